From an optimization exercise on the open Yosys and OpenROAD flow, aimed at small area; shortcuts taken in it are not production practice. At most, simulation tests tie the RTL to the original design; equivalence was not proved. The runs stand in the order in which they began. Some may have run side by side, so a run need not build on the results above it, and the first need not be the original design. Some runs may be left out. An edit can pass the tests and still lose a function that they never use. No functional check of the RTL was part of runs 3 to 5, 11 and 12. Power is estimated from default activity; no workload was simulated.

<file path="flow/design.v">
`default_nettype none
package ohlc_pkg;
  localparam int unsigned TIME_W  = 32;
  localparam int unsigned PRICE_W = 40;
  localparam int unsigned BW_W    = 17;
  localparam int unsigned END_W   = TIME_W + 1;
  localparam logic [BW_W-1:0] BIN_WIDTH_RESET = BW_W'(3600);
  localparam int unsigned     MAX_GAP_BARS_DEF = 16;
  localparam int unsigned APB_DATA_W = 32;
  localparam int unsigned APB_ADDR_W = 2;
  localparam logic [APB_ADDR_W-1:0] REG_BIN_WIDTH = APB_ADDR_W'(0);
  localparam int unsigned DIV_STEPS = TIME_W;
  localparam int unsigned DIV_CNT_W = $clog2(DIV_STEPS + 1);
  typedef enum logic [1:0] {
    KIND_FIRST  = 2'd0,
    KIND_NORMAL = 2'd1,
    KIND_GAP    = 2'd2
  } bar_kind_e;
  typedef struct packed {
    logic [TIME_W-1:0]  bar_time;
    logic [PRICE_W-1:0] bar_open;
    logic [PRICE_W-1:0] bar_high;
    logic [PRICE_W-1:0] bar_low;
    logic [PRICE_W-1:0] bar_close;
    bar_kind_e          bar_kind;
    logic               gaps_dropped;
    logic               last_result;
  } bar_t;
  typedef struct packed {
    logic latch;        
    logic first_bar;    
    logic update;       
    logic div_start;    
    logic div_short;    
    logic setup;        
    logic emit_cur;     
    logic emit_gap;     
    logic emit_eob;     
  } ctrl_cmd_t;
  typedef struct packed {
    logic started;
    logic beyond;
    logic small_step;
    logic has_trade;
    logic eob;
    logic shown_zero;
    logic gap_cnt_zero;
    logic gap_cnt_last;
    logic out_free;
    logic div_done;
  } ctrl_stat_t;
endpackage
`default_nettype wire
`default_nettype none
import ohlc_pkg::*;
module ohlc_div (
  input  wire logic              clk_i,
  input  wire logic              rst_ni,
  input  wire logic              start_i,
  input  wire logic              short_i,
  input  wire logic [TIME_W-1:0] dividend_i,
  input  wire logic [BW_W-1:0]   divisor_i,
  output logic                   done_o,
  output logic [TIME_W-1:0]      quo_o,
  output logic [BW_W-1:0]        rem_o
);
  logic [DIV_CNT_W-1:0] cnt_q;
  logic [TIME_W-1:0]    quo_q;
  logic [BW_W-1:0]      rem_q;
  logic [BW_W:0]        shifted;
  logic [BW_W:0]        diff;
  logic                 fits;
  logic [BW_W-1:0]      rem_step;
  always_comb begin
    shifted  = {rem_q, quo_q[TIME_W-1]};
    diff     = shifted - {1'b0, divisor_i};
    fits     = shifted >= {1'b0, divisor_i};
    rem_step = fits ? diff[BW_W-1:0] : shifted[BW_W-1:0];
  end
  always_ff @(posedge clk_i or negedge rst_ni) begin
    if (!rst_ni) begin
      cnt_q <= '0;
    end else if (start_i) begin
      cnt_q <= short_i ? '0 : DIV_CNT_W'(DIV_STEPS);
    end else if (cnt_q != '0) begin
      cnt_q <= cnt_q - DIV_CNT_W'(1);
    end
  end
  always_ff @(posedge clk_i) begin
    if (start_i) begin
      if (short_i) begin
        quo_q <= '0;
        rem_q <= dividend_i[BW_W-1:0];
      end else begin
        quo_q <= dividend_i;
        rem_q <= '0;
      end
    end else if (cnt_q != '0) begin
      quo_q <= {quo_q[TIME_W-2:0], fits};
      rem_q <= rem_step;
    end
  end
  assign done_o = (cnt_q == '0);
  assign quo_o  = quo_q;
  assign rem_o  = rem_q;
endmodule
`default_nettype wire
`default_nettype none
import ohlc_pkg::*;
module ohlc_ctrl (
  input  wire logic       clk_i,
  input  wire logic       rst_ni,
  input  wire logic       in_valid_i,
  output logic            in_ready_o,
  input  ohlc_pkg::ctrl_stat_t stat_i,
  output ohlc_pkg::ctrl_cmd_t cmd_o
);
  typedef enum logic [7:0] {
    ST_IDLE   = 8'b0000_0001,
    ST_DECIDE = 8'b0000_0010,
    ST_DIV    = 8'b0000_0100,
    ST_SETUP  = 8'b0000_1000,
    ST_CUR    = 8'b0001_0000,
    ST_GAP    = 8'b0010_0000,
    ST_UPD    = 8'b0100_0000,
    ST_EOB    = 8'b1000_0000
  } ctrl_state_e;
  ctrl_state_e state_q;
  ctrl_state_e state_d;
  always_comb begin
    state_d    = state_q;
    cmd_o      = '0;
    in_ready_o = 1'b0;
    case (state_q)
      ST_IDLE: begin
        in_ready_o = 1'b1;
        if (in_valid_i) begin
          cmd_o.latch = 1'b1;
          state_d     = ST_DECIDE;
        end
      end
      ST_DECIDE: begin
        if (!stat_i.started) begin
          if (stat_i.out_free) begin
            cmd_o.first_bar = 1'b1;
            state_d         = ST_IDLE;
          end
        end else if (stat_i.beyond) begin
          cmd_o.div_start = 1'b1;
          cmd_o.div_short = stat_i.small_step;
          state_d         = ST_DIV;
        end else begin
          cmd_o.update = 1'b1;
          state_d      = stat_i.eob ? ST_EOB : ST_IDLE;
        end
      end
      ST_DIV: begin
        if (stat_i.div_done) begin
          state_d = ST_SETUP;
        end
      end
      ST_SETUP: begin
        cmd_o.setup = 1'b1;
        if (stat_i.has_trade) begin
          state_d = ST_CUR;
        end else if (!stat_i.shown_zero) begin
          state_d = ST_GAP;
        end else begin
          state_d = ST_UPD;
        end
      end
      ST_CUR: begin
        if (stat_i.out_free) begin
          cmd_o.emit_cur = 1'b1;
          state_d        = stat_i.gap_cnt_zero ? ST_UPD : ST_GAP;
        end
      end
      ST_GAP: begin
        if (stat_i.out_free) begin
          cmd_o.emit_gap = 1'b1;
          if (stat_i.gap_cnt_last) begin
            state_d = ST_UPD;
          end
        end
      end
      ST_UPD: begin
        cmd_o.update = 1'b1;
        state_d      = stat_i.eob ? ST_EOB : ST_IDLE;
      end
      ST_EOB: begin
        if (stat_i.out_free) begin
          cmd_o.emit_eob = 1'b1;
          state_d        = ST_IDLE;
        end
      end
      default: begin
        state_d = ST_IDLE;
      end
    endcase
  end
  always_ff @(posedge clk_i or negedge rst_ni) begin
    if (!rst_ni) begin
      state_q <= ST_IDLE;
    end else begin
      state_q <= state_d;
    end
  end
endmodule
`default_nettype wire
`default_nettype none
import ohlc_pkg::*;
module ohlc_dp #(
  parameter int unsigned MAX_GAP_BARS = MAX_GAP_BARS_DEF
) (
  input  wire logic               clk_i,
  input  wire logic               rst_ni,
  input  ohlc_pkg::ctrl_cmd_t         cmd_i,
  output ohlc_pkg::ctrl_stat_t         stat_o,
  input  wire logic [BW_W-1:0]    bin_width_i,
  input  wire logic [TIME_W-1:0]  trade_time_i,
  input  wire logic [PRICE_W-1:0] trade_price_i,
  input  wire logic               end_of_batch_i,
  input  wire logic               out_ready_i,
  output logic                    out_valid_o,
  output ohlc_pkg::bar_t          bar_o
);
  localparam int unsigned GAP_W = $clog2(MAX_GAP_BARS + 2);
  logic [TIME_W-1:0]  t_q;
  logic [PRICE_W-1:0] p_q;
  logic               eob_q;
  logic               started_q;
  logic               has_trade_q;
  logic               drop_flag_q;
  logic               drop_pend_q;
  logic [END_W-1:0]   bin_end_q;
  logic [PRICE_W-1:0] cur_open_q;
  logic [PRICE_W-1:0] cur_high_q;
  logic [PRICE_W-1:0] cur_low_q;
  logic [PRICE_W-1:0] last_price_q;
  logic [TIME_W-1:0]  last_time_q;
  logic [TIME_W-1:0]  last_bar_key_q;
  logic [TIME_W-1:0]  gap_key_q;
  logic [GAP_W-1:0]   gap_cnt_q;
  logic               out_valid_q;
  ohlc_pkg::bar_t     bar_q;
  ohlc_pkg::bar_t     bar_n;
  logic               load;
  logic [BW_W-1:0]    w_eff;
  logic [END_W-1:0]   t_ext;
  logic [END_W-1:0]   dm1;
  logic               beyond;
  logic               small_step;
  logic [END_W-1:0]   gaps;
  logic               drop;
  logic [GAP_W-1:0]   shown;
  logic [END_W-1:0]   new_end;
  logic [TIME_W-1:0]  gap_key_next;
  logic               div_done;
  logic [TIME_W-1:0]  quo;
  logic [BW_W-1:0]    rem;
  always_comb begin
    w_eff        = (bin_width_i == '0) ? BW_W'(1) : bin_width_i;
    t_ext        = {1'b0, t_q};
    beyond       = t_ext > bin_end_q;
    dm1          = t_ext - bin_end_q - END_W'(1);
    small_step   = dm1 < END_W'(w_eff);
    gaps         = END_W'(quo) + END_W'(!has_trade_q);
    drop         = gaps > END_W'(MAX_GAP_BARS);
    shown        = drop ? GAP_W'(MAX_GAP_BARS) : gaps[GAP_W-1:0];
    new_end      = t_ext + END_W'(w_eff) - END_W'(1) - END_W'(rem);
    gap_key_next = gap_key_q + TIME_W'(w_eff);
  end
  ohlc_div u_div (
    .clk_i      (clk_i),
    .rst_ni     (rst_ni),
    .start_i    (cmd_i.div_start),
    .short_i    (cmd_i.div_short),
    .dividend_i (dm1[TIME_W-1:0]),
    .divisor_i  (w_eff),
    .done_o     (div_done),
    .quo_o      (quo),
    .rem_o      (rem)
  );
  always_comb begin
    bar_n.bar_time     = last_time_q;
    bar_n.bar_open     = cur_open_q;
    bar_n.bar_high     = cur_high_q;
    bar_n.bar_low      = cur_low_q;
    bar_n.bar_close    = last_price_q;
    bar_n.bar_kind     = KIND_NORMAL;
    bar_n.gaps_dropped = drop_flag_q;
    bar_n.last_result  = 1'b1;
    if (cmd_i.first_bar) begin
      bar_n.bar_time  = t_q;
      bar_n.bar_open  = p_q;
      bar_n.bar_high  = p_q;
      bar_n.bar_low   = p_q;
      bar_n.bar_close = p_q;
      bar_n.bar_kind  = KIND_FIRST;
    end else if (cmd_i.emit_cur) begin
      bar_n.last_result = (gap_cnt_q == '0) && !eob_q;
    end else if (cmd_i.emit_gap) begin
      bar_n.bar_time    = gap_key_next;
      bar_n.bar_open    = last_price_q;
      bar_n.bar_high    = last_price_q;
      bar_n.bar_low     = last_price_q;
      bar_n.bar_kind    = KIND_GAP;
      bar_n.last_result = (gap_cnt_q == GAP_W'(1)) && !eob_q;
    end
    load = cmd_i.first_bar | cmd_i.emit_cur | cmd_i.emit_gap | cmd_i.emit_eob;
  end
  always_ff @(posedge clk_i or negedge rst_ni) begin
    if (!rst_ni) begin
      started_q   <= 1'b0;
      has_trade_q <= 1'b0;
      drop_flag_q <= 1'b0;
      drop_pend_q <= 1'b0;
      gap_cnt_q   <= '0;
      out_valid_q <= 1'b0;
    end else begin
      if (cmd_i.first_bar) begin
        started_q   <= !eob_q;
        has_trade_q <= 1'b0;
        drop_flag_q <= 1'b0;
      end else if (cmd_i.setup) begin
        has_trade_q <= 1'b0;
        drop_pend_q <= drop;
        gap_cnt_q   <= shown;
      end else if (cmd_i.update) begin
        has_trade_q <= 1'b1;
        drop_flag_q <= drop_flag_q | drop_pend_q;
        drop_pend_q <= 1'b0;
      end else if (cmd_i.emit_cur) begin
        drop_flag_q <= 1'b0;
      end else if (cmd_i.emit_gap) begin
        drop_flag_q <= 1'b0;
        gap_cnt_q   <= gap_cnt_q - GAP_W'(1);
      end else if (cmd_i.emit_eob) begin
        started_q   <= 1'b0;
        has_trade_q <= 1'b0;
        drop_flag_q <= 1'b0;
      end
      if (load) begin
        out_valid_q <= 1'b1;
      end else if (out_ready_i) begin
        out_valid_q <= 1'b0;
      end
    end
  end
  always_ff @(posedge clk_i) begin
    if (cmd_i.latch) begin
      t_q   <= trade_time_i;
      p_q   <= trade_price_i;
      eob_q <= end_of_batch_i;
    end
    if (cmd_i.first_bar) begin
      bin_end_q      <= t_ext + END_W'(w_eff);
      last_price_q   <= p_q;
      last_time_q    <= t_q;
      last_bar_key_q <= t_q;
    end
    if (cmd_i.setup) begin
      bin_end_q <= new_end;
      gap_key_q <= has_trade_q ? last_time_q : last_bar_key_q;
    end
    if (cmd_i.update) begin
      if (!has_trade_q) begin
        cur_open_q <= last_price_q;
        cur_high_q <= p_q;
        cur_low_q  <= p_q;
      end else begin
        if (p_q > cur_high_q) begin
          cur_high_q <= p_q;
        end
        if (p_q < cur_low_q) begin
          cur_low_q <= p_q;
        end
      end
      last_price_q <= p_q;
      last_time_q  <= t_q;
    end
    if (cmd_i.emit_cur) begin
      last_bar_key_q <= last_time_q;
    end
    if (cmd_i.emit_gap) begin
      gap_key_q <= gap_key_next;
    end
    if (load) begin
      bar_q <= bar_n;
    end
  end
  always_comb begin
    stat_o.started      = started_q;
    stat_o.beyond       = beyond;
    stat_o.small_step   = small_step;
    stat_o.has_trade    = has_trade_q;
    stat_o.eob          = eob_q;
    stat_o.shown_zero   = (shown == '0);
    stat_o.gap_cnt_zero = (gap_cnt_q == '0);
    stat_o.gap_cnt_last = (gap_cnt_q == GAP_W'(1));
    stat_o.out_free     = !out_valid_q || out_ready_i;
    stat_o.div_done     = div_done;
  end
  assign out_valid_o = out_valid_q;
  assign bar_o       = bar_q;
endmodule
`default_nettype wire
`default_nettype none
import ohlc_pkg::*;
module ohlc_bar_aggregator_top #(
  parameter int unsigned MAX_GAP_BARS = MAX_GAP_BARS_DEF
) (
  input  wire logic                  clk_i,
  input  wire logic                  rst_ni,
  input  wire logic                  trade_valid_i,
  output logic                       trade_ready_o,
  input  wire logic [TIME_W-1:0]     trade_time_i,
  input  wire logic [PRICE_W-1:0]    trade_price_i,
  input  wire logic                  trade_end_of_batch_i,
  output logic                       bar_valid_o,
  input  wire logic                  bar_ready_i,
  output logic [TIME_W-1:0]          bar_time_o,
  output logic [PRICE_W-1:0]         bar_open_o,
  output logic [PRICE_W-1:0]         bar_high_o,
  output logic [PRICE_W-1:0]         bar_low_o,
  output logic [PRICE_W-1:0]         bar_close_o,
  output logic [1:0]                 bar_kind_o,
  output logic                       bar_gaps_dropped_o,
  output logic                       bar_last_result_o,
  input  wire logic                  psel,
  input  wire logic                  penable,
  input  wire logic                  pwrite,
  input  wire logic [APB_ADDR_W-1:0] paddr,
  input  wire logic [APB_DATA_W-1:0] pwdata,
  output logic [APB_DATA_W-1:0]      prdata,
  output logic                       pready
);
  logic [BW_W-1:0] bin_width_q;
  ohlc_pkg::ctrl_cmd_t cmd;
  ohlc_pkg::ctrl_stat_t stat;
  ohlc_pkg::bar_t  bar;
  logic            in_ready;
  logic            out_valid;
  always_ff @(posedge clk_i or negedge rst_ni) begin
    if (!rst_ni) begin
      bin_width_q <= BIN_WIDTH_RESET;
    end else if (psel && penable && pwrite && (paddr == REG_BIN_WIDTH)) begin
      bin_width_q <= pwdata[BW_W-1:0];
    end
  end
  assign pready = 1'b1;
  assign prdata = (paddr == REG_BIN_WIDTH) ? APB_DATA_W'(bin_width_q) : '0;
  ohlc_ctrl u_ctrl (
    .clk_i      (clk_i),
    .rst_ni     (rst_ni),
    .in_valid_i (trade_valid_i),
    .in_ready_o (in_ready),
    .stat_i     (stat),
    .cmd_o      (cmd)
  );
  ohlc_dp #(
    .MAX_GAP_BARS (MAX_GAP_BARS)
  ) u_dp (
    .clk_i          (clk_i),
    .rst_ni         (rst_ni),
    .cmd_i          (cmd),
    .stat_o         (stat),
    .bin_width_i    (bin_width_q),
    .trade_time_i   (trade_time_i),
    .trade_price_i  (trade_price_i),
    .end_of_batch_i (trade_end_of_batch_i),
    .out_ready_i    (bar_ready_i),
    .out_valid_o    (out_valid),
    .bar_o          (bar)
  );
  assign trade_ready_o      = in_ready;
  assign bar_valid_o        = out_valid;
  assign bar_time_o         = bar.bar_time;
  assign bar_open_o         = bar.bar_open;
  assign bar_high_o         = bar.bar_high;
  assign bar_low_o          = bar.bar_low;
  assign bar_close_o        = bar.bar_close;
  assign bar_kind_o         = bar.bar_kind;
  assign bar_gaps_dropped_o = bar.gaps_dropped;
  assign bar_last_result_o  = bar.last_result;
endmodule
`default_nettype wire
</file>
<file path="flow/run.sh">
#!/bin/bash
# synth_recipe.tcl (not shown) runs the flow's synth.tcl, then flattens the netlist and writes it again
# the make line also repeats each setting of config.mk as NAME=value (left out here)
make -C /OpenROAD-flow-scripts/flow DESIGN_CONFIG=/design/flow/config.mk WORK_HOME=/design/flow/orfs CLKGATE_MAP_FILE= SYNTH_SCRIPT=/design/flow/synth_recipe.tcl finish
</file>
<file path="flow/config.mk">
export PLATFORM = sky130hd
export DESIGN_NAME = ohlc_bar_aggregator_top
export DESIGN_NICKNAME = ohlc_bar_aggregator_top
export VERILOG_FILES = /design/flow/design.v
export SDC_FILE = /design/flow/constraint.sdc
export NUM_CORES = 4
export LEC_CHECK = 0
export CAP_MARGIN = 20
export CORE_MARGIN = 2
export CORE_UTILIZATION = 40
export PLACE_DENSITY = 0.6
export SLEW_MARGIN = 20
</file>
<file path="flow/constraint.sdc">
create_clock -name core_clock -period 10.0 [get_ports {clk_i}]
set_input_delay 2.0000 -clock core_clock [delete_from_list [all_inputs] [get_ports {clk_i}]]
set_output_delay 2.0000 -clock core_clock [all_outputs]
set_load 0.01 [all_outputs]
</file>
==> results of run 1 <==
-- registers in the layout (all words and copies together) (netlist names), 5 cells and up --
name / cells
u_dp.last_price_q: 40
u_dp.bin_end_q: 33
bin_width_q: 17
u_dp.bar_q: 196
u_dp.cur_high_q: 40
u_dp.gap_cnt_q: 5
u_dp.last_time_q: 32
u_dp.gap_key_q: 32
u_ctrl.state_q: 8
u_dp.u_div.rem_q: 17
u_dp.cur_open_q: 40
u_dp.u_div.cnt_q: 6
u_dp.t_q: 32
u_dp.u_div.quo_q: 32
u_dp.cur_low_q: 40
u_dp.p_q: 40
u_dp.last_bar_key_q: 32
-- power by group --
group | internal (mW) | total (mW) | switching, mW
clock network | 1.63 | 2.79 | 1.16
logic | 1.87 | 4.56 | 2.69
registers | 3.89 | 4.41 | 0.523
total | 7.40 | 11.8 | 4.37
-- worst register-to-register path: stages, from the launching register on --
cell	delay, ps
dfrtp_1	580
nor4_1	270
nand3_1	190
o21ai_0	640
ha_1	340
fa_1	260
a211oi_1	120
o211ai_1	270
o21ai_0	190
o21a_1	240
o21bai_1	140
a21oi_1	100
xnor2_1	160
ha_1	250
nor2_1	120
nand2_1	50
a21oi_1	130
o211ai_1	170
a41oi_1	390
o211a_1	250
and3_1	270
o2111ai_1	290
nand2b_1	250
xnor2_1	140
-- routing by layer --
metal | GRT usage [%] | wire [um] | part of all wire [%] | vias up
li1 | - | - | - | 12347
met1 | 27.8 | 42200 | 44 | 12358
met2 | 35.8 | 46200 | 48 | 744
met3 | 3.54 | 5520 | 5.7 | 152
met4 | 7.39 | 2790 | 2.9 | 6
met5 | 0 | 35 | 0.036 | -
-- stage by stage --
step	setup slack [ps]	instances	util, %	instance area [um^2]
after floorplan	2850	3234	-	34900
after global placement	3960	4576	45.1	39000
after detailed placement	4090	4576	45.1	39000
after CTS	4040	4713	48.1	41600
after global routing	3580	4715	48.1	41600
final	3960	4715	48.1	41600
-- layout make-up --
type                       count  area share (%)
antenna                        2          0.0120
clock buffer                 101            4.99
clock inverter                36            1.12
inverter                     211            1.91
multi-input combinational   2219            35.0
sequential                   648            45.4
tap                         1155            3.48
timing repair buffer         343            8.10
-- how the worst max path moves through the flow --
stage / startpoint / to / slack (ps) / cells past startpoint
floorplan: bar_ready_i / u_dp.bar_q[0]$_SDFFCE_PP1P_ / 2850 / 3
finish: bin_width_q[16]$_DFFE_PN0P_ / u_dp.bin_end_q[29]$_DFFE_PP_ / 3960 / 23
CTS: bin_width_q[15]$_DFFE_PN0P_ / u_dp.bin_end_q[29]$_DFFE_PP_ / 4040 / 23
global route: bin_width_q[16]$_DFFE_PN0P_ / u_dp.bin_end_q[29]$_DFFE_PP_ / 3580 / 23
global placement: bin_width_q[15]$_DFFE_PN0P_ / u_dp.bin_end_q[29]$_DFFE_PP_ / 3960 / 23
detailed placement: bin_width_q[15]$_DFFE_PN0P_ / u_dp.bin_end_q[29]$_DFFE_PP_ / 4090 / 21
-- layout by cell type, fill, tap and decap left out, types with 29 or more instances in the layout --
| master | netlist | final |
|---|---|---|
| ha_1 | 202 | 202 |
| o21ai_0 | 157 | 157 |
| a211oi_1 | 36 | 36 |
| a21oi_1 | 317 | 316 |
| dfxtp_1 | 40 | 40 |
| nor2b_1 | 36 | 36 |
| a21o_1 | 75 | 75 |
| clkdlybuf4s50_1 | 0 | 312 |
| nor3_1 | 48 | 45 |
| mux2_2 | 77 | 77 |
| nor2_1 | 144 | 143 |
| xnor2_1 | 84 | 84 |
| nand3_1 | 62 | 62 |
| buf_4 | 17 | 29 |
| edfxtp_1 | 567 | 567 |
| nand4_1 | 45 | 45 |
| dfrtp_1 | 36 | 35 |
| xor2_1 | 43 | 43 |
| nand2_1 | 453 | 449 |
| clkbuf_16 | 0 | 75 |
| inv_1 | 210 | 210 |
-- logic make-up after synthesis --
family	after synthesis	share of synthesized area, %
simple gates	944	12.8
compound gates	823	14.7
flops	648	54.2
buf+inv	367	4.33
fa+ha+maj	207	7.55
xor+xnor	128	3.24
mux	101	3.18
other cells	2	0.0216
==> flow_metrics.env, run 1 <==
export IMPL_status="complete, no violations"
export IMPL_syn_area_per_cell_um2=10.8
export IMPL_r2r_end="u_dp.bin_end_q[29]$_DFFE_PP_"
export IMPL_crit_path_max_fanout=5
export IMPL_grt_usage_pct=21.3
export IMPL_crit_buf_inv=0
export IMPL_critPathTopFamily="compound AO/OA/AOI/OAI gates"
export IMPL_cts_made_buffers=74
export IMPL_drtIter0Drc=1750
export IMPL_multi_input_area_um2=14600
export IMPL_drc=0
export IMPL_vias=25607
export IMPL_holdWs_ps=446
export IMPL_rows=108
export IMPL_whs_endpoint="u_dp.cur_open_q[35]$_DFFE_PP_"
export IMPL_grt_max_degree=141
export IMPL_setup_tns_ps=0
export IMPL_synth_area_leaders="edfxtp_1 49%, ha_1 7.3%, nand2_1 4.9%"
export IMPL_r2r_cells=23
export IMPL_power_density_nw_per_um2=283
export IMPL_reg2reg_from="bin_width_q[16]$_DFFE_PN0P_"
export IMPL_core_area_um2=86500
export IMPL_io_pins=345
export IMPL_critPathSlowestCell="o21ai_0"
export IMPL_place_congestion=0.895
export IMPL_crit_path_cell_trace="nor4_1 > nand3_1 > o21ai_0 > ha_1 > fa_1 > a211oi_1 > o211ai_1 > o21ai_0 > o21a_1 > o21bai_1 > a21oi_1 > xnor2_1 > ha_1 > nor2_1 > nand2_1 > a21oi_1 > o211ai_1 > a41oi_1 > o211a_1 > and3_1 > o2111ai_1 > nand2b_1 > xnor2_1"
export IMPL_port_buffers=313
export IMPL_max_slew_worst_pin_slew_ps=901
export IMPL_drv_slew=0
export IMPL_drv_cap=0
export IMPL_die_height_um=299
export IMPL_fillCellCount=7962
export IMPL_place_hpwl_mm=68.6
export IMPL_path_clk_slew_ps=60
export IMPL_die_w_um=299
export IMPL_worst_skew_pair_late_latency_ps=630
export IMPL_synthArstFlopShare_pct=6.33
export IMPL_die_area_um2=89400
export IMPL_rsz0062_at_grt="no"
export IMPL_cp_arrival_ps=6400
export IMPL_grt_pass1_vias=25186
export IMPL_timing_final_crit_share_pct=60.4
export IMPL_layout_drive_gt1_share_pct=7.84
export IMPL_synthesis_instances=3220
export IMPL_worstSetupPathType="flop to flop"
export IMPL_leakagePower_nw=16.3
export IMPL_yosysTopAreaCellShare_pct=48.9
export IMPL_clockRootBuffer="clkbuf_16"
export IMPL_cts_resized=0
export IMPL_ir_drop_uv=128
export IMPL_drt_first_pass_iters=7
export IMPL_vias_per_cell=5.43
export IMPL_ys_ff_latch=648
export IMPL_clk_path_buf_depth=3
export IMPL_cts_tree="done"
export IMPL_yosysWarnings=4
export IMPL_max_stage_delay_ps=640
export IMPL_syn_to_final_growth_pct=19.4
export IMPL_htreeDepth=3
export IMPL_post_synth_top_area_cell="edfxtp_1"
export IMPL_hold_violations=0
export IMPL_num_nets_final=3818
export IMPL_ff_latch_area_um2=18900
export IMPL_fin_crit_ps=6040
export IMPL_grt_overflow=0
export IMPL_totalWireLength_mm=96.8
export IMPL_initial_core_util_pct=40.2
export IMPL_hp_class="flop to flop"
export IMPL_antenna_found_initial=6
export IMPL_fmax_ghz=0.166
export IMPL_grt_pass1_wl_mm=148
export IMPL_synth_area_um2=34800
export IMPL_rrSetupSlack_ps=3960
export IMPL_wl_per_cell_um=20.5
export IMPL_clock_sinks=648
export IMPL_postCtsHoldBufs=0
export IMPL_slew_headroom_pct=39.9
export IMPL_yosysMostFrequentCell="edfxtp_1"
export IMPL_power_mw=11.8
export IMPL_end_kind="flop"
export IMPL_ys_top_cells_by_count="567 x edfxtp_1, 453 x nand2_1, 317 x a21oi_1"
export IMPL_antenna_left=0
export IMPL_yosys_most_used_dff="edfxtp_1"
export IMPL_cp_start_kind="flop"
export IMPL_setup_viol=0
export IMPL_postCtsSetupRepairBufs=0
export IMPL_holdPathStages=0
export IMPL_finClkSkew_ps=35.1
export IMPL_cp_required_ps=10360
export IMPL_synth_edff_count=567
export IMPL_hold_start="u_dp.last_price_q[35]$_DFF_P_"
export IMPL_synth_seq_area_share_pct=54.2
export IMPL_synth_cell_types=100
==> inputs of run 2 (changes only) <==
==> flow/design.v (replaced) <==
`default_nettype none
package ohlc_pkg;
  localparam int unsigned TIME_W  = 32;
  localparam int unsigned PRICE_W = 40;
  localparam int unsigned BW_W    = 17;
  localparam int unsigned END_W   = TIME_W + 1;
  localparam logic [BW_W-1:0] BIN_WIDTH_RESET = BW_W'(3600);
  localparam int unsigned     MAX_GAP_BARS_DEF = 16;
  localparam int unsigned APB_DATA_W = 32;
  localparam int unsigned APB_ADDR_W = 2;
endpackage
`default_nettype wire
`default_nettype none
import ohlc_pkg::*;
module ohlc_bar_aggregator_top (
  input  wire logic                  clk_i,
  input  wire logic                  rst_ni,
  input  wire logic                  trade_valid_i,
  output logic                       trade_ready_o,
  input  wire logic [TIME_W-1:0]     trade_time_i,
  input  wire logic [PRICE_W-1:0]    trade_price_i,
  input  wire logic                  trade_end_of_batch_i,
  output logic                       bar_valid_o,
  input  wire logic                  bar_ready_i,
  output logic [TIME_W-1:0]          bar_time_o,
  output logic [PRICE_W-1:0]         bar_open_o,
  output logic [PRICE_W-1:0]         bar_high_o,
  output logic [PRICE_W-1:0]         bar_low_o,
  output logic [PRICE_W-1:0]         bar_close_o,
  output logic [1:0]                 bar_kind_o,
  output logic                       bar_gaps_dropped_o,
  output logic                       bar_last_result_o,
  input  wire logic                  psel,
  input  wire logic                  penable,
  input  wire logic                  pwrite,
  input  wire logic [APB_ADDR_W-1:0] paddr,
  input  wire logic [APB_DATA_W-1:0] pwdata,
  output logic [APB_DATA_W-1:0]      prdata,
  output logic                       pready
);
  localparam logic [3:0] S_IDLE = 4'd0;    
  localparam logic [3:0] S_F1   = 4'd1;    
  localparam logic [3:0] S_F2   = 4'd2;    
  localparam logic [3:0] S_FB   = 4'd3;    
  localparam logic [3:0] S_DIV0 = 4'd4;    
  localparam logic [3:0] S_DIV  = 4'd5;    
  localparam logic [3:0] S_NB1  = 4'd6;    
  localparam logic [3:0] S_SET  = 4'd7;    
  localparam logic [3:0] S_GINC = 4'd8;    
  localparam logic [3:0] S_GAP  = 4'd9;    
  localparam logic [3:0] S_PST1 = 4'd10;   
  localparam logic [3:0] S_PST2 = 4'd11;   
  localparam logic [3:0] S_U1   = 4'd12;   
  localparam logic [3:0] S_U2   = 4'd13;   
  localparam logic [3:0] S_NB2  = 4'd14;   
  localparam int unsigned GAP_W = 5;
  logic [BW_W-1:0]    bw_q;
  logic [3:0]         st_q;
  logic [3:0]         st_d;
  logic               open_q;
  logic               drop_q;
  logic               filled_q;
  logic               eob_q;
  logic [4:0]         cnt_q;
  logic               nbit_q;
  logic [GAP_W-1:0]   gcnt_q;
  logic [BW_W-1:0]    rem_q;
  logic [END_W-1:0]   e_q;
  logic [TIME_W-1:0]  t_q;
  logic [PRICE_W-1:0] p_q;
  logic [PRICE_W-1:0] o_q;
  logic [PRICE_W-1:0] h_q;
  logic [PRICE_W-1:0] l_q;
  always_ff @(posedge clk_i or negedge rst_ni) begin
    if (!rst_ni) begin
      bw_q <= BIN_WIDTH_RESET;
    end else if (psel && penable && pwrite && (paddr == 2'd0)) begin
      bw_q <= pwdata[BW_W-1:0];
    end
  end
  assign pready = 1'b1;
  assign prdata = (paddr == 2'd0) ? APB_DATA_W'(bw_q) : '0;
  logic [BW_W-1:0]    w;
  logic               beyond;
  logic [END_W-1:0]   n;
  logic [BW_W:0]      a;
  logic [BW_W+1:0]    dsub;
  logic               fits;
  logic [BW_W-1:0]    rn;
  logic [BW_W-1:0]    s;
  logic [5:0]         q2;
  logic [GAP_W-1:0]   qn;
  logic [GAP_W:0]     g;
  logic               drop_c;
  logic [GAP_W-1:0]   shown;
  logic               sel_tw;
  logic [TIME_W-1:0]  xop;
  logic [BW_W-1:0]    yop;
  logic [END_W-1:0]   sum;
  logic               take_x;
  always_comb begin
    w      = (bw_q == '0) ? BW_W'(1) : bw_q;
    beyond = {1'b0, trade_time_i} > e_q;
    n      = {1'b0, trade_time_i} - e_q - END_W'(1);
    a      = (st_q == S_PST2) ? {1'b0, rem_q} : {rem_q, nbit_q};
    dsub   = {1'b0, a} - {2'b00, w};
    fits   = !dsub[BW_W+1];
    rn     = fits ? dsub[BW_W-1:0] : a[BW_W-1:0];
    s      = ~dsub[BW_W-1:0];           
    q2     = {gcnt_q, fits};
    qn     = (q2 > 6'd17) ? GAP_W'(17) : q2[GAP_W-1:0];
    g      = {1'b0, gcnt_q} + {5'd0, !filled_q};
    drop_c = g > 6'd16;
    shown  = drop_c ? GAP_W'(16) : g[GAP_W-1:0];
    sel_tw = (st_q == S_F2) || (st_q == S_GINC) || (st_q == S_PST2);
    xop    = sel_tw ? t_q : trade_time_i;
    yop    = (st_q == S_PST2) ? s : (sel_tw ? w : '0);
    sum    = {1'b0, xop} + {16'd0, yop};
    take_x = ((st_q == S_NB1) && bar_ready_i) || ((st_q == S_SET) && !filled_q);
  end
  always_ff @(posedge clk_i) begin
    nbit_q <= n[~cnt_q];
  end
  always_ff @(posedge clk_i or negedge rst_ni) begin
    if (!rst_ni) begin
      cnt_q <= '0;
    end else begin
      cnt_q <= cnt_q + 5'd1;
    end
  end
  always_comb begin
    st_d = st_q;
    case (st_q)
      S_IDLE: begin
        if (trade_valid_i) begin
          if (!open_q)      st_d = S_F1;
          else if (!beyond) st_d = S_U1;
          else              st_d = S_DIV0;
        end
      end
      S_F1:   st_d = S_F2;
      S_F2:   st_d = S_FB;
      S_FB:   if (bar_ready_i) st_d = S_IDLE;
      S_DIV0: if (cnt_q == 5'd0) st_d = S_DIV;
      S_DIV:  if (cnt_q == 5'd0) st_d = filled_q ? S_NB1 : S_SET;
      S_NB1:  if (bar_ready_i) st_d = S_SET;
      S_SET:  st_d = (shown != '0) ? S_GINC : S_PST1;
      S_GINC: st_d = S_GAP;
      S_GAP:  if (bar_ready_i) st_d = (gcnt_q == GAP_W'(1)) ? S_PST1 : S_GINC;
      S_PST1: st_d = S_PST2;
      S_PST2: st_d = S_U2;
      S_U1:   st_d = S_U2;
      S_U2:   st_d = eob_q ? S_NB2 : S_IDLE;
      S_NB2:  if (bar_ready_i) st_d = S_IDLE;
      default: st_d = S_IDLE;
    endcase
  end
  always_ff @(posedge clk_i or negedge rst_ni) begin
    if (!rst_ni) begin
      st_q   <= S_IDLE;
      open_q <= 1'b0;
      drop_q <= 1'b0;
    end else begin
      st_q <= st_d;
      if (st_q == S_F1) open_q <= !trade_end_of_batch_i;
      if ((st_q == S_NB2) && bar_ready_i) open_q <= 1'b0;
      if (((st_q == S_NB1) || (st_q == S_NB2)) && bar_ready_i) drop_q <= 1'b0;
      if (st_q == S_SET) drop_q <= drop_q | drop_c;
    end
  end
  always_ff @(posedge clk_i) begin
    if ((st_q == S_F2) || (st_q == S_SET)) filled_q <= 1'b0;
    if (st_q == S_U2) filled_q <= 1'b1;
    if ((st_q == S_U1) || take_x) eob_q <= trade_end_of_batch_i;
    if (st_q == S_DIV0) begin
      gcnt_q <= '0;
      rem_q  <= '0;
    end
    if (st_q == S_DIV) begin
      gcnt_q <= qn;
      rem_q  <= rn;
    end
    if (st_q == S_SET)  gcnt_q <= shown;
    if ((st_q == S_GAP) && bar_ready_i) gcnt_q <= gcnt_q - GAP_W'(1);
    if ((st_q == S_F2) || (st_q == S_PST2) || take_x) e_q <= sum;
    if ((st_q == S_F1) || (st_q == S_GINC) || (st_q == S_U1)) t_q <= sum[TIME_W-1:0];
    if (st_q == S_PST1) t_q <= e_q[TIME_W-1:0];
    if ((st_q == S_F1) || (st_q == S_U1) || take_x) p_q <= trade_price_i;
    if ((st_q == S_F2) || take_x || ((st_q == S_U1) && !filled_q)) o_q <= p_q;
    if ((st_q == S_F2) || take_x ||
        ((st_q == S_U2) && (!filled_q || (p_q > h_q)))) h_q <= p_q;
    if ((st_q == S_F2) || take_x ||
        ((st_q == S_U2) && (!filled_q || (p_q < l_q)))) l_q <= p_q;
  end
  always_comb begin
    trade_ready_o      = (st_q == S_F1) || (st_q == S_U1) || take_x;
    bar_valid_o        = (st_q == S_FB) || (st_q == S_NB1) || (st_q == S_GAP) || (st_q == S_NB2);
    bar_kind_o         = (st_q == S_FB) ? 2'd0 : ((st_q == S_GAP) ? 2'd2 : 2'd1);
    bar_gaps_dropped_o = drop_q && (st_q != S_GAP);
    case (st_q)
      S_NB1:   bar_last_result_o = (gcnt_q == '0) && !trade_end_of_batch_i;
      S_GAP:   bar_last_result_o = (gcnt_q == GAP_W'(1)) && !eob_q;
      default: bar_last_result_o = 1'b1;
    endcase
    bar_time_o  = t_q;
    bar_open_o  = o_q;
    bar_high_o  = h_q;
    bar_low_o   = l_q;
    bar_close_o = (st_q == S_GAP) ? o_q : p_q;
  end
endmodule
`default_nettype wire
==> run 2 against run 1 <==
Still clean. Via count fell by 45%. Wire length is 47% lower. Total power down 39%. Critical path type unchanged.
==> flow_metrics.env, run 2 <==
export IMPL_cp_required_ps=10290
export IMPL_vias=14126
export IMPL_setup_viol=0
export IMPL_met3_usage_pct=3.51
export IMPL_core_area_um2=43300
export IMPL_status="complete, no violations"
export IMPL_final_area_um2=22400
export IMPL_vias_per_cell=5.38
export IMPL_ys_top_cells_by_count="248 x edfxtp_1, 185 x nand2_1, 158 x inv_1"
export IMPL_timing_final_crit_share_pct=69.6
export IMPL_crit_top_cell="o21ai_0"
export IMPL_hp_class="flop to flop"
export IMPL_ir_drop_uv=164
export IMPL_antenna_found_initial=1
export IMPL_holdWs_ps=494
export IMPL_die_height_um=214
export IMPL_fmax_ghz=0.144
export IMPL_synthesis_instances=1719
export IMPL_drtIter0Drc=971
export IMPL_worstSetupPathType="flop to flop"
export IMPL_synth_xor_area_share_pct=3.88
export IMPL_pre_cts_slack_ps=3180
export IMPL_clk_path_buf_depth=3
export IMPL_post_synth_and_or_nand_nor_area_fraction_pct=12.8
export IMPL_io_pins=345
export IMPL_layout_drive_gt1_share_pct=7.78
export IMPL_max_slew_worst_pin_slew_ps=985
export IMPL_num_nets_final=2287
export IMPL_post_synth_top_area_cell="edfxtp_1"
export IMPL_yosys_area_share_adder_pct=11.1
export IMPL_slew_headroom_pct=34.3
export IMPL_power_mw=7.18
export IMPL_drv_cap=0
export IMPL_synth_edff_count=248
export IMPL_die_area_um2=45700
export IMPL_busiest_layer="met2"
export IMPL_clock_sinks=278
export IMPL_end_kind="flop"
export IMPL_ys_ff_latch=278
export IMPL_clockRootBuffer="clkbuf_16"
export IMPL_syn_area_per_cell_um2=10.2
export IMPL_grt_max_degree=53
export IMPL_synth_area_leaders="edfxtp_1 42%, ha_1 11%, mux2_2 4.0%"
export IMPL_rsz0062_at_grt="no"
export IMPL_htreeDepth=2
export IMPL_totalWireLength_mm=51.0
export IMPL_critPathSlowestCell="dfrtp_1"
export IMPL_grt_met2_usage_pct=35.8
export IMPL_grt_pass1_vias=13826
export IMPL_wl_per_cell_um=19.4
export IMPL_cts_tree="done"
export IMPL_postCtsSetupRepairBufs=0
export IMPL_drt_first_pass_iters=5
export IMPL_yosysTopAreaCellShare_pct=42.3
export IMPL_leakagePower_nw=9.05
export IMPL_yosysWarnings=1
export IMPL_cp_start_kind="flop"
export IMPL_yosysMostFrequentCell="edfxtp_1"
export IMPL_power_density_nw_per_um2=321
export IMPL_antenna_left=0
export IMPL_gr_usage_met1_pct=30.0
export IMPL_muxShareOfSynthArea_pct=5.24
export IMPL_n_antenna_cell=0
export IMPL_drc=0
export IMPL_crit_path_max_fanout=33
export IMPL_drv_slew=0
export IMPL_initial_core_util_pct=40.7
export IMPL_grt_pass1_wl_mm=78.1
export IMPL_setup_tns_ps=0
export IMPL_postCtsHoldBufs=0
export IMPL_synth_seq_area_share_pct=46.6
export IMPL_final_cell_mix="313 x clkdlybuf4s50_1, 248 x edfxtp_1, 184 x nand2_1"
export IMPL_grt_usage_pct=22.1
export IMPL_rows=76
export IMPL_worst_skew_pair_late_latency_ps=550
export IMPL_synth_area_um2=17600
export IMPL_cts_resized=0
export IMPL_cts_made_buffers=34
export IMPL_synth_compound_area_share_pct=14.8
export IMPL_die_w_um=214
export IMPL_final_common_cell="clkdlybuf4s50_1"
export IMPL_finClkSkew_ps=15.6
export IMPL_yosys_most_used_dff="edfxtp_1"
export IMPL_cp_arrival_ps=7250
export IMPL_synthArstFlopShare_pct=10.1
export IMPL_grt_overflow=0
export IMPL_place_hpwl_mm=37.8
export IMPL_fin_ws_ps=3040
export IMPL_synth_comb_area_leader="compound AO/OA/AOI/OAI gates"
export IMPL_place_congestion=0.862
export IMPL_synth_cell_types=83
export IMPL_port_buffers=313
export IMPL_fin_crit_ps=6960
export IMPL_max_stage_delay_ps=760
export IMPL_syn_to_final_growth_pct=27.2
export IMPL_path_clk_slew_ps=50
export IMPL_hold_violations=0
export IMPL_post_dp_cell_area_um2=21300
## run 2: critical path: cells and delay by family, from the launching register on
family          cells  cell delay (ps)
fa+ha+maj           3              940
buf+inv             2              630
simple gates        6             1150
flops               1              760
xor+xnor            2              300
mux                 2              480
compound gates     12             2410
## run 2: final timing paths
check / startpoint / endpoint / slack [ps] / cells after the start
max: st_q[3]$_DFFE_PN0P_ / t_q[30]$_DFFE_PP_ / 3040 / 27
min: filled_q$_SDFFE_PN1P_ / filled_q$_SDFFE_PN1P_ / 490 / 2
max reg2reg: st_q[3]$_DFFE_PN0P_ / t_q[30]$_DFFE_PP_ / 3040 / 27
min reg2reg: filled_q$_SDFFE_PN1P_ / filled_q$_SDFFE_PN1P_ / 490 / 2
max in group asynchronous: rst_ni / bw_q[11]$_DFFE_PN1P_ / 7760 / 2
min in group asynchronous: rst_ni / cnt_q[3]$_DFF_PN0_ / 1870 / 2
## run 2: report_power, final
part	switching, mW	internal [mW]	total [mW]
clock network	0.499	0.730	1.23
registers	0.326	1.89	2.22
logic	2.10	1.64	3.73
## run 2: logic make-up after synthesis
group	Yosys count
simple gates	482
other cells	2
flops	278
mux	83
buf+inv	239
xor+xnor	77
fa+ha+maj	155
compound gates	403
## run 2: per-stage QoR
step	cells	utilization, %
global placement	2567	49.2
floorplan	1733	-
detailed placement	2567	49.2
CTS	2628	51.7
global route	2628	51.7
finish	2628	51.7
## run 2: layout make-up
cell class,count,area [um^2]
Clock buffer,46,927
Multi-Input combinational cell,1216,8530
Sequential cell,278,8190
Timing Repair Buffer,327,3240
Tap cell,585,732
Inverter,161,604
Clock inverter,15,164
Fill cell,3958,20900
## run 2: layer usage
layer | routed length, um | part of all wire [%] | vias up
li1 | - | - | 6832
met1 | 23400 | 46 | 6859
met2 | 23700 | 46 | 349
met3 | 2350 | 4.6 | 84
met4 | 1560 | 3.1 | 2
met5 | 9 | 0.018 | -
==> inputs of run 3 (changes only) <==
--- a/flow/design.v
+++ b/flow/design.v
@@ -99,10 +99,31 @@
   logic [END_W-1:0]   sum;
   logic               take_x;
+  logic [END_W:0]     nc;      
+  logic [BW_W+2:0]    dc;      
+  logic [END_W:0]     sc;      
+  logic [PRICE_W:0]   hc;      
+  logic [PRICE_W:0]   lc;      
+  logic               p_gt_h;
+  logic               p_lt_l;
   always_comb begin
     w      = (bw_q == '0) ? BW_W'(1) : bw_q;
-    beyond = {1'b0, trade_time_i} > e_q;
-    n      = {1'b0, trade_time_i} - e_q - END_W'(1);
+    nc[0] = 1'b0;
+    for (int i = 0; i < END_W; i++) begin
+      logic x, y;
+      x = (i < TIME_W) ? trade_time_i[i] : 1'b0;
+      y = ~e_q[i];
+      n[i]    = x ^ y ^ nc[i];
+      nc[i+1] = (x & y) | (x & nc[i]) | (y & nc[i]);
+    end
+    beyond = nc[END_W];
     a      = (st_q == S_PST2) ? {1'b0, rem_q} : {rem_q, nbit_q};
-    dsub   = {1'b0, a} - {2'b00, w};
+    dc[0] = 1'b1;
+    for (int i = 0; i < BW_W + 2; i++) begin
+      logic x, y;
+      x = (i < BW_W + 1) ? a[i] : 1'b0;
+      y = (i < BW_W) ? ~w[i] : 1'b1;
+      dsub[i]  = x ^ y ^ dc[i];
+      dc[i+1]  = (x & y) | (x & dc[i]) | (y & dc[i]);
+    end
     fits   = !dsub[BW_W+1];
     rn     = fits ? dsub[BW_W-1:0] : a[BW_W-1:0];
@@ -116,5 +137,20 @@
     xop    = sel_tw ? t_q : trade_time_i;
     yop    = (st_q == S_PST2) ? s : (sel_tw ? w : '0);
-    sum    = {1'b0, xop} + {16'd0, yop};
+    sc[0] = 1'b0;
+    for (int i = 0; i < END_W; i++) begin
+      logic x, y;
+      x = (i < TIME_W) ? xop[i] : 1'b0;
+      y = (i < BW_W) ? yop[i] : 1'b0;
+      sum[i]   = x ^ y ^ sc[i];
+      sc[i+1]  = (x & y) | (x & sc[i]) | (y & sc[i]);
+    end
+    hc[0] = 1'b0;
+    lc[0] = 1'b0;
+    for (int i = 0; i < PRICE_W; i++) begin
+      hc[i+1] = (p_q[i] & ~h_q[i]) | (p_q[i] & hc[i]) | (~h_q[i] & hc[i]);
+      lc[i+1] = (l_q[i] & ~p_q[i]) | (l_q[i] & lc[i]) | (~p_q[i] & lc[i]);
+    end
+    p_gt_h = hc[PRICE_W];
+    p_lt_l = lc[PRICE_W];
     take_x = ((st_q == S_NB1) && bar_ready_i) || ((st_q == S_SET) && !filled_q);
   end
@@ -189,7 +225,7 @@
     if ((st_q == S_F2) || take_x || ((st_q == S_U1) && !filled_q)) o_q <= p_q;
     if ((st_q == S_F2) || take_x ||
-        ((st_q == S_U2) && (!filled_q || (p_q > h_q)))) h_q <= p_q;
+        ((st_q == S_U2) && (!filled_q || p_gt_h))) h_q <= p_q;
     if ((st_q == S_F2) || take_x ||
-        ((st_q == S_U2) && (!filled_q || (p_q < l_q)))) l_q <= p_q;
+        ((st_q == S_U2) && (!filled_q || p_lt_l))) l_q <= p_q;
   end
   always_comb begin
==> flow/flow/run.sh (new file) <==
#!/bin/bash
set -euo pipefail
export BUFFER_PORTS_ARGS="-buffer_cell sky130_fd_sc_hd__buf_1"
bash standard.sh > standard.log 2>&1
==> flow/standard.sh (new file) <==
#!/bin/bash
# synth_recipe.tcl (not shown) runs the flow's synth.tcl, then flattens the netlist and writes it again
# the make line also repeats each setting of config.mk as NAME=value (left out here)
make -C /OpenROAD-flow-scripts/flow DESIGN_CONFIG=/design/flow/config.mk WORK_HOME=/design/flow/orfs CLKGATE_MAP_FILE= SYNTH_SCRIPT=/design/flow/synth_recipe.tcl "${@:-finish}"
removed: flow/run.sh
==> run 3 against run 2 <==
Now fails the layout checks on negative setup slack. Core utilization is 1.3 points lower. Worst setup slack worse by 6600 ps. Sequential share of layout area is 7.7 points higher.
==> flow_metrics.env, run 3 <==
export IMPL_drv_slew=0
export IMPL_placed_cells=2015
export IMPL_holdWs_ps=506
export IMPL_clock_sinks=278
export IMPL_r2r_cells=39
export IMPL_grt_usage_pct=20.6
export IMPL_vias=10804
export IMPL_synthesis_instances=1232
export IMPL_wl_per_cell_um=19.4
export IMPL_die_height_um=197
export IMPL_final_cell_mix="311 x buf_1, 248 x edfxtp_1, 144 x nand2_1"
export IMPL_ys_top_cells_by_count="248 x edfxtp_1, 145 x nand2_1, 114 x inv_1"
export IMPL_slew_headroom_pct=27.5
export IMPL_place_hpwl_mm=29.8
export IMPL_instances_no_fill=2083
export IMPL_crit_top_cell="fa_2"
export IMPL_syn_area_per_cell_um2=12.1
export IMPL_synth_area_leaders="edfxtp_1 50%, fa_1 8.3%, dfrtp_1 4.0%"
export IMPL_antenna_found_initial=2
export IMPL_cts_tree="done"
export IMPL_layout_drive_gt1_share_pct=17.5
export IMPL_die_area_um2=38800
export IMPL_cts_made_buffers=34
export IMPL_holdPathStages=0
export IMPL_r2r_end="nbit_q$_DFF_P_"
export IMPL_worst_skew_pair_late_latency_ps=520
export IMPL_io_pins=345
export IMPL_reg2reg_from="e_q[0]$_DFFE_PP_"
export IMPL_final_area_um2=18500
export IMPL_cp_arrival_ps=14040
export IMPL_htreeDepth=2
export IMPL_syn_to_final_growth_pct=24.2
export IMPL_power_mw=5.53
export IMPL_setup_tns_ps=-9570
export IMPL_worstSetupPathType="input port to flop"
export IMPL_final_common_cell="buf_1"
export IMPL_leakagePower_nw=6.56
export IMPL_ir_drop_uv=173
export IMPL_yosys_most_used_dff="edfxtp_1"
export IMPL_final_util_pct=50.5
export IMPL_check_faults="negative setup slack"
export IMPL_fin_ws_ps=-3600
export IMPL_cp_required_ps=10450
export IMPL_clockRootBuffer="clkbuf_16"
export IMPL_synth_seq_area_share_pct=54.9
export IMPL_end_kind="flop"
export IMPL_crit_path_max_fanout=2
export IMPL_die_w_um=197
export IMPL_status="failed layout checks"
export IMPL_setup_viol=11
export IMPL_num_nets_final=1791
export IMPL_drc=0
export IMPL_fin_crit_ps=13600
export IMPL_pre_cts_slack_ps=-4210
export IMPL_drtIter0Drc=615
export IMPL_port_buffers=313
export IMPL_yosysMostFrequentCell="edfxtp_1"
export IMPL_crit_path_start="trade_time_i[0]"
export IMPL_whs_endpoint="o_q[32]$_DFFE_PP_"
export IMPL_hp_class="flop to flop"
export IMPL_rsz0062_at_grt="yes"
export IMPL_grt_overflow=0
export IMPL_post_dp_cell_area_um2=17200
export IMPL_hold_violations=0
export IMPL_synthArstFlopShare_pct=10.1
export IMPL_grt_max_degree=73
export IMPL_core_area_um2=36700
export IMPL_fillCellCount=3288
export IMPL_max_stage_delay_ps=460
export IMPL_yosysTopAreaCellShare_pct=49.9
export IMPL_place_congestion=0.855
export IMPL_fmax_ghz=0.0735
export IMPL_max_slew_worst_pin_slew_ps=1060
export IMPL_rrSetupSlack_ps=-2530
export IMPL_path_clk_slew_ps=60
export IMPL_ys_ff_latch=278
export IMPL_vias_per_cell=5.19
export IMPL_grt_pass1_wl_mm=61.5
export IMPL_synth_area_um2=14900
export IMPL_antenna_left=0
export IMPL_post_synth_top_area_cell="edfxtp_1"
export IMPL_clk_path_buf_depth=3
export IMPL_finClkSkew_ps=16.5
export IMPL_totalWireLength_mm=40.4
export IMPL_timing_final_crit_share_pct=136
export IMPL_hold_start="p_q[32]$_DFFE_PP_"
export IMPL_synth_edff_count=248
export IMPL_drt_first_pass_iters=5
export IMPL_cp_start_kind="input port"
export IMPL_drv_cap=0
export IMPL_power_density_nw_per_um2=299
export IMPL_synth_cell_types=78
export IMPL_initial_core_util_pct=40.6
export IMPL_critPathSlowestCell="mux4_2"
export IMPL_grt_pass1_vias=10835
export IMPL_yosysWarnings=1
export IMPL_rows=70
run 3: changes by cell type in the layout (fill, tap and decap cells not counted), moves of 38 or more:
cell	change
clkdlybuf4s50_1	-313
fa_2	+61
ha_1	-145
xnor2_1	-38
nor2_1	-48
nor3_1	-41
buf_4	+49
a21oi_1	-66
inv_1	-51
nand2_1	-40
buf_1	+311
a21o_1	-54
run 3: report_power, final:
group	internal [mW]	total [mW]	switching, mW
Clock	0.736	1.21	0.474
Combinational	0.887	2.20	1.31
Sequential	1.82	2.12	0.297
Total	3.44	5.53	2.08
run 3: cell type report:
class	count	area, um^2	share of cell area (%)
clock inverter	9	123	0.662
timing repair buffer	377	1690	9.12
sequential	278	8190	44.2
antenna	2	5.00	0.0270
tap	468	586	3.16
inverter	117	439	2.37
multi-input combinational	782	6530	35.3
clock buffer	50	952	5.14
run 3: kinds of logic (layout without fill, tap and decap cells):
group	count (synthesis)	in the layout	share of synthesized area, %
and+or+nand+nor	338	338	10.9
DFF	278	278	54.9
AOI/OAI and AO/OA	234	234	10.0
buffers and inverters	186	553	5.33
adders and majority gates	106	106	11.7
muxes	79	79	6.55
xor gates and xnor gates	9	9	0.529
other	2	18	0.0504
run 3: how the worst max path moves through the flow:
stage	end	slack, ps	cells past startpoint
detailed placement	nbit_q$_DFF_P_	-4210	39
global route	nbit_q$_DFF_P_	-3860	39
CTS	nbit_q$_DFF_P_	-3570	39
floorplan	nbit_q$_DFF_P_	-3630	38
finish	nbit_q$_DFF_P_	-3600	39
global placement	nbit_q$_DFF_P_	-4110	39
run 3: routing by layer:
layer | global-route usage [%] | wire length, um | part of all wire, %
met5 | 0 | 16 | 0.040
met4 | 5.43 | 922 | 2.3
met3 | 5.67 | 2740 | 6.8
met2 | 32.7 | 18800 | 47
met1 | 28.2 | 17900 | 44
run 3: worst max-delay path, delay by kind of cell:
| kind | cells | cell delay [ps] |
|---|---|---|
| buffers and inverters | 4 | 210 |
| multiplexers | 3 | 1030 |
| adder cells (fa/ha/maj) | 32 | 10770 |
run 3: timing repair:
action / 4_1_cts / 5_1_grt
resized for setup: 26 / 19
setup buffers: 4 / 2
setup endpoints to repair: 16 / 15
pin swaps: 20 / 16
hold buffers: 0 / 0
==> inputs of run 4 (changes only) <==
--- a/flow/design.v
+++ b/flow/design.v
@@ -95,4 +95,8 @@
   logic [GAP_W-1:0]   shown;
   logic               sel_tw;
+  logic [1:0]         ncf_q;   
+  logic [1:0]         scf_q;   
+  logic [1:0]         wt_q;    
+  logic               ok;
   logic [TIME_W-1:0]  xop;
   logic [BW_W-1:0]    yop;
@@ -110,9 +114,10 @@
     nc[0] = 1'b0;
     for (int i = 0; i < END_W; i++) begin
-      logic x, y;
+      logic x, y, c;
       x = (i < TIME_W) ? trade_time_i[i] : 1'b0;
       y = ~e_q[i];
-      n[i]    = x ^ y ^ nc[i];
-      nc[i+1] = (x & y) | (x & nc[i]) | (y & nc[i]);
+      c = (i == 11) ? ncf_q[0] : ((i == 22) ? ncf_q[1] : nc[i]);
+      n[i]    = x ^ y ^ c;
+      nc[i+1] = (x & y) | (x & c) | (y & c);
     end
     beyond = nc[END_W];
@@ -120,5 +125,5 @@
     dc[0] = 1'b1;
     for (int i = 0; i < BW_W + 2; i++) begin
-      logic x, y;
+      logic x, y, c;
       x = (i < BW_W + 1) ? a[i] : 1'b0;
       y = (i < BW_W) ? ~w[i] : 1'b1;
@@ -139,9 +144,10 @@
     sc[0] = 1'b0;
     for (int i = 0; i < END_W; i++) begin
-      logic x, y;
+      logic x, y, c;
       x = (i < TIME_W) ? xop[i] : 1'b0;
       y = (i < BW_W) ? yop[i] : 1'b0;
-      sum[i]   = x ^ y ^ sc[i];
-      sc[i+1]  = (x & y) | (x & sc[i]) | (y & sc[i]);
+      c = (i == 11) ? (scf_q[0] & sel_tw) : ((i == 22) ? (scf_q[1] & sel_tw) : sc[i]);
+      sum[i]   = x ^ y ^ c;
+      sc[i+1]  = (x & y) | (x & c) | (y & c);
     end
     hc[0] = 1'b0;
@@ -155,5 +161,10 @@
     take_x = ((st_q == S_NB1) && bar_ready_i) || ((st_q == S_SET) && !filled_q);
   end
+  assign ok = (wt_q == 2'd2);
   always_ff @(posedge clk_i) begin
+    ncf_q <= {nc[22], nc[11]};
+    scf_q <= {sc[22], sc[11]};
+    if ((st_d != st_q) || ((st_q == S_IDLE) && !trade_valid_i)) wt_q <= 2'd0;
+    else if (!ok) wt_q <= wt_q + 2'd1;
     nbit_q <= n[~cnt_q];
   end
@@ -169,5 +180,5 @@
     case (st_q)
       S_IDLE: begin
-        if (trade_valid_i) begin
+        if (trade_valid_i && ok) begin
           if (!open_q)      st_d = S_F1;
           else if (!beyond) st_d = S_U1;
@@ -176,5 +187,5 @@
       end
       S_F1:   st_d = S_F2;
-      S_F2:   st_d = S_FB;
+      S_F2:   if (ok) st_d = S_FB;
       S_FB:   if (bar_ready_i) st_d = S_IDLE;
       S_DIV0: if (cnt_q == 5'd0) st_d = S_DIV;
@@ -182,8 +193,8 @@
       S_NB1:  if (bar_ready_i) st_d = S_SET;
       S_SET:  st_d = (shown != '0) ? S_GINC : S_PST1;
-      S_GINC: st_d = S_GAP;
+      S_GINC: if (ok) st_d = S_GAP;
       S_GAP:  if (bar_ready_i) st_d = (gcnt_q == GAP_W'(1)) ? S_PST1 : S_GINC;
       S_PST1: st_d = S_PST2;
-      S_PST2: st_d = S_U2;
+      S_PST2: if (ok) st_d = S_U2;
       S_U1:   st_d = S_U2;
       S_U2:   st_d = eob_q ? S_NB2 : S_IDLE;
@@ -219,6 +230,6 @@
     if (st_q == S_SET)  gcnt_q <= shown;
     if ((st_q == S_GAP) && bar_ready_i) gcnt_q <= gcnt_q - GAP_W'(1);
-    if ((st_q == S_F2) || (st_q == S_PST2) || take_x) e_q <= sum;
-    if ((st_q == S_F1) || (st_q == S_GINC) || (st_q == S_U1)) t_q <= sum[TIME_W-1:0];
+    if ((((st_q == S_F2) || (st_q == S_PST2)) && ok) || take_x) e_q <= sum;
+    if ((st_q == S_F1) || ((st_q == S_GINC) && ok) || (st_q == S_U1)) t_q <= sum[TIME_W-1:0];
     if (st_q == S_PST1) t_q <= e_q[TIME_W-1:0];
     if ((st_q == S_F1) || (st_q == S_U1) || take_x) p_q <= trade_price_i;
--- a/flow/config.mk
+++ b/flow/config.mk
@@ -9,4 +9,5 @@
 export CORE_MARGIN = 2
 export CORE_UTILIZATION = 40
+export CTS_BUF_LIST = sky130_fd_sc_hd__clkbuf_4
 export PLACE_DENSITY = 0.6
 export SLEW_MARGIN = 20
==> run 4 against run 3 <==
The run now finishes clean. Core utilization down 2.1 points. Flip-flop and latch count up 6. Sequential power up 6%. Via count up 7.8%. Cell count up 9.1%. Largest power group unchanged. Critical path depth down 7. Die area up 3.3%. Fmax up 42%. Wire length up 7.1%. Sequential share of layout area up 1.2 points. Critical path type is now flop to flop. First-iteration DRC count up 28%. Clock-buffer cell count up 66.
==> flow_metrics.env, run 4 <==
export IMPL_port_buffers=313
export IMPL_yosys_most_used_dff="edfxtp_1"
export IMPL_max_slew_worst_pin_slew_ps=1240
export IMPL_num_nets_final=1907
export IMPL_cts_made_buffers=81
export IMPL_clock_sinks=284
export IMPL_rsz0062_at_grt="no"
export IMPL_antenna_found_initial=3
export IMPL_ff_latch_area_um2=8310
export IMPL_ir_drop_uv=173
export IMPL_core_area_um2=37800
export IMPL_power_density_nw_per_um2=320
export IMPL_die_height_um=200
export IMPL_antenna_left=0
export IMPL_end_kind="flop"
export IMPL_crit_path_start="bw_q[12]$_DFFE_PN0P_"
export IMPL_swShare_pct=41.7
export IMPL_path_clk_slew_ps=70
export IMPL_rows=71
export IMPL_multi_input_area_um2=6350
export IMPL_synth_area_um2=15400
export IMPL_clk_path_buf_depth=3
export IMPL_grt_pass1_vias=11994
export IMPL_worst_skew_pair_late_latency_ps=760
export IMPL_setup_viol=0
export IMPL_synth_area_leaders="edfxtp_1 48%, fa_1 8.1%, nand2_1 5.4%"
export IMPL_totalWireLength_mm=43.2
export IMPL_post_dp_cell_area_um2=17300
export IMPL_hold_violations=0
export IMPL_timing_final_crit_share_pct=95.6
export IMPL_rrSetupSlack_ps=440
export IMPL_place_hpwl_mm=30.7
export IMPL_final_common_cell="buf_1"
export IMPL_post_synth_top_area_cell="edfxtp_1"
export IMPL_crit_top_cell="fa_2"
export IMPL_fmax_ghz=0.105
export IMPL_leakagePower_nw=7.02
export IMPL_grt_overflow=0
export IMPL_fillCellCount=3572
export IMPL_max_stage_delay_ps=530
export IMPL_synthArstFlopShare_pct=9.86
export IMPL_final_area_um2=18300
export IMPL_yosysTopAreaCellShare_pct=48.3
export IMPL_power_switching_mw=2.45
export IMPL_drv_slew=0
export IMPL_final_util_pct=48.4
export IMPL_ys_top_cells_by_count="248 x edfxtp_1, 221 x nand2_1, 129 x inv_1"
export IMPL_drc=0
export IMPL_htreeDepth=3
export IMPL_yosysMostFrequentCell="edfxtp_1"
export IMPL_synth_edff_count=248
export IMPL_crit_path_max_fanout=2
export IMPL_r2r_cells=32
export IMPL_cp_arrival_ps=10010
export IMPL_cp_required_ps=10450
export IMPL_crit_end="t_q[21]$_DFFE_PP_"
export IMPL_ys_ff_latch=284
export IMPL_critPathSlowestCell="fa_1"
export IMPL_grt_pass1_wl_mm=67.3
export IMPL_synthesis_instances=1318
export IMPL_pwr_share_seq_pct=38.4
export IMPL_synth_seq_area_share_pct=53.9
export IMPL_r2r_end="t_q[21]$_DFFE_PP_"
export IMPL_cp_start_kind="flop"
export IMPL_power_frac_comb_pct=43.9
export IMPL_fin_crit_ps=9560
export IMPL_drtIter0Drc=788
export IMPL_status="complete, no violations"
export IMPL_syn_to_final_growth_pct=18.7
export IMPL_synth_cell_types=87
export IMPL_grt_max_degree=72
export IMPL_io_pins=345
export IMPL_layout_drive_gt1_share_pct=13.5
export IMPL_die_w_um=200
export IMPL_wl_per_cell_um=19.0
export IMPL_vias=11648
export IMPL_drt_first_pass_iters=8
export IMPL_yosysWarnings=1
export IMPL_reg2reg_from="bw_q[12]$_DFFE_PN0P_"
export IMPL_final_cell_mix="312 x buf_1, 248 x edfxtp_1, 221 x nand2_1"
export IMPL_vias_per_cell=5.12
export IMPL_finClkSkew_ps=48.1
export IMPL_slew_headroom_pct=14.9
export IMPL_place_congestion=0.883
export IMPL_worstSetupPathType="flop to flop"
export IMPL_hp_class="flop to flop"
export IMPL_power_internal_mw=3.42
export IMPL_holdPathStages=0
export IMPL_syn_area_per_cell_um2=11.7
export IMPL_clockRootBuffer="clkbuf_4"
export IMPL_die_area_um2=40100
export IMPL_initial_core_util_pct=40.7
export IMPL_grt_usage_pct=21.4
export IMPL_cts_tree="done"
export IMPL_clockPowerShare_pct=17.7
export IMPL_drv_cap=0
==> run 4: changes by cell type after synthesis, moves of 7 or more <==
cell / delta
clkbuf_1: -11
o2111ai_1: -7
nand2_1: +76
mux2_1: +16
o22ai_1: +7
a21oi_1: -8
inv_1: +15
a22o_1: +8
mux2_2: -30
nand3_1: -8
o21ai_1: -7
==> run 4: per-layer routing <==
metal  global-route usage (%)  wire length, um
met5                        0               16
met2                     34.4            20400
met3                     7.83             4090
met4                     6.88             1000
met1                     26.9            17700
==> run 4: cells by family after synthesis <==
family	Yosys count	synth area share (%)
other	2	0.0487
muxes	66	5.30
adders and majority gates	105	11.3
and+or+nand+nor	412	12.6
DFF	284	53.9
buffers and inverters	200	6.14
AOI/OAI and AO/OA	241	10.3
xor gates and xnor gates	8	0.454
==> run 4: critical path: cells and delay by family, from the launching register on <==
kind	cells	cell delay, ps
adder cells (fa/ha/maj)	23	7800
flip-flops	1	400
AO/OA/AOI/OAI	3	400
buffers and inverters	4	350
AND/OR/NAND/NOR	2	320
==> run 4: power by group through the flow <==
stage | registers, mW | clock network [mW] | logic [mW]
5_1_grt | 2.31 | 1.13 | 2.87
6_report | 2.25 | 1.04 | 2.58
2_1_floorplan | 2.34 | 0 | 1.52
3_5_place_dp | 2.27 | 0 | 2.55
3_3_place_gp | 2.26 | 0 | 2.52
4_1_cts | 2.25 | 1.07 | 2.59
==> run 4: how the worst min path moves through the flow <==
stage,startpoint,to,slack [ps]
after CTS,p_q[30]$_DFFE_PP_,l_q[30]$_DFFE_PP_,460
final,p_q[30]$_DFFE_PP_,l_q[30]$_DFFE_PP_,480
after detailed placement,p_q[30]$_DFFE_PP_,h_q[30]$_DFFE_PP_,480
after global routing,p_q[30]$_DFFE_PP_,l_q[30]$_DFFE_PP_,490
after global placement,p_q[29]$_DFFE_PP_,o_q[29]$_DFFE_PP_,480
after floorplan,drop_q$_DFFE_PN0P_,drop_q$_DFFE_PN0P_,440
==> run 4: stage by stage <==
step,hold slack (ps),cells,setup TNS [ps],power [mW],setup slack [ps]
global placement,482,2131,-1870,4.78,-531
CTS,460,2269,0,5.91,40.2
global route,488,2273,0,6.31,57.0
floorplan,441,1332,0,3.86,4.85
detailed placement,483,2131,-2940,4.82,-660
finish,477,2273,0,5.86,440
==> run 4: repair_timing <==
| action | CTS | global route |
|---|---|---|
| setup buffers | 0 | 0 |
| setup endpoints to repair | 8 | 3 |
| hold buffers | 0 | 0 |
| resized for setup | 13 | 5 |
| pin swaps | 1 | 5 |
==> run 4: area by class of cell <==
class	instances	share of cell area (%)
antenna	3	0.0410
clock buffer	116	4.76
clock inverter	22	0.465
inverter	129	2.65
multi-input combinational	848	34.7
sequential	284	45.4
tap	511	3.49
timing repair buffer	360	8.46
==> inputs of run 5 (changes only) <==
==> flow/flow/run.sh (replaced) <==
#!/bin/bash
set -euo pipefail
export BUFFER_PORTS_ARGS="-buffer_cell sky130_fd_sc_hd__buf_1"
export CTS_ARGS="-sink_clustering_enable -repair_clock_nets -dont_use_dummy_load -buf_list sky130_fd_sc_hd__clkbuf_4"
bash standard.sh > standard.log 2>&1
==> run 5 against run 4 <==
Still clean. Combinational power barely moved. Non-clock buffer count unchanged. Wire length shrank 0.84%. Global-route usage fell by 0.13 points. Worst hold slack got worse by 11 ps. First-iteration DRC count down 6.0%. Fmax shrank 0.35%. Cell area fell by 1.9%. Clock-buffer cell count down 35. Sequential power barely moved. Cell count decreased by 2.6%. Critical path type unchanged. Largest cell class unchanged. Largest power group unchanged.
==> flow_metrics.env, run 5 <==
export IMPL_end_kind="flop"
export IMPL_core_area_um2=37800
export IMPL_die_w_um=200
export IMPL_ys_top_cells_by_count="248 x edfxtp_1, 221 x nand2_1, 129 x inv_1"
export IMPL_layout_drive_gt1_share_pct=11.5
export IMPL_grt_overflow=0
export IMPL_max_stage_delay_ps=530
export IMPL_clockRootBuffer="clkbuf_4"
export IMPL_hp_class="flop to flop"
export IMPL_setup_viol=0
export IMPL_yosys_area_share_adder_pct=11.3
export IMPL_io_pins=345
export IMPL_cts_made_buffers=81
export IMPL_rsz0062_at_grt="no"
export IMPL_crit_path_max_fanout=2
export IMPL_port_buffers=313
export IMPL_grt_max_degree=72
export IMPL_final_area_um2=17900
export IMPL_post_synth_and_or_nand_nor_area_fraction_pct=12.6
export IMPL_critPathTopFamily="adder cells"
export IMPL_synth_comb_area_leader="simple AND/OR/NAND/NOR gates"
export IMPL_yosys_most_used_dff="edfxtp_1"
export IMPL_htreeDepth=3
export IMPL_r2r_end="t_q[21]$_DFFE_PP_"
export IMPL_final_cell_mix="312 x buf_1, 248 x edfxtp_1, 221 x nand2_1"
export IMPL_syn_to_final_growth_pct=16.4
export IMPL_drv_cap=0
export IMPL_antenna_left=0
export IMPL_crit_top_cell="fa_2"
export IMPL_rrSetupSlack_ps=410
export IMPL_fmax_ghz=0.104
export IMPL_fillCellCount=3587
export IMPL_power_density_nw_per_um2=314
export IMPL_cp_depth=32
export IMPL_initial_core_util_pct=40.7
export IMPL_synth_compound_area_share_pct=10.3
export IMPL_crit_path_start="bw_q[12]$_DFFE_PN0P_"
export IMPL_fin_ws_ps=407
export IMPL_setup_tns_ps=0
export IMPL_place_hpwl_mm=30.7
export IMPL_yosysMostFrequentCell="edfxtp_1"
export IMPL_vias=11453
export IMPL_place_congestion=0.883
export IMPL_final_common_cell="buf_1"
export IMPL_num_nets_final=1907
export IMPL_ys_ff_latch=284
export IMPL_max_slew_worst_pin_slew_ps=1250
export IMPL_critPathSlowestCell="fa_1"
export IMPL_synth_xor_area_share_pct=0.454
export IMPL_path_clk_slew_ps=60
export IMPL_yosysTopAreaCellShare_pct=48.3
export IMPL_wl_per_cell_um=19.3
export IMPL_reg2reg_from="bw_q[12]$_DFFE_PN0P_"
export IMPL_vias_per_cell=5.17
export IMPL_synth_cell_types=87
export IMPL_clk_path_buf_depth=3
export IMPL_drc=0
export IMPL_clock_sinks=284
export IMPL_synthesis_instances=1318
export IMPL_finClkSkew_ps=64.6
export IMPL_grt_pass1_wl_mm=66.8
export IMPL_synth_area_um2=15400
export IMPL_drt_first_pass_iters=5
export IMPL_die_height_um=200
export IMPL_grt_pass1_vias=11881
export IMPL_ir_drop_uv=148
export IMPL_status="complete, no violations"
export IMPL_leakagePower_nw=6.81
export IMPL_cp_start_kind="flop"
export IMPL_drtIter0Drc=741
export IMPL_fin_crit_ps=9590
export IMPL_antenna_found_initial=2
export IMPL_post_dp_cell_area_um2=17300
export IMPL_holdWs_ps=466
export IMPL_rows=71
export IMPL_cts_tree="done"
export IMPL_crit_buf_inv=4
export IMPL_pre_cts_slack_ps=-660
export IMPL_synth_edff_count=248
export IMPL_worstSetupPathType="flop to flop"
export IMPL_timing_final_crit_share_pct=95.9
export IMPL_cp_required_ps=10430
export IMPL_muxShareOfSynthArea_pct=5.30
export IMPL_r2r_cells=32
export IMPL_grt_usage_pct=21.3
export IMPL_cp_arrival_ps=10020
export IMPL_final_util_pct=47.4
export IMPL_worst_skew_pair_late_latency_ps=740
export IMPL_crit_end="t_q[21]$_DFFE_PP_"
export IMPL_hold_violations=0
export IMPL_yosysWarnings=1
export IMPL_die_area_um2=40100
export IMPL_synth_seq_area_share_pct=53.9
export IMPL_post_synth_top_area_cell="edfxtp_1"
export IMPL_synth_area_leaders="edfxtp_1 48%, fa_1 8.1%, nand2_1 5.4%"
export IMPL_slew_headroom_pct=14.3
export IMPL_synthArstFlopShare_pct=9.86
export IMPL_syn_area_per_cell_um2=11.7
export IMPL_drv_slew=0
export IMPL_totalWireLength_mm=42.9
## run 5: cell counts after synthesis
Identical to the previous run, type by type.
## run 5: metrics by stage
| stage | power, mW | instances |
|---|---|---|
| CTS | 5.68 | 2212 |
| finish | 5.63 | 2215 |
| global route | 6.07 | 2215 |
| detailed placement | 4.82 | 2131 |
| floorplan | 3.86 | 1332 |
| global placement | 4.78 | 2131 |
## run 5: worst min path at each step
stage                            start                  to  slack (ps)  depth (start not counted)
CTS                  p_q[30]$_DFFE_PP_   h_q[30]$_DFFE_PP_         460                          0
global route         p_q[30]$_DFFE_PP_   h_q[30]$_DFFE_PP_         480                          0
floorplan           drop_q$_DFFE_PN0P_  drop_q$_DFFE_PN0P_         440                          2
finish               p_q[30]$_DFFE_PP_   h_q[30]$_DFFE_PP_         470                          0
detailed placement   p_q[30]$_DFFE_PP_   h_q[30]$_DFFE_PP_         480                          0
global placement     p_q[29]$_DFFE_PP_   o_q[29]$_DFFE_PP_         480                          0
## run 5: routing by layer
| metal | GRT usage (%) | up-vias | wire [um] |
|---|---|---|---|
| met5 | 0 | - | 16 |
| met3 | 7.79 | 62 | 4060 |
| li1 | - | 5409 | - |
| met4 | 6.96 | 2 | 912 |
| met1 | 26.9 | 5521 | 17700 |
| met2 | 34.0 | 459 | 20200 |
## run 5: power breakdown
part | leakage, nW | switching, mW | total, mW | internal [mW]
Sequential | 2.71 | 0.300 | 2.25 | 1.95
Clock | 0.373 | 0.442 | 0.808 | 0.366
Combinational | 3.72 | 1.64 | 2.57 | 0.934
Total | 6.81 | 2.38 | 5.63 | 3.25
## run 5: final cells by class
cell class | count | area, um^2 | share of cell area, %
antenna | 2 | 5.00 | 0.0279
clock buffer | 81 | 608 | 3.39
inverter | 129 | 484 | 2.70
multi-input combinational | 848 | 6350 | 35.4
sequential | 284 | 8310 | 46.3
tap | 511 | 639 | 3.56
timing repair buffer | 360 | 1550 | 8.63
## run 5: worst reg2reg max path, delay by kind of cell (launching register included)
family | cells | cell delay (ps)
AOI/OAI and AO/OA | 3 | 390
buffers and inverters | 4 | 350
adders and majority gates | 23 | 7870
and+or+nand+nor | 2 | 320
DFF | 1 | 400
## run 5: cells by family (layout without fill, tap and decap cells)
kind of cell / Yosys count / in the layout
other: 2 / 18
and+or+nand+nor: 412 / 412
AOI/OAI and AO/OA: 241 / 241
muxes: 66 / 66
DFF: 284 / 284
xor gates and xnor gates: 8 / 8
adders and majority gates: 105 / 105
buffers and inverters: 200 / 570
## run 5: repair_timing
action,in CTS,in global routing
setup buffers,0,0
resized for setup,13,4
setup endpoints to repair,9,3
pin swaps,1,4
cloned,0,0
hold buffers,0,0
==> inputs of run 6 (changes only) <==
--- a/flow/design.v
+++ b/flow/design.v
@@ -82,8 +82,8 @@
   assign prdata = (paddr == 2'd0) ? APB_DATA_W'(bw_q) : '0;
   logic [BW_W-1:0]    w;
-  logic               beyond;
-  logic [END_W-1:0]   n;
+  wire                beyond;
+  wire  [END_W-1:0]   n;
   logic [BW_W:0]      a;
-  logic [BW_W+1:0]    dsub;
+  wire  [BW_W+1:0]    dsub;
   logic               fits;
   logic [BW_W-1:0]    rn;
@@ -101,34 +101,20 @@
   logic [TIME_W-1:0]  xop;
   logic [BW_W-1:0]    yop;
-  logic [END_W-1:0]   sum;
+  wire  [END_W-1:0]   sum;
   logic               take_x;
-  logic [END_W:0]     nc;      
-  logic [BW_W+2:0]    dc;      
-  logic [END_W:0]     sc;      
-  logic [PRICE_W:0]   hc;      
-  logic [PRICE_W:0]   lc;      
-  logic               p_gt_h;
-  logic               p_lt_l;
+  wire  [END_W:0]     nc;      
+  wire  [BW_W+2:0]    dc;      
+  wire  [END_W:0]     sc;      
+  wire  [PRICE_W:0]   hc;      
+  wire  [PRICE_W:0]   lc;      
+  wire                p_gt_h;
+  wire                p_lt_l;
   always_comb begin
     w      = (bw_q == '0) ? BW_W'(1) : bw_q;
-    nc[0] = 1'b0;
-    for (int i = 0; i < END_W; i++) begin
-      logic x, y, c;
-      x = (i < TIME_W) ? trade_time_i[i] : 1'b0;
-      y = ~e_q[i];
-      c = (i == 11) ? ncf_q[0] : ((i == 22) ? ncf_q[1] : nc[i]);
-      n[i]    = x ^ y ^ c;
-      nc[i+1] = (x & y) | (x & c) | (y & c);
-    end
-    beyond = nc[END_W];
     a      = (st_q == S_PST2) ? {1'b0, rem_q} : {rem_q, nbit_q};
-    dc[0] = 1'b1;
-    for (int i = 0; i < BW_W + 2; i++) begin
-      logic x, y, c;
-      x = (i < BW_W + 1) ? a[i] : 1'b0;
-      y = (i < BW_W) ? ~w[i] : 1'b1;
-      dsub[i]  = x ^ y ^ dc[i];
-      dc[i+1]  = (x & y) | (x & dc[i]) | (y & dc[i]);
-    end
+    sel_tw = (st_q == S_F2) || (st_q == S_GINC) || (st_q == S_PST2);
+    xop    = sel_tw ? t_q : trade_time_i;
+  end
+  always_comb begin
     fits   = !dsub[BW_W+1];
     rn     = fits ? dsub[BW_W-1:0] : a[BW_W-1:0];
@@ -139,26 +125,39 @@
     drop_c = g > 6'd16;
     shown  = drop_c ? GAP_W'(16) : g[GAP_W-1:0];
-    sel_tw = (st_q == S_F2) || (st_q == S_GINC) || (st_q == S_PST2);
-    xop    = sel_tw ? t_q : trade_time_i;
     yop    = (st_q == S_PST2) ? s : (sel_tw ? w : '0);
-    sc[0] = 1'b0;
-    for (int i = 0; i < END_W; i++) begin
-      logic x, y, c;
-      x = (i < TIME_W) ? xop[i] : 1'b0;
-      y = (i < BW_W) ? yop[i] : 1'b0;
-      c = (i == 11) ? (scf_q[0] & sel_tw) : ((i == 22) ? (scf_q[1] & sel_tw) : sc[i]);
-      sum[i]   = x ^ y ^ c;
-      sc[i+1]  = (x & y) | (x & c) | (y & c);
-    end
-    hc[0] = 1'b0;
-    lc[0] = 1'b0;
-    for (int i = 0; i < PRICE_W; i++) begin
-      hc[i+1] = (p_q[i] & ~h_q[i]) | (p_q[i] & hc[i]) | (~h_q[i] & hc[i]);
-      lc[i+1] = (l_q[i] & ~p_q[i]) | (l_q[i] & lc[i]) | (~p_q[i] & lc[i]);
-    end
-    p_gt_h = hc[PRICE_W];
-    p_lt_l = lc[PRICE_W];
     take_x = ((st_q == S_NB1) && bar_ready_i) || ((st_q == S_SET) && !filled_q);
   end
+  wire [END_W-1:0] nx = {1'b0, trade_time_i};
+  wire [END_W-1:0] ny = ~e_q;
+  assign nc[0] = 1'b0;
+  for (genvar i = 0; i < END_W; i++) begin : g_n
+    wire c = (i == 11) ? ncf_q[0] : ((i == 22) ? ncf_q[1] : nc[i]);
+    assign n[i]    = nx[i] ^ ny[i] ^ c;
+    assign nc[i+1] = (nx[i] & ny[i]) | (nx[i] & c) | (ny[i] & c);
+  end
+  assign beyond = nc[END_W];
+  wire [BW_W+1:0] dx = {1'b0, a};
+  wire [BW_W+1:0] dy = {2'b11, ~w};
+  assign dc[0] = 1'b1;
+  for (genvar i = 0; i < BW_W + 2; i++) begin : g_d
+    assign dsub[i]  = dx[i] ^ dy[i] ^ dc[i];
+    assign dc[i+1]  = (dx[i] & dy[i]) | (dx[i] & dc[i]) | (dy[i] & dc[i]);
+  end
+  wire [END_W-1:0] sx = {1'b0, xop};
+  wire [END_W-1:0] sy = {16'd0, yop};
+  assign sc[0] = 1'b0;
+  for (genvar i = 0; i < END_W; i++) begin : g_s
+    wire c = (i == 11) ? (scf_q[0] & sel_tw) : ((i == 22) ? (scf_q[1] & sel_tw) : sc[i]);
+    assign sum[i]   = sx[i] ^ sy[i] ^ c;
+    assign sc[i+1]  = (sx[i] & sy[i]) | (sx[i] & c) | (sy[i] & c);
+  end
+  assign hc[0] = 1'b0;
+  assign lc[0] = 1'b0;
+  for (genvar i = 0; i < PRICE_W; i++) begin : g_c
+    assign hc[i+1] = (p_q[i] & ~h_q[i]) | (p_q[i] & hc[i]) | (~h_q[i] & hc[i]);
+    assign lc[i+1] = (l_q[i] & ~p_q[i]) | (l_q[i] & lc[i]) | (~p_q[i] & lc[i]);
+  end
+  assign p_gt_h = hc[PRICE_W];
+  assign p_lt_l = lc[PRICE_W];
   assign ok = (wt_q == 2'd2);
   always_ff @(posedge clk_i) begin
==> run 6 against run 5 <==
Still clean. Flip-flop and latch count is the same. Wire length shrank 2.3%. Synthesized cell count is 1.8% lower. Sequential power is 2% higher. Critical endpoint unchanged. Largest cell class unchanged.
==> flow_metrics.env, run 6 <==
export IMPL_instances_no_fill=2186
export IMPL_ys_ff_latch=284
export IMPL_worst_skew_pair_late_latency_ps=770
export IMPL_pre_cts_slack_ps=-573
export IMPL_crit_path_max_fanout=2
export IMPL_worstSetupPathType="flop to flop"
export IMPL_grt_overflow=0
export IMPL_final_area_um2=17700
export IMPL_clock_sinks=284
export IMPL_die_height_um=199
export IMPL_hp_class="flop to flop"
export IMPL_hold_start="drop_q$_DFFE_PN0P_"
export IMPL_setup_viol=0
export IMPL_yosys_most_used_dff="edfxtp_1"
export IMPL_ir_drop_uv=176
export IMPL_wl_per_cell_um=19.2
export IMPL_antenna_found_initial=3
export IMPL_hold_violations=0
export IMPL_rows=71
export IMPL_cp_required_ps=10460
export IMPL_synth_seq_area_share_pct=54.9
export IMPL_end_kind="flop"
export IMPL_place_congestion=0.866
export IMPL_syn_to_final_growth_pct=17.0
export IMPL_finClkSkew_ps=108
export IMPL_multi_input_area_um2=6210
export IMPL_die_w_um=199
export IMPL_post_synth_top_area_cell="edfxtp_1"
export IMPL_vias=11306
export IMPL_leakagePower_nw=6.60
export IMPL_power_density_nw_per_um2=318
export IMPL_whs_endpoint="drop_q$_DFFE_PN0P_"
export IMPL_rrSetupSlack_ps=320
export IMPL_timing_final_crit_share_pct=96.8
export IMPL_vias_per_cell=5.17
export IMPL_grt_max_degree=89
export IMPL_r2r_end="t_q[21]$_DFFE_PP_"
export IMPL_post_dp_cell_area_um2=17000
export IMPL_crit_top_cell="fa_2"
export IMPL_synthArstFlopShare_pct=9.86
export IMPL_htreeDepth=3
export IMPL_postCtsHoldBufs=0
export IMPL_yosysWarnings=1
export IMPL_grt_pass1_wl_mm=63.9
export IMPL_drtIter0Drc=698
export IMPL_io_pins=345
export IMPL_path_clk_slew_ps=60
export IMPL_cts_made_buffers=79
export IMPL_die_area_um2=39400
export IMPL_holdPathStages=2
export IMPL_status="complete, no violations"
export IMPL_fmax_ghz=0.103
export IMPL_drv_cap=0
export IMPL_clk_path_buf_depth=3
export IMPL_synth_edff_count=248
export IMPL_drt_first_pass_iters=5
export IMPL_max_stage_delay_ps=580
export IMPL_clockRootBuffer="clkbuf_4"
export IMPL_synthesis_instances=1294
export IMPL_drv_slew=0
export IMPL_antenna_left=0
export IMPL_cts_tree="done"
export IMPL_grt_usage_pct=21.3
export IMPL_final_cell_mix="312 x buf_1, 248 x edfxtp_1, 231 x nand2_1"
export IMPL_ff_latch_area_um2=8310
export IMPL_ys_top_cells_by_count="248 x edfxtp_1, 231 x nand2_1, 120 x inv_1"
export IMPL_synth_cell_types=73
export IMPL_cp_arrival_ps=10140
export IMPL_grt_pass1_vias=11333
export IMPL_final_common_cell="buf_1"
export IMPL_critPathSlowestCell="fa_2"
export IMPL_final_util_pct=47.2
export IMPL_cp_start_kind="flop"
export IMPL_totalWireLength_mm=41.9
export IMPL_rsz0062_at_grt="no"
export IMPL_postCtsSetupRepairBufs=0
export IMPL_fillCellCount=3623
export IMPL_yosysTopAreaCellShare_pct=49.2
export IMPL_synth_area_um2=15100
export IMPL_place_hpwl_mm=30.3
export IMPL_fin_ws_ps=322
export IMPL_fin_crit_ps=9680
export IMPL_reg2reg_from="bw_q[4]$_DFFE_PN1P_"
export IMPL_port_buffers=313
export IMPL_slew_headroom_pct=30.8
export IMPL_initial_core_util_pct=40.4
export IMPL_placed_cells=2104
export IMPL_synth_area_leaders="edfxtp_1 49%, fa_1 8.2%, nand2_1 5.7%"
export IMPL_setup_tns_ps=0
export IMPL_yosysMostFrequentCell="edfxtp_1"
export IMPL_max_slew_worst_pin_slew_ps=1010
export IMPL_num_nets_final=1877
export IMPL_core_area_um2=37500
export IMPL_r2r_cells=31
export IMPL_syn_area_per_cell_um2=11.7
export IMPL_drc=0
export IMPL_layout_drive_gt1_share_pct=12.5
## run 6: changes by cell type after synthesis, moves of 4 or more
cell,change
mux2_2,+26
nand2_1,+10
nand2b_1,-4
a211oi_1,-5
inv_1,-9
buf_6,-4
clkbuf_1,+8
nor2_1,-4
nand3_1,-5
mux2_1,-26
clkbuf_8,-5
## run 6: logic make-up after synthesis
group           count (synthesis)  share of synthesized area (%)
xor+xnor                        8                          0.463
compound gates                232                           9.99
mux                            67                           5.47
buf+inv                       190                           5.37
fa+ha+maj                     107                           11.6
flops                         284                           54.9
simple gates                  404                           12.1
other cells                     2                         0.0496
## run 6: metrics by stage
stage | hold WS [ps] | power (mW)
2_1_floorplan | 442 | 3.86
3_3_place_gp | 477 | 4.78
3_5_place_dp | 485 | 4.83
4_1_cts | 485 | 5.69
5_1_grt | 521 | 6.06
6_report | 490 | 5.63
## run 6: worst max-delay path by stage
stage | startpoint | to | depth (start not counted)
final | bw_q[4]$_DFFE_PN1P_ | t_q[21]$_DFFE_PP_ | 31
after CTS | bw_q[15]$_DFFE_PN0P_ | t_q[21]$_DFFE_PP_ | 31
after floorplan | st_q[3]$_DFF_PN0_ | t_q[21]$_DFFE_PP_ | 32
after detailed placement | bw_q[5]$_DFFE_PN0P_ | t_q[21]$_DFFE_PP_ | 31
after global routing | bw_q[12]$_DFFE_PN0P_ | t_q[21]$_DFFE_PP_ | 31
after global placement | bw_q[5]$_DFFE_PN0P_ | t_q[21]$_DFFE_PP_ | 31
## run 6: repair_timing
| action | in CTS | in global routing |
|---|---|---|
| pin swaps | 2 | 6 |
| resized for setup | 18 | 5 |
| endpoints found under the setup margin | 7 | 3 |
## run 6: worst max-delay path: cells and delay by family (launching register included)
family	cells	cell delay [ps]
fa+ha+maj	23	8020
compound gates	3	460
buf+inv	3	200
flops	1	370
simple gates	2	370
## run 6: final cells by class
type	instances	share of cell area, %
Timing Repair Buffer	354	8.38
Antenna cell	3	0.0424
Sequential cell	284	47.0
Multi-Input combinational cell	834	35.1
Inverter	121	2.57
Clock buffer	79	3.35
Tap cell	511	3.61
## run 6: power breakdown
| part | switching, mW | internal [mW] |
|---|---|---|
| combinational | 1.59 | 0.933 |
| sequential | 0.314 | 1.98 |
| clock | 0.444 | 0.358 |
## run 6: per-layer routing
layer	vias up	GRT usage [%]	part of all wire, %
met5	-	0	0.038
met4	2	7.30	2.2
met3	64	7.56	9.7
met2	446	34.1	47
met1	5468	26.8	41
li1	5326	-	-
==> inputs of run 7 (changes only) <==
==> flow/flow/run.sh (replaced) <==
#!/bin/bash
set -euo pipefail
export BUFFER_PORTS_ARGS="-buffer_cell sky130_fd_sc_hd__buf_1"
export CTS_ARGS="-sink_clustering_enable -repair_clock_nets -dont_use_dummy_load -buf_list sky130_fd_sc_hd__clkbuf_4 -sink_clustering_size 9 -sink_clustering_max_diameter 80"
bash standard.sh > standard.log 2>&1
--- a/flow/config.mk
+++ b/flow/config.mk
@@ -6,4 +6,5 @@
 export NUM_CORES = 4
 export LEC_CHECK = 0
+export ABC_AREA = 1
 export CAP_MARGIN = 20
 export CORE_MARGIN = 2
==> run 7 against run 6 <==
Critical path depth is 3 higher. Register-to-register slack better by 40 ps. Largest power group unchanged. First-iteration DRC count is 5.7% higher. Sequential power is 3% lower. Sequential share of layout area is 2.0 points higher. Combinational power is 7% lower. Cell area is 4.2% lower. Synthesized cell count is 6.8% higher. Global-route usage is 2.0 points lower. Worst hold slack worse by 24 ps. Largest cell class unchanged. Cell count is 0.32% higher. Worst setup slack better by 38 ps.
==> flow_metrics.env, run 7 <==
export IMPL_initial_core_util_pct=40.4
export IMPL_place_congestion=0.847
export IMPL_cp_required_ps=10360
export IMPL_syn_area_per_cell_um2=10.7
export IMPL_vias=10923
export IMPL_timing_final_crit_share_pct=96.4
export IMPL_holdPathStages=2
export IMPL_slew_headroom_pct=31.5
export IMPL_clk_path_buf_depth=3
export IMPL_max_slew_worst_pin_slew_ps=1020
export IMPL_grt_max_degree=85
export IMPL_drtIter0Drc=738
export IMPL_max_stage_delay_ps=590
export IMPL_grt_pass1_wl_mm=58.3
export IMPL_grt_overflow=0
export IMPL_route_met3_wl_mm=2.57
export IMPL_cts_made_buffers=37
export IMPL_vias_per_cell=4.98
export IMPL_r2r_end="t_q[21]$_DFFE_PP_"
export IMPL_port_buffers=313
export IMPL_holdWs_ps=466
export IMPL_path_clk_slew_ps=90
export IMPL_synth_area_leaders="edfxtp_1 50%, fa_1 8.4%, nand2_1 6.6%"
export IMPL_status="complete, no violations"
export IMPL_fmax_ghz=0.104
export IMPL_power_density_nw_per_um2=303
export IMPL_place_hpwl_mm=27.8
export IMPL_leakagePower_nw=6.83
export IMPL_clockPowerShare_pct=10.6
export IMPL_pwr_share_seq_pct=43.7
export IMPL_final_area_um2=17000
export IMPL_io_pins=345
export IMPL_fin_crit_ps=9640
export IMPL_yosys_area_share_adder_pct=10.7
export IMPL_postCtsSetupRepairBufs=0
export IMPL_cp_depth=34
export IMPL_antenna_left=0
export IMPL_synth_xor_area_share_pct=0.474
export IMPL_yosysMostFrequentCell="nand2_1"
export IMPL_r2r_cells=34
export IMPL_critPathTopFamily="adder cells"
export IMPL_power_internal_mw=3.02
export IMPL_drv_slew=0
export IMPL_post_synth_top_area_cell="edfxtp_1"
export IMPL_critPathSlowestCell="fa_2"
export IMPL_worstSetupPathType="flop to flop"
export IMPL_yosysTopAreaCellShare_pct=50.4
export IMPL_die_w_um=196
export IMPL_drt_first_pass_iters=5
export IMPL_end_kind="flop"
export IMPL_crit_path_max_fanout=2
export IMPL_power_mw=5.14
export IMPL_post_dp_cell_area_um2=16600
export IMPL_yosys_most_used_dff="edfxtp_1"
export IMPL_rrSetupSlack_ps=360
export IMPL_synth_compound_area_share_pct=10.9
export IMPL_dr_max_layer_used="met5"
export IMPL_synthesis_instances=1382
export IMPL_power_switching_mw=2.11
export IMPL_setup_viol=0
export IMPL_htreeDepth=2
export IMPL_die_height_um=196
export IMPL_ir_drop_uv=177
export IMPL_clock_sinks=284
export IMPL_crit_buf_inv=5
export IMPL_yosysWarnings=1
export IMPL_hold_violations=0
export IMPL_die_area_um2=38500
export IMPL_synth_cell_types=43
export IMPL_cp_arrival_ps=10000
export IMPL_cts_tree="done"
export IMPL_antenna_found_initial=3
export IMPL_muxShareOfSynthArea_pct=2.42
export IMPL_synth_seq_area_share_pct=56.3
export IMPL_reg2reg_from="bw_q[3]$_DFFE_PN0P_"
export IMPL_wl_per_cell_um=17.2
export IMPL_hold_start="wt_q[0]$_SDFFE_PP0N_"
export IMPL_clockRootBuffer="clkbuf_4"
export IMPL_drc=0
export IMPL_final_common_cell="buf_1"
export IMPL_final_cell_mix="313 x buf_1, 255 x nand2_1, 248 x edfxtp_1"
export IMPL_wl_met1_mm=16.4
export IMPL_grt_usage_pct=19.3
export IMPL_fin_ws_ps=361
export IMPL_post_synth_and_or_nand_nor_area_fraction_pct=10.8
export IMPL_ys_top_cells_by_count="258 x nand2_1, 248 x edfxtp_1, 174 x inv_1"
export IMPL_synth_comb_area_leader="compound AO/OA/AOI/OAI gates"
export IMPL_synth_edff_count=248
export IMPL_totalWireLength_mm=37.6
export IMPL_crit_top_cell="fa_2"
export IMPL_layout_drive_gt1_share_pct=11.5
export IMPL_power_frac_comb_pct=45.8
export IMPL_ys_ff_latch=284
export IMPL_core_area_um2=36500
export IMPL_num_nets_final=1928
export IMPL_synthArstFlopShare_pct=9.86
export IMPL_fillCellCount=3502
export IMPL_cp_start_kind="flop"
export IMPL_syn_to_final_growth_pct=14.9
export IMPL_swShare_pct=41.1
export IMPL_synth_area_um2=14800
export IMPL_worst_skew_pair_late_latency_ps=680
export IMPL_finClkSkew_ps=76.0
export IMPL_rows=70
export IMPL_drv_cap=0
export IMPL_hp_class="flop to flop"
export IMPL_met2WireLength_mm=17.9
export IMPL_pre_cts_slack_ps=-279
export IMPL_grt_pass1_vias=10862
export IMPL_whs_endpoint="wt_q[0]$_SDFFE_PP0N_"
export IMPL_final_util_pct=46.5
## run 7: how the worst max path moves through the flow
stage | from | to | slack (ps)
CTS | bw_q[3]$_DFFE_PN0P_ | t_q[21]$_DFFE_PP_ | 30
global placement | bw_q[2]$_DFFE_PN0P_ | t_q[21]$_DFFE_PP_ | -250
detailed placement | bw_q[2]$_DFFE_PN0P_ | t_q[21]$_DFFE_PP_ | -280
finish | bw_q[3]$_DFFE_PN0P_ | t_q[21]$_DFFE_PP_ | 360
global route | bw_q[3]$_DFFE_PN0P_ | t_q[21]$_DFFE_PP_ | -20
floorplan | st_q[2]$_DFF_PN0_ | t_q[21]$_DFFE_PP_ | 50
## run 7: per-stage QoR
step | cells | TNS (ps)
2_1_floorplan | 1396 | 0
3_3_place_gp | 2153 | -502
3_5_place_dp | 2154 | -581
4_1_cts | 2191 | 0
5_1_grt | 2193 | -18.5
6_report | 2193 | 0
## run 7: cell type report
cell class | count | area, um^2 | area share [%]
clock buffers | 37 | 278 | 1.64
flip-flops and latches | 284 | 8310 | 49.0
inverters | 235 | 965 | 5.69
multi-input cells | 821 | 5390 | 31.8
diodes | 2 | 5.00 | 0.0295
repair buffers | 346 | 1430 | 8.43
well taps | 468 | 586 | 3.45
## run 7: worst register-to-register path, delay by kind of cell (launching register included)
family / cells / cell delay (ps)
buffers and inverters: 5 / 340
and+or+nand+nor: 3 / 490
AOI/OAI and AO/OA: 3 / 290
adders and majority gates: 23 / 7860
DFF: 1 / 390
## run 7: cell families (layout without fill, tap and decap cells)
| kind of cell | Yosys count | count (layout) |
|---|---|---|
| adder cells (fa/ha/maj) | 89 | 89 |
| XOR/XNOR | 8 | 8 |
| multiplexers | 32 | 32 |
| AO/OA/AOI/OAI | 266 | 266 |
| flip-flops | 284 | 284 |
| buffers and inverters | 291 | 618 |
| AND/OR/NAND/NOR | 410 | 410 |
| other | 2 | 18 |
## run 7: power by group through the flow
stage | Combinational [mW] | Sequential (mW) | Clock [mW]
after global routing | 2.66 | 2.29 | 0.613
after detailed placement | 2.36 | 2.27 | 0
after global placement | 2.32 | 2.26 | 0
final | 2.35 | 2.24 | 0.542
after CTS | 2.39 | 2.24 | 0.579
after floorplan | 1.44 | 2.34 | 0
## run 7: repair_timing
item | 4_1_cts | 5_1_grt
pin swaps | 2 | 12
hold buffers | 0 | 0
setup endpoints to repair | 3 | 3
gates resized for setup | 7 | 6
## run 7: layer usage
metal / track usage, % / vias to the layer above
li1: - / 5309
met1: 25.2 / 5151
met2: 33.1 / 400
met3: 3.68 / 61
met4: 5.30 / 2
met5: 0 / -
==> inputs of run 8 (changes only) <==
==> flow/flow/run.sh (replaced) <==
#!/bin/bash
set -euo pipefail
export BUFFER_PORTS_ARGS="-buffer_cell sky130_fd_sc_hd__buf_1"
export CTS_ARGS="-sink_clustering_enable -repair_clock_nets -dont_use_dummy_load -buf_list {sky130_fd_sc_hd__clkbuf_4 sky130_fd_sc_hd__clkbuf_8} -sink_clustering_size 12 -sink_clustering_max_diameter 100"
bash standard.sh > standard.log 2>&1
==> run 8 against run 7 <==
Fmax grew 0.23%. Die area is the same. Core utilization grew 0.25 points. Global-route usage shrank 0.22 points. Clock-buffer cell count shrank 10. Critical path type unchanged. Largest cell class unchanged.
==> flow_metrics.env, run 8 <==
export IMPL_power_density_nw_per_um2=306
export IMPL_status="complete, no violations"
export IMPL_leakagePower_nw=6.85
export IMPL_r2r_end="t_q[21]$_DFFE_PP_"
export IMPL_yosysWarnings=1
export IMPL_drc=0
export IMPL_fmax_ghz=0.104
export IMPL_htreeDepth=1
export IMPL_synth_area_leaders="edfxtp_1 50%, fa_1 8.4%, nand2_1 6.6%"
export IMPL_post_synth_top_area_cell="edfxtp_1"
export IMPL_postCtsSetupRepairBufs=0
export IMPL_grt_pass1_vias=10775
export IMPL_post_dp_cell_area_um2=16600
export IMPL_totalWireLength_mm=37.5
export IMPL_final_common_cell="buf_1"
export IMPL_clock_sinks=284
export IMPL_cp_start_kind="flop"
export IMPL_hold_violations=0
export IMPL_grt_max_degree=85
export IMPL_cp_required_ps=10330
export IMPL_port_buffers=313
export IMPL_crit_path_start="bw_q[3]$_DFFE_PN0P_"
export IMPL_max_stage_delay_ps=590
export IMPL_cts_tree="done"
export IMPL_max_slew_worst_pin_slew_ps=1020
export IMPL_place_hpwl_mm=27.8
export IMPL_grt_usage_pct=19.1
export IMPL_holdPathStages=2
export IMPL_whs_endpoint="wt_q[0]$_SDFFE_PP0N_"
export IMPL_pre_cts_slack_ps=-279
export IMPL_synth_cell_types=43
export IMPL_antenna_found_initial=1
export IMPL_fillCellCount=3492
export IMPL_holdWs_ps=464
export IMPL_final_util_pct=46.7
export IMPL_synth_edff_count=248
export IMPL_clockRootBuffer="clkbuf_8"
export IMPL_syn_area_per_cell_um2=10.7
export IMPL_finClkSkew_ps=46.7
export IMPL_hp_class="flop to flop"
export IMPL_ys_top_cells_by_count="258 x nand2_1, 248 x edfxtp_1, 174 x inv_1"
export IMPL_wl_per_cell_um=17.2
export IMPL_syn_to_final_growth_pct=15.5
export IMPL_core_area_um2=36500
export IMPL_crit_top_cell="fa_2"
export IMPL_crit_path_max_fanout=2
export IMPL_die_height_um=196
export IMPL_grt_overflow=0
export IMPL_die_w_um=196
export IMPL_setup_viol=0
export IMPL_path_clk_slew_ps=80
export IMPL_power_mw=5.21
export IMPL_num_nets_final=1918
export IMPL_io_pins=345
export IMPL_synthesis_instances=1382
export IMPL_clk_path_buf_depth=3
export IMPL_yosysTopAreaCellShare_pct=50.4
export IMPL_postCtsHoldBufs=0
export IMPL_timing_final_crit_share_pct=96.2
export IMPL_end_kind="flop"
export IMPL_yosys_most_used_dff="edfxtp_1"
export IMPL_final_area_um2=17100
export IMPL_layout_drive_gt1_share_pct=11.0
export IMPL_drt_first_pass_iters=5
export IMPL_rrSetupSlack_ps=380
export IMPL_ir_drop_uv=169
export IMPL_place_congestion=0.847
export IMPL_rows=70
export IMPL_cts_made_buffers=27
export IMPL_synth_area_um2=14800
export IMPL_r2r_cells=34
export IMPL_grt_pass1_wl_mm=58.2
export IMPL_fin_crit_ps=9620
export IMPL_fin_ws_ps=383
export IMPL_drtIter0Drc=718
export IMPL_antenna_left=0
export IMPL_synthArstFlopShare_pct=9.86
export IMPL_vias=10856
export IMPL_cp_arrival_ps=9950
export IMPL_hold_start="wt_q[0]$_SDFFE_PP0N_"
export IMPL_synth_seq_area_share_pct=56.3
export IMPL_yosysMostFrequentCell="nand2_1"
export IMPL_reg2reg_from="bw_q[3]$_DFFE_PN0P_"
export IMPL_final_cell_mix="313 x buf_1, 255 x nand2_1, 248 x edfxtp_1"
export IMPL_die_area_um2=38500
export IMPL_initial_core_util_pct=40.4
export IMPL_worst_skew_pair_late_latency_ps=590
export IMPL_vias_per_cell=4.98
export IMPL_ys_ff_latch=284
export IMPL_worstSetupPathType="flop to flop"
export IMPL_critPathSlowestCell="fa_2"
export IMPL_slew_headroom_pct=31.6
export IMPL_drv_cap=0
export IMPL_drv_slew=0
## run 8: cell counts after synthesis
Identical to the previous run, type by type.
## run 8: cells by family (layout without fill, tap and decap cells)
logic type               count (synthesis)  after routing  synth area share, %
multiplexers                            32             32                 2.42
buffers and inverters                  291            608                 8.36
other                                    2             17               0.0509
XOR/XNOR                                 8              8                0.475
AND/OR/NAND/NOR                        410            410                 10.8
flip-flops                             284            284                 56.3
adder cells (fa/ha/maj)                 89             89                 10.7
AO/OA/AOI/OAI                          266            266                 10.9
## run 8: timing repair
item	CTS	global route
pin swaps	1	12
setup endpoints to repair	3	4
gates cloned	0	0
hold endpoints to repair	0	0
gates resized for setup	6	7
## run 8: power by group
part	switching, mW	total, mW	internal [mW]
Combinational	1.47	2.36	0.884
Clock	0.374	0.613	0.240
Sequential	0.273	2.24	1.97
Total	2.12	5.21	3.09
## run 8: final cells by class
cell class | count | area (um^2) | share of cell area (%)
well taps | 468 | 586 | 3.43
repair buffers | 346 | 1430 | 8.38
clock buffers | 27 | 372 | 2.18
inverters | 235 | 965 | 5.66
multi-input cells | 821 | 5390 | 31.6
diodes | 1 | 2.50 | 0.0147
flip-flops and latches | 284 | 8310 | 48.7
## run 8: metal layers
metal  part of all wire, %  up-vias  GRT usage (%)  wire, um
met5                     0        -              0         0
met4                   2.0        0           4.29       753
met3                   7.1       50           3.27      2660
met2                    48      397           33.0     17800
met1                    43     5146           25.3     16300
li1                      -     5263              -         -
## run 8: worst max-delay path by stage
| stage | end | slack, ps |
|---|---|---|
| 2_1_floorplan | t_q[21]$_DFFE_PP_ | 50 |
| 3_3_place_gp | t_q[21]$_DFFE_PP_ | -250 |
| 3_5_place_dp | t_q[21]$_DFFE_PP_ | -280 |
| 4_1_cts | t_q[21]$_DFFE_PP_ | 2 |
| 5_1_grt | t_q[21]$_DFFE_PP_ | -6 |
| 6_report | t_q[21]$_DFFE_PP_ | 380 |
## run 8: critical path: cells and delay by family (launching register included)
kind | cells | cell delay, ps
simple gates | 3 | 490
buf+inv | 5 | 340
fa+ha+maj | 23 | 7870
compound gates | 3 | 290
flops | 1 | 390
## run 8: stage by stage
step                cells  TNS (ps)
floorplan            1396         0
global placement     2153      -502
detailed placement   2154      -581
finish               2182         0
CTS                  2181         0
global route         2182     -6.29
==> inputs of run 9 (changes only) <==
--- a/flow/config.mk
+++ b/flow/config.mk
@@ -9,6 +9,6 @@
 export CAP_MARGIN = 20
 export CORE_MARGIN = 2
-export CORE_UTILIZATION = 40
+export CORE_UTILIZATION = 65
 export CTS_BUF_LIST = sky130_fd_sc_hd__clkbuf_4
-export PLACE_DENSITY = 0.6
+export PLACE_DENSITY = 0.8
 export SLEW_MARGIN = 20
==> run 9 against run 8 <==
Still clean. Combinational power about the same. Flip-flop and latch count stayed put. Fmax is 1.0% lower. Non-clock buffer count grew 3. Core utilization increased by 28 points. Critical path type unchanged. Largest cell class unchanged. Highest routed layer unchanged.
==> flow_metrics.env, run 9 <==
export IMPL_fin_ws_ps=281
export IMPL_drt_first_pass_iters=5
export IMPL_die_height_um=155
export IMPL_vias_per_cell=5.61
export IMPL_timing_final_crit_share_pct=97.2
export IMPL_cts_made_buffers=27
export IMPL_fillCellCount=1610
export IMPL_grt_max_degree=69
export IMPL_cts_tree="done"
export IMPL_layout_drive_gt1_share_pct=11.2
export IMPL_reg2reg_from="st_q[2]$_DFF_PN0_"
export IMPL_gr_usage_met1_pct=37.9
export IMPL_clk_path_buf_depth=3
export IMPL_syn_area_per_cell_um2=10.7
export IMPL_clockPowerShare_pct=11.6
export IMPL_grt_pass1_wl_mm=56.8
export IMPL_worstSetupPathType="flop to flop"
export IMPL_postCtsHoldBufs=0
export IMPL_pre_cts_slack_ps=-268
export IMPL_whs_endpoint="wt_q[0]$_SDFFE_PP0N_"
export IMPL_ys_top_cells_by_count="258 x nand2_1, 248 x edfxtp_1, 174 x inv_1"
export IMPL_swShare_pct=40.7
export IMPL_hold_violations=0
export IMPL_max_slew_worst_pin_slew_ps=1060
export IMPL_max_stage_delay_ps=580
export IMPL_place_congestion=0.921
export IMPL_fmax_ghz=0.103
export IMPL_met3_usage_pct=4.29
export IMPL_yosysWarnings=1
export IMPL_r2r_cells=33
export IMPL_r2r_end="t_q[21]$_DFFE_PP_"
export IMPL_synth_seq_area_share_pct=56.3
export IMPL_rrSetupSlack_ps=280
export IMPL_post_dp_cell_area_um2=16400
export IMPL_core_area_um2=22500
export IMPL_critPathSlowestCell="fa_2"
export IMPL_pwr_share_seq_pct=42.8
export IMPL_power_switching_mw=2.13
export IMPL_antenna_left=0
export IMPL_power_frac_comb_pct=45.5
export IMPL_place_hpwl_mm=26.5
export IMPL_power_density_nw_per_um2=310
export IMPL_yosys_most_used_dff="edfxtp_1"
export IMPL_die_w_um=155
export IMPL_leakagePower_nw=6.87
export IMPL_fin_crit_ps=9720
export IMPL_vias=11256
export IMPL_initial_core_util_pct=65.6
export IMPL_final_cell_mix="313 x buf_1, 255 x nand2_1, 248 x edfxtp_1"
export IMPL_clockRootBuffer="clkbuf_8"
export IMPL_grt_met2_usage_pct=53.5
export IMPL_synth_area_leaders="edfxtp_1 50%, fa_1 8.4%, nand2_1 6.6%"
export IMPL_port_buffers=313
export IMPL_busiest_layer="met2"
export IMPL_drtIter0Drc=1177
export IMPL_synthArstFlopShare_pct=9.86
export IMPL_drc=0
export IMPL_antenna_found_initial=4
export IMPL_final_common_cell="buf_1"
export IMPL_grt_overflow=0
export IMPL_ys_ff_latch=284
export IMPL_crit_path_max_fanout=2
export IMPL_grt_pass1_vias=10978
export IMPL_status="complete, no violations"
export IMPL_cp_arrival_ps=10020
export IMPL_hp_class="flop to flop"
export IMPL_drv_cap=0
export IMPL_final_util_pct=74.9
export IMPL_holdWs_ps=479
export IMPL_rows=55
export IMPL_slew_headroom_pct=29.2
export IMPL_crit_top_cell="fa_2"
export IMPL_end_kind="flop"
export IMPL_holdPathStages=2
export IMPL_num_nets_final=1921
export IMPL_power_internal_mw=3.10
export IMPL_cp_required_ps=10300
export IMPL_hold_start="wt_q[0]$_SDFFE_PP0N_"
export IMPL_grt_usage_pct=30.2
export IMPL_synth_cell_types=43
export IMPL_ir_drop_uv=226
export IMPL_die_area_um2=23900
export IMPL_wl_per_cell_um=18.0
export IMPL_final_area_um2=16900
export IMPL_worst_skew_pair_late_latency_ps=590
export IMPL_syn_to_final_growth_pct=14.2
export IMPL_drv_slew=0
export IMPL_yosysTopAreaCellShare_pct=50.4
export IMPL_clock_sinks=284
export IMPL_finClkSkew_ps=38.1
export IMPL_totalWireLength_mm=36.1
export IMPL_post_synth_top_area_cell="edfxtp_1"
export IMPL_yosysMostFrequentCell="nand2_1"
export IMPL_synth_edff_count=248
export IMPL_cp_start_kind="flop"
export IMPL_path_clk_slew_ps=90
export IMPL_synthesis_instances=1382
export IMPL_htreeDepth=1
export IMPL_synth_area_um2=14800
export IMPL_io_pins=345
export IMPL_setup_viol=0
-- run 9: cell counts after synthesis --
Identical to the previous run, type by type.
-- run 9: timing repair --
action,4_1_cts,5_1_grt
setup buffers,1,2
pin swaps,2,10
endpoints found under the setup margin,4,4
resized for setup,10,6
-- run 9: area by class of cell --
class | instances | area, um^2 | share of cell area [%]
Clock buffer | 27 | 372 | 2.20
Antenna cell | 5 | 12.5 | 0.0742
Sequential cell | 284 | 8310 | 49.3
Inverter | 235 | 965 | 5.72
Multi-Input combinational cell | 821 | 5390 | 32.0
Tap cell | 285 | 357 | 2.12
Timing Repair Buffer | 349 | 1450 | 8.59
-- run 9: critical path, delay by kind of cell, from the launching register on --
family	cells	cell delay, ps
flops	1	410
mux	1	280
compound gates	2	200
simple gates	3	270
fa+ha+maj	23	8010
buf+inv	4	250
-- run 9: worst max path at each step --
| stage | start | endpoint | slack (ps) | cells past startpoint |
|---|---|---|---|---|
| floorplan | st_q[2]$_DFF_PN0_ | t_q[21]$_DFFE_PP_ | 50 | 34 |
| global route | st_q[2]$_DFF_PN0_ | t_q[21]$_DFFE_PP_ | -60 | 33 |
| global placement | bw_q[2]$_DFFE_PN0P_ | t_q[21]$_DFFE_PP_ | -60 | 34 |
| CTS | st_q[2]$_DFF_PN0_ | t_q[21]$_DFFE_PP_ | 7 | 33 |
| detailed placement | st_q[2]$_DFF_PN0_ | t_q[21]$_DFFE_PP_ | -270 | 33 |
| finish | st_q[2]$_DFF_PN0_ | t_q[21]$_DFFE_PP_ | 280 | 33 |
-- run 9: metrics by stage --
step / total power [mW] / TNS [ps] / std cells
CTS: 5.22 / 0 / 1999
global placement: 4.47 / -61.9 / 1970
finish: 5.23 / 0 / 2006
global route: 5.60 / -57.2 / 2005
detailed placement: 4.59 / -577 / 1971
floorplan: 3.77 / 0 / 1396
-- run 9: power groups by stage --
stage,combinational (mW),sequential [mW],clock [mW]
floorplan,1.44,2.34,0
global placement,2.24,2.23,0
detailed placement,2.34,2.26,0
CTS,2.37,2.23,0.617
global route,2.66,2.28,0.656
finish,2.38,2.24,0.609
-- run 9: routing by layer --
layer | vias up | share of wire [%]
li1 | 5279 | -
met2 | 553 | 51
met1 | 5337 | 38
met4 | 0 | 3.8
met3 | 87 | 7.5
met5 | - | 0
-- run 9: kinds of logic after synthesis --
family	synth area share [%]
xor+xnor	0.475
other cells	0.0509
mux	2.42
fa+ha+maj	10.7
compound gates	10.9
flops	56.3
simple gates	10.8
buf+inv	8.36
==> inputs of run 10 (changes only) <==
--- a/flow/config.mk
+++ b/flow/config.mk
@@ -7,8 +7,8 @@
 export LEC_CHECK = 0
 export ABC_AREA = 1
-export CAP_MARGIN = 20
+export CAP_MARGIN = 0
 export CORE_MARGIN = 2
-export CORE_UTILIZATION = 65
+export CORE_UTILIZATION = 40
 export CTS_BUF_LIST = sky130_fd_sc_hd__clkbuf_4
-export PLACE_DENSITY = 0.8
-export SLEW_MARGIN = 20
+export PLACE_DENSITY = 0.6
+export SLEW_MARGIN = 0
==> run 10 against run 9 <==
Still clean. Sequential power barely moved. Register-to-register slack improved by 120 ps. Sequential share of layout area fell by 0.53 points. Synthesized area did not move. Global-route usage fell by 11 points. Combinational power barely moved. Clock power barely moved. Critical path depth rose by 1. Critical endpoint unchanged. Largest power group unchanged.
==> flow_metrics.env, run 10 <==
export IMPL_drv_cap=0
export IMPL_grt_overflow=0
export IMPL_crit_path_max_fanout=2
export IMPL_dr_max_layer_used="met4"
export IMPL_hold_violations=0
export IMPL_cp_arrival_ps=9930
export IMPL_path_clk_slew_ps=90
export IMPL_final_cell_mix="313 x buf_1, 255 x nand2_1, 248 x edfxtp_1"
export IMPL_hp_class="flop to flop"
export IMPL_post_synth_top_area_cell="edfxtp_1"
export IMPL_core_area_um2=36500
export IMPL_syn_area_per_cell_um2=10.7
export IMPL_htreeDepth=1
export IMPL_critPathSlowestCell="fa_2"
export IMPL_grt_usage_pct=19.0
export IMPL_wl_met1_mm=16.2
export IMPL_cts_tree="done"
export IMPL_cts_made_buffers=27
export IMPL_drv_slew=0
export IMPL_drtIter0Drc=752
export IMPL_crit_top_cell="fa_2"
export IMPL_holdWs_ps=463
export IMPL_die_height_um=196
export IMPL_timing_final_crit_share_pct=96.0
export IMPL_yosys_most_used_dff="edfxtp_1"
export IMPL_cp_required_ps=10330
export IMPL_setup_tns_ps=0
export IMPL_rows=70
export IMPL_vias_per_cell=4.99
export IMPL_fin_crit_ps=9600
export IMPL_totalWireLength_mm=37.5
export IMPL_grt_max_degree=85
export IMPL_postCtsHoldBufs=0
export IMPL_yosysWarnings=1
export IMPL_port_buffers=313
export IMPL_layout_drive_gt1_share_pct=10.9
export IMPL_synth_area_um2=14800
export IMPL_setup_viol=0
export IMPL_yosysMostFrequentCell="nand2_1"
export IMPL_die_area_um2=38500
export IMPL_power_density_nw_per_um2=305
export IMPL_clk_path_buf_depth=3
export IMPL_grt_pass1_vias=10662
export IMPL_initial_core_util_pct=40.4
export IMPL_num_nets_final=1917
export IMPL_synth_edff_count=248
export IMPL_syn_to_final_growth_pct=15.4
export IMPL_drt_first_pass_iters=5
export IMPL_fmax_ghz=0.104
export IMPL_io_pins=345
export IMPL_vias=10891
export IMPL_synthesis_instances=1382
export IMPL_synthArstFlopShare_pct=9.86
export IMPL_grt_pass1_wl_mm=57.9
export IMPL_leakagePower_nw=6.85
export IMPL_ys_top_cells_by_count="258 x nand2_1, 248 x edfxtp_1, 174 x inv_1"
export IMPL_worst_skew_pair_late_latency_ps=590
export IMPL_antenna_found_initial=1
export IMPL_antenna_left=0
export IMPL_postCtsSetupRepairBufs=0
export IMPL_clockRootBuffer="clkbuf_8"
export IMPL_drc=0
export IMPL_power_mw=5.21
export IMPL_max_stage_delay_ps=590
export IMPL_status="complete, no violations"
export IMPL_die_w_um=196
export IMPL_synth_seq_area_share_pct=56.3
export IMPL_finClkSkew_ps=38.0
export IMPL_end_kind="flop"
export IMPL_yosysTopAreaCellShare_pct=50.4
export IMPL_route_met3_wl_mm=2.76
export IMPL_final_common_cell="buf_1"
export IMPL_ir_drop_uv=170
export IMPL_slew_headroom_pct=22.9
export IMPL_synth_cell_types=43
export IMPL_wl_per_cell_um=17.2
export IMPL_max_slew_worst_pin_slew_ps=1150
export IMPL_place_congestion=0.847
export IMPL_place_hpwl_mm=27.8
export IMPL_cp_start_kind="flop"
export IMPL_met2WireLength_mm=17.8
export IMPL_synth_area_leaders="edfxtp_1 50%, fa_1 8.4%, nand2_1 6.6%"
export IMPL_clock_sinks=284
export IMPL_worstSetupPathType="flop to flop"
export IMPL_ys_ff_latch=284
-- run 10: area by class of cell --
class / count / area, um^2
fillers: 3512 / 19500
inverters: 235 / 965
flip-flops and latches: 284 / 8310
clock buffers: 27 / 372
diodes: 2 / 5.00
well taps: 468 / 586
multi-input cells: 821 / 5390
repair buffers: 345 / 1420
-- run 10: routing by layer --
layer  GRT usage (%)  vias up
met1            25.3     5180
met3            3.16       49
met4            4.35        0
met2            32.5      399
met5               0        -
li1                -     5263
-- run 10: what timing repair did --
action,CTS,global route
pin swaps,2,10
resized for setup,5,8
endpoints found under the setup margin,3,4
-- run 10: final timing paths --
check	slack, ps	to	startpoint	depth (start not counted)
setup / recovery	400	t_q[21]$_DFFE_PP_	bw_q[3]$_DFFE_PN0P_	34
hold / removal	460	wt_q[0]$_SDFFE_PP0N_	wt_q[0]$_SDFFE_PP0N_	2
setup reg to reg	400	t_q[21]$_DFFE_PP_	bw_q[3]$_DFFE_PN0P_	34
hold reg to reg	460	wt_q[0]$_SDFFE_PP0N_	wt_q[0]$_SDFFE_PP0N_	2
max in group asynchronous	8210	bw_q[4]$_DFFE_PN1P_	rst_ni	2
min in group asynchronous	1420	bw_q[12]$_DFFE_PN0P_	rst_ni	2
-- run 10: report_power, final --
| part | switching [mW] | internal [mW] | total [mW] |
|---|---|---|---|
| Combinational | 1.47 | 0.881 | 2.35 |
| Clock | 0.370 | 0.240 | 0.610 |
| Sequential | 0.273 | 1.97 | 2.25 |
| Total | 2.11 | 3.09 | 5.21 |
-- run 10: through the flow --
stage          util, %  instance area [um^2]  setup slack [ps]  std cells
4_1_cts           46.6                 17000              2.09       2180
6_report          46.7                 17000               397       2182
3_3_place_gp      45.5                 16600              -251       2153
5_1_grt           46.7                 17000             -5.23       2181
3_5_place_dp      45.5                 16600              -262       2153
2_1_floorplan        -                 14900              47.7       1396
-- run 10: kinds of logic after synthesis --
group	Yosys count	synth area share, %
xor gates and xnor gates	8	0.475
DFF	284	56.3
and+or+nand+nor	410	10.8
buffers and inverters	291	8.36
adders and majority gates	89	10.7
AOI/OAI and AO/OA	266	10.9
muxes	32	2.42
other	2	0.0509
-- run 10: critical path, delay by kind of cell, from the launching register on --
kind	cells	cell delay, ps
AO/OA/AOI/OAI	3	280
AND/OR/NAND/NOR	3	480
flip-flops	1	390
buffers and inverters	5	330
adder cells (fa/ha/maj)	23	7910
==> inputs of run 11 (changes only) <==
--- a/flow/design.v
+++ b/flow/design.v
@@ -83,5 +83,4 @@
   logic [BW_W-1:0]    w;
   wire                beyond;
-  wire  [END_W-1:0]   n;
   logic [BW_W:0]      a;
   wire  [BW_W+1:0]    dsub;
@@ -95,13 +94,13 @@
   logic [GAP_W-1:0]   shown;
   logic               sel_tw;
-  logic [1:0]         ncf_q;   
+  logic               cmp;     
+  logic               use_cf;
   logic [1:0]         scf_q;   
   logic [1:0]         wt_q;    
   logic               ok;
   logic [TIME_W-1:0]  xop;
-  logic [BW_W-1:0]    yop;
+  logic [END_W-1:0]   yop;
   wire  [END_W-1:0]   sum;
   logic               take_x;
-  wire  [END_W:0]     nc;      
   wire  [BW_W+2:0]    dc;      
   wire  [END_W:0]     sc;      
@@ -115,4 +114,6 @@
     sel_tw = (st_q == S_F2) || (st_q == S_GINC) || (st_q == S_PST2);
     xop    = sel_tw ? t_q : trade_time_i;
+    cmp    = (st_q == S_IDLE) || (st_q == S_DIV0) || (st_q == S_DIV);
+    use_cf = sel_tw || cmp;
   end
   always_comb begin
@@ -125,16 +126,7 @@
     drop_c = g > 6'd16;
     shown  = drop_c ? GAP_W'(16) : g[GAP_W-1:0];
-    yop    = (st_q == S_PST2) ? s : (sel_tw ? w : '0);
+    yop    = (st_q == S_PST2) ? END_W'(s) : (sel_tw ? END_W'(w) : (cmp ? ~e_q : '0));
     take_x = ((st_q == S_NB1) && bar_ready_i) || ((st_q == S_SET) && !filled_q);
   end
-  wire [END_W-1:0] nx = {1'b0, trade_time_i};
-  wire [END_W-1:0] ny = ~e_q;
-  assign nc[0] = 1'b0;
-  for (genvar i = 0; i < END_W; i++) begin : g_n
-    wire c = (i == 11) ? ncf_q[0] : ((i == 22) ? ncf_q[1] : nc[i]);
-    assign n[i]    = nx[i] ^ ny[i] ^ c;
-    assign nc[i+1] = (nx[i] & ny[i]) | (nx[i] & c) | (ny[i] & c);
-  end
-  assign beyond = nc[END_W];
   wire [BW_W+1:0] dx = {1'b0, a};
   wire [BW_W+1:0] dy = {2'b11, ~w};
@@ -145,11 +137,12 @@
   end
   wire [END_W-1:0] sx = {1'b0, xop};
-  wire [END_W-1:0] sy = {16'd0, yop};
+  wire [END_W-1:0] sy = yop;
   assign sc[0] = 1'b0;
   for (genvar i = 0; i < END_W; i++) begin : g_s
-    wire c = (i == 11) ? (scf_q[0] & sel_tw) : ((i == 22) ? (scf_q[1] & sel_tw) : sc[i]);
+    wire c = (i == 11) ? (scf_q[0] & use_cf) : ((i == 22) ? (scf_q[1] & use_cf) : sc[i]);
     assign sum[i]   = sx[i] ^ sy[i] ^ c;
     assign sc[i+1]  = (sx[i] & sy[i]) | (sx[i] & c) | (sy[i] & c);
   end
+  assign beyond = sc[END_W];
   assign hc[0] = 1'b0;
   assign lc[0] = 1'b0;
@@ -162,9 +155,8 @@
   assign ok = (wt_q == 2'd2);
   always_ff @(posedge clk_i) begin
-    ncf_q <= {nc[22], nc[11]};
     scf_q <= {sc[22], sc[11]};
     if ((st_d != st_q) || ((st_q == S_IDLE) && !trade_valid_i)) wt_q <= 2'd0;
     else if (!ok) wt_q <= wt_q + 2'd1;
-    nbit_q <= n[~cnt_q];
+    nbit_q <= sum[~cnt_q];
   end
   always_ff @(posedge clk_i or negedge rst_ni) begin
==> run 11 against run 10 <==
The layout now fails its checks (negative setup slack). Cell count is 2.9% higher. Synthesized area is 2.5% lower. Clock skew is 17 ps higher.
==> flow_metrics.env, run 11 <==
export IMPL_status="failed layout checks"
export IMPL_check_faults="negative setup slack"
export IMPL_worst_skew_pair_late_latency_ps=600
export IMPL_wl_per_cell_um=17.5
export IMPL_fmax_ghz=0.0973
export IMPL_place_hpwl_mm=28.4
export IMPL_die_w_um=194
export IMPL_syn_area_per_cell_um2=9.90
export IMPL_cp_arrival_ps=10780
export IMPL_die_area_um2=37500
export IMPL_fin_crit_ps=10280
export IMPL_n_antenna_cell=0
export IMPL_path_clk_slew_ps=90
export IMPL_yosysTopAreaCellShare_pct=51.7
export IMPL_final_cell_mix="423 x nand2_1, 313 x buf_1, 248 x edfxtp_1"
export IMPL_crit_path_max_fanout=2
export IMPL_power_density_nw_per_um2=376
export IMPL_post_synth_and_or_nand_nor_area_fraction_pct=15.1
export IMPL_slew_headroom_pct=23.5
export IMPL_muxShareOfSynthArea_pct=0.209
export IMPL_synth_area_leaders="edfxtp_1 52%, nand2_1 11%, fa_1 6.5%"
export IMPL_vias_per_cell=4.96
export IMPL_max_slew_worst_pin_slew_ps=1140
export IMPL_synth_seq_area_share_pct=57.4
export IMPL_post_dp_cell_area_um2=16300
export IMPL_power_frac_comb_pct=53.2
export IMPL_end_kind="flop"
export IMPL_grt_overflow=0
export IMPL_final_common_cell="nand2_1"
export IMPL_synth_cell_types=43
export IMPL_power_mw=6.31
export IMPL_hp_class="flop to flop"
export IMPL_grt_max_degree=88
export IMPL_clockPowerShare_pct=9.9
export IMPL_hold_violations=0
export IMPL_yosys_most_used_dff="edfxtp_1"
export IMPL_totalWireLength_mm=39.3
export IMPL_ys_ff_latch=282
export IMPL_grt_pass1_vias=10664
export IMPL_postCtsHoldBufs=0
export IMPL_ir_drop_uv=183
export IMPL_max_stage_delay_ps=590
export IMPL_core_area_um2=35500
export IMPL_synthArstFlopShare_pct=9.93
export IMPL_drtIter0Drc=816
export IMPL_cts_made_buffers=27
export IMPL_die_height_um=194
export IMPL_synth_edff_count=248
export IMPL_setup_viol=2
export IMPL_critPathSlowestCell="fa_2"
export IMPL_drv_slew=0
export IMPL_num_nets_final=1959
export IMPL_leakagePower_nw=6.75
export IMPL_power_internal_mw=3.52
export IMPL_initial_core_util_pct=40.6
export IMPL_synth_xor_area_share_pct=0.608
export IMPL_synthesis_instances=1454
export IMPL_vias=11149
export IMPL_pwr_share_seq_pct=37.0
export IMPL_drc=0
export IMPL_drv_cap=0
export IMPL_clock_sinks=282
export IMPL_drt_first_pass_iters=5
export IMPL_antenna_left=0
export IMPL_antenna_found_initial=0
export IMPL_fin_ws_ps=-280
export IMPL_cts_tree="done"
export IMPL_clockRootBuffer="clkbuf_8"
export IMPL_grt_usage_pct=20.2
export IMPL_crit_top_cell="fa_2"
export IMPL_swShare_pct=44.2
export IMPL_synth_comb_area_leader="simple AND/OR/NAND/NOR gates"
export IMPL_place_congestion=0.892
export IMPL_ys_top_cells_by_count="426 x nand2_1, 248 x edfxtp_1, 149 x inv_1"
export IMPL_worstSetupPathType="flop to flop"
export IMPL_layout_drive_gt1_share_pct=9.86
export IMPL_synth_area_um2=14400
export IMPL_yosys_area_share_adder_pct=7.49
export IMPL_clk_path_buf_depth=3
export IMPL_holdWs_ps=469
export IMPL_final_area_um2=16800
export IMPL_synth_compound_area_share_pct=11.1
export IMPL_finClkSkew_ps=55.3
export IMPL_cp_start_kind="flop"
export IMPL_grt_pass1_wl_mm=60.5
export IMPL_timing_final_crit_share_pct=103
export IMPL_post_synth_top_area_cell="edfxtp_1"
export IMPL_rsz0062_at_grt="yes"
export IMPL_htreeDepth=1
export IMPL_yosysMostFrequentCell="nand2_1"
export IMPL_io_pins=345
export IMPL_yosysWarnings=1
export IMPL_port_buffers=313
export IMPL_syn_to_final_growth_pct=16.3
export IMPL_power_switching_mw=2.78
export IMPL_rows=69
export IMPL_cp_required_ps=10500
-- run 11: cell count changes in the layout (fill, tap and decap cells not counted), sizes merged, moves of 4 or more --
| cell | before | now |
|---|---|---|
| inv | 227 | 196 |
| ha | 27 | 11 |
| o22ai | 52 | 42 |
| fa | 62 | 47 |
| nor2 | 118 | 102 |
| nand2 | 258 | 426 |
| o311ai | 7 | 3 |
| buf | 345 | 353 |
| a21oi | 40 | 48 |
| mux2 | 30 | 0 |
-- run 11: final cells by class --
class                      instances  area [um^2]
clock buffer                      27          372
multi-input combinational        918         5200
tap                              461          577
sequential                       282         8270
fill                            3416        18700
inverter                         205          852
timing repair buffer             353         1480
-- run 11: worst max-delay path, delay by kind of cell (launching register included) --
family	cells	cell delay, ps
fa+ha+maj	23	8430
simple gates	5	700
compound gates	5	530
flops	1	400
buf+inv	3	140
-- run 11: path summary, 6_finish.rpt --
check | startpoint | endpoint | slack, ps | cells after the start
worst max-delay path | bw_q[0]$_DFFE_PN0P_ | nbit_q$_DFF_P_ | -280 | 36
worst min-delay path | wt_q[0]$_SDFFE_PP0N_ | wt_q[0]$_SDFFE_PP0N_ | 470 | 2
worst max register to register | bw_q[0]$_DFFE_PN0P_ | nbit_q$_DFF_P_ | -280 | 36
worst min register to register | wt_q[0]$_SDFFE_PP0N_ | wt_q[0]$_SDFFE_PP0N_ | 470 | 2
max in group asynchronous | rst_ni | bw_q[9]$_DFFE_PN1P_ | 8200 | 2
min in group asynchronous | rst_ni | drop_q$_DFFE_PN0P_ | 1430 | 2
-- run 11: metrics by stage --
step / worst slack, ps / std cells / TNS, ps / utilization, %
after floorplan: -132 / 1468 / -132 / -
after global placement: -382 / 2216 / -689 / 45.9
after detailed placement: -441 / 2216 / -887 / 45.9
after CTS: -305 / 2245 / -620 / 47.1
after global routing: -595 / 2246 / -1180 / 47.2
final: -280 / 2246 / -365 / 47.2
-- run 11: kinds of logic after synthesis --
logic type,count (synthesis)
multiplexers,3
flip-flops,282
buffers and inverters,268
XOR/XNOR,10
adder cells (fa/ha/maj),58
AO/OA/AOI/OAI,268
AND/OR/NAND/NOR,563
other,2
-- run 11: power by group through the flow --
stage	Sequential, mW	Combinational (mW)	Clock [mW]
floorplan	2.44	2.08	0
global placement	2.34	3.25	0
detailed placement	2.35	3.33	0
CTS	2.33	3.37	0.645
global route	2.38	3.81	0.687
finish	2.33	3.35	0.622
-- run 11: timing repair --
| action | in CTS | in global routing |
|---|---|---|
| setup buffers | 2 | 4 |
| setup endpoints to repair | 3 | 5 |
| gates resized for setup | 10 | 9 |
| pin swaps | 9 | 7 |
| hold endpoints to repair | 0 | 0 |
-- run 11: per-layer routing --
metal	global-route usage, %	vias to the layer above	wire length, um
met5	0	-	0
met3	2.70	58	2230
met2	32.9	323	18400
li1	-	5455	-
met4	4.72	0	840
met1	28.9	5313	17800
==> inputs of run 12 (changes only) <==
--- a/flow/design.v
+++ b/flow/design.v
@@ -96,5 +96,5 @@
   logic               cmp;     
   logic               use_cf;
-  logic [1:0]         scf_q;   
+  logic [2:0]         scf_q;   
   logic [1:0]         wt_q;    
   logic               ok;
@@ -140,5 +140,7 @@
   assign sc[0] = 1'b0;
   for (genvar i = 0; i < END_W; i++) begin : g_s
-    wire c = (i == 11) ? (scf_q[0] & use_cf) : ((i == 22) ? (scf_q[1] & use_cf) : sc[i]);
+    wire c = (i == 11) ? (scf_q[0] & use_cf) :
+             (i == 17) ? (scf_q[1] & use_cf) :
+             (i == 25) ? (scf_q[2] & use_cf) : sc[i];
     assign sum[i]   = sx[i] ^ sy[i] ^ c;
     assign sc[i+1]  = (sx[i] & sy[i]) | (sx[i] & c) | (sy[i] & c);
@@ -153,7 +155,7 @@
   assign p_gt_h = hc[PRICE_W];
   assign p_lt_l = lc[PRICE_W];
-  assign ok = (wt_q == 2'd2);
+  assign ok = (wt_q == 2'd3);
   always_ff @(posedge clk_i) begin
-    scf_q <= {sc[22], sc[11]};
+    scf_q <= {sc[25], sc[17], sc[11]};
     if ((st_d != st_q) || ((st_q == S_IDLE) && !trade_valid_i)) wt_q <= 2'd0;
     else if (!ok) wt_q <= wt_q + 2'd1;
==> run 12 against run 11 <==
Now clean on timing, DRC and antenna. First-iteration DRC count up 10%. Synthesized area rose by 0.45%. Critical path type unchanged. Worst setup slack better by 720 ps. Via count rose by 0.17%. Worst hold slack better by 2.3 ps. Wire length decreased by 1.8%. Critical path depth shrank 7.
==> flow_metrics.env, run 12 <==
export IMPL_post_dp_cell_area_um2=16500
export IMPL_placed_cells=2197
export IMPL_ff_latch_area_um2=8290
export IMPL_yosys_most_used_dff="edfxtp_1"
export IMPL_drv_slew=0
export IMPL_path_clk_slew_ps=90
export IMPL_max_stage_delay_ps=600
export IMPL_synthArstFlopShare_pct=9.89
export IMPL_fillCellCount=3378
export IMPL_cp_start_kind="flop"
export IMPL_antenna_left=0
export IMPL_ys_top_cells_by_count="335 x nand2_1, 248 x edfxtp_1, 146 x inv_1"
export IMPL_multi_input_area_um2=5190
export IMPL_cp_required_ps=10470
export IMPL_drt_first_pass_iters=5
export IMPL_num_nets_final=1938
export IMPL_core_area_um2=35600
export IMPL_initial_core_util_pct=40.7
export IMPL_leakagePower_nw=6.74
export IMPL_yosysMostFrequentCell="nand2_1"
export IMPL_power_mw=6.08
export IMPL_fmax_ghz=0.105
export IMPL_place_hpwl_mm=28.3
export IMPL_die_height_um=194
export IMPL_vias_per_cell=5.01
export IMPL_cts_made_buffers=27
export IMPL_htreeDepth=1
export IMPL_drv_cap=0
export IMPL_final_cell_mix="333 x nand2_1, 312 x buf_1, 248 x edfxtp_1"
export IMPL_postCtsHoldBufs=0
export IMPL_cts_tree="done"
export IMPL_place_congestion=0.885
export IMPL_finClkSkew_ps=68.1
export IMPL_grt_pass1_wl_mm=59.4
export IMPL_slew_headroom_pct=24.5
export IMPL_hp_class="flop to flop"
export IMPL_status="complete, no violations"
export IMPL_drc=0
export IMPL_grt_max_degree=88
export IMPL_post_synth_top_area_cell="edfxtp_1"
export IMPL_ys_ff_latch=283
export IMPL_clockRootBuffer="clkbuf_8"
export IMPL_timing_final_crit_share_pct=95.6
export IMPL_ir_drop_uv=171
export IMPL_final_common_cell="nand2_1"
export IMPL_vias=11168
export IMPL_fin_crit_ps=9560
export IMPL_wl_per_cell_um=17.3
export IMPL_rsz0062_at_grt="no"
export IMPL_crit_top_cell="fa_2"
export IMPL_drtIter0Drc=898
export IMPL_synthesis_instances=1415
export IMPL_synth_edff_count=248
export IMPL_synth_cell_types=44
export IMPL_syn_area_per_cell_um2=10.2
export IMPL_worstSetupPathType="flop to flop"
export IMPL_worst_skew_pair_late_latency_ps=600
export IMPL_hold_violations=0
export IMPL_instances_no_fill=2227
export IMPL_antenna_found_initial=2
export IMPL_port_buffers=313
export IMPL_syn_to_final_growth_pct=16.9
export IMPL_grt_pass1_vias=10818
export IMPL_yosysTopAreaCellShare_pct=51.5
export IMPL_cp_arrival_ps=10030
export IMPL_layout_drive_gt1_share_pct=12.1
export IMPL_grt_overflow=0
export IMPL_yosysWarnings=1
export IMPL_critPathSlowestCell="fa_2"
export IMPL_die_area_um2=37700
export IMPL_grt_usage_pct=19.7
export IMPL_end_kind="flop"
export IMPL_die_w_um=194
export IMPL_rows=69
export IMPL_synth_seq_area_share_pct=57.3
export IMPL_clk_path_buf_depth=3
export IMPL_synth_area_um2=14500
export IMPL_totalWireLength_mm=38.6
export IMPL_power_density_nw_per_um2=359
export IMPL_max_slew_worst_pin_slew_ps=1130
export IMPL_synth_area_leaders="edfxtp_1 51%, nand2_1 8.7%, fa_1 6.5%"
export IMPL_crit_path_max_fanout=2
export IMPL_final_area_um2=16900
export IMPL_io_pins=345
export IMPL_clock_sinks=283
export IMPL_setup_viol=0
## run 12: changes by cell type in the layout (fill, tap and decap cells not counted), sizes merged, moves of 3 or more
cell / before / now
buf: 353 / 367
inv: 196 / 204
nor2: 102 / 114
o21ai: 117 / 132
xor2: 8 / 5
o22ai: 42 / 36
nand3: 18 / 21
mux2: 0 / 29
nand2: 426 / 335
## run 12: worst max-delay path: cells and delay by family (launching register included)
family / cells / cell delay [ps]
and+or+nand+nor: 3 / 510
adders and majority gates: 18 / 7530
buffers and inverters: 2 / 130
DFF: 1 / 400
AOI/OAI and AO/OA: 6 / 900
## run 12: final cells by class
cell class	count	area share (%)
flip-flops and latches	283	49.0
multi-input cells	872	30.7
repair buffers	368	9.40
inverters	214	5.24
well taps	461	3.41
clock buffers	27	2.20
diodes	2	0.0296
## run 12: where the power goes
part           leakage [nW]  internal, mW  total [mW]  switching (mW)
logic                  3.89          1.18        3.16            1.98
clock network         0.194         0.240       0.625           0.385
registers              2.66          2.03        2.29           0.259
total                  6.74          3.45        6.08            2.63
## run 12: layer usage
layer / track usage (%) / vias to the layer above / wire (um) / part of all wire, %
met1: 26.6 / 5323 / 16600 / 43
met3: 3.70 / 72 / 2520 / 6.5
met4: 5.95 / 0 / 1140 / 3.0
met2: 32.3 / 370 / 18300 / 48
met5: 0 / - / 0 / 0
li1: - / 5403 / - / -
## run 12: final timing paths
kind / from / end / slack, ps / cells past startpoint
hold / removal: wt_q[1]$_SDFFE_PP0N_ / wt_q[1]$_SDFFE_PP0N_ / 470 / 2
max in group asynchronous: rst_ni / bw_q[5]$_DFFE_PN0P_ / 7920 / 1
setup reg to reg: bw_q[13]$_DFFE_PN0P_ / nbit_q$_DFF_P_ / 440 / 29
setup / recovery: bw_q[13]$_DFFE_PN0P_ / nbit_q$_DFF_P_ / 440 / 29
min in group asynchronous: rst_ni / open_q$_DFFE_PN0P_ / 1500 / 1
hold reg to reg: wt_q[1]$_SDFFE_PP0N_ / wt_q[1]$_SDFFE_PP0N_ / 470 / 2
## run 12: stage by stage
step | setup TNS [ps] | util, % | hold WS (ps) | setup WS, ps
after floorplan | 0 | - | 440 | 50.0
after global placement | -636 | 46.3 | 446 | -413
after detailed placement | -1300 | 46.3 | 461 | -638
after CTS | 0 | 47.5 | 474 | 19.1
after global routing | 0 | 47.5 | 489 | 92.2
final | 0 | 47.5 | 471 | 438
## run 12: logic make-up (layout without fill, tap and decap cells)
kind of cell	Yosys count	in the layout	synth area share, %
xor+xnor	6	6	0.363
flops	283	283	57.3
mux	33	33	2.53
buf+inv	274	609	8.10
compound gates	277	277	11.3
other cells	2	18	0.0519
simple gates	482	482	12.9
fa+ha+maj	58	58	7.46
## run 12: what timing repair did
item                       4_1_cts  5_1_grt
setup endpoints to repair        4        2
pin swaps                        4        5
setup buffers                    1        0
resized for setup               19        7
==> inputs of run 13 (changes only) <==
--- a/flow/design.v
+++ b/flow/design.v
@@ -111,5 +111,5 @@
   always_comb begin
     w      = (bw_q == '0) ? BW_W'(1) : bw_q;
-    a      = (st_q == S_PST2) ? {1'b0, rem_q} : {rem_q, nbit_q};
+    a      = (st_q == S_PST1) ? {1'b0, rem_q} : {rem_q, nbit_q};
     sel_tw = (st_q == S_F2) || (st_q == S_GINC) || (st_q == S_PST2);
     xop    = sel_tw ? t_q : trade_time_i;
@@ -126,5 +126,5 @@
     drop_c = g > 6'd16;
     shown  = drop_c ? GAP_W'(16) : g[GAP_W-1:0];
-    yop    = (st_q == S_PST2) ? END_W'(s) : (sel_tw ? END_W'(w) : (cmp ? ~e_q : '0));
+    yop    = (st_q == S_PST2) ? END_W'(rem_q) : (sel_tw ? END_W'(w) : (cmp ? ~e_q : '0));
     take_x = ((st_q == S_NB1) && bar_ready_i) || ((st_q == S_SET) && !filled_q);
   end
@@ -225,5 +225,8 @@
     if ((((st_q == S_F2) || (st_q == S_PST2)) && ok) || take_x) e_q <= sum;
     if ((st_q == S_F1) || ((st_q == S_GINC) && ok) || (st_q == S_U1)) t_q <= sum[TIME_W-1:0];
-    if (st_q == S_PST1) t_q <= e_q[TIME_W-1:0];
+    if (st_q == S_PST1) begin
+      t_q   <= e_q[TIME_W-1:0];
+      rem_q <= s;
+    end
     if ((st_q == S_F1) || (st_q == S_U1) || take_x) p_q <= trade_price_i;
     if ((st_q == S_F2) || take_x || ((st_q == S_U1) && !filled_q)) o_q <= p_q;
--- a/flow/config.mk
+++ b/flow/config.mk
@@ -9,5 +9,5 @@
 export CAP_MARGIN = 0
 export CORE_MARGIN = 2
-export CORE_UTILIZATION = 40
+export CORE_UTILIZATION = 38
 export CTS_BUF_LIST = sky130_fd_sc_hd__clkbuf_4
 export PLACE_DENSITY = 0.6
==> run 13 against run 12 <==
Global-route usage up 0.76 points. Sequential power up 3%. Critical path type unchanged. Flip-flop and latch count unchanged. Worst setup slack got worse by 52 ps. Total power increased by 5.0%. Critical path depth decreased by 2. Sequential share of layout area grew 1.0 points. Die area increased by 5.3%. Clock power is essentially flat. Wire length up 6.2%. Still clean on timing, DRC and antenna. Synthesized cell count is 3.4% higher. Register-to-register slack worse by 50 ps.
==> flow_metrics.env, run 13 <==
export IMPL_setup_viol=0
export IMPL_synth_seq_area_share_pct=57.2
export IMPL_place_hpwl_mm=29.6
export IMPL_rsz0062_at_grt="no"
export IMPL_r2r_end="rem_q[16]$_DFFE_PP_"
export IMPL_pwr_share_seq_pct=37.0
export IMPL_fin_ws_ps=387
export IMPL_place_congestion=0.917
export IMPL_synthesis_instances=1463
export IMPL_grt_usage_pct=20.5
export IMPL_whs_endpoint="wt_q[1]$_SDFFE_PP0N_"
export IMPL_hold_start="wt_q[1]$_SDFFE_PP0N_"
export IMPL_yosysTopAreaCellShare_pct=51.4
export IMPL_syn_to_final_growth_pct=14.3
export IMPL_cts_resized=0
export IMPL_muxShareOfSynthArea_pct=0.691
export IMPL_clock_sinks=283
export IMPL_post_synth_top_area_cell="edfxtp_1"
export IMPL_postCtsHoldBufs=0
export IMPL_status="complete, no violations"
export IMPL_rows=71
export IMPL_final_common_cell="nand2_1"
export IMPL_cp_arrival_ps=9960
export IMPL_synth_xor_area_share_pct=0.483
export IMPL_drv_slew=0
export IMPL_io_pins=345
export IMPL_clk_path_buf_depth=3
export IMPL_num_nets_final=1930
export IMPL_ir_drop_uv=179
export IMPL_worst_skew_pair_late_latency_ps=600
export IMPL_holdWs_ps=472
export IMPL_synthArstFlopShare_pct=9.89
export IMPL_htreeDepth=1
export IMPL_ys_ff_latch=283
export IMPL_finClkSkew_ps=31.9
export IMPL_drc=0
export IMPL_reg2reg_from="st_q[0]$_DFF_PN0_"
export IMPL_drv_cap=0
export IMPL_n_antenna_cell=0
export IMPL_layout_drive_gt1_share_pct=8.26
export IMPL_antenna_found_initial=1
export IMPL_synth_compound_area_share_pct=11.9
export IMPL_synth_cell_types=40
export IMPL_leakagePower_nw=6.53
export IMPL_die_area_um2=39700
export IMPL_clockPowerShare_pct=9.8
export IMPL_synth_area_um2=14500
export IMPL_fin_crit_ps=9610
export IMPL_drtIter0Drc=668
export IMPL_port_buffers=313
export IMPL_crit_path_max_fanout=13
export IMPL_ys_top_cells_by_count="385 x nand2_1, 248 x edfxtp_1, 128 x inv_1"
export IMPL_fmax_ghz=0.104
export IMPL_totalWireLength_mm=41.0
export IMPL_power_switching_mw=2.91
export IMPL_hp_class="flop to flop"
export IMPL_rrSetupSlack_ps=390
export IMPL_power_density_nw_per_um2=385
export IMPL_swShare_pct=45.6
export IMPL_yosysMostFrequentCell="nand2_1"
export IMPL_cp_required_ps=10340
export IMPL_pre_cts_slack_ps=421
export IMPL_die_height_um=199
export IMPL_end_kind="flop"
export IMPL_synth_comb_area_leader="simple AND/OR/NAND/NOR gates"
export IMPL_final_cell_mix="382 x nand2_1, 313 x buf_1, 248 x edfxtp_1"
export IMPL_yosysWarnings=1
export IMPL_power_frac_comb_pct=53.2
export IMPL_synth_edff_count=248
export IMPL_vias=11233
export IMPL_path_clk_slew_ps=90
export IMPL_grt_pass1_vias=10996
export IMPL_syn_area_per_cell_um2=9.91
export IMPL_post_synth_and_or_nand_nor_area_fraction_pct=14.2
export IMPL_grt_pass1_wl_mm=62.2
export IMPL_die_w_um=199
export IMPL_cp_start_kind="flop"
export IMPL_timing_final_crit_share_pct=96.1
export IMPL_antenna_left=0
export IMPL_slew_headroom_pct=34.2
export IMPL_cts_tree="done"
export IMPL_postCtsSetupRepairBufs=0
export IMPL_power_internal_mw=3.47
export IMPL_cts_made_buffers=27
export IMPL_max_slew_worst_pin_slew_ps=986
export IMPL_yosys_most_used_dff="edfxtp_1"
export IMPL_hold_violations=0
export IMPL_post_dp_cell_area_um2=16200
export IMPL_yosys_area_share_adder_pct=7.44
export IMPL_core_area_um2=37600
export IMPL_synth_area_leaders="edfxtp_1 51%, nand2_1 10%, fa_1 6.5%"
export IMPL_drt_first_pass_iters=5
export IMPL_grt_overflow=0
export IMPL_vias_per_cell=4.96
export IMPL_r2r_cells=27
export IMPL_clockRootBuffer="clkbuf_8"
export IMPL_holdPathStages=2
export IMPL_grt_max_degree=87
export IMPL_wl_per_cell_um=18.1
export IMPL_initial_core_util_pct=38.6
export IMPL_final_area_um2=16600
export IMPL_setup_tns_ps=0
export IMPL_worstSetupPathType="flop to flop"
## run 13: worst max-delay path, stage by stage, from the launching register on
cell and delay, ps:
dfrtp_1 430, nor2_1 230, inv_2 100, nor2_4 160
o21ai_1 100, ha_1 220, fa_1 460, fa_1 460
fa_1 470, fa_1 470, fa_1 470, fa_1 470
fa_1 480, fa_1 470, fa_1 470, fa_1 460
fa_1 480, fa_1 470, fa_1 470, fa_1 460
fa_1 460, fa_1 420, inv_1 60, a21oi_1 50
inv_2 110, buf_12 140, nand2_1 60, a32o_1 250
## run 13: area by class of cell
cell class                      instances  area (um^2)
Clock buffer                           27          372
Fill cell                            3739        21000
Inverter                              215          807
Multi-Input combinational cell        899         5120
Sequential cell                       283         8290
Tap cell                              511          639
Timing Repair Buffer                  332         1330
## run 13: power groups by stage
| stage | logic (mW) | clock network [mW] | registers, mW |
|---|---|---|---|
| after floorplan | 2.18 | 0 | 2.43 |
| after global placement | 3.35 | 0 | 2.37 |
| after detailed placement | 3.41 | 0 | 2.38 |
| after CTS | 3.43 | 0.651 | 2.36 |
| after global routing | 3.87 | 0.678 | 2.41 |
| final | 3.40 | 0.625 | 2.36 |
## run 13: logic make-up after synthesis
kind of cell,after synthesis
other,2
flip-flops,283
AO/OA/AOI/OAI,277
buffers and inverters,295
AND/OR/NAND/NOR,530
XOR/XNOR,8
multiplexers,10
adder cells (fa/ha/maj),58
## run 13: per-stage QoR
step / instances / utilization (%) / power, mW
after global placement: 2239 / 43.1 / 5.72
after CTS: 2266 / 44.1 / 6.45
after global routing: 2267 / 44.1 / 6.95
after floorplan: 1477 / - / 4.62
final: 2267 / 44.1 / 6.39
after detailed placement: 2239 / 43.1 / 5.79
## run 13: how the worst max path moves through the flow
stage	from	to	slack (ps)	cells after the start
after floorplan	st_q[1]$_DFF_PN0_	rem_q[1]$_DFFE_PP_	100	29
after global routing	st_q[3]$_DFF_PN0_	rem_q[16]$_DFFE_PP_	30	28
after detailed placement	st_q[1]$_DFF_PN0_	rem_q[16]$_DFFE_PP_	420	28
after global placement	st_q[1]$_DFF_PN0_	rem_q[16]$_DFFE_PP_	430	28
final	st_q[0]$_DFF_PN0_	rem_q[16]$_DFFE_PP_	390	27
after CTS	st_q[1]$_DFF_PN0_	rem_q[16]$_DFFE_PP_	350	28
## run 13: layer usage
metal / share of wire (%) / GRT usage, %
met5: 0.032 / 0
met1: 41 / 25.4
met4: 2.0 / 4.95
met2: 47 / 34.9
met3: 9.6 / 6.23
==> inputs of run 14 (changes only) <==
--- a/flow/config.mk
+++ b/flow/config.mk
@@ -9,5 +9,5 @@
 export CAP_MARGIN = 0
 export CORE_MARGIN = 2
-export CORE_UTILIZATION = 38
+export CORE_UTILIZATION = 45
 export CTS_BUF_LIST = sky130_fd_sc_hd__clkbuf_4
 export PLACE_DENSITY = 0.6
==> run 14 against run 13 <==
Sequential power about the same. Worst hold slack got worse by 4.9 ps. Worst setup slack gained 24 ps. Largest power group unchanged. Critical endpoint unchanged. Die area is 15% lower. Via count fell by 0.26%. Clock power hardly changed. First-iteration DRC count increased by 18%.
==> flow_metrics.env, run 14 <==
export IMPL_hold_start="p_q[39]$_DFFE_PP_"
export IMPL_grt_pass1_wl_mm=61.4
export IMPL_worstSetupPathType="flop to flop"
export IMPL_synthArstFlopShare_pct=9.89
export IMPL_power_mw=6.36
export IMPL_yosysMostFrequentCell="nand2_1"
export IMPL_synth_area_um2=14500
export IMPL_hp_class="flop to flop"
export IMPL_timing_final_crit_share_pct=95.9
export IMPL_yosys_most_used_dff="edfxtp_1"
export IMPL_vias_per_cell=5.20
export IMPL_swShare_pct=45.5
export IMPL_power_frac_comb_pct=53.0
export IMPL_die_height_um=183
export IMPL_final_util_pct=51.9
export IMPL_core_area_um2=31600
export IMPL_pre_cts_slack_ps=313
export IMPL_instances_no_fill=2154
export IMPL_cp_start_kind="flop"
export IMPL_syn_to_final_growth_pct=13.3
export IMPL_power_switching_mw=2.90
export IMPL_drt_first_pass_iters=5
export IMPL_hold_violations=0
export IMPL_fin_crit_ps=9590
export IMPL_vias=11204
export IMPL_postCtsSetupRepairBufs=0
export IMPL_drc=0
export IMPL_power_density_nw_per_um2=388
export IMPL_r2r_cells=27
export IMPL_yosysWarnings=1
export IMPL_clockRootBuffer="clkbuf_8"
export IMPL_synth_cell_types=40
export IMPL_ir_drop_uv=206
export IMPL_clk_path_buf_depth=3
export IMPL_whs_endpoint="h_q[39]$_DFFE_PP_"
export IMPL_rsz0062_at_grt="no"
export IMPL_grt_overflow=0
export IMPL_initial_core_util_pct=45.8
export IMPL_post_synth_top_area_cell="edfxtp_1"
export IMPL_rows=65
export IMPL_worst_skew_pair_late_latency_ps=610
export IMPL_clockPowerShare_pct=9.9
export IMPL_holdPathStages=0
export IMPL_status="complete, no violations"
export IMPL_synth_edff_count=248
export IMPL_grt_pass1_vias=10958
export IMPL_pwr_share_seq_pct=37.1
export IMPL_place_congestion=0.886
export IMPL_yosysTopAreaCellShare_pct=51.4
export IMPL_fmax_ghz=0.104
export IMPL_antenna_left=0
export IMPL_drv_cap=0
export IMPL_die_w_um=183
export IMPL_htreeDepth=1
export IMPL_placed_cells=2126
export IMPL_reg2reg_from="st_q[3]$_DFF_PN0_"
export IMPL_setup_tns_ps=0
export IMPL_synth_seq_area_share_pct=57.2
export IMPL_antenna_found_initial=1
export IMPL_rrSetupSlack_ps=410
export IMPL_slew_headroom_pct=24.9
export IMPL_grt_usage_pct=23.7
export IMPL_cp_arrival_ps=9900
export IMPL_place_hpwl_mm=29.0
export IMPL_final_common_cell="nand2_1"
export IMPL_syn_area_per_cell_um2=9.91
export IMPL_leakagePower_nw=6.51
export IMPL_layout_drive_gt1_share_pct=8.22
export IMPL_r2r_end="rem_q[16]$_DFFE_PP_"
export IMPL_crit_path_max_fanout=18
export IMPL_ys_ff_latch=283
export IMPL_wl_per_cell_um=18.6
export IMPL_num_nets_final=1925
export IMPL_path_clk_slew_ps=90
export IMPL_cp_required_ps=10310
export IMPL_synth_area_leaders="edfxtp_1 51%, nand2_1 10%, fa_1 6.5%"
export IMPL_port_buffers=313
export IMPL_synthesis_instances=1463
export IMPL_cts_tree="done"
export IMPL_clock_sinks=283
export IMPL_totalWireLength_mm=40.1
export IMPL_final_cell_mix="382 x nand2_1, 312 x buf_1, 248 x edfxtp_1"
export IMPL_drv_slew=0
export IMPL_power_internal_mw=3.46
export IMPL_max_slew_worst_pin_slew_ps=1120
export IMPL_setup_viol=0
export IMPL_ys_top_cells_by_count="385 x nand2_1, 248 x edfxtp_1, 128 x inv_1"
export IMPL_cts_made_buffers=27
export IMPL_end_kind="flop"
export IMPL_io_pins=345
export IMPL_finClkSkew_ps=69.0
export IMPL_grt_max_degree=87
export IMPL_drtIter0Drc=786
export IMPL_die_area_um2=33700
export IMPL_fin_ws_ps=411
==> run 14: cell counts after synthesis <==
No cell type changed its count.
==> run 14: cell families after synthesis <==
kind of cell / share of synthesized area (%)
other: 0.0518
xor gates and xnor gates: 0.483
adders and majority gates: 7.44
DFF: 57.2
and+or+nand+nor: 14.2
buffers and inverters: 8.05
muxes: 0.691
AOI/OAI and AO/OA: 11.9
==> run 14: power groups by stage <==
stage | logic [mW] | registers, mW | clock network (mW)
2_1_floorplan | 2.18 | 2.43 | 0
3_3_place_gp | 3.34 | 2.37 | 0
3_5_place_dp | 3.38 | 2.38 | 0
4_1_cts | 3.41 | 2.36 | 0.645
5_1_grt | 3.85 | 2.41 | 0.680
6_report | 3.37 | 2.36 | 0.627
==> run 14: stage by stage <==
stage | instance area (um^2) | hold slack [ps]
2_1_floorplan | 14500 | 440
3_3_place_gp | 16000 | 446
3_5_place_dp | 16000 | 465
4_1_cts | 16400 | 445
5_1_grt | 16400 | 473
6_report | 16400 | 467
==> run 14: layout make-up <==
| class | count | area, um^2 |
|---|---|---|
| diodes | 1 | 2.50 |
| fillers | 2932 | 15200 |
| repair buffers | 327 | 1280 |
| multi-input cells | 899 | 5140 |
| well taps | 402 | 503 |
| clock buffers | 27 | 372 |
| inverters | 215 | 821 |
| flip-flops and latches | 283 | 8300 |
==> run 14: per-layer routing <==
layer | track usage (%) | vias up | wire, um
met2 | 40.9 | 466 | 19300
met3 | 6.72 | 59 | 3810
li1 | - | 5424 | -
met4 | 6.75 | 0 | 1060
met5 | 0 | - | 0
met1 | 28.9 | 5255 | 15900
==> run 14: how the worst max path moves through the flow <==
| stage | from | end | cells after the start |
|---|---|---|---|
| floorplan | st_q[1]$_DFF_PN0_ | rem_q[1]$_DFFE_PP_ | 29 |
| global placement | st_q[1]$_DFF_PN0_ | rem_q[16]$_DFFE_PP_ | 27 |
| detailed placement | st_q[1]$_DFF_PN0_ | rem_q[16]$_DFFE_PP_ | 27 |
| CTS | st_q[3]$_DFF_PN0_ | rem_q[16]$_DFFE_PP_ | 27 |
| global route | st_q[3]$_DFF_PN0_ | rem_q[16]$_DFFE_PP_ | 27 |
| finish | st_q[3]$_DFF_PN0_ | rem_q[16]$_DFFE_PP_ | 27 |
==> run 14: what timing repair did <==
item	in CTS	in global routing
endpoints found under the setup margin	0	18
hold buffers	0	0
resized for setup	0	6
==> run 14: critical path, stage by stage, from the launching register on <==
cell and delay (ps):
dfrtp_2 420, inv_2 40, nor2_1 110, inv_2 90, nor2_4 170, o21ai_1 100
ha_1 230, fa_1 460, fa_1 460, fa_1 460, fa_1 470, fa_1 480
fa_1 470, fa_1 470, fa_1 470, fa_1 480, fa_1 470, fa_1 480
fa_1 470, fa_1 470, fa_1 460, fa_1 450, fa_1 420, inv_1 60
a21oi_1 40, bufinv_8 270, nand2_1 70, a32o_1 250
==> inputs of run 15 (changes only) <==
--- a/flow/config.mk
+++ b/flow/config.mk
@@ -9,6 +9,6 @@
 export CAP_MARGIN = 0
 export CORE_MARGIN = 2
-export CORE_UTILIZATION = 45
+export CORE_UTILIZATION = 55
 export CTS_BUF_LIST = sky130_fd_sc_hd__clkbuf_4
-export PLACE_DENSITY = 0.6
+export PLACE_DENSITY = 0.7
 export SLEW_MARGIN = 0
==> run 15 against run 14 <==
Sequential share of layout area increased by 0.28 points. Largest cell class unchanged. Cell count decreased by 3.1%. Non-clock buffer count unchanged. Still clean.
==> flow_metrics.env, run 15 <==
export IMPL_swShare_pct=45.6
export IMPL_die_w_um=166
export IMPL_path_clk_slew_ps=100
export IMPL_end_kind="flop"
export IMPL_power_frac_comb_pct=53.2
export IMPL_timing_final_crit_share_pct=96.1
export IMPL_vias_per_cell=5.43
export IMPL_synth_area_leaders="edfxtp_1 51%, nand2_1 10%, fa_1 6.5%"
export IMPL_fin_ws_ps=393
export IMPL_synth_edff_count=248
export IMPL_hold_start="wt_q[1]$_SDFFE_PP0N_"
export IMPL_fin_crit_ps=9610
export IMPL_wl_per_cell_um=18.5
export IMPL_place_congestion=0.893
export IMPL_clock_sinks=283
export IMPL_drv_slew=0
export IMPL_layout_drive_gt1_share_pct=8.11
export IMPL_status="complete, no violations"
export IMPL_synthArstFlopShare_pct=9.89
export IMPL_antenna_left=0
export IMPL_whs_endpoint="wt_q[1]$_SDFFE_PP0N_"
export IMPL_n_antenna_cell=0
export IMPL_finClkSkew_ps=29.0
export IMPL_syn_to_final_growth_pct=12.6
export IMPL_cts_tree="done"
export IMPL_grt_pass1_wl_mm=60.1
export IMPL_cp_required_ps=10320
export IMPL_rows=59
export IMPL_drtIter0Drc=957
export IMPL_rsz0062_at_grt="no"
export IMPL_port_buffers=313
export IMPL_ys_ff_latch=283
export IMPL_critPathTopFamily="adder cells"
export IMPL_cp_start_kind="flop"
export IMPL_syn_area_per_cell_um2=9.91
export IMPL_yosys_most_used_dff="edfxtp_1"
export IMPL_holdPathStages=2
export IMPL_r2r_end="rem_q[2]$_DFFE_PP_"
export IMPL_grt_usage_pct=27.5
export IMPL_critPathSlowestCell="fa_1"
export IMPL_power_density_nw_per_um2=390
export IMPL_crit_top_cell="fa_1"
export IMPL_yosysTopAreaCellShare_pct=51.4
export IMPL_vias=11338
export IMPL_num_nets_final=1926
export IMPL_holdWs_ps=472
export IMPL_hp_class="flop to flop"
export IMPL_pwr_share_seq_pct=37.1
export IMPL_initial_core_util_pct=55.8
export IMPL_io_pins=345
export IMPL_final_common_cell="nand2_1"
export IMPL_setup_viol=0
export IMPL_worstSetupPathType="flop to flop"
export IMPL_max_slew_worst_pin_slew_ps=1160
export IMPL_power_switching_mw=2.90
export IMPL_crit_buf_inv=5
export IMPL_grt_pass1_vias=11022
export IMPL_totalWireLength_mm=38.6
export IMPL_htreeDepth=1
export IMPL_setup_tns_ps=0
export IMPL_clockRootBuffer="clkbuf_8"
export IMPL_synth_seq_area_share_pct=57.2
export IMPL_reg2reg_from="st_q[3]$_DFF_PN0_"
export IMPL_pre_cts_slack_ps=202
export IMPL_core_area_um2=26000
export IMPL_ir_drop_uv=255
export IMPL_clk_path_buf_depth=3
export IMPL_post_synth_top_area_cell="edfxtp_1"
export IMPL_leakagePower_nw=6.52
export IMPL_ys_top_cells_by_count="385 x nand2_1, 248 x edfxtp_1, 128 x inv_1"
export IMPL_instances_no_fill=2087
export IMPL_cp_arrival_ps=9930
export IMPL_drt_first_pass_iters=5
export IMPL_place_hpwl_mm=27.4
export IMPL_power_internal_mw=3.47
export IMPL_hold_violations=0
export IMPL_final_cell_mix="382 x nand2_1, 312 x buf_1, 248 x edfxtp_1"
export IMPL_cts_made_buffers=27
export IMPL_synth_cell_types=40
export IMPL_die_area_um2=27700
export IMPL_die_height_um=166
export IMPL_synth_area_um2=14500
export IMPL_worst_skew_pair_late_latency_ps=580
export IMPL_r2r_cells=29
export IMPL_drc=0
export IMPL_yosysMostFrequentCell="nand2_1"
export IMPL_placed_cells=2059
export IMPL_fmax_ghz=0.104
export IMPL_antenna_found_initial=0
export IMPL_clockPowerShare_pct=9.7
export IMPL_synthesis_instances=1463
export IMPL_grt_overflow=0
export IMPL_grt_max_degree=87
export IMPL_yosysWarnings=1
export IMPL_crit_path_max_fanout=11
export IMPL_drv_cap=0
export IMPL_rrSetupSlack_ps=390
export IMPL_postCtsSetupRepairBufs=0
export IMPL_max_stage_delay_ps=480
export IMPL_slew_headroom_pct=22.5
## run 15: cell counts after synthesis
No cell type changed its count.
## run 15: stage by stage
| stage | instance area [um^2] | power (mW) | util (%) |
|---|---|---|---|
| 2_1_floorplan | 14500 | 4.62 | - |
| 3_3_place_gp | 15900 | 5.64 | 61.3 |
| 3_5_place_dp | 15900 | 5.73 | 61.3 |
| 4_1_cts | 16300 | 6.36 | 62.7 |
| 5_1_grt | 16300 | 6.91 | 62.8 |
| 6_report | 16300 | 6.37 | 62.8 |
## run 15: per-layer routing
layer	global-route usage [%]	up-vias	share of wire, %
li1	-	5429	-
met1	36.0	5272	40
met2	45.1	558	47
met3	7.32	79	9.8
met4	9.03	0	3.4
met5	0	-	0
## run 15: how the worst max path moves through the flow
stage	from	end	slack (ps)	depth (start not counted)
2_1_floorplan	st_q[1]$_DFF_PN0_	rem_q[1]$_DFFE_PP_	100	29
3_3_place_gp	st_q[3]$_DFF_PN0_	rem_q[16]$_DFFE_PP_	270	28
3_5_place_dp	st_q[3]$_DFF_PN0_	rem_q[16]$_DFFE_PP_	200	28
4_1_cts	st_q[3]$_DFF_PN0_	rem_q[2]$_DFFE_PP_	170	28
5_1_grt	st_q[3]$_DFF_PN0_	rem_q[2]$_DFFE_PP_	30	29
6_report	st_q[3]$_DFF_PN0_	rem_q[2]$_DFFE_PP_	390	29
## run 15: tightest hold or removal path, delay by kind of cell (launching register included)
kind,cells,cell delay [ps]
AOI/OAI and AO/OA,1,50
and+or+nand+nor,1,50
DFF,1,320
## run 15: area by class of cell
cell class / count / area [um^2]
fillers: 2214 / 9670
flip-flops and latches: 283 / 8290
multi-input cells: 899 / 5120
repair buffers: 327 / 1280
inverters: 215 / 821
well taps: 335 / 419
clock buffers: 27 / 372
repair inverters: 1 / 5.00
## run 15: logic make-up (layout without fill, tap and decap cells)
kind of cell,after synthesis,in the layout,share of synthesized area (%)
xor gates and xnor gates,8,8,0.483
AOI/OAI and AO/OA,277,277,11.9
other,2,16,0.0518
muxes,10,10,0.691
adders and majority gates,58,58,7.44
DFF,283,283,57.2
and+or+nand+nor,530,530,14.2
buffers and inverters,295,570,8.05
## run 15: repair_timing
action / CTS / global route
hold buffers: 0 / 0
setup endpoints to repair: 0 / 17
gates resized for setup: 0 / 4
## run 15: power by group through the flow
stage	clock (mW)	sequential, mW	combinational, mW
2_1_floorplan	0	2.43	2.18
3_3_place_gp	0	2.36	3.28
3_5_place_dp	0	2.37	3.35
4_1_cts	0.631	2.36	3.38
5_1_grt	0.669	2.41	3.83
6_report	0.620	2.36	3.39
==> inputs of run 16 (changes only) <==
==> flow/flow/run.sh (replaced) <==
#!/bin/bash
set -euo pipefail
export BUFFER_PORTS_ARGS="-buffer_cell sky130_fd_sc_hd__buf_1"
export CTS_ARGS="-sink_clustering_enable -repair_clock_nets -dont_use_dummy_load -buf_list {sky130_fd_sc_hd__clkbuf_8} -sink_clustering_size 16 -sink_clustering_max_diameter 120"
bash standard.sh > standard.log 2>&1
--- a/flow/config.mk
+++ b/flow/config.mk
@@ -9,6 +9,6 @@
 export CAP_MARGIN = 0
 export CORE_MARGIN = 2
-export CORE_UTILIZATION = 55
+export CORE_UTILIZATION = 45
 export CTS_BUF_LIST = sky130_fd_sc_hd__clkbuf_4
-export PLACE_DENSITY = 0.7
+export PLACE_DENSITY = 0.6
 export SLEW_MARGIN = 0
==> run 16 against run 15 <==
Combinational power about the same. Cell area about the same. Flip-flop and latch count unchanged. Worst hold slack improved by 7.5 ps. Synthesized cell count unchanged. Core utilization decreased by 11 points. Sequential share of layout area about the same. Die area increased by 22%. Critical path depth decreased by 2. Critical path type unchanged. Critical endpoint is now rem_q[16]$_DFFE_PP_.
==> flow_metrics.env, run 16 <==
export IMPL_drv_slew=0
export IMPL_clockRootBuffer="clkbuf_8"
export IMPL_worst_skew_pair_late_latency_ps=570
export IMPL_setup_tns_ps=0
export IMPL_clock_sinks=283
export IMPL_cp_required_ps=10310
export IMPL_max_slew_worst_pin_slew_ps=1140
export IMPL_holdWs_ps=479
export IMPL_pwr_share_seq_pct=37.5
export IMPL_status="complete, no violations"
export IMPL_final_cell_mix="382 x nand2_1, 312 x buf_1, 248 x edfxtp_1"
export IMPL_antenna_left=0
export IMPL_grt_pass1_wl_mm=61.4
export IMPL_rsz0062_at_grt="no"
export IMPL_swShare_pct=45.8
export IMPL_holdPathStages=2
export IMPL_num_nets_final=1919
export IMPL_ys_ff_latch=283
export IMPL_drtIter0Drc=794
export IMPL_hold_violations=0
export IMPL_port_buffers=313
export IMPL_core_area_um2=31600
export IMPL_whs_endpoint="wt_q[1]$_SDFFE_PP0N_"
export IMPL_postCtsSetupRepairBufs=0
export IMPL_synthesis_instances=1463
export IMPL_power_switching_mw=2.88
export IMPL_hold_start="wt_q[1]$_SDFFE_PP0N_"
export IMPL_ys_top_cells_by_count="385 x nand2_1, 248 x edfxtp_1, 128 x inv_1"
export IMPL_timing_final_crit_share_pct=95.7
export IMPL_fmax_ghz=0.105
export IMPL_grt_overflow=0
export IMPL_cp_start_kind="flop"
export IMPL_instances_no_fill=2148
export IMPL_antenna_found_initial=1
export IMPL_fin_crit_ps=9570
export IMPL_cts_made_buffers=21
export IMPL_ir_drop_uv=184
export IMPL_hp_class="flop to flop"
export IMPL_vias=11094
export IMPL_place_congestion=0.886
export IMPL_synth_edff_count=248
export IMPL_post_dp_cell_area_um2=16000
export IMPL_fillCellCount=2933
export IMPL_power_density_nw_per_um2=385
export IMPL_clockPowerShare_pct=8.9
export IMPL_final_util_pct=51.6
export IMPL_die_height_um=183
export IMPL_leakagePower_nw=6.47
export IMPL_grt_pass1_vias=10901
export IMPL_slew_headroom_pct=23.9
export IMPL_finClkSkew_ps=32.3
export IMPL_yosysWarnings=1
export IMPL_synth_cell_types=40
export IMPL_die_area_um2=33700
export IMPL_setup_viol=0
export IMPL_place_hpwl_mm=29.0
export IMPL_totalWireLength_mm=40.1
export IMPL_grt_usage_pct=23.7
export IMPL_fin_ws_ps=432
export IMPL_synth_area_leaders="edfxtp_1 51%, nand2_1 10%, fa_1 6.5%"
export IMPL_pre_cts_slack_ps=313
export IMPL_yosys_most_used_dff="edfxtp_1"
export IMPL_r2r_cells=27
export IMPL_crit_path_max_fanout=18
export IMPL_rows=65
export IMPL_cts_tree="done"
export IMPL_post_synth_top_area_cell="edfxtp_1"
export IMPL_wl_per_cell_um=18.6
export IMPL_grt_max_degree=87
export IMPL_drv_cap=0
export IMPL_syn_area_per_cell_um2=9.91
export IMPL_clk_path_buf_depth=3
export IMPL_vias_per_cell=5.16
export IMPL_power_internal_mw=3.41
export IMPL_reg2reg_from="st_q[3]$_DFF_PN0_"
export IMPL_drc=0
export IMPL_final_area_um2=16300
export IMPL_final_common_cell="nand2_1"
export IMPL_r2r_end="rem_q[16]$_DFFE_PP_"
export IMPL_synth_area_um2=14500
export IMPL_yosysMostFrequentCell="nand2_1"
export IMPL_yosysTopAreaCellShare_pct=51.4
export IMPL_io_pins=345
export IMPL_worstSetupPathType="flop to flop"
export IMPL_layout_drive_gt1_share_pct=7.85
export IMPL_power_mw=6.29
export IMPL_cp_arrival_ps=9880
export IMPL_htreeDepth=1
export IMPL_placed_cells=2126
export IMPL_initial_core_util_pct=45.8
export IMPL_drt_first_pass_iters=5
export IMPL_power_frac_comb_pct=53.6
export IMPL_rrSetupSlack_ps=430
export IMPL_path_clk_slew_ps=110
export IMPL_synth_seq_area_share_pct=57.2
export IMPL_synthArstFlopShare_pct=9.89
export IMPL_end_kind="flop"
export IMPL_syn_to_final_growth_pct=12.6
export IMPL_die_w_um=183
==> run 16: cell count changes in the layout (fill, tap and decap cells not counted) <==
cell and change:
dfrtp_2 +1, o21ai_2 -1, dfrtp_1 -1, buf_6 -1
clkinv_2 -1, diode_2 +1, fa_2 -1, buf_4 +1
clkbuf_8 -6, fa_1 +1, nor2_1 -2, nor2_2 +2
o21ai_4 +1
==> run 16: how the worst max path moves through the flow <==
stage                      start                  end  slack, ps  depth (start not counted)
3_3_place_gp   st_q[1]$_DFF_PN0_  rem_q[16]$_DFFE_PP_        360                         27
5_1_grt        st_q[3]$_DFF_PN0_  rem_q[16]$_DFFE_PP_        0.5                         27
6_report       st_q[3]$_DFF_PN0_  rem_q[16]$_DFFE_PP_        430                         27
4_1_cts        st_q[1]$_DFF_PN0_  rem_q[16]$_DFFE_PP_        260                         27
2_1_floorplan  st_q[1]$_DFF_PN0_   rem_q[1]$_DFFE_PP_        100                         29
3_5_place_dp   st_q[1]$_DFF_PN0_  rem_q[16]$_DFFE_PP_        310                         27
==> run 16: cells by family (layout without fill, tap and decap cells) <==
| kind of cell | Yosys count | in the layout | synth area share [%] |
|---|---|---|---|
| AOI/OAI and AO/OA | 277 | 277 | 11.9 |
| xor gates and xnor gates | 8 | 8 | 0.483 |
| adders and majority gates | 58 | 58 | 7.44 |
| buffers and inverters | 295 | 563 | 8.05 |
| DFF | 283 | 283 | 57.2 |
| muxes | 10 | 10 | 0.691 |
| other | 2 | 17 | 0.0518 |
| and+or+nand+nor | 530 | 530 | 14.2 |
==> run 16: final cells by class <==
| class | instances | area (um^2) | share of cell area [%] |
|---|---|---|---|
| clock buffers | 21 | 289 | 1.77 |
| well taps | 402 | 503 | 3.08 |
| multi-input cells | 899 | 5130 | 31.5 |
| repair buffers | 327 | 1280 | 7.85 |
| flip-flops and latches | 283 | 8290 | 50.8 |
| diodes | 1 | 2.50 | 0.0153 |
| inverters | 215 | 821 | 5.03 |
==> run 16: critical path, stage by stage (launching register included) <==
cell      delay, ps
dfrtp_1         460
inv_2            50
nor2_1          110
inv_2            90
nor2_4          180
o21ai_1         100
ha_1            230
fa_1            460
fa_1            460
fa_1            460
fa_1            470
fa_1            480
fa_1            470
fa_1            470
fa_1            460
fa_1            480
fa_1            480
fa_1            480
fa_1            470
fa_1            470
fa_1            460
fa_1            450
fa_1            420
inv_1            60
a21oi_1          40
bufinv_8        270
nand2_1          70
a32o_1          250
==> run 16: metal layers <==
| layer | global-route usage (%) | share of wire (%) | up-vias |
|---|---|---|---|
| met5 | 0 | 0 | - |
| met4 | 5.86 | 2.3 | 0 |
| met3 | 6.72 | 9.1 | 52 |
| met2 | 41.1 | 48 | 407 |
| met1 | 29.1 | 40 | 5223 |
| li1 | - | - | 5412 |
==> run 16: what timing repair did <==
item,4_1_cts,5_1_grt
resized for setup,0,4
setup endpoints to repair,0,18
hold buffers,0,0
==> run 16: power by group through the flow <==
stage / clock network (mW) / logic (mW) / registers, mW
after floorplan: 0 / 2.18 / 2.43
after detailed placement: 0 / 3.38 / 2.38
after global placement: 0 / 3.34 / 2.37
after global routing: 0.615 / 3.85 / 2.40
final: 0.561 / 3.37 / 2.36
after CTS: 0.580 / 3.41 / 2.36
==> inputs of run 17 (changes only) <==
==> flow/flow/run.sh (replaced) <==
#!/bin/bash
set -euo pipefail
rm -rf scripts_abc
cp -r "$FLOW_HOME/scripts" scripts_abc
cp flow/abc_area.script scripts_abc/abc_area.script
export SCRIPTS_DIR="$PWD/scripts_abc"
export BUFFER_PORTS_ARGS="-buffer_cell sky130_fd_sc_hd__buf_1"
export CTS_ARGS="-sink_clustering_enable -repair_clock_nets -dont_use_dummy_load -buf_list {sky130_fd_sc_hd__clkbuf_4 sky130_fd_sc_hd__clkbuf_8} -sink_clustering_size 12 -sink_clustering_max_diameter 100"
bash standard.sh > standard.log 2>&1
==> flow/flow/abc_area.script (new file) <==
&get -n
&st
&dch
&nf -a
&put
==> run 17 against run 16 <==
Register-to-register slack about the same. Clock power increased by 9.1%. Fmax about the same. Critical endpoint is now gcnt_q[0]$_DFFE_PP_.
==> flow_metrics.env, run 17 <==
export IMPL_synth_seq_area_share_pct=59.6
export IMPL_vias_per_cell=5.46
export IMPL_worstSetupPathType="flop to flop"
export IMPL_die_w_um=180
export IMPL_yosys_most_used_dff="edfxtp_1"
export IMPL_clock_sinks=283
export IMPL_grt_pass1_wl_mm=58.3
export IMPL_num_nets_final=1681
export IMPL_drv_slew=0
export IMPL_drt_first_pass_iters=5
export IMPL_synth_area_um2=13900
export IMPL_rows=64
export IMPL_fmax_ghz=0.105
export IMPL_fillCellCount=2790
export IMPL_power_internal_mw=3.49
export IMPL_ys_top_cells_by_count="273 x nand2_1, 248 x edfxtp_1, 70 x nor2_1"
export IMPL_cp_start_kind="flop"
export IMPL_initial_core_util_pct=45.6
export IMPL_gr_usage_met1_pct=31.3
export IMPL_rsz0062_at_grt="no"
export IMPL_path_clk_slew_ps=90
export IMPL_syn_to_final_growth_pct=15.4
export IMPL_grt_max_degree=77
export IMPL_cts_made_buffers=27
export IMPL_syn_area_per_cell_um2=11.9
export IMPL_max_slew_worst_pin_slew_ps=1000
export IMPL_synth_cell_types=53
export IMPL_postCtsSetupRepairBufs=0
export IMPL_vias=10415
export IMPL_drc=0
export IMPL_grt_pass1_vias=10241
export IMPL_synthArstFlopShare_pct=9.89
export IMPL_holdWs_ps=501
export IMPL_clk_path_buf_depth=3
export IMPL_worst_skew_pair_late_latency_ps=580
export IMPL_final_common_cell="buf_1"
export IMPL_cp_arrival_ps=9970
export IMPL_wl_per_cell_um=19.6
export IMPL_status="complete, no violations"
export IMPL_fin_ws_ps=435
export IMPL_core_area_um2=30500
export IMPL_cts_tree="done"
export IMPL_pre_cts_slack_ps=421
export IMPL_place_hpwl_mm=26.2
export IMPL_ir_drop_uv=215
export IMPL_swShare_pct=43.7
export IMPL_grt_overflow=0
export IMPL_die_area_um2=32400
export IMPL_totalWireLength_mm=37.4
export IMPL_yosysWarnings=1
export IMPL_busiest_layer="met2"
export IMPL_io_pins=345
export IMPL_grt_usage_pct=22.7
export IMPL_drtIter0Drc=843
export IMPL_post_synth_top_area_cell="edfxtp_1"
export IMPL_port_buffers=313
export IMPL_place_congestion=0.883
export IMPL_fin_crit_ps=9570
export IMPL_htreeDepth=1
export IMPL_grt_met2_usage_pct=36.7
export IMPL_antenna_found_initial=3
export IMPL_power_density_nw_per_um2=386
export IMPL_cp_required_ps=10400
export IMPL_antenna_left=0
export IMPL_met3_usage_pct=4.76
export IMPL_yosysMostFrequentCell="nand2_1"
export IMPL_hp_class="flop to flop"
export IMPL_synthesis_instances=1165
export IMPL_power_frac_comb_pct=51.5
export IMPL_synth_edff_count=248
export IMPL_ys_ff_latch=283
export IMPL_hold_violations=0
export IMPL_final_util_pct=52.6
export IMPL_crit_path_max_fanout=17
export IMPL_synth_area_leaders="edfxtp_1 54%, nand2_1 7.4%, fa_1 6.8%"
export IMPL_yosysTopAreaCellShare_pct=53.5
export IMPL_pwr_share_seq_pct=38.6
export IMPL_power_switching_mw=2.71
export IMPL_setup_viol=0
export IMPL_finClkSkew_ps=38.8
export IMPL_clockRootBuffer="clkbuf_8"
export IMPL_drv_cap=0
export IMPL_layout_drive_gt1_share_pct=4.64
export IMPL_die_height_um=180
export IMPL_final_cell_mix="312 x buf_1, 270 x nand2_1, 248 x edfxtp_1"
export IMPL_clockPowerShare_pct=9.9
export IMPL_timing_final_crit_share_pct=95.7
export IMPL_slew_headroom_pct=32.4
export IMPL_leakagePower_nw=5.80
export IMPL_setup_tns_ps=0
export IMPL_power_mw=6.19
export IMPL_end_kind="flop"
run 17: cell count changes after synthesis, moves of 28 or more:
cell,change
inv_1,-128
nand2_1,-112
clkbuf_1,-60
nor2_1,-39
o21ai_1,-36
mux2_1,+28
inv_2,-85
clkinv_1,+55
run 17: kinds of logic after synthesis:
logic type | Yosys count | synth area share, %
XOR/XNOR | 12 | 0.755
other | 2 | 0.0540
flip-flops | 283 | 59.6
AO/OA/AOI/OAI | 230 | 10.9
buffers and inverters | 89 | 2.83
adder cells (fa/ha/maj) | 58 | 7.75
multiplexers | 54 | 4.67
AND/OR/NAND/NOR | 437 | 13.4
run 17: power by group through the flow:
stage	logic (mW)	clock network [mW]	registers, mW
6_report	3.19	0.612	2.39
5_1_grt	3.57	0.670	2.45
4_1_cts	3.22	0.635	2.39
3_5_place_dp	3.20	0	2.41
3_3_place_gp	3.14	0	2.40
2_1_floorplan	1.95	0	2.50
run 17: repair_timing:
action	in CTS	in global routing
setup endpoints to repair	0	2
hold buffers	0	0
gates resized for setup	0	2
run 17: cell type report:
class | count | area (um^2) | area share (%)
sequential | 283 | 8290 | 51.7
tap | 396 | 495 | 3.09
clock buffer | 27 | 372 | 2.31
inverter | 57 | 214 | 1.33
antenna | 4 | 10.0 | 0.0623
multi-input combinational | 807 | 5350 | 33.3
timing repair buffer | 333 | 1330 | 8.26
run 17: metrics by stage:
step	instance area [um^2]	instances
after floorplan	14000	1179
final	16100	1907
after global placement	15700	1876
after detailed placement	15700	1876
after CTS	16000	1903
after global routing	16100	1905
run 17: worst max-delay path, stage by stage (launching register included):
cell and delay, ps:
dfrtp_1 460, buf_4 180, nor2b_1 300, nand2_2 140
mux2i_1 180, fa_1 440, fa_1 460, fa_1 460
fa_1 460, fa_1 470, fa_1 490, fa_1 490
fa_1 460, fa_1 470, fa_1 470, fa_1 480
fa_1 470, fa_1 470, fa_1 460, fa_1 460
fa_1 440, and2_0 170, buf_4 220, a21oi_1 150
a31oi_1 50, o21ai_0 100
run 17: layer usage:
| metal | routed length (um) | vias up |
|---|---|---|
| met2 | 17800 | 361 |
| li1 | - | 4901 |
| met4 | 828 | 0 |
| met3 | 2670 | 51 |
| met5 | 0 | - |
| met1 | 16100 | 5102 |
run 17: path summary, 6_finish.rpt:
check                                   from                    to  slack [ps]  cells past startpoint
max in group asynchronous             rst_ni     st_q[2]$_DFF_PN0_        7880                      1
setup / recovery           st_q[1]$_DFF_PN0_   gcnt_q[0]$_DFFE_PP_         430                     25
hold reg to reg            p_q[23]$_DFFE_PP_     o_q[23]$_DFFE_PP_         500                      0
hold / removal             p_q[23]$_DFFE_PP_     o_q[23]$_DFFE_PP_         500                      0
setup reg to reg           st_q[1]$_DFF_PN0_   gcnt_q[0]$_DFFE_PP_         430                     25
min in group asynchronous             rst_ni  bw_q[15]$_DFFE_PN0P_        1530                      1
==> inputs of run 18 (changes only) <==
==> flow/flow/abc_area.script (replaced) <==
strash
dch
map -a
==> run 18 against run 17 <==
Clock power is 1% higher. Core utilization decreased by 0.16 points. Critical path depth is 2 higher. Worst hold slack got worse by 35 ps. Sequential power shrank 2%. Die area decreased by 0.43%. Synthesized cell count up 9.7%. Total power is 0.61% lower.
==> flow_metrics.env, run 18 <==
export IMPL_initial_core_util_pct=45.5
export IMPL_drv_slew=0
export IMPL_cp_arrival_ps=9800
export IMPL_synthesis_instances=1278
export IMPL_place_hpwl_mm=27.4
export IMPL_ys_top_cells_by_count="281 x nand2_1, 248 x edfxtp_1, 143 x clkinv_1"
export IMPL_io_pins=345
export IMPL_core_area_um2=30400
export IMPL_cp_start_kind="flop"
export IMPL_cp_required_ps=10310
export IMPL_vias_per_cell=5.44
export IMPL_power_internal_mw=3.38
export IMPL_clk_path_buf_depth=3
export IMPL_final_util_pct=52.5
export IMPL_port_buffers=313
export IMPL_swShare_pct=45.1
export IMPL_post_synth_top_area_cell="edfxtp_1"
export IMPL_path_clk_slew_ps=90
export IMPL_totalWireLength_mm=38.4
export IMPL_grt_pass1_vias=10857
export IMPL_reg2reg_from="st_q[3]$_DFF_PN0_"
export IMPL_vias=10934
export IMPL_die_w_um=179
export IMPL_ir_drop_uv=145
export IMPL_clock_sinks=283
export IMPL_synth_cell_types=40
export IMPL_fillCellCount=2796
export IMPL_hold_violations=0
export IMPL_grt_overflow=0
export IMPL_power_density_nw_per_um2=386
export IMPL_worstSetupPathType="flop to flop"
export IMPL_htreeDepth=1
export IMPL_wl_per_cell_um=19.1
export IMPL_crit_path_max_fanout=18
export IMPL_place_congestion=0.880
export IMPL_synth_area_leaders="edfxtp_1 54%, nand2_1 7.6%, fa_1 6.8%"
export IMPL_clockRootBuffer="clkbuf_8"
export IMPL_crit_path_start="st_q[3]$_DFF_PN0_"
export IMPL_yosys_most_used_dff="edfxtp_1"
export IMPL_syn_area_per_cell_um2=10.8
export IMPL_power_frac_comb_pct=51.8
export IMPL_finClkSkew_ps=54.1
export IMPL_hold_start="wt_q[1]$_SDFFE_PP0N_"
export IMPL_yosysTopAreaCellShare_pct=53.7
export IMPL_final_cell_mix="312 x buf_1, 279 x nand2_1, 248 x edfxtp_1"
export IMPL_die_height_um=179
export IMPL_postCtsHoldBufs=0
export IMPL_layout_drive_gt1_share_pct=4.59
export IMPL_rsz0062_at_grt="no"
export IMPL_cts_resized=0
export IMPL_drtIter0Drc=684
export IMPL_drv_cap=0
export IMPL_drt_first_pass_iters=5
export IMPL_status="complete, no violations"
export IMPL_final_common_cell="buf_1"
export IMPL_leakagePower_nw=5.49
export IMPL_yosysWarnings=1
export IMPL_fmax_ghz=0.105
export IMPL_setup_tns_ps=0
export IMPL_antenna_left=0
export IMPL_end_kind="flop"
export IMPL_antenna_found_initial=1
export IMPL_worst_skew_pair_late_latency_ps=600
export IMPL_synthArstFlopShare_pct=9.89
export IMPL_hp_class="flop to flop"
export IMPL_num_nets_final=1787
export IMPL_setup_viol=0
export IMPL_synth_area_um2=13900
export IMPL_max_slew_worst_pin_slew_ps=1100
export IMPL_clockPowerShare_pct=10.1
export IMPL_slew_headroom_pct=26.3
export IMPL_syn_to_final_growth_pct=15.2
export IMPL_drc=0
export IMPL_fin_crit_ps=9490
export IMPL_timing_final_crit_share_pct=94.9
export IMPL_cts_tree="done"
export IMPL_synth_edff_count=248
export IMPL_grt_usage_pct=23.3
export IMPL_grt_pass1_wl_mm=59.9
export IMPL_synth_seq_area_share_pct=59.8
export IMPL_power_mw=6.16
export IMPL_grt_max_degree=87
export IMPL_ys_ff_latch=283
export IMPL_die_area_um2=32200
export IMPL_rows=64
export IMPL_pwr_share_seq_pct=38.2
export IMPL_postCtsSetupRepairBufs=0
export IMPL_power_switching_mw=2.78
export IMPL_yosysMostFrequentCell="nand2_1"
export IMPL_cts_made_buffers=27
## run 18: worst max-delay path, stage by stage, from the launching register on
cell and delay [ps]:
dfrtp_1 420, clkinv_1 120, nor2_1 140, clkinv_2 130, nor2_4 250, o21ai_2 100, ha_2 190, fa_1 460
fa_2 410, fa_1 460, fa_1 460, fa_1 460, fa_1 460, fa_2 410, fa_2 400, fa_1 460
fa_1 470, fa_1 460, fa_1 480, fa_1 480, fa_1 480, fa_1 480, fa_1 430, clkinv_1 60
a21oi_2 50, clkinv_4 180, nand2_1 80, a32o_1 220
## run 18: cell type report
type / count / area, um^2 / area share [%]
inverters: 143 / 546 / 3.42
repair buffers: 326 / 1270 / 7.98
multi-input cells: 834 / 4980 / 31.2
well taps: 396 / 495 / 3.10
diodes: 1 / 2.50 / 0.0157
clock buffers: 27 / 372 / 2.33
flip-flops and latches: 283 / 8290 / 51.9
## run 18: kinds of logic (layout without fill, tap and decap cells)
group | after synthesis | count (layout) | share of synthesized area [%]
other | 2 | 17 | 0.0542
xor gates and xnor gates | 7 | 7 | 0.442
muxes | 3 | 3 | 0.217
AOI/OAI and AO/OA | 314 | 314 | 14.2
and+or+nand+nor | 435 | 435 | 12.2
buffers and inverters | 175 | 496 | 5.17
adders and majority gates | 59 | 59 | 7.85
DFF | 283 | 283 | 59.8
## run 18: through the flow
step / hold slack (ps) / std cells / setup WS, ps / instance area (um^2)
after floorplan: 440 / 1292 / 47.0 / 13900
after global placement: 446 / 1982 / 658 / 15600
after detailed placement: 458 / 1982 / 539 / 15600
final: 466 / 2010 / 515 / 16000
after global routing: 466 / 2009 / 29.9 / 16000
after CTS: 451 / 2009 / 440 / 16000
## run 18: power by group through the flow
| stage | sequential, mW | clock, mW | combinational, mW |
|---|---|---|---|
| after global routing | 2.40 | 0.681 | 3.60 |
| final | 2.35 | 0.619 | 3.19 |
| after CTS | 2.35 | 0.637 | 3.23 |
| after floorplan | 2.43 | 0 | 2.02 |
| after detailed placement | 2.37 | 0 | 3.21 |
| after global placement | 2.36 | 0 | 3.16 |
## run 18: metal layers
metal | part of all wire, % | vias to the layer above | GRT usage (%) | wire length (um)
met5 | 0 | - | 0 | 0
met4 | 3.5 | 0 | 8.26 | 1350
met3 | 9.3 | 82 | 6.16 | 3580
met2 | 47 | 480 | 38.4 | 18200
met1 | 40 | 5184 | 29.8 | 15300
li1 | - | 5188 | - | -
## run 18: path summary, 6_finish.rpt
| path | endpoint | slack (ps) | cells past startpoint |
|---|---|---|---|
| setup / recovery | rem_q[8]$_DFFE_PP_ | 510 | 27 |
| hold / removal | wt_q[1]$_SDFFE_PP0N_ | 470 | 2 |
| setup reg to reg | rem_q[8]$_DFFE_PP_ | 510 | 27 |
| hold reg to reg | wt_q[1]$_SDFFE_PP0N_ | 470 | 2 |
| max in group asynchronous | bw_q[5]$_DFFE_PN0P_ | 7930 | 1 |
| min in group asynchronous | cnt_q[4]$_DFF_PN0_ | 1480 | 1 |
==> inputs of run 19 (changes only) <==
==> flow/flow/run.sh (replaced) <==
#!/bin/bash
set -euo pipefail
rm -rf scripts_abc
cp -r "$FLOW_HOME/scripts" scripts_abc
cp flow/abc_area.script scripts_abc/abc_area.script
export SCRIPTS_DIR="$PWD/scripts_abc"
export BUFFER_PORTS_ARGS="-buffer_cell sky130_fd_sc_hd__buf_1"
export CTS_ARGS="-sink_clustering_enable -repair_clock_nets -dont_use_dummy_load -buf_list {sky130_fd_sc_hd__clkbuf_8} -sink_clustering_size 14 -sink_clustering_max_diameter 110"
bash standard.sh > standard.log 2>&1
==> run 19 against run 18 <==
Still clean. Via count is 0.41% lower. Flip-flop and latch count stayed put. Critical path depth stayed put. Clock power is 5.2% lower. Cell area is 0.26% lower. First-iteration DRC count is 6.1% higher. Largest power group unchanged.
==> flow_metrics.env, run 19 <==
export IMPL_post_synth_top_area_cell="edfxtp_1"
export IMPL_clockRootBuffer="clkbuf_8"
export IMPL_wl_per_cell_um=19.1
export IMPL_cts_tree="done"
export IMPL_place_congestion=0.880
export IMPL_vias_per_cell=5.43
export IMPL_die_height_um=179
export IMPL_synthesis_instances=1278
export IMPL_drc=0
export IMPL_port_buffers=313
export IMPL_drtIter0Drc=726
export IMPL_yosysTopAreaCellShare_pct=53.7
export IMPL_place_hpwl_mm=27.4
export IMPL_fin_crit_ps=9500
export IMPL_crit_path_max_fanout=18
export IMPL_postCtsSetupRepairBufs=0
export IMPL_cp_arrival_ps=9800
export IMPL_status="complete, no violations"
export IMPL_yosys_most_used_dff="edfxtp_1"
export IMPL_yosys_area_share_adder_pct=7.85
export IMPL_final_area_um2=15900
export IMPL_synth_comb_area_leader="compound AO/OA/AOI/OAI gates"
export IMPL_grt_pass1_wl_mm=59.8
export IMPL_cp_start_kind="flop"
export IMPL_io_pins=345
export IMPL_yosysWarnings=1
export IMPL_syn_area_per_cell_um2=10.8
export IMPL_drv_cap=0
export IMPL_htreeDepth=1
export IMPL_fillCellCount=2812
export IMPL_slew_headroom_pct=25.9
export IMPL_cts_resized=0
export IMPL_synth_compound_area_share_pct=14.2
export IMPL_final_cell_mix="312 x buf_1, 279 x nand2_1, 248 x edfxtp_1"
export IMPL_yosysMostFrequentCell="nand2_1"
export IMPL_clock_sinks=283
export IMPL_post_synth_and_or_nand_nor_area_fraction_pct=12.2
export IMPL_synth_xor_area_share_pct=0.442
export IMPL_clk_path_buf_depth=3
export IMPL_power_mw=6.13
export IMPL_fin_ws_ps=497
export IMPL_fmax_ghz=0.105
export IMPL_postCtsHoldBufs=0
export IMPL_pre_cts_slack_ps=539
export IMPL_grt_pass1_vias=10786
export IMPL_r2r_cells=27
export IMPL_grt_usage_pct=23.3
export IMPL_hp_class="flop to flop"
export IMPL_synth_cell_types=40
export IMPL_multi_input_area_um2=4980
export IMPL_ys_top_cells_by_count="281 x nand2_1, 248 x edfxtp_1, 143 x clkinv_1"
export IMPL_synth_seq_area_share_pct=59.8
export IMPL_grt_max_degree=87
export IMPL_ff_latch_area_um2=8290
export IMPL_finClkSkew_ps=49.5
export IMPL_synth_area_um2=13900
export IMPL_end_kind="flop"
export IMPL_die_w_um=179
export IMPL_final_util_pct=52.3
export IMPL_synth_area_leaders="edfxtp_1 54%, nand2_1 7.6%, fa_1 6.8%"
export IMPL_hold_violations=0
export IMPL_grt_overflow=0
export IMPL_post_dp_cell_area_um2=15600
export IMPL_rows=64
export IMPL_synth_edff_count=248
export IMPL_antenna_left=0
export IMPL_muxShareOfSynthArea_pct=0.217
export IMPL_initial_core_util_pct=45.5
export IMPL_drv_slew=0
export IMPL_ir_drop_uv=161
export IMPL_num_nets_final=1784
export IMPL_layout_drive_gt1_share_pct=4.41
export IMPL_max_slew_worst_pin_slew_ps=1110
export IMPL_placed_cells=1982
export IMPL_core_area_um2=30400
export IMPL_rsz0062_at_grt="no"
export IMPL_synthArstFlopShare_pct=9.89
export IMPL_vias=10889
export IMPL_timing_final_crit_share_pct=95.0
export IMPL_worst_skew_pair_late_latency_ps=580
export IMPL_cp_required_ps=10300
export IMPL_power_density_nw_per_um2=385
export IMPL_instances_no_fill=2007
export IMPL_path_clk_slew_ps=100
export IMPL_drt_first_pass_iters=5
export IMPL_holdWs_ps=469
export IMPL_cts_made_buffers=24
export IMPL_holdPathStages=2
export IMPL_totalWireLength_mm=38.3
export IMPL_setup_tns_ps=0
export IMPL_setup_viol=0
export IMPL_final_common_cell="buf_1"
export IMPL_leakagePower_nw=5.47
export IMPL_antenna_found_initial=1
export IMPL_syn_to_final_growth_pct=14.9
export IMPL_die_area_um2=32200
export IMPL_ys_ff_latch=283
export IMPL_worstSetupPathType="flop to flop"
## run 19: cell counts after synthesis
Identical to the previous run, type by type.
## run 19: path summary, 6_finish.rpt
| check | startpoint | end | slack (ps) |
|---|---|---|---|
| max in group asynchronous | rst_ni | bw_q[0]$_DFFE_PN0P_ | 7910 |
| max | st_q[3]$_DFF_PN0_ | rem_q[1]$_DFFE_PP_ | 500 |
| max reg2reg | st_q[3]$_DFF_PN0_ | rem_q[1]$_DFFE_PP_ | 500 |
| min in group asynchronous | rst_ni | st_q[2]$_DFF_PN0_ | 1510 |
| min | wt_q[1]$_SDFFE_PP0N_ | wt_q[1]$_SDFFE_PP0N_ | 470 |
| min reg2reg | wt_q[1]$_SDFFE_PP0N_ | wt_q[1]$_SDFFE_PP0N_ | 470 |
## run 19: kinds of logic (layout without fill, tap and decap cells)
logic type | count (synthesis) | after routing
and+or+nand+nor | 435 | 435
AOI/OAI and AO/OA | 314 | 314
DFF | 283 | 283
buffers and inverters | 175 | 493
adders and majority gates | 59 | 59
xor gates and xnor gates | 7 | 7
muxes | 3 | 3
other | 2 | 17
## run 19: layer usage
metal  routed length, um  up-vias  share of wire (%)  GRT usage [%]
met3                3290       70                8.6           5.71
li1                    -     5175                  -              -
met1               15400     5189                 40           30.0
met5                   0        -                  0              0
met4                1380        0                3.6           8.16
met2               18200      455                 48           38.5
## run 19: final cells by class
| type | count | share of cell area [%] |
|---|---|---|
| sequential | 283 | 52.1 |
| multi-input combinational | 834 | 31.3 |
| timing repair buffer | 326 | 8.00 |
| inverter | 143 | 3.43 |
| tap | 396 | 3.11 |
| clock buffer | 24 | 2.07 |
| antenna | 1 | 0.0157 |
## run 19: power breakdown
| group | leakage, nW | internal, mW | switching (mW) |
|---|---|---|---|
| registers | 2.68 | 2.05 | 0.298 |
| clock network | 0.173 | 0.215 | 0.372 |
| logic | 2.61 | 1.09 | 2.10 |
| total | 5.47 | 3.35 | 2.77 |
## run 19: worst max-delay path, cell delays in order (launching register included)
cell      delay (ps)
dfrtp_1          430
clkinv_1         120
nor2_1           140
clkinv_2         140
nor2_4           260
o21ai_2          100
ha_2             190
fa_1             460
fa_2             410
fa_1             460
fa_1             460
fa_1             460
fa_1             460
fa_2             410
fa_2             400
fa_1             460
fa_1             470
fa_1             460
fa_1             480
fa_1             480
fa_1             480
fa_1             480
fa_1             430
clkinv_1          60
a21oi_2           50
clkinv_4         180
nand2_1           80
a32o_1           220

afterwards: timing with drivers on the ports:
Ports are ideal in the flow. The routed layouts listed here were re-timed in OpenROAD.
Step 1 sets driving cells, clkbuf_16 on the clock port and buf_2 on the other inputs (assumed; they add their load-dependent delay and slew).
Step 2 adds t to the input delays and takes it off the output delays; t is the mean of the earliest and latest rising clock arrival at the registers after step 1. Input paths then give back, and output paths get back, about the clock's delay inside the block.
Slacks: no drivers / after step 1 / after step 2; pairs: no drivers / after step 1.
run | t (ns) | slack for setup (ns) | slew at the worst register clock pin (ns)
run 1 | 0.676 | 3.959 / 3.959 / 3.959 | 0.06 / 0.06
run 2 | 0.595 | 3.036 / 3.036 / 3.036 | 0.06 / 0.06
run 3 | 0.571 | -3.597 / -3.595 / -4.165 | 0.06 / 0.06
run 4 | 0.787 | 0.440 / 0.440 / 0.440 | 0.08 / 0.08
run 5 | 0.762 | 0.407 / 0.407 / 0.407 | 0.07 / 0.07
run 6 | 0.771 | 0.322 / 0.322 / 0.322 | 0.07 / 0.07
run 7 | 0.689 | 0.361 / 0.361 / 0.361 | 0.12 / 0.12
run 8 | 0.615 | 0.383 / 0.383 / 0.383 | 0.09 / 0.09
run 9 | 0.612 | 0.281 / 0.281 / 0.281 | 0.09 / 0.09
run 10 | 0.608 | 0.397 / 0.397 / 0.397 | 0.09 / 0.09
run 11 | 0.618 | -0.280 / -0.280 / -0.280 | 0.09 / 0.09
run 12 | 0.616 | 0.438 / 0.438 / 0.438 | 0.09 / 0.09
run 13 | 0.635 | 0.387 / 0.387 / 0.387 | 0.09 / 0.09
run 14 | 0.623 | 0.411 / 0.411 / 0.411 | 0.10 / 0.10
run 15 | 0.609 | 0.393 / 0.393 / 0.393 | 0.10 / 0.10
run 16 | 0.598 | 0.432 / 0.432 / 0.432 | 0.12 / 0.12
run 17 | 0.605 | 0.435 / 0.435 / 0.435 | 0.09 / 0.09
run 18 | 0.617 | 0.515 / 0.515 / 0.515 | 0.10 / 0.10
run 19 | 0.597 | 0.497 / 0.497 / 0.497 | 0.11 / 0.11
The setup slack of run 3, which loses most, moves by +0.002 ns with the drivers and by -0.568 ns with both steps.
